This is an optimization exercise on Yosys and OpenROAD, whose aim is small area and a short achievable clock period, not a production implementation. In this exercise RTL edits were held to simulation tests only and were not proved equivalent to the original. The runs stand in the order in which they began. Some may have run side by side, so a run need not build on the results above it, and the first need not be the original design. The series may have gaps, and a smaller design here may also do less where the tests do not look. Power and IR drop assume default switching activity.

[design.v]
package acc_hub_pkg;
  typedef enum logic [1:0] {
    StIdle,
    StRun,
    StDone
  } hub_state_e;
  localparam int unsigned DefDw    = 32;
  localparam int unsigned DefDepth = 16;
  function automatic integer ptr_width(input integer depth);
    ptr_width = $clog2(depth) + 1;
  endfunction
endpackage
module sync_fifo #(
  parameter int unsigned Dw    = acc_hub_pkg::DefDw,
  parameter int unsigned Depth = acc_hub_pkg::DefDepth
) (
  input  logic          clk_i,
  input  logic          reset_i,
  input  logic          push_i,
  input  logic [Dw-1:0] din_i,
  input  logic          pop_i,
  output logic [Dw-1:0] dout_o,
  output logic          full_o,
  output logic          empty_o
);
  localparam int unsigned AddrW = $clog2(Depth);
  localparam int unsigned PtrW  = acc_hub_pkg::ptr_width(Depth);
  logic [Dw-1:0]   mem_q [Depth];
  logic [PtrW-1:0] wr_ptr_q, wr_ptr_d;
  logic [PtrW-1:0] rd_ptr_q, rd_ptr_d;
  logic            do_push, do_pop;
  assign full_o  = (wr_ptr_q[PtrW-1] != rd_ptr_q[PtrW-1]) &&
                   (wr_ptr_q[AddrW-1:0] == rd_ptr_q[AddrW-1:0]);
  assign empty_o = (wr_ptr_q == rd_ptr_q);
  assign do_push = push_i & ~full_o;
  assign do_pop  = pop_i & ~empty_o;
  assign dout_o  = mem_q[rd_ptr_q[AddrW-1:0]];
  always_comb begin
    wr_ptr_d = wr_ptr_q + PtrW'(do_push);
    rd_ptr_d = rd_ptr_q + PtrW'(do_pop);
  end
  always_ff @(posedge clk_i) begin
    if (reset_i) begin
      wr_ptr_q <= '0;
      rd_ptr_q <= '0;
    end else begin
      wr_ptr_q <= wr_ptr_d;
      rd_ptr_q <= rd_ptr_d;
    end
  end
  always_ff @(posedge clk_i) begin
    if (do_push) begin
      mem_q[wr_ptr_q[AddrW-1:0]] <= din_i;
    end
  end
endmodule
module acc_channel_hub #(
  parameter int unsigned NCh   = 2,
  parameter int unsigned Dw    = acc_hub_pkg::DefDw,
  parameter int unsigned Depth = acc_hub_pkg::DefDepth,
  parameter int unsigned CntW  = 16
) (
  input  logic              clk_i,
  input  logic              reset_i,
  input  logic              start_i,
  input  logic [2:0]        ch_sel_i,
  input  logic              bypass_i,
  input  logic [CntW-1:0]   word_count_i,
  input  logic              tx_valid_i,
  input  logic [Dw-1:0]     tx_data_i,
  output logic              tx_ready_o,
  output logic              rx_valid_o,
  output logic [Dw-1:0]     rx_data_o,
  input  logic              rx_ready_i,
  output logic              busy_o,
  output logic              done_o,
  output logic              err_sel_o,
  output logic [NCh-1:0]    acc_enable_o,
  input  logic [NCh-1:0]    acc_get_i,
  output logic [NCh*Dw-1:0] acc_data_out_o,
  output logic [NCh-1:0]    to_acc_empty_o,
  input  logic [NCh-1:0]    acc_put_i,
  input  logic [NCh*Dw-1:0] acc_data_in_i,
  output logic [NCh-1:0]    from_acc_full_o,
  output logic [NCh-1:0]    ovf_err_o
);
  localparam int unsigned ChW = (NCh > 1) ? $clog2(NCh) : 1;
  acc_hub_pkg::hub_state_e      state_q;
  logic [ChW-1:0]  ch_q;
  logic            bypass_q;
  logic [CntW-1:0] count_q, sent_q, recv_q;
  logic            done_q, err_sel_q;
  logic [NCh-1:0]  ovf_q, ovf_d, ovf_set;
  logic [NCh-1:0]  to_push, to_full, to_empty;
  logic [NCh-1:0]  from_push, from_pop, from_full, from_empty;
  logic [NCh-1:0]  ch_hit, byp_hit;
  logic [Dw-1:0]   to_head   [NCh];
  logic [Dw-1:0]   from_head [NCh];
  logic [Dw-1:0]   from_din  [NCh];
  logic run, sel_valid, job_start, tx_xfer, rx_xfer;
  assign run       = (state_q == acc_hub_pkg::StRun);
  assign sel_valid = (32'(ch_sel_i) < NCh);
  assign job_start = (state_q == acc_hub_pkg::StIdle) & start_i & sel_valid;
  assign tx_ready_o = run & (sent_q < count_q) &
                      ~(bypass_q ? from_full[ch_q] : to_full[ch_q]);
  assign rx_valid_o = run & ~from_empty[ch_q] & (recv_q < count_q);
  assign rx_data_o  = from_empty[ch_q] ? '0 : from_head[ch_q];
  assign tx_xfer    = tx_valid_i & tx_ready_o;
  assign rx_xfer    = rx_valid_o & rx_ready_i;
  assign busy_o          = (state_q != acc_hub_pkg::StIdle);
  assign done_o          = done_q;
  assign err_sel_o       = err_sel_q;
  assign ovf_err_o       = ovf_q;
  assign to_acc_empty_o  = to_empty;
  assign from_acc_full_o = from_full;
  always_comb begin
    ch_hit         = '0;
    byp_hit        = '0;
    to_push        = '0;
    from_push      = '0;
    from_pop       = '0;
    ovf_set        = '0;
    acc_enable_o   = '0;
    acc_data_out_o = '0;
    for (int unsigned i = 0; i < NCh; i++) begin
      from_din[i]       = acc_data_in_i[i*Dw +: Dw];
      ch_hit[i]         = busy_o && (ch_q == ChW'(i));
      byp_hit[i]        = ch_hit[i] & bypass_q;
      to_push[i]        = tx_xfer & ch_hit[i] & ~bypass_q;
      from_pop[i]       = rx_xfer & ch_hit[i];
      acc_enable_o[i]   = run & ch_hit[i] & ~bypass_q;
      acc_data_out_o[i*Dw +: Dw] = to_empty[i] ? '0 : to_head[i];
      if (byp_hit[i]) begin
        from_push[i] = tx_xfer;
        from_din[i]  = tx_data_i;
      end else begin
        from_push[i] = acc_put_i[i];
        ovf_set[i]   = acc_put_i[i] & from_full[i];
      end
    end
  end
  always_comb begin
    ovf_d = ovf_q | ovf_set;
    if (job_start) begin
      ovf_d[ch_sel_i[ChW-1:0]] = 1'b0;
    end
  end
  always_ff @(posedge clk_i) begin
    if (reset_i) begin
      ovf_q <= '0;
    end else begin
      ovf_q <= ovf_d;
    end
  end
  always_ff @(posedge clk_i) begin
    if (reset_i) begin
      state_q   <= acc_hub_pkg::StIdle;
      ch_q      <= '0;
      bypass_q  <= 1'b0;
      count_q   <= '0;
      sent_q    <= '0;
      recv_q    <= '0;
      done_q    <= 1'b0;
      err_sel_q <= 1'b0;
    end else begin
      done_q    <= 1'b0;
      err_sel_q <= 1'b0;
      case (state_q)
        acc_hub_pkg::StIdle: begin
          if (start_i) begin
            if (sel_valid) begin
              ch_q     <= ch_sel_i[ChW-1:0];
              bypass_q <= bypass_i;
              count_q  <= word_count_i;
              sent_q   <= '0;
              recv_q   <= '0;
              if (word_count_i == '0) begin
                state_q <= acc_hub_pkg::StDone;
                done_q  <= 1'b1;
              end else begin
                state_q <= acc_hub_pkg::StRun;
              end
            end else begin
              err_sel_q <= 1'b1;
            end
          end
        end
        acc_hub_pkg::StRun: begin
          if (tx_xfer) sent_q <= sent_q + CntW'(1);
          if (rx_xfer) recv_q <= recv_q + CntW'(1);
          if ((recv_q + CntW'(rx_xfer)) == count_q) begin
            state_q <= acc_hub_pkg::StDone;
            done_q  <= 1'b1;
          end
        end
        acc_hub_pkg::StDone:  state_q <= acc_hub_pkg::StIdle;
        default: state_q <= acc_hub_pkg::StIdle;
      endcase
    end
  end
  for (genvar g = 0; g < NCh; g++) begin : g_ch
    sync_fifo #(
      .Dw    (Dw),
      .Depth (Depth)
    ) u_to_acc (
      .clk_i   (clk_i),
      .reset_i (reset_i),
      .push_i  (to_push[g]),
      .din_i   (tx_data_i),
      .pop_i   (acc_get_i[g]),
      .dout_o  (to_head[g]),
      .full_o  (to_full[g]),
      .empty_o (to_empty[g])
    );
    sync_fifo #(
      .Dw    (Dw),
      .Depth (Depth)
    ) u_from_acc (
      .clk_i   (clk_i),
      .reset_i (reset_i),
      .push_i  (from_push[g]),
      .din_i   (from_din[g]),
      .pop_i   (from_pop[g]),
      .dout_o  (from_head[g]),
      .full_o  (from_full[g]),
      .empty_o (from_empty[g])
    );
  end
endmodule
[run.sh]
#!/bin/bash
# synth_recipe.tcl (not shown) runs the flow's synth.tcl, then flattens the netlist and writes it again
# the make line also repeats each setting of config.mk as NAME=value (left out here)
make -C /OpenROAD-flow-scripts/flow DESIGN_CONFIG=/design/flow/config.mk WORK_HOME=/design/flow/orfs CLKGATE_MAP_FILE= SYNTH_SCRIPT=/design/flow/synth_recipe.tcl finish
[config.mk]
export PLATFORM = sky130hd
export DESIGN_NAME = acc_channel_hub
export DESIGN_NICKNAME = acc_channel_hub
export VERILOG_FILES = /design/flow/design.v
export SDC_FILE = /design/flow/constraint.sdc
export NUM_CORES = 4
export LEC_CHECK = 0
export CAP_MARGIN = 20
export CORE_MARGIN = 2
export CORE_UTILIZATION = 40
export SLEW_MARGIN = 20
[constraint.sdc]
create_clock -name core_clock -period 5.0 [get_ports {clk_i}]
set_input_delay 1.0000 -clock core_clock [delete_from_list [all_inputs] [get_ports {clk_i}]]
set_output_delay 1.0000 -clock core_clock [all_outputs]
set_load 0.01 [all_outputs]
==> results of run 1 <==
-- layout make-up --
class                           instances  area [um2]  share of cell area
Inverter                               29       108.9            0.001108
Clock inverter                        121        1008             0.01027
Multi-Input combinational cell       1481       20660              0.2104
Timing Repair Buffer                  399        3824             0.03893
Clock buffer                          270        5605             0.05707
Antenna cell                           15       37.54           0.0003822
Tap cell                             2805        3510             0.03573
Sequential cell                      2144       63470              0.6462
-- through the flow --
stage	instance area (um2)	hold WS [ns]	total power, W	std cells
after floorplan	84740	0.4578	0.02058	3882
after global placement	91550	0.4726	0.02124	6858
after detailed placement	91550	0.4809	0.02127	6858
after CTS	98180	0.4402	0.03645	7249
final	98220	0.4891	0.03613	7264
after global routing	98210	0.4828	0.03721	7258
-- registers in the layout (all words and copies together), names as in the netlist --
register and flops:
recv_q 16, state_q 2, ch_q 1, g_ch.u_from_acc.rd_ptr_q 10
bypass_q 1, ovf_q 2, g_ch.u_to_acc.mem_q 1024, count_q 16
err_sel_q 1, g_ch.u_from_acc.wr_ptr_q 10, g_ch.u_to_acc.rd_ptr_q 10, g_ch.u_to_acc.wr_ptr_q 10
done_q 1, sent_q 16, g_ch.u_from_acc.mem_q 1024
-- worst paths after layout --
| kind | from | end | slack, ns | cells past startpoint |
|---|---|---|---|---|
| worst max-delay path | count_q[13]$_SDFFE_PP0P_ | tx_ready_o | 0.18 | 8 |
| worst min-delay path | count_q[2]$_SDFFE_PP0P_ | count_q[2]$_SDFFE_PP0P_ | 0.49 | 2 |
| worst min register to register | count_q[2]$_SDFFE_PP0P_ | count_q[2]$_SDFFE_PP0P_ | 0.49 | 2 |
| worst max register to register | recv_q[9]$_SDFFE_PP0P_ | state_q[0]$_SDFFE_PP0P_ | 0.61 | 16 |
-- routing by layer --
metal  vias to the layer above  track usage  wire length (um)
met5                         -            0                27
met4                         4      0.06600              6895
met3                       282      0.03833             15630
met2                      1465       0.3144            102600
met1                     21860       0.2747             88550
li1                      17070            -                 -
-- worst reg2reg max path: cells and delay by family, from the launching register on --
family	cells	cell delay, ns
flops	1	0.51
buf+inv	1	0.06
simple gates	4	0.95
fa+ha+maj	3	0.67
compound gates	7	1.72
mux	1	0.38
-- synth_stat cells, types with 18 or more instances --
library cell / number / share of area
edfxtp_1: 2048 / 0.73
mux4_2: 640 / 0.17
nand2_1: 137 / 0.0061
clkbuf_1: 132 / 0.0059
dfxtp_1: 96 / 0.023
nor2b_1: 86 / 0.0064
buf_1: 76 / 0.0034
a21oi_1: 69 / 0.0041
mux2_2: 66 / 0.0088
nor2_1: 65 / 0.0029
nor3_1: 54 / 0.0032
ha_1: 50 / 0.0074
nand3_1: 39 / 0.0023
xnor2_1: 37 / 0.0038
o21ai_0: 32 / 0.0019
xor2_1: 32 / 0.0033
inv_1: 28 / 0.0012
nor4_1: 25 / 0.0019
nand2b_1: 21 / 0.0016
nand4_1: 18 / 0.0013
-- kinds of logic after synthesis --
| group | synth area share |
|---|---|
| buf+inv | 0.01203 |
| compound gates | 0.01170 |
| simple gates | 0.03007 |
| flops | 0.7516 |
| mux | 0.1800 |
| fa+ha+maj | 0.007414 |
| xor+xnor | 0.007162 |
-- power breakdown --
part / internal, W / total [W] / switching, W
logic: 0.000331 / 0.00106 / 0.000733
registers: 0.0198 / 0.0198 / 0.0000403
clock network: 0.00858 / 0.0153 / 0.00668
total: 0.0287 / 0.0361 / 0.00745
-- repair_timing --
action	CTS	global route
setup endpoints to repair	2	0
resized for setup	3	0
setup buffers	0	0
==> reports/metrics.yaml, run 1 <==
outcome:
  status: "finished clean"
sta:
  tns_ns: 0
  min_period_ns: 4.824
  setup_viol: 0
  finalMaxSlewViolations: 0
  max_freq_mhz: 207.3
  post-route-period-util: 0.9647
  relSlewSlack: 0.2879
  clock_skew_ns: 0.02963
  hold_violations: 0
  tightest_slew_ns: 1.068
  finalWorstSetupSlack_ns: 0.1763
  rsz0062_at_grt: "false"
worst_setup_path:
  path_delay_family: "simple AND/OR/NAND/NOR gates"
  path_max_fanout: 5
  startpoint_type: "register"
  worst_ep_arrival_time_ns: 3.82
  slowest_stage: "clkdlybuf4s50_1"
  critPathRequiredTime_ns: 4.00
  crit_buf_inv: 2
  cp_cell_sequence: "inv_1, ha_1, a211oi_2, nor2_1, or4_1, a311o_1, nor4_4, clkdlybuf4s50_1"
  slowest_delay_ns: 0.61
  worstSetupPathType: "register to output pin"
  end_kind: "output pin"
place:
  place_ws_ns: 0.6716
  port_buffers: 233
  dp_hpwl_um: 125600
  gp_congestion: 0.8311
route:
  wl_per_cell_um: 29.41
  drtIter0Drc: 4424
  postRouteAntennaNets: 0
  via_per_inst: 5.600
  drc: 0
  first_pass_iters: 8
  wl_um: 213700
  vias: 40680
final_layout:
  utilization: 0.4687
  synthToLayoutAreaGrowth_pct: 16.41
  final_common_cell: "edfxtp_1"
  final_cell_mix: "edfxtp_1 (2048), mux4_2 (640), clkbuf_16 (214)"
  drive_gt1_frac: 0.2907
  finalNetCount: 4440
  n_fill_cell: 17250
die:
  start_util: 0.4026
  io_pins: 234
  die_y_um: 463.3
  core_area_mm2: 0.2096
  die_area_mm2: 0.2146
  rows: 168
  fp.dieW_um: 463.3
logic_synthesis:
  synth-edff-count: 2048
  synth-main-ff-cell: "edfxtp_1"
  yosys_warnings: 6
  ys_types: 59
  syn-instance-count: 3882
  synth-seq-cells: 2144
  ys_seq_area_frac: 0.7516
  syn-mean-instance-area_um2: 21.74
  synthArstFlopShare: 0
  synth_nets: 4057
  netlist_area_mm2: 0.08438
clocking:
  clk_pin_slew_ns: 0.06
  cts_tree: "done"
  clk_latency_ns: 0.85
  cts_root_buf: "clkbuf_16"
  clock_sinks: 2144
  h-tree-depth: 4
  cts_hold_buf: 0
  clk_path_buf_depth: 3
  cts_buffers: 210
power:
  powerDensity_mw_per_mm2: 367.8
  leakagePower_nw: 29.90
  ir_worst_vdd_mv: 0.4154
global_route:
  grt_pass1_wl_um: 303700
  grt_pass1_vias: 41410
  grt.overflow.total: 0
  antenna_found_initial: 30
  grt_max_degree: 131
  grt_usage: 0.1977
flow_run:
  max_cap_viol_count: 0
hold_path:
  hold_class: "register to register"
==> run 2: changes to the inputs <==
==> design.v (replaced) <==
package acc_hub_pkg;
  typedef enum logic [1:0] {
    StIdle,
    StRun,
    StDone
  } hub_state_e;
  localparam int unsigned DefDw    = 32;
  localparam int unsigned DefDepth = 16;
  function automatic integer ptr_width(input integer depth);
    ptr_width = $clog2(depth) + 1;
  endfunction
endpackage
module sync_fifo #(
  parameter int unsigned Depth = acc_hub_pkg::DefDepth
) (
  input  logic             clk_i,
  input  logic             reset_i,
  input  logic             push_i,      
  input  logic             pop_i,       
  output logic             ld_din_o,    
  output logic             ld_body_o,   
  output logic             clr_o,       
  output logic [Depth-2:0] we_o,        
  output logic [Depth-2:0] rd_oh_o,
  output logic             empty_o,
  output logic             full_o,
  output logic             empty_d_o,   
  output logic             full_d_o
);
  localparam int unsigned BodyN = Depth - 1;
  logic [4:0]       n_q, n_d;
  logic [3:0]       wr_q;
  logic [BodyN-1:0] rd_q, wr_oh;
  logic             e_q, f_q, e_d, f_d;
  logic             one, fm1, bw;
  assign one = (n_q == 5'd1);
  assign fm1 = (n_q == 5'(Depth - 1));
  assign ld_din_o  = push_i & (e_q | (pop_i & one));
  assign ld_body_o = pop_i & ~one;
  assign clr_o     = pop_i & one & ~push_i;
  assign bw        = push_i & ~e_q & ~(pop_i & one);
  always_comb begin
    for (int r = 0; r < BodyN; r++) wr_oh[r] = (wr_q == 4'(r));
  end
  assign we_o = {BodyN{bw}} & wr_oh;
  assign e_d = e_q ? ~push_i : (one & pop_i & ~push_i);
  assign f_d = f_q ? ~pop_i  : (fm1 & push_i & ~pop_i);
  always_comb begin
    n_d = n_q;
    if (push_i & ~pop_i) n_d = n_q + 5'd1;
    if (pop_i & ~push_i) n_d = n_q - 5'd1;
  end
  always_ff @(posedge clk_i) begin
    if (reset_i) begin
      n_q  <= '0;
      wr_q <= '0;
      rd_q <= BodyN'(1);
      e_q  <= 1'b1;
      f_q  <= 1'b0;
    end else begin
      n_q <= n_d;
      e_q <= e_d;
      f_q <= f_d;
      if (bw)        wr_q <= (wr_q == 4'(BodyN - 1)) ? 4'd0 : wr_q + 4'd1;
      if (ld_body_o) rd_q <= {rd_q[BodyN-2:0], rd_q[BodyN-1]};
    end
  end
  assign rd_oh_o   = rd_q;
  assign empty_o   = e_q;
  assign full_o    = f_q;
  assign empty_d_o = e_d;
  assign full_d_o  = f_d;
endmodule
module acc_channel_hub #(
  parameter int unsigned NCh   = 2,
  parameter int unsigned Dw    = acc_hub_pkg::DefDw,
  parameter int unsigned Depth = acc_hub_pkg::DefDepth,
  parameter int unsigned CntW  = 16
) (
  input  logic              clk_i,
  input  logic              reset_i,
  input  logic              start_i,
  input  logic [2:0]        ch_sel_i,
  input  logic              bypass_i,
  input  logic [CntW-1:0]   word_count_i,
  input  logic              tx_valid_i,
  input  logic [Dw-1:0]     tx_data_i,
  output logic              tx_ready_o,
  output logic              rx_valid_o,
  output logic [Dw-1:0]     rx_data_o,
  input  logic              rx_ready_i,
  output logic              busy_o,
  output logic              done_o,
  output logic              err_sel_o,
  output logic [NCh-1:0]    acc_enable_o,
  input  logic [NCh-1:0]    acc_get_i,
  output logic [NCh*Dw-1:0] acc_data_out_o,
  output logic [NCh-1:0]    to_acc_empty_o,
  input  logic [NCh-1:0]    acc_put_i,
  input  logic [NCh*Dw-1:0] acc_data_in_i,
  output logic [NCh-1:0]    from_acc_full_o,
  output logic [NCh-1:0]    ovf_err_o
);
  localparam int unsigned BodyN = Depth - 1;
  logic            run_q, done_q, busy_q, err_q, ch_q, byp_q;
  logic [CntW-1:0] txr_q, rxr_q;           
  logic [1:0]      ovf_q, acc_en_q;
  logic            tx_ready_q, rx_valid_q;
  logic [1:0]      tcan_q;    
  logic [1:0]      fcan_q;    
  logic [1:0]      bhit_q;    
  logic [Dw-1:0]   head_a_q, head_b_q;     
  logic [Dw-1:0]   to_head_q [2];
  logic [BodyN-1:0][Dw-1:0] to_body_q   [2];
  logic [BodyN-1:0][Dw-1:0] from_body_q [2];
  logic [1:0] t_push, t_pop, t_ld_din, t_ld_body, t_clr, t_e, t_f, t_e_d, t_f_d;
  logic [1:0] f_push, f_pop, f_ld_din, f_ld_body, f_clr, f_e, f_f, f_e_d, f_f_d;
  logic [BodyN-1:0] t_we [2], t_rd [2], f_we [2], f_rd [2];
  logic [Dw-1:0] f_din [2];
  logic idle, sel_valid, job_start, rx_xfer;
  assign idle      = ~busy_q;
  assign sel_valid = (ch_sel_i[2:1] == 2'b00);
  assign job_start = idle & start_i & sel_valid;
  assign rx_xfer   = rx_ready_i & rx_valid_q;
  for (genvar c = 0; c < 2; c++) begin : g_ctl
    assign t_push[c] = tx_valid_i & tcan_q[c];
    assign t_pop[c]  = acc_get_i[c] & ~t_e[c];
    assign f_push[c] = bhit_q[c] ? (tx_valid_i & fcan_q[c]) : (acc_put_i[c] & ~f_f[c]);
    assign f_din[c]  = bhit_q[c] ? tx_data_i : acc_data_in_i[c*Dw +: Dw];
    assign f_pop[c]  = rx_xfer & (ch_q == c[0]);
    sync_fifo #(.Depth(Depth)) u_to_ctl (
      .clk_i, .reset_i, .push_i(t_push[c]), .pop_i(t_pop[c]),
      .ld_din_o(t_ld_din[c]), .ld_body_o(t_ld_body[c]), .clr_o(t_clr[c]), .we_o(t_we[c]),
      .rd_oh_o(t_rd[c]), .empty_o(t_e[c]), .full_o(t_f[c]),
      .empty_d_o(t_e_d[c]), .full_d_o(t_f_d[c]));
    sync_fifo #(.Depth(Depth)) u_from_ctl (
      .clk_i, .reset_i, .push_i(f_push[c]), .pop_i(f_pop[c]),
      .ld_din_o(f_ld_din[c]), .ld_body_o(f_ld_body[c]), .clr_o(f_clr[c]), .we_o(f_we[c]),
      .rd_oh_o(f_rd[c]), .empty_o(f_e[c]), .full_o(f_f[c]),
      .empty_d_o(f_e_d[c]), .full_d_o(f_f_d[c]));
  end
  logic [Dw-1:0] to_rd_data [2];
  logic [Dw-1:0] fr_rd_data [2];
  always_comb begin
    for (int c = 0; c < 2; c++) begin
      to_rd_data[c] = '0;
      fr_rd_data[c] = '0;
      for (int r = 0; r < BodyN; r++) begin
        to_rd_data[c] = to_rd_data[c] | ({Dw{t_rd[c][r]}} & to_body_q[c][r]);
        fr_rd_data[c] = fr_rd_data[c] | ({Dw{f_rd[c][r]}} & from_body_q[c][r]);
      end
    end
  end
  logic            run_d, done_d, ch_d, byp_d, txnz_d, busy_d;
  logic [1:0]      ovf_d;
  logic [Dw-1:0]   nh_a, nh_b;
  logic            sw;
  always_comb begin
    run_d  = run_q;
    done_d = 1'b0;
    ch_d   = ch_q;
    byp_d  = byp_q;
    txnz_d = (txr_q != '0);
    if (idle) begin
      if (job_start) begin
        ch_d   = ch_sel_i[0];
        byp_d  = bypass_i;
        run_d  = (word_count_i != '0);
        done_d = (word_count_i == '0);
        txnz_d = (word_count_i != '0);
      end
    end else if (run_q) begin
      if (tx_valid_i && tx_ready_q) txnz_d = (txr_q != CntW'(1));
      if (rx_xfer && (rxr_q == CntW'(1))) begin
        run_d  = 1'b0;
        done_d = 1'b1;
      end
    end
  end
  assign busy_d = run_d | done_d;
  always_comb begin
    for (int c = 0; c < 2; c++)
      ovf_d[c] = (ovf_q[c] | (~bhit_q[c] & acc_put_i[c] & f_f[c])) &
                 ~(job_start & (ch_sel_i[0] == c[0]));
  end
  logic ld_din_a, ld_body_a, clr_a, ld_din_b;
  assign ld_din_a  = ch_q ? f_ld_din[1]  : f_ld_din[0];
  assign ld_body_a = ch_q ? f_ld_body[1] : f_ld_body[0];
  assign clr_a     = ch_q ? f_clr[1]     : f_clr[0];
  assign ld_din_b  = ch_q ? f_ld_din[0]  : f_ld_din[1];
  always_comb begin
    if (ld_din_a)       nh_a = ch_q ? f_din[1] : f_din[0];
    else if (ld_body_a) nh_a = ch_q ? fr_rd_data[1] : fr_rd_data[0];
    else if (clr_a)     nh_a = '0;
    else                nh_a = head_a_q;
    if (ld_din_b)       nh_b = ch_q ? acc_data_in_i[0 +: Dw] : acc_data_in_i[Dw +: Dw];
    else                nh_b = head_b_q;
  end
  assign sw = job_start & (ch_sel_i[0] != ch_q);
  logic tx_ready_d;
  assign tx_ready_d = run_d & txnz_d & ~(byp_d ? f_f_d[ch_d] : t_f_d[ch_d]);
  always_ff @(posedge clk_i) begin
    if (reset_i) begin
      run_q      <= 1'b0;
      done_q     <= 1'b0;
      busy_q     <= 1'b0;
      err_q      <= 1'b0;
      ch_q       <= 1'b0;
      ovf_q      <= '0;
      acc_en_q   <= '0;
      tx_ready_q <= 1'b0;
      rx_valid_q <= 1'b0;
      tcan_q     <= '0;
      fcan_q     <= '0;
      bhit_q     <= '0;
      head_a_q   <= '0;
      head_b_q   <= '0;
    end else begin
      run_q      <= run_d;
      done_q     <= done_d;
      busy_q     <= busy_d;
      err_q      <= idle & start_i & ~sel_valid;
      ch_q       <= ch_d;
      ovf_q      <= ovf_d;
      acc_en_q   <= {run_d & ~byp_d & ch_d, run_d & ~byp_d & ~ch_d};
      tx_ready_q <= tx_ready_d;
      rx_valid_q <= run_d & ~f_e_d[ch_d];
      tcan_q     <= {tx_ready_d & ~byp_d & ch_d, tx_ready_d & ~byp_d & ~ch_d};
      fcan_q     <= {tx_ready_d &  byp_d & ch_d, tx_ready_d &  byp_d & ~ch_d};
      bhit_q     <= {busy_d & byp_d & ch_d, busy_d & byp_d & ~ch_d};
      head_a_q   <= sw ? nh_b : nh_a;
      head_b_q   <= sw ? nh_a : nh_b;
    end
  end
  always_ff @(posedge clk_i) begin
    byp_q <= byp_d;
    if (job_start) begin
      txr_q <= word_count_i;
      rxr_q <= word_count_i;
    end else begin
      if (tx_valid_i && tx_ready_q) txr_q <= txr_q - CntW'(1);
      if (rx_xfer)                  rxr_q <= rxr_q - CntW'(1);
    end
  end
  for (genvar c = 0; c < 2; c++) begin : g_data
    always_ff @(posedge clk_i) begin
      if (reset_i)               to_head_q[c] <= '0;
      else if (t_ld_din[c])      to_head_q[c] <= tx_data_i;
      else if (t_ld_body[c])     to_head_q[c] <= to_rd_data[c];
      else if (t_clr[c])         to_head_q[c] <= '0;
    end
    for (genvar r = 0; r < BodyN; r++) begin : g_row
      always_ff @(posedge clk_i) begin
        if (t_we[c][r]) to_body_q[c][r]   <= tx_data_i;
        if (f_we[c][r]) from_body_q[c][r] <= f_din[c];
      end
    end
  end
  assign tx_ready_o      = tx_ready_q;
  assign rx_valid_o      = rx_valid_q;
  assign rx_data_o       = head_a_q;
  assign busy_o          = busy_q;
  assign done_o          = done_q;
  assign err_sel_o       = err_q;
  assign acc_enable_o    = acc_en_q;
  assign acc_data_out_o  = {to_head_q[1], to_head_q[0]};
  assign to_acc_empty_o  = t_e;
  assign from_acc_full_o = f_f;
  assign ovf_err_o       = ovf_q;
endmodule
==> reports/metrics.yaml, run 2 <==
die:
  rows: 166  # was 168
  fp.dieW_um: 457.3  # was 463.3 um
  start_util: 0.4022  # was 0.4026
  die_y_um: 457.3  # was 463.3 um
  core_area_mm2: 0.2044  # was 0.2096 mm2
  io_pins: 234  # unchanged
  die_area_mm2: 0.2092  # was 0.2146 mm2
sta:
  min_period_ns: 3.657  # was 4.824 ns
  clock_skew_ns: 0.07943  # was 0.02963 ns
  tns_ns: 0  # unchanged
  tightest_slew_ns: 1.135  # was 1.068 ns
  post-route-period-util: 0.7313  # was 0.9647
  finalMaxSlewViolations: 0  # unchanged
  relSlewSlack: 0.2362  # was 0.2879
  max_freq_mhz: 273.5  # was 207.3 MHz
  setup_viol: 0  # unchanged
  hold_violations: 0  # unchanged
  rsz0062_at_grt: "false"  # unchanged
final_layout:
  n_fill_cell: 17360  # was 17250
  finalNetCount: 5603  # was 4440
  final_common_cell: "edfxtp_1"  # unchanged
  drive_gt1_frac: 0.1295  # was 0.2907
  synthToLayoutAreaGrowth_pct: 16.64  # was 16.41%
  multi_input_area_mm2: 0.01748  # was 0.02066 mm2
  final_cell_mix: "edfxtp_1 (1952), a22oi_1 (576), nand2_1 (355)"  # was edfxtp_1 (2048), mux4_2 (640), clkbuf_16 (214)
  final_cell_area_mm2: 0.09588  # was 0.09822 mm2
  ff_latch_area_mm2: 0.06366  # was 0.06347 mm2
logic_synthesis:
  synth_commonest_cells: "edfxtp_1 (1952), a22oi_1 (576), nand2_1 (355)"  # was edfxtp_1 (2048), mux4_2 (640), nand2_1 (137)
  yosysTopAreaCell: "edfxtp_1"  # unchanged
  syn-mean-instance-area_um2: 15.84  # was 21.74 um2
  synth_nets: 5340  # was 4057
  synth-edff-count: 1952  # was 2048
  ys_types: 66  # was 59
  synth_top_area_frac: 0.7131  # was 0.7289
  syn-instance-count: 5191  # was 3882
  synthArstFlopShare: 0  # unchanged
  synth-seq-cells: 2202  # was 2144
  post-synth-top-count-cell: "edfxtp_1"  # unchanged
  netlist_area_mm2: 0.08220  # was 0.08438 mm2
  yosys_warnings: 18  # was 6
  synth-main-ff-cell: "edfxtp_1"  # unchanged
  synth_area_leaders: "edfxtp_1 (71%), dfxtp_1 (6.1%), a22oi_1 (5.3%)"  # was edfxtp_1 (73%), mux4_2 (17%), dfxtp_1 (2.3%)
  ys_seq_area_frac: 0.7739  # was 0.7516
place:
  port_buffers: 233  # unchanged
  placed_area_mm2: 0.08859  # was 0.09155 mm2
  dp_hpwl_um: 151600  # was 125600 um
  gp_congestion: 0.8375  # was 0.8311
global_route:
  antenna_found_initial: 12  # was 30
  grt_pass1_vias: 48850  # was 41410
  grt_pass1_wl_um: 359500  # was 303700 um
  grt_max_degree: 136  # was 131
  grt_usage: 0.2371  # was 0.1977
  grt.overflow.total: 0  # unchanged
clocking:
  cts_setup_buffers: 0  # unchanged
  cts_tree: "done"  # unchanged
  h-tree-depth: 4  # unchanged
  cts_resized: 0  # was 3
  cts_root_buf: "clkbuf_16"  # unchanged
  cts_hold_buf: 0  # unchanged
  cts_buffers: 218  # was 210
  clock_sinks: 2202  # was 2144
  clk_pin_slew_ns: 0.06  # about the same
  clk_path_buf_depth: 3  # unchanged
  clk_latency_ns: 0.88  # was 0.85 ns
route:
  wl_um: 255100  # was 213700 um
  postRouteAntennaNets: 0  # unchanged
  drtIter0Drc: 7243  # was 4424
  vias: 51320  # was 40680
  drc: 0  # unchanged
  wl_per_cell_um: 30.55  # was 29.41 um
  via_per_inst: 6.146  # was 5.600
  first_pass_iters: 8  # unchanged
worst_setup_path:
  path_max_fanout: 23  # was 5
  worstSetupPathType: "primary input to register"  # was register to output pin
  critPathRequiredTime_ns: 5.56  # was 4.00 ns
  startpoint_type: "primary input"  # was register
  end_kind: "register"  # was output pin
  worst_ep_arrival_time_ns: 4.21  # was 3.82 ns
hold_path:
  hold_class: "register to register"  # unchanged
outcome:
  status: "finished clean"  # unchanged
flow_run:
  max_cap_viol_count: 0  # unchanged
power:
  powerDensity_mw_per_mm2: 395.9  # was 367.8 mW/mm2
  leakagePower_nw: 30.03  # was 29.90 nW
  ir_worst_vdd_mv: 0.3791  # was 0.4154 mV
==> run 2: final timing paths <==
path,depth (start not counted),to,from,slack (ns)
min,2,g_ctl[1].u_to_ctl.rd_q[14]$_SDFFE_PP0P_,g_ctl[1].u_to_ctl.rd_q[13]$_SDFFE_PP0P_,0.46
max reg2reg,8,from_body_q[1][222]$_DFFE_PP_,g_ctl[1].u_from_ctl.n_q[1]$_SDFFE_PP0P_,1.64
max,7,from_body_q[1][222]$_DFFE_PP_,rx_ready_i,1.34
min reg2reg,2,g_ctl[1].u_to_ctl.rd_q[14]$_SDFFE_PP0P_,g_ctl[1].u_to_ctl.rd_q[13]$_SDFFE_PP0P_,0.46
==> run 2: worst max-delay path, stage by stage <==
cell             delay (ns)
clkdlybuf4s50_1        0.59
and2_0                 0.40
a31oi_1                0.79
and3_1                 0.33
nand2b_1               0.27
nor2_4                 0.50
buf_12                 0.28
==> run 2: area by class of cell <==
type	count	share of cell area
Multi-Input combinational cell	2581	0.1823
Antenna cell	17	0.0004437
Clock inverter	108	0.01214
Inverter	32	0.001253
Tap cell	2688	0.03508
Sequential cell	2202	0.6640
Timing Repair Buffer	419	0.04141
Clock buffer	303	0.06341
==> run 2: per-layer routing <==
metal / global-route usage / share of wire / vias up
li1: - / - / 21520
met1: 0.3429 / 0.42 / 26390
met2: 0.3665 / 0.45 / 2996
met3: 0.03694 / 0.095 / 420
met4: 0.07855 / 0.033 / 0
met5: 0 / 0 / -
==> run 2: power by group <==
group          switching (W)  internal (W)  total [W]
Clock                0.00711       0.00931     0.0164
Combinational       0.000909      0.000389    0.00130
Sequential         0.0000969        0.0201     0.0202
Total                0.00812        0.0298     0.0380
==> run 2: cells by family (layout without fill, tap and decap cells) <==
| group | after synthesis | after routing | share of synthesized area |
|---|---|---|---|
| compound gates | 1400 | 1400 | 0.1290 |
| buf+inv | 408 | 862 | 0.01922 |
| fa+ha+maj | 24 | 24 | 0.003653 |
| mux | 103 | 103 | 0.01368 |
| simple gates | 1018 | 1018 | 0.05670 |
| other cells | 0 | 17 | 0 |
| xor+xnor | 36 | 36 | 0.003836 |
| flops | 2202 | 2202 | 0.7739 |
==> run 2: through the flow <==
step	instances	utilization	setup slack, ns	hold slack, ns	total power, W
after floorplan	5191	-	0.1902	0.4728	0.02114
after CTS	8333	0.4689	1.530	0.4492	0.03813
final	8350	0.4691	1.343	0.4581	0.03796
after global routing	8334	0.4689	1.339	0.4770	0.03893
after global placement	7922	0.4335	0.6399	0.4417	0.02188
after detailed placement	7922	0.4335	0.6098	0.4507	0.02191
==> run 3: changes to the inputs <==
==> flow/run.sh (new file) <==
#!/bin/bash
# Standard ORFS layout, with the ports buffered by buf_4 cells instead of the
# slow delay-buffer cell buffer_ports picks by default.
set -euo pipefail
export BUFFER_PORTS_ARGS="-buffer_cell sky130_fd_sc_hd__buf_4"
bash standard.sh > flow_standard.log 2>&1
==> standard.sh (new file) <==
#!/bin/bash
# synth_recipe.tcl (not shown) runs the flow's synth.tcl, then flattens the netlist and writes it again
# the make line also repeats each setting of config.mk as NAME=value (left out here)
make -C /OpenROAD-flow-scripts/flow DESIGN_CONFIG=/design/flow/config.mk WORK_HOME=/design/flow/orfs CLKGATE_MAP_FILE= SYNTH_SCRIPT=/design/flow/synth_recipe.tcl "${@:-finish}"
--- a/config.mk
+++ b/config.mk
@@ -10,2 +10,3 @@
 export CORE_UTILIZATION = 40
+export SETUP_SLACK_MARGIN = 2.3
 export SLEW_MARGIN = 20
removed: run.sh
==> reports/metrics.yaml, run 3 <==
die:
  die_y_um: 457.3  # unchanged
  io_pins: 234  # unchanged
  start_util: 0.4022  # unchanged
  fp.dieW_um: 457.3  # unchanged
  core_area_mm2: 0.2044  # unchanged
  rows: 166  # unchanged
  die_area_mm2: 0.2092  # unchanged
logic_synthesis:
  syn-instance-count: 5191  # unchanged
  synth_commonest_cells: "edfxtp_1 (1952), a22oi_1 (576), nand2_1 (355)"  # unchanged
  synth_top_area_frac: 0.7131  # unchanged
  syn-mean-instance-area_um2: 15.84  # unchanged
  synthArstFlopShare: 0  # unchanged
  post-synth-top-count-cell: "edfxtp_1"  # unchanged
  synth_nets: 5340  # unchanged
  synth-seq-cells: 2202  # unchanged
  ys_seq_area_frac: 0.7739  # unchanged
  synth-main-ff-cell: "edfxtp_1"  # unchanged
  synth_area_leaders: "edfxtp_1 (71%), dfxtp_1 (6.1%), a22oi_1 (5.3%)"  # unchanged
  yosys_warnings: 18  # unchanged
  yosysTopAreaCell: "edfxtp_1"  # unchanged
  ys_types: 66  # unchanged
  netlist_area_mm2: 0.08220  # unchanged
  synth-edff-count: 1952  # unchanged
sta:
  relSlewSlack: 0.2228  # was 0.2362
  clock_skew_ns: 0.06322  # was 0.07943 ns
  finalWorstSetupSlack_ns: 2.226  # was 1.343 ns
  holdWs_ns: 0.4005  # was 0.4581 ns
  finalMaxSlewViolations: 0  # unchanged
  min_period_ns: 2.774  # was 3.657 ns
  post-route-period-util: 0.5548  # was 0.7313
  setup_viol: 0  # unchanged
  tightest_slew_ns: 1.164  # was 1.135 ns
  rsz0062_at_grt: "true"  # was false
  hold_violations: 0  # unchanged
  max_freq_mhz: 360.5  # was 273.5 MHz
  tns_ns: 0  # unchanged
worst_setup_path:
  cp_cell_sequence: "buf_4, a21oi_1, nand4_1, nor3_1, nor3_1, a211oi_1, o32ai_1"  # was clkdlybuf4s50_1, and2_0, a31oi_1, and3_1, nand2b_1, nor2_4, buf_12
  path_delay_family: "simple AND/OR/NAND/NOR gates"  # unchanged
  worstSetupPathType: "register to register"  # was primary input to register
  end_kind: "register"  # unchanged
  crit_buf_inv: 1  # was 2
  critPathRequiredTime_ns: 5.69  # was 5.56 ns
  path_max_fanout: 20  # was 23
  worst_ep_arrival_time_ns: 3.46  # was 4.21 ns
  slowest_delay_ns: 0.83  # was 0.79 ns
  slowest_stage: "nor3_1"  # was a31oi_1
  worst_path_most_repeated_cell: "nor3_1"
  startpoint_type: "register"  # was primary input
route:
  postRouteAntennaNets: 0  # unchanged
  vias: 51810  # was 51320
  drtIter0Drc: 7412  # was 7243
  wl_um: 259700  # was 255100 um
  via_per_inst: 6.161  # was 6.146
  wl_per_cell_um: 30.89  # was 30.55 um
  drc: 0  # unchanged
  first_pass_iters: 6  # was 8
outcome:
  status: "finished clean"  # unchanged
clocking:
  clk_pin_slew_ns: 0.06  # about the same
  clk_latency_ns: 0.88  # about the same
  cts_root_buf: "clkbuf_16"  # unchanged
  cts_buffers: 217  # was 218
  cts_tree: "done"  # unchanged
  h-tree-depth: 4  # unchanged
  clk_path_buf_depth: 3  # unchanged
  clock_sinks: 2202  # unchanged
place:
  dp_hpwl_um: 147800  # was 151600 um
  place_ws_ns: 1.132  # was 0.6098 ns
  placed_cells: 7888  # was 7922
  port_buffers: 233  # unchanged
  gp_congestion: 0.8314  # was 0.8375
hold_path:
  hold_class: "primary input to register"  # was register to register
power:
  ir_worst_vdd_mv: 0.3801  # was 0.3791 mV
  powerDensity_mw_per_mm2: 394.8  # was 395.9 mW/mm2
  leakagePower_nw: 30.82  # was 30.03 nW
final_layout:
  synthToLayoutAreaGrowth_pct: 17.80  # was 16.64%
  finalNetCount: 5661  # was 5603
  drive_gt1_frac: 0.1854  # was 0.1295
  n_fill_cell: 17220  # was 17360
  utilization: 0.4738  # was 0.4691
  final_cell_mix: "edfxtp_1 (1952), a22oi_1 (576), buf_4 (400)"  # was edfxtp_1 (1952), a22oi_1 (576), nand2_1 (355)
  final_common_cell: "edfxtp_1"  # unchanged
  final_cells: 8409  # was 8350
global_route:
  grt_usage: 0.2396  # was 0.2371
  grt.overflow.total: 0  # unchanged
  grt_pass1_wl_um: 363000  # was 359500 um
  antenna_found_initial: 11  # was 12
  grt_max_degree: 112  # was 136
  grt_pass1_vias: 49150  # was 48850
flow_run:
  max_cap_viol_count: 0  # unchanged
==> run 3: what timing repair did <==
action                                  in CTS  in global routing
hold buffers                                 0                  0
setup buffers                               56                 18
cloned                                       8                 10
endpoints found under the setup margin    1622                954
resized for setup                           55                 62
pin swaps                                   29                 14
==> run 3: tightest hold or removal path, stage by stage <==
cell	delay, ns
buf_4	0.13
inv_1	0.05
nor4_1	0.04
==> run 3: routing by layer <==
metal	wire, um	track usage	vias to the layer above
met5	0	0	-
met4	8924	0.08390	0
met3	25850	0.04280	375
met2	118700	0.3700	3016
met1	106200	0.3413	26790
li1	-	-	21630
==> run 3: cell families (layout without fill, tap and decap cells) <==
kind of cell    after synthesis  in the layout  synth area share
flops                      2202           2202            0.7739
other cells                   0             13                 0
fa+ha+maj                    24             24          0.003653
buf+inv                     408            918           0.01922
simple gates               1018           1024           0.05670
xor+xnor                     36             36          0.003836
compound gates             1400           1401            0.1290
mux                         103            103           0.01368
==> run 3: per-stage QoR <==
stage                     total power, W  cell area [um2]
after floorplan                  0.02115            82900
after global placement           0.02184            87820
after detailed placement         0.02187            87850
after CTS                        0.03838            96100
after global routing             0.03922            96820
final                            0.03823            96840
==> run 3: final cells by class <==
type	count	area, um2	area share
multi-input cells	2588	18000	0.1858
inverters	32	123.9	0.001279
repair inverters	1	7.507	0.00007752
well taps	2688	3363	0.03473
flip-flops and latches	2202	63680	0.6576
diodes	13	32.53	0.0003359
repair buffers	470	4229	0.04367
clock buffers	284	5913	0.06106
clock inverters	131	1495	0.01544
==> run 3: final timing paths <==
kind                                       from                 endpoint  slack, ns  cells past startpoint
worst min-delay path                    start_i         err_q$_SDFF_PP0_       0.40                      3
worst max-delay path            ch_q$_SDFF_PP0_  head_a_q[22]$_SDFF_PP0_       2.23                      7
worst max register to register  ch_q$_SDFF_PP0_  head_a_q[22]$_SDFF_PP0_       2.23                      7
worst min register to register    byp_q$_DFF_P_            byp_q$_DFF_P_       0.51                      2
==> run 3: report_power, final <==
group,switching [W],internal [W]
logic,0.000913,0.000372
clock network,0.00716,0.00954
registers,0.000106,0.0201
total,0.00818,0.0300
==> run 4: changes to the inputs <==
==> run.sh (new file) <==
#!/bin/bash
# synth_recipe.tcl (not shown) runs the flow's synth.tcl, then flattens the netlist and writes it again
# the make line also repeats each setting of config.mk as NAME=value (left out here)
make -C /OpenROAD-flow-scripts/flow DESIGN_CONFIG=/design/flow/config.mk WORK_HOME=/design/flow/orfs CLKGATE_MAP_FILE= SYNTH_SCRIPT=/design/flow/synth_recipe.tcl finish
--- a/config.mk
+++ b/config.mk
@@ -10,3 +10,3 @@
 export CORE_UTILIZATION = 40
-export SETUP_SLACK_MARGIN = 2.3
+export SETUP_SLACK_MARGIN = 2.0
 export SLEW_MARGIN = 20
removed: flow/run.sh
removed: standard.sh
==> reports/metrics.yaml, run 4 <==
place:
  port_buffers: 233  # unchanged
  gp_congestion: 0.8472  # was 0.8314
  place_ws_ns: 0.9943  # was 1.132 ns
  dp_hpwl_um: 151300  # was 147800 um
die:
  fp.dieW_um: 457.3  # unchanged
  core_area_mm2: 0.2044  # unchanged
  rows: 166  # unchanged
  die_area_mm2: 0.2092  # unchanged
  io_pins: 234  # unchanged
  die_y_um: 457.3  # unchanged
  start_util: 0.4022  # unchanged
worst_setup_path:
  startpoint_type: "primary input"  # was register
  worst_ep_arrival_time_ns: 3.45  # was 3.46 ns
  end_kind: "register"  # unchanged
  worstSetupPathType: "primary input to register"  # was register to register
  path_max_fanout: 32  # was 20
  regToRegSetupSlack_ns: 2.06  # was 2.23 ns
  critPathRequiredTime_ns: 5.47  # was 5.69 ns
outcome:
  status: "finished clean"  # unchanged
logic_synthesis:
  netlist_area_mm2: 0.08220  # unchanged
  synth-seq-cells: 2202  # unchanged
  synth_nets: 5340  # unchanged
  synth-main-ff-cell: "edfxtp_1"  # unchanged
  synth_top_area_frac: 0.7131  # unchanged
  post-synth-top-count-cell: "edfxtp_1"  # unchanged
  syn-instance-count: 5191  # unchanged
  syn-mean-instance-area_um2: 15.84  # unchanged
  synth_area_leaders: "edfxtp_1 (71%), dfxtp_1 (6.1%), a22oi_1 (5.3%)"  # unchanged
  synthArstFlopShare: 0  # unchanged
  yosysTopAreaCell: "edfxtp_1"  # unchanged
  yosys_warnings: 18  # unchanged
  synth_commonest_cells: "edfxtp_1 (1952), a22oi_1 (576), nand2_1 (355)"  # unchanged
  synth-edff-count: 1952  # unchanged
  ys_types: 66  # unchanged
  ys_seq_area_frac: 0.7739  # unchanged
hold_path:
  hold_class: "register to register"  # was primary input to register
sta:
  tightest_slew_ns: 1.169  # was 1.164 ns
  finalMaxSlewViolations: 0  # unchanged
  max_freq_mhz: 335.9  # was 360.5 MHz
  clock_skew_ns: 0.06565  # was 0.06322 ns
  rsz0062_at_grt: "true"  # unchanged
  min_period_ns: 2.977  # was 2.774 ns
  relSlewSlack: 0.2210  # was 0.2228
  finalWorstSetupSlack_ns: 2.023  # was 2.226 ns
  hold_violations: 0  # unchanged
  tns_ns: 0  # unchanged
  post-route-period-util: 0.5954  # was 0.5548
  setup_viol: 0  # unchanged
power:
  leakagePower_nw: 30.19  # was 30.82 nW
  powerDensity_mw_per_mm2: 395.2  # was 394.8 mW/mm2
  ir_worst_vdd_mv: 0.3956  # was 0.3801 mV
  power.total_w: 0.03811  # was 0.03823 W
clocking:
  cts_root_buf: "clkbuf_16"  # unchanged
  h-tree-depth: 4  # unchanged
  clk_pin_slew_ns: 0.07  # was 0.06 ns
  cts_hold_buf: 0  # unchanged
  clk_path_buf_depth: 3  # unchanged
  cts_tree: "done"  # unchanged
  clk_latency_ns: 0.88  # about the same
  cts_buffers: 220  # was 217
  clock_sinks: 2202  # unchanged
global_route:
  grt_pass1_wl_um: 361500  # was 363000 um
  grt_usage: 0.2385  # was 0.2396
  grt.overflow.total: 0  # unchanged
  grt_max_degree: 66  # was 112
  grt_pass1_vias: 49300  # was 49150
  antenna_found_initial: 16  # was 11
route:
  wl_um: 256200  # was 259700 um
  postRouteAntennaNets: 0  # unchanged
  vias: 51230  # was 51810
  drc: 0  # unchanged
  via_per_inst: 6.107  # was 6.161
  drtIter0Drc: 6762  # was 7412
  wl_per_cell_um: 30.55  # was 30.89 um
  first_pass_iters: 9  # was 6
flow_run:
  max_cap_viol_count: 0  # unchanged
final_layout:
  synthToLayoutAreaGrowth_pct: 17.31  # was 17.80%
  finalNetCount: 5633  # was 5661
  utilization: 0.4718  # was 0.4738
  final_cell_mix: "edfxtp_1 (1952), a22oi_1 (576), nand2_1 (350)"  # was edfxtp_1 (1952), a22oi_1 (576), buf_4 (400)
  drive_gt1_frac: 0.1394  # was 0.1854
  final_common_cell: "edfxtp_1"  # unchanged
[run 4: cell types whose count changed in the layout (fill, tap and decap cells not counted), sizes merged, moves of 6 or more]
cell and delta:
clkbuf -14, diode +6, buf -214, clkdlybuf4s50 +196
clkinv +14, nor2 -6
[run 4: cells by family after synthesis]
kind of cell / count (synthesis) / synth area share
muxes: 103 / 0.01368
adders and majority gates: 24 / 0.003653
DFF: 2202 / 0.7739
buffers and inverters: 408 / 0.01922
xor gates and xnor gates: 36 / 0.003836
and+or+nand+nor: 1018 / 0.05670
AOI/OAI and AO/OA: 1400 / 0.1290
[run 4: critical path, stage by stage]
cell and delay [ns]:
clkdlybuf4s50_1 0.46, buf_4 0.31, nand3_1 0.23, o21ai_4 0.21
nand4_1 0.45, nor2_4 0.22, buf_4 0.52
[run 4: stage by stage]
step / area, um2 / std cells / hold slack [ns]
2_1_floorplan: 82760 / 5191 / 0.4728
3_3_place_gp: 88550 / 7912 / 0.4871
3_5_place_dp: 88550 / 7912 / 0.4917
4_1_cts: 96130 / 8349 / 0.4427
5_1_grt: 96390 / 8372 / 0.4864
6_report: 96430 / 8388 / 0.5046
[run 4: layout make-up]
class / count / area [um2]
Tap cell: 2688 / 3363
Timing Repair Buffer: 447 / 4131
Fill cell: 17260 / 107900
Antenna cell: 19 / 47.55
Clock inverter: 141 / 1504
Sequential cell: 2202 / 63690
Multi-Input combinational cell: 2581 / 17760
Inverter: 32 / 120.1
Clock buffer: 278 / 5816
[run 4: per-layer routing]
metal	up-vias	track usage	part of all wire
met3	411	0.03866	0.092
met5	-	0	0.00012
li1	21570	-	-
met1	26440	0.3333	0.41
met2	2807	0.3769	0.46
met4	4	0.08681	0.037
[run 4: where the power goes]
part | switching (W) | internal [W]
Clock | 0.00714 | 0.00943
Sequential | 0.0000997 | 0.0201
Combinational | 0.000910 | 0.000393
[run 4: what timing repair did]
action | 4_1_cts | 5_1_grt
endpoints found under the setup margin | 511 | 668
endpoints found under the hold margin | 0 | 0
setup buffers | 18 | 20
pin swaps | 7 | 5
resized for setup | 29 | 22
[run 4: path summary, 6_finish.rpt]
check                                           start                                       end  cells past startpoint
min          g_ctl[1].u_from_ctl.rd_q[2]$_SDFFE_PP0P_  g_ctl[1].u_from_ctl.rd_q[3]$_SDFFE_PP0P_                      2
max                                        tx_valid_i             from_body_q[0][470]$_DFFE_PP_                      7
min reg2reg  g_ctl[1].u_from_ctl.rd_q[2]$_SDFFE_PP0P_  g_ctl[1].u_from_ctl.rd_q[3]$_SDFFE_PP0P_                      2
max reg2reg                           ch_q$_SDFF_PP0_                   head_a_q[27]$_SDFF_PP0_                      8
==> run 5: changes to the inputs <==
==> flow/run.sh (new file) <==
#!/bin/bash
# Standard ORFS layout, with the ports buffered by buf_4 cells instead of the
# slow delay-buffer cell buffer_ports picks by default.
set -euo pipefail
export BUFFER_PORTS_ARGS="-buffer_cell sky130_fd_sc_hd__buf_4"
bash standard.sh > flow_standard.log 2>&1
==> standard.sh (new file) <==
#!/bin/bash
# synth_recipe.tcl (not shown) runs the flow's synth.tcl, then flattens the netlist and writes it again
# the make line also repeats each setting of config.mk as NAME=value (left out here)
make -C /OpenROAD-flow-scripts/flow DESIGN_CONFIG=/design/flow/config.mk WORK_HOME=/design/flow/orfs CLKGATE_MAP_FILE= SYNTH_SCRIPT=/design/flow/synth_recipe.tcl "${@:-finish}"
--- a/config.mk
+++ b/config.mk
@@ -10,3 +10,6 @@
 export CORE_UTILIZATION = 40
-export SETUP_SLACK_MARGIN = 2.0
+export CTS_BUF_LIST = sky130_fd_sc_hd__clkbuf_16
+export CTS_CLUSTER_DIAMETER = 80
+export CTS_CLUSTER_SIZE = 24
+export SETUP_SLACK_MARGIN = 2.4
 export SLEW_MARGIN = 20
removed: run.sh
==> reports/metrics.yaml, run 5 <==
outcome:
  status: "finished clean"  # unchanged
flow_run:
  max_cap_viol_count: 0  # unchanged
sta:
  hold_violations: 0  # unchanged
  max_freq_mhz: 389.7  # was 335.9 MHz
  relSlewSlack: 0.2576  # was 0.2210
  tightest_slew_ns: 1.114  # was 1.169 ns
  clock_skew_ns: 0.07262  # was 0.06565 ns
  tns_ns: 0  # unchanged
  rsz0062_at_grt: "true"  # unchanged
  min_period_ns: 2.566  # was 2.977 ns
  finalMaxSlewViolations: 0  # unchanged
  setup_viol: 0  # unchanged
  post-route-period-util: 0.5132  # was 0.5954
route:
  postRouteAntennaNets: 0  # unchanged
  drtIter0Drc: 7529  # was 6762
  vias: 50830  # was 51230
  drc: 0  # unchanged
  via_per_inst: 6.194  # was 6.107
  wl_um: 255900  # was 256200 um
  wl_per_cell_um: 31.18  # was 30.55 um
  first_pass_iters: 6  # was 9
worst_setup_path:
  slowest_stage: "nor3_1"  # was buf_4
  path_delay_family: "simple AND/OR/NAND/NOR gates"  # was buffers and inverters
  crit_buf_inv: 1  # was 3
  path_max_fanout: 18  # was 32
  slowest_delay_ns: 0.69  # was 0.52 ns
  startpoint_type: "register"  # was primary input
  end_kind: "register"  # unchanged
  cp_cell_sequence: "buf_4, a22oi_1, nand2_1, nor3_1, nor3_1, a211oi_1, o32ai_1"  # was clkdlybuf4s50_1, buf_4, nand3_1, o21ai_4, nand4_1, nor2_4, buf_4
  worst_ep_arrival_time_ns: 3.21  # was 3.45 ns
  worst_path_most_repeated_cell: "nor3_1"  # was buf_4
  worstSetupPathType: "register to register"  # was primary input to register
  critPathRequiredTime_ns: 5.64  # was 5.47 ns
logic_synthesis:
  synth_top_area_frac: 0.7131  # unchanged
  synth_nets: 5340  # unchanged
  synthArstFlopShare: 0  # unchanged
  synth-edff-count: 1952  # unchanged
  syn-instance-count: 5191  # unchanged
  synth_commonest_cells: "edfxtp_1 (1952), a22oi_1 (576), nand2_1 (355)"  # unchanged
  synth-seq-cells: 2202  # unchanged
  post-synth-top-count-cell: "edfxtp_1"  # unchanged
  ys_types: 66  # unchanged
  synth_area_leaders: "edfxtp_1 (71%), dfxtp_1 (6.1%), a22oi_1 (5.3%)"  # unchanged
  ys_seq_area_frac: 0.7739  # unchanged
  yosys_warnings: 18  # unchanged
  netlist_area_mm2: 0.08220  # unchanged
  syn-mean-instance-area_um2: 15.84  # unchanged
  yosysTopAreaCell: "edfxtp_1"  # unchanged
  synth-main-ff-cell: "edfxtp_1"  # unchanged
die:
  core_area_mm2: 0.2044  # unchanged
  die_y_um: 457.3  # unchanged
  start_util: 0.4022  # unchanged
  fp.dieW_um: 457.3  # unchanged
  die_area_mm2: 0.2092  # unchanged
  io_pins: 234  # unchanged
  rows: 166  # unchanged
final_layout:
  final_cell_mix: "edfxtp_1 (1952), a22oi_1 (576), buf_4 (396)"  # was edfxtp_1 (1952), a22oi_1 (576), nand2_1 (350)
  ff_latch_area_mm2: 0.06369  # about the same
  synthToLayoutAreaGrowth_pct: 13.38  # was 17.31%
  drive_gt1_frac: 0.1626  # was 0.1394
  final_common_cell: "edfxtp_1"  # unchanged
  multi_input_area_mm2: 0.01804  # was 0.01776 mm2
  n_fill_cell: 17650  # was 17260
  final_cell_area_mm2: 0.09320  # was 0.09643 mm2
  finalNetCount: 5573  # was 5633
power:
  leakagePower_nw: 29.23  # was 30.19 nW
  powerDensity_mw_per_mm2: 338.6  # was 395.2 mW/mm2
  ir_worst_vdd_mv: 0.3168  # was 0.3956 mV
  power.total_w: 0.03156  # was 0.03811 W
place:
  dp_hpwl_um: 147000  # was 151300 um
  placed_area_mm2: 0.08791  # was 0.08855 mm2
  port_buffers: 233  # unchanged
  gp_congestion: 0.8290  # was 0.8472
clocking:
  clk_pin_slew_ns: 0.10  # was 0.07 ns
  cts_tree: "done"  # unchanged
  cts_buffers: 108  # was 220
  cts_root_buf: "clkbuf_16"  # unchanged
  cts_hold_buf: 0  # unchanged
  clk_latency_ns: 0.83  # was 0.88 ns
  clock_sinks: 2202  # unchanged
  h-tree-depth: 3  # was 4
  clk_path_buf_depth: 3  # unchanged
global_route:
  grt_usage: 0.2365  # was 0.2385
  grt_max_degree: 126  # was 66
  antenna_found_initial: 11  # was 16
  grt.overflow.total: 0  # unchanged
  grt_pass1_vias: 48310  # was 49300
  grt_pass1_wl_um: 359500  # was 361500 um
hold_path:
  hold_class: "primary input to register"  # was register to register
## run 5: cell counts after synthesis
No cell type changed its count.
## run 5: final cells by class
type	instances	area share
multi-input cells	2587	0.1936
flip-flops and latches	2202	0.6833
clock buffers	109	0.02927
well taps	2688	0.03608
diodes	3	0.00008055
clock inverters	93	0.006846
inverters	32	0.001329
repair inverters	1	0.00008055
repair buffers	492	0.04939
## run 5: kinds of logic after synthesis
group | after synthesis | synth area share
buffers and inverters | 408 | 0.01922
adders and majority gates | 24 | 0.003653
muxes | 103 | 0.01368
and+or+nand+nor | 1018 | 0.05670
xor gates and xnor gates | 36 | 0.003836
AOI/OAI and AO/OA | 1400 | 0.1290
DFF | 2202 | 0.7739
## run 5: timing repair
action / 4_1_cts / 5_1_grt
setup endpoints to repair: 1859 / 998
setup buffers: 75 / 26
gates resized for setup: 85 / 76
pin swaps: 37 / 17
hold endpoints to repair: 0 / 0
cloned: 8 / 7
## run 5: per-layer routing
layer / track usage / wire length, um / vias up
met3: 0.03623 / 23660 / 328
li1: - / - / 21320
met5: 0 / 0 / -
met2: 0.3658 / 117300 / 2740
met4: 0.07259 / 7925 / 0
met1: 0.3446 / 107000 / 26440
## run 5: worst paths after layout
kind / start / end / slack [ns] / cells past startpoint
worst max register to register: g_ctl[0].u_from_ctl.rd_q[1]$_SDFFE_PP0P_ / head_b_q[23]$_SDFF_PP0_ / 2.43 / 7
worst min register to register: g_ctl[0].u_from_ctl.rd_q[14]$_SDFFE_PP0P_ / g_ctl[0].u_from_ctl.rd_q[14]$_SDFFE_PP0P_ / 0.51 / 2
worst min-delay path: start_i / err_q$_SDFF_PP0_ / 0.45 / 3
worst max-delay path: g_ctl[0].u_from_ctl.rd_q[1]$_SDFFE_PP0P_ / head_b_q[23]$_SDFF_PP0_ / 2.43 / 7
## run 5: where the power goes
part           switching (W)  leakage [nW]  internal, W
clock network        0.00592          1.85      0.00415
registers          0.0000970          19.6       0.0201
logic               0.000913          7.77     0.000374
total                0.00693          29.2       0.0246
## run 5: metrics by stage
stage,std cells,hold WS (ns),worst slack (ns),utilization
after floorplan,5191,0.4728,1.762,-
after global placement,7883,0.4838,1.372,0.4298
after detailed placement,7886,0.4851,1.315,0.4301
after CTS,8171,0.3860,2.402,0.4525
after global routing,8206,0.4171,2.350,0.4560
final,8207,0.4520,2.434,0.4560
## run 5: worst reg2reg max path, cell delays in order, from the launching register on
cell and delay, ns:
dfxtp_2 0.48, buf_4 0.30, a22oi_1 0.22, nand2_1 0.09
nor3_1 0.69, nor3_1 0.16, a211oi_1 0.34, o32ai_1 0.14
==> run 6: changes to the inputs <==
==> flow/run.sh (replaced) <==
#!/bin/bash
# Standard ORFS layout, with the ports buffered by buf_2 cells instead of the
# slow delay-buffer cell buffer_ports picks by default.
set -euo pipefail
export BUFFER_PORTS_ARGS="-buffer_cell sky130_fd_sc_hd__buf_2"
bash standard.sh > flow_standard.log 2>&1
--- a/config.mk
+++ b/config.mk
@@ -11,5 +11,5 @@
 export CTS_BUF_LIST = sky130_fd_sc_hd__clkbuf_16
-export CTS_CLUSTER_DIAMETER = 80
-export CTS_CLUSTER_SIZE = 24
-export SETUP_SLACK_MARGIN = 2.4
+export CTS_CLUSTER_DIAMETER = 90
+export CTS_CLUSTER_SIZE = 27
+export SETUP_SLACK_MARGIN = 2.7
 export SLEW_MARGIN = 20
==> reports/metrics.yaml, run 6 <==
logic_synthesis:
  synth_commonest_cells: "edfxtp_1 (1952), a22oi_1 (576), nand2_1 (355)"  # unchanged
  synth_top_area_frac: 0.7131  # unchanged
  ys_seq_area_frac: 0.7739  # unchanged
  synth-seq-cells: 2202  # unchanged
  syn-mean-instance-area_um2: 15.84  # unchanged
  synth-main-ff-cell: "edfxtp_1"  # unchanged
  netlist_area_mm2: 0.08220  # unchanged
  post-synth-top-count-cell: "edfxtp_1"  # unchanged
  ys_types: 66  # unchanged
  synthArstFlopShare: 0  # unchanged
  synth-edff-count: 1952  # unchanged
  yosysTopAreaCell: "edfxtp_1"  # unchanged
  synth_area_leaders: "edfxtp_1 (71%), dfxtp_1 (6.1%), a22oi_1 (5.3%)"  # unchanged
  synth_nets: 5340  # unchanged
  yosys_warnings: 18  # unchanged
  syn-instance-count: 5191  # unchanged
outcome:
  status: "finished clean"  # unchanged
final_layout:
  final_common_cell: "edfxtp_1"  # unchanged
  multi_input_area_mm2: 0.01921  # was 0.01804 mm2
  final_cell_mix: "edfxtp_1 (1952), a22oi_1 (576), nand2_1 (340)"  # was edfxtp_1 (1952), a22oi_1 (576), buf_4 (396)
  finalNetCount: 5906  # was 5573
  final_cell_area_mm2: 0.1009  # was 0.09320 mm2
  ff_latch_area_mm2: 0.06405  # was 0.06369 mm2
  synthToLayoutAreaGrowth_pct: 22.69  # was 13.38%
  drive_gt1_frac: 0.2557  # was 0.1626
  n_fill_cell: 16630  # was 17650
worst_setup_path:
  path_max_fanout: 7  # was 18
  critPathRequiredTime_ns: 5.54  # was 5.64 ns
  worstSetupPathType: "register to register"  # unchanged
  regToRegSetupSlack_ns: 2.49  # was 2.43 ns
  startpoint_type: "register"  # unchanged
  end_kind: "register"  # unchanged
  worst_ep_arrival_time_ns: 3.05  # was 3.21 ns
global_route:
  grt.overflow.total: 0  # unchanged
  grt_max_degree: 129  # was 126
  grt_pass1_wl_um: 379000  # was 359500 um
  antenna_found_initial: 16  # was 11
  grt_pass1_vias: 49750  # was 48310
  grt_usage: 0.2516  # was 0.2365
die:
  start_util: 0.4022  # unchanged
  io_pins: 234  # unchanged
  fp.dieW_um: 457.3  # unchanged
  core_area_mm2: 0.2044  # unchanged
  rows: 166  # unchanged
  die_area_mm2: 0.2092  # unchanged
  die_y_um: 457.3  # unchanged
route:
  wl_per_cell_um: 33.93  # was 31.18 um
  first_pass_iters: 6  # unchanged
  drc: 0  # unchanged
  wl_um: 289800  # was 255900 um
  via_per_inst: 6.420  # was 6.194
  vias: 54830  # was 50830
  drtIter0Drc: 9458  # was 7529
  postRouteAntennaNets: 0  # unchanged
place:
  dp_hpwl_um: 154100  # was 147000 um
  port_buffers: 233  # unchanged
  place_ws_ns: 1.139  # was 1.315 ns
  placed_area_mm2: 0.08766  # was 0.08791 mm2
  gp_congestion: 0.8350  # was 0.8290
sta:
  max_freq_mhz: 398.0  # was 389.7 MHz
  tightest_slew_ns: 1.160  # was 1.114 ns
  min_period_ns: 2.512  # was 2.566 ns
  post-route-period-util: 0.5025  # was 0.5132
  holdWs_ns: 0.4874  # was 0.4520 ns
  finalMaxSlewViolations: 0  # unchanged
  clock_skew_ns: 0.07695  # was 0.07262 ns
  setup_viol: 0  # unchanged
  tns_ns: 0  # unchanged
  relSlewSlack: 0.2267  # was 0.2576
  rsz0062_at_grt: "true"  # unchanged
  finalWorstSetupSlack_ns: 2.488  # was 2.434 ns
  hold_violations: 0  # unchanged
power:
  power.total_w: 0.03169  # was 0.03156 W
  powerDensity_mw_per_mm2: 314.2  # was 338.6 mW/mm2
  leakagePower_nw: 32.22  # was 29.23 nW
  ir_worst_vdd_mv: 0.2936  # was 0.3168 mV
clocking:
  cts_root_buf: "clkbuf_16"  # unchanged
  clock_sinks: 2202  # unchanged
  clk_pin_slew_ns: 0.11  # was 0.10 ns
  clk_latency_ns: 0.84  # was 0.83 ns
  cts_buffers: 98  # was 108
  clk_path_buf_depth: 3  # unchanged
  cts_tree: "done"  # unchanged
  h-tree-depth: 3  # unchanged
hold_path:
  hold_class: "primary input to register"  # unchanged
flow_run:
  max_cap_viol_count: 0  # unchanged
## run 6: worst paths after layout
| path | from | end | cells after the start |
|---|---|---|---|
| min reg2reg | to_head_q[0][5]$_SDFFE_PP0P_ | to_head_q[0][5]$_SDFFE_PP0P_ | 2 |
| max reg2reg | g_ctl[0].u_from_ctl.n_q[1]$_SDFFE_PP0P_ | from_body_q[0][283]$_DFFE_PP_ | 13 |
| max | g_ctl[0].u_from_ctl.n_q[1]$_SDFFE_PP0P_ | from_body_q[0][283]$_DFFE_PP_ | 13 |
| min | start_i | err_q$_SDFF_PP0_ | 3 |
## run 6: area by class of cell
class,count,area share
Inverter,32,0.001253
Tap cell,2688,0.03335
Timing Repair Buffer,834,0.1088
Clock inverter,82,0.005917
Clock buffer,100,0.02481
Antenna cell,13,0.0003225
Sequential cell,2202,0.6350
Multi-Input combinational cell,2588,0.1905
Timing Repair inverter,1,0.00007443
## run 6: logic make-up (layout without fill, tap and decap cells)
kind of cell	after synthesis	in the layout	share of synthesized area
DFF	2202	2202	0.7739
AOI/OAI and AO/OA	1400	1400	0.1290
and+or+nand+nor	1018	1025	0.05670
buffers and inverters	408	1049	0.01922
muxes	103	103	0.01368
xor gates and xnor gates	36	36	0.003836
adders and majority gates	24	24	0.003653
other	0	13	0
## run 6: critical path, cell delays in order (launching register included)
cell	delay (ns)
dfxtp_2	0.35
inv_2	0.05
ha_4	0.14
nor4b_4	0.14
buf_12	0.14
a21oi_4	0.18
buf_6	0.14
buf_6	0.10
nand4_1	0.17
buf_6	0.23
nor3_4	0.21
buf_12	0.16
buf_12	0.12
buf_12	0.14
## run 6: what timing repair did
item / in CTS / in global routing
cloned: 54 / 77
endpoints found under the setup margin: 2188 / 1984
gates resized for setup: 614 / 285
endpoints found under the hold margin: 0 / 0
setup buffers: 224 / 85
hold buffers: 0 / 0
pin swaps: 85 / 111
## run 6: per-stage QoR
stage                       util  instances
after floorplan                -       5191
after global placement    0.4283       7900
after detailed placement  0.4289       7905
after CTS                 0.4730       8365
after global routing      0.4934       8533
final                     0.4935       8540
## run 6: where the power goes
group | internal (W) | switching, W | leakage, nW
Sequential | 0.0201 | 0.000116 | 19.7
Clock | 0.00386 | 0.00593 | 1.68
Combinational | 0.000593 | 0.00111 | 10.9
Total | 0.0245 | 0.00715 | 32.2
## run 6: layer usage
layer / vias to the layer above / GRT usage / routed length, um
met1: 28310 / 0.3641 / 112300
li1: 22020 / - / -
met4: 6 / 0.07993 / 11180
met2: 3966 / 0.3890 / 130500
met3: 535 / 0.04044 / 35720
met5: - / 0 / 41
==> run 7: changes to the inputs <==
--- a/config.mk
+++ b/config.mk
@@ -13,3 +13,4 @@
 export CTS_CLUSTER_SIZE = 27
-export SETUP_SLACK_MARGIN = 2.7
+export SETUP_SLACK_MARGIN = 3.0
 export SLEW_MARGIN = 20
+export TNS_END_PERCENT = 0
==> reports/metrics.yaml, run 7 <==
sta:
  post-route-period-util: 0.4957  # was 0.5025
  hold_violations: 0  # unchanged
  finalMaxSlewViolations: 0  # unchanged
  tightest_slew_ns: 1.144  # was 1.160 ns
  setup_viol: 0  # unchanged
  rsz0062_at_grt: "true"  # unchanged
  tns_ns: 0  # unchanged
  max_freq_mhz: 403.5  # was 398.0 MHz
  relSlewSlack: 0.2375  # was 0.2267
  min_period_ns: 2.478  # was 2.512 ns
  clock_skew_ns: 0.06968  # was 0.07695 ns
logic_synthesis:
  synth_nets: 5340  # unchanged
  synth-seq-cells: 2202  # unchanged
  muxShareOfSynthArea: 0.01368  # unchanged
  syn-mean-instance-area_um2: 15.84  # unchanged
  ys_types: 66  # unchanged
  syn-instance-count: 5191  # unchanged
  synth_adder_area_share: 0.003653  # unchanged
  synthArstFlopShare: 0  # unchanged
  synth-main-ff-cell: "edfxtp_1"  # unchanged
  netlist_area_mm2: 0.08220  # unchanged
  synth_comb_area_leader: "compound AO/OA/AOI/OAI gates"  # unchanged
  synth_commonest_cells: "edfxtp_1 (1952), a22oi_1 (576), nand2_1 (355)"  # unchanged
  post-synth-top-count-cell: "edfxtp_1"  # unchanged
  ys_seq_area_frac: 0.7739  # unchanged
  synth_top_area_frac: 0.7131  # unchanged
  synth_xor_area_frac: 0.003836  # unchanged
  synth-simple-area-share: 0.05670  # unchanged
  yosysTopAreaCell: "edfxtp_1"  # unchanged
  synth-edff-count: 1952  # unchanged
  yosys_warnings: 18  # unchanged
  synth_compound_area_frac: 0.1290  # unchanged
  synth_area_leaders: "edfxtp_1 (71%), dfxtp_1 (6.1%), a22oi_1 (5.3%)"  # unchanged
final_layout:
  n_fill_cell: 17470  # was 16630
  utilization: 0.4588  # was 0.4935
  synthToLayoutAreaGrowth_pct: 14.07  # was 22.69%
  multi_input_area_mm2: 0.01823  # was 0.01921 mm2
  final_common_cell: "edfxtp_1"  # unchanged
  finalNetCount: 5610  # was 5906
  final_cell_area_mm2: 0.09377  # was 0.1009 mm2
  drive_gt1_frac: 0.1863  # was 0.2557
  final_cell_mix: "edfxtp_1 (1952), a22oi_1 (576), nand2_1 (347)"  # was edfxtp_1 (1952), a22oi_1 (576), nand2_1 (340)
  ff_latch_area_mm2: 0.06385  # was 0.06405 mm2
clocking:
  cts_root_buf: "clkbuf_16"  # unchanged
  clk_path_buf_depth: 3  # unchanged
  clk_pin_slew_ns: 0.10  # was 0.11 ns
  cts_buffers: 102  # was 98
  cts_tree: "done"  # unchanged
  clk_latency_ns: 0.80  # was 0.84 ns
  h-tree-depth: 3  # unchanged
  clock_sinks: 2202  # unchanged
global_route:
  grt_usage: 0.2431  # was 0.2516
  grt_pass1_vias: 48440  # was 49750
  grt.overflow.total: 0  # unchanged
  antenna_found_initial: 17  # was 16
  grt_max_degree: 75  # was 129
  grt_pass1_wl_um: 366400  # was 379000 um
die:
  fp.dieW_um: 457.3  # unchanged
  io_pins: 234  # unchanged
  core_area_mm2: 0.2044  # unchanged
  start_util: 0.4022  # unchanged
  die_y_um: 457.3  # unchanged
  rows: 166  # unchanged
  die_area_mm2: 0.2092  # unchanged
route:
  vias: 51420  # was 54830
  first_pass_iters: 8  # was 6
  wl_um: 262500  # was 289800 um
  drtIter0Drc: 7642  # was 9458
  postRouteAntennaNets: 0  # unchanged
  wl_per_cell_um: 31.83  # was 33.93 um
  via_per_inst: 6.236  # was 6.420
  drc: 0  # unchanged
power:
  ir_worst_vdd_mv: 0.2970  # was 0.2936 mV
  leakagePower_nw: 29.52  # was 32.22 nW
  powerDensity_mw_per_mm2: 337.0  # was 314.2 mW/mm2
worst_setup_path:
  path_max_fanout: 19  # was 7
  worst_ep_arrival_time_ns: 3.12  # was 3.05 ns
  critPathRequiredTime_ns: 5.64  # was 5.54 ns
  worstSetupPathType: "register to register"  # unchanged
  end_kind: "register"  # unchanged
  startpoint_type: "register"  # unchanged
place:
  port_buffers: 233  # unchanged
  dp_hpwl_um: 150300  # was 154100 um
  gp_congestion: 0.8301  # was 0.8350
  placed_area_mm2: 0.08736  # was 0.08766 mm2
hold_path:
  hold_class: "primary input to register"  # unchanged
outcome:
  status: "finished clean"  # unchanged
flow_run:
  max_cap_viol_count: 0  # unchanged
-- run 7: cell count changes in the layout (fill, tap and decap cells not counted), sizes merged, moves of 2 or more --
cell / before / now
clkbuf: 162 / 105
buf: 770 / 527
bufbuf: 2 / 9
nand2b: 23 / 21
clkinvlp: 4 / 1
clkinv: 20 / 22
inv: 89 / 96
diode: 13 / 9
-- run 7: stage by stage --
step	hold WS, ns	cells	setup WS, ns	power (W)
final	0.4786	8246	2.522	0.03160
after global placement	0.4614	7903	1.171	0.02181
after detailed placement	0.4604	7903	1.142	0.02183
after floorplan	0.4728	5191	1.761	0.02114
after global routing	0.4688	8239	2.519	0.03241
after CTS	0.4054	8234	2.605	0.03171
-- run 7: timing repair --
action                     4_1_cts  5_1_grt
hold buffers                     0        0
cloned                          28        0
hold endpoints to repair         0        0
setup buffers                  111        2
setup endpoints to repair     2320     2289
gates resized for setup        320       25
pin swaps                       68       10
-- run 7: worst paths after layout --
kind / start / end / slack, ns / cells past startpoint
min reg2reg: g_ctl[1].u_to_ctl.rd_q[14]$_SDFFE_PP0P_ / g_ctl[1].u_to_ctl.rd_q[0]$_SDFFE_PP1P_ / 0.48 / 2
max: g_ctl[1].u_from_ctl.rd_q[2]$_SDFFE_PP0P_ / head_a_q[4]$_SDFF_PP0_ / 2.52 / 7
min: start_i / err_q$_SDFF_PP0_ / 0.48 / 3
max reg2reg: g_ctl[1].u_from_ctl.rd_q[2]$_SDFFE_PP0P_ / head_a_q[4]$_SDFF_PP0_ / 2.52 / 7
-- run 7: logic make-up after synthesis --
family                     after synthesis
and+or+nand+nor                       1018
DFF                                   2202
AOI/OAI and AO/OA                     1400
adders and majority gates               24
xor gates and xnor gates                36
buffers and inverters                  408
muxes                                  103
-- run 7: where the power goes --
| part | total (W) | switching [W] | internal, W |
|---|---|---|---|
| logic | 0.00141 | 0.000988 | 0.000418 |
| registers | 0.0202 | 0.0000973 | 0.0201 |
| clock network | 0.0100 | 0.00597 | 0.00403 |
-- run 7: area by class of cell --
cell class / instances / share of cell area
antenna: 9 / 0.0002402
tap: 2688 / 0.03587
clock inverter: 88 / 0.007219
timing repair buffer: 537 / 0.05223
clock buffer: 104 / 0.02775
sequential: 2202 / 0.6810
inverter: 32 / 0.001334
multi-input combinational: 2586 / 0.1944
-- run 7: critical path: stages (launching register included) --
cell      delay (ns)
dfxtp_2         0.49
buf_4           0.32
a22oi_1         0.24
nand2_1         0.11
nor4_2          0.52
nor3_1          0.19
a211oi_1        0.30
o32ai_1         0.14
-- run 7: routing by layer --
layer	global-route usage	wire [um]
met1	0.3438	105600
met2	0.3785	119400
met3	0.03906	26690
met4	0.09103	10700
met5	0	34
==> run 8: changes to the inputs <==
--- a/design.v
+++ b/design.v
@@ -34,5 +34,5 @@
   logic             e_q, f_q, e_d, f_d;
-  logic             one, fm1, bw;
-  assign one = (n_q == 5'd1);
-  assign fm1 = (n_q == 5'(Depth - 1));
+  logic             one, fm1, one_d, fm1_d, inc, dec, bw;
+  assign inc = push_i & ~pop_i;
+  assign dec = pop_i & ~push_i;
   assign ld_din_o  = push_i & (e_q | (pop_i & one));
@@ -45,8 +45,10 @@
   assign we_o = {BodyN{bw}} & wr_oh;
-  assign e_d = e_q ? ~push_i : (one & pop_i & ~push_i);
-  assign f_d = f_q ? ~pop_i  : (fm1 & push_i & ~pop_i);
+  assign e_d   = inc ? 1'b0 : dec ? one : e_q;
+  assign f_d   = inc ? fm1 : dec ? 1'b0 : f_q;
+  assign one_d = inc ? e_q : dec ? (n_q == 5'd2) : one;
+  assign fm1_d = inc ? (n_q == 5'(Depth - 2)) : dec ? f_q : fm1;
   always_comb begin
     n_d = n_q;
-    if (push_i & ~pop_i) n_d = n_q + 5'd1;
-    if (pop_i & ~push_i) n_d = n_q - 5'd1;
+    if (inc) n_d = n_q + 5'd1;
+    if (dec) n_d = n_q - 5'd1;
   end
@@ -59,4 +61,8 @@
       f_q  <= 1'b0;
+      one  <= 1'b0;
+      fm1  <= 1'b0;
     end else begin
       n_q <= n_d;
+      one <= one_d;
+      fm1 <= fm1_d;
       e_q <= e_d;
@@ -141,11 +147,12 @@
   end
+  logic [1:0]    act_q;
   logic [Dw-1:0] to_rd_data [2];
-  logic [Dw-1:0] fr_rd_data [2];
-  always_comb begin
+  logic [Dw-1:0] fr_rd_data;
+  always_comb begin
+    fr_rd_data = '0;
     for (int c = 0; c < 2; c++) begin
       to_rd_data[c] = '0;
-      fr_rd_data[c] = '0;
       for (int r = 0; r < BodyN; r++) begin
         to_rd_data[c] = to_rd_data[c] | ({Dw{t_rd[c][r]}} & to_body_q[c][r]);
-        fr_rd_data[c] = fr_rd_data[c] | ({Dw{f_rd[c][r]}} & from_body_q[c][r]);
+        fr_rd_data    = fr_rd_data | ({Dw{f_rd[c][r] & act_q[c]}} & from_body_q[c][r]);
       end
@@ -190,8 +197,15 @@
   assign ld_din_b  = ch_q ? f_ld_din[0]  : f_ld_din[1];
-  always_comb begin
-    if (ld_din_a)       nh_a = ch_q ? f_din[1] : f_din[0];
-    else if (ld_body_a) nh_a = ch_q ? fr_rd_data[1] : fr_rd_data[0];
+  logic       a_tx_q, a_in0_q, a_in1_q;    
+  logic [Dw-1:0] din_a, din_b;
+  assign din_a = ({Dw{a_tx_q}}  & tx_data_i) |
+                 ({Dw{a_in0_q}} & acc_data_in_i[0 +: Dw]) |
+                 ({Dw{a_in1_q}} & acc_data_in_i[Dw +: Dw]);
+  assign din_b = ({Dw{act_q[1]}} & acc_data_in_i[0 +: Dw]) |
+                 ({Dw{act_q[0]}} & acc_data_in_i[Dw +: Dw]);
+  always_comb begin
+    if (ld_din_a)       nh_a = din_a;
+    else if (ld_body_a) nh_a = fr_rd_data;
     else if (clr_a)     nh_a = '0;
     else                nh_a = head_a_q;
-    if (ld_din_b)       nh_b = ch_q ? acc_data_in_i[0 +: Dw] : acc_data_in_i[Dw +: Dw];
+    if (ld_din_b)       nh_b = din_b;
     else                nh_b = head_b_q;
@@ -217,2 +231,6 @@
       head_b_q   <= '0;
+      act_q      <= 2'b01;
+      a_tx_q     <= 1'b0;
+      a_in0_q    <= 1'b1;
+      a_in1_q    <= 1'b0;
     end else begin
@@ -232,2 +250,6 @@
       head_b_q   <= sw ? nh_a : nh_b;
+      act_q      <= {ch_d, ~ch_d};
+      a_tx_q     <= busy_d & byp_d;
+      a_in0_q    <= ~(busy_d & byp_d) & ~ch_d;
+      a_in1_q    <= ~(busy_d & byp_d) &  ch_d;
     end
==> reports/metrics.yaml, run 8 <==
global_route:
  grt_pass1_wl_um: 386000  # was 366400 um
  grt_usage: 0.2541  # was 0.2431
  grt_max_degree: 85  # was 75
  grt.overflow.total: 0  # unchanged
  antenna_found_initial: 24  # was 17
  grt_pass1_vias: 50570  # was 48440
clocking:
  clock_sinks: 2214  # was 2202
  cts_buffers: 100  # was 102
  clk_path_buf_depth: 3  # unchanged
  clk_latency_ns: 0.82  # was 0.80 ns
  cts_tree: "done"  # unchanged
  h-tree-depth: 3  # unchanged
  clk_pin_slew_ns: 0.11  # was 0.10 ns
  cts_root_buf: "clkbuf_16"  # unchanged
final_layout:
  multi_input_area_mm2: 0.01893  # was 0.01823 mm2
  finalNetCount: 5750  # was 5610
  final_common_cell: "edfxtp_1"  # unchanged
  final_cell_mix: "edfxtp_1 (1952), a22oi_1 (663), nand2_1 (320)"  # was edfxtp_1 (1952), a22oi_1 (576), nand2_1 (347)
  n_fill_cell: 18140  # was 17470
  final_cell_area_mm2: 0.09430  # was 0.09377 mm2
  synthToLayoutAreaGrowth_pct: 13.03  # was 14.07%
  drive_gt1_frac: 0.1732  # was 0.1863
  ff_latch_area_mm2: 0.06401  # was 0.06385 mm2
logic_synthesis:
  synth_top_area_frac: 0.7026  # was 0.7131
  synth_area_leaders: "edfxtp_1 (70%), dfxtp_1 (6.3%), a22oi_1 (6.0%)"  # was edfxtp_1 (71%), dfxtp_1 (6.1%), a22oi_1 (5.3%)
  synthArstFlopShare: 0  # unchanged
  netlist_area_mm2: 0.08343  # was 0.08220 mm2
  post-synth-top-count-cell: "edfxtp_1"  # unchanged
  ys_types: 69  # was 66
  syn-mean-instance-area_um2: 15.66  # was 15.84 um2
  synth-edff-count: 1952  # unchanged
  synth_commonest_cells: "edfxtp_1 (1952), a22oi_1 (663), clkbuf_1 (356)"  # was edfxtp_1 (1952), a22oi_1 (576), nand2_1 (355)
  synth-main-ff-cell: "edfxtp_1"  # unchanged
  synth-seq-cells: 2214  # was 2202
  synth_nets: 5479  # was 5340
  ys_seq_area_frac: 0.7655  # was 0.7739
  yosysTopAreaCell: "edfxtp_1"  # unchanged
  yosys_warnings: 16  # was 18
  syn-instance-count: 5326  # was 5191
worst_setup_path:
  cp_cell_sequence: "or3b_4, a211oi_4, buf_4, nand3_1, nor2_4, buf_8"  # was buf_4, a22oi_1, nand2_1, nor4_2, nor3_1, a211oi_1, o32ai_1
  slowest_delay_ns: 0.45  # was 0.52 ns
  startpoint_type: "register"  # unchanged
  worst_ep_arrival_time_ns: 2.93  # was 3.12 ns
  slowest_stage: "or3b_4"  # was nor4_2
  end_kind: "register"  # unchanged
  worstSetupPathType: "register to register"  # unchanged
  path_max_fanout: 32  # was 19
  critPathRequiredTime_ns: 5.45  # was 5.64 ns
route:
  drc: 0  # unchanged
  first_pass_iters: 7  # was 8
  via_per_inst: 6.286  # was 6.236
  wl_per_cell_um: 32.56  # was 31.83 um
  drtIter0Drc: 8483  # was 7642
  wl_um: 276100  # was 262500 um
  postRouteAntennaNets: 0  # unchanged
  vias: 53300  # was 51420
sta:
  max_freq_mhz: 403.8  # was 403.5 MHz
  rsz0062_at_grt: "true"  # unchanged
  clock_skew_ns: 0.05267  # was 0.06968 ns
  setup_viol: 0  # unchanged
  post-route-period-util: 0.4953  # was 0.4957
  hold_violations: 0  # unchanged
  relSlewSlack: 0.2100  # was 0.2375
  holdWs_ns: 0.4819  # was 0.4786 ns
  tns_ns: 0  # unchanged
  min_period_ns: 2.476  # was 2.478 ns
  tightest_slew_ns: 1.185  # was 1.144 ns
  finalMaxSlewViolations: 0  # unchanged
  finalWorstSetupSlack_ns: 2.524  # was 2.522 ns
place:
  dp_hpwl_um: 162300  # was 150300 um
  gp_congestion: 0.9059  # was 0.8301
  place_ws_ns: 0.6318  # was 1.142 ns
  port_buffers: 233  # unchanged
  placed_area_mm2: 0.08894  # was 0.08736 mm2
die:
  die_area_mm2: 0.2122  # was 0.2092 mm2
  die_y_um: 460.7  # was 457.3 um
  start_util: 0.4025  # was 0.4022
  fp.dieW_um: 460.7  # was 457.3 um
  rows: 167  # was 166
  io_pins: 234  # unchanged
  core_area_mm2: 0.2073  # was 0.2044 mm2
power:
  ir_worst_vdd_mv: 0.2701  # was 0.2970 mV
  power.total_w: 0.03190  # was 0.03160 W
  leakagePower_nw: 29.75  # was 29.52 nW
  powerDensity_mw_per_mm2: 338.3  # was 337.0 mW/mm2
hold_path:
  hold_class: "primary input to register"  # unchanged
flow_run:
  max_cap_viol_count: 0  # unchanged
outcome:
  status: "finished clean"  # unchanged
## run 8: metal layers
layer,track usage,part of all wire
met5,0,0.00011
met4,0.1101,0.052
met3,0.04599,0.10
met2,0.4021,0.46
met1,0.3440,0.38
## run 8: worst paths after layout
kind	start	slack, ns	cells after the start	end
max	g_ctl[0].u_from_ctl.f_q$_SDFF_PP0_	2.52	6	from_body_q[0][356]$_DFFE_PP_
min	start_i	0.48	2	err_q$_SDFF_PP0_
max reg2reg	g_ctl[0].u_from_ctl.f_q$_SDFF_PP0_	2.52	6	from_body_q[0][356]$_DFFE_PP_
min reg2reg	g_ctl[1].u_to_ctl.rd_q[8]$_SDFFE_PP0P_	0.48	2	g_ctl[1].u_to_ctl.rd_q[8]$_SDFFE_PP0P_
## run 8: stage by stage
stage	instances	util
floorplan	5326	-
global placement	8158	0.4290
detailed placement	8159	0.4291
CTS	8456	0.4538
global route	8474	0.4549
finish	8479	0.4549
## run 8: area by class of cell
| type | count | share of cell area |
|---|---|---|
| Antenna cell | 10 | 0.0002654 |
| Tap cell | 2788 | 0.03699 |
| Timing Repair Buffer | 559 | 0.04704 |
| Sequential cell | 2214 | 0.6788 |
| Multi-Input combinational cell | 2687 | 0.2008 |
| Clock inverter | 80 | 0.006568 |
| Inverter | 35 | 0.001446 |
| Clock buffer | 106 | 0.02813 |
## run 8: logic make-up (layout without fill, tap and decap cells)
logic type	Yosys count	count (layout)	synth area share
buf+inv	430	780	0.01990
simple gates	916	921	0.05225
compound gates	1629	1629	0.1442
other cells	0	10	0
mux	76	76	0.01014
fa+ha+maj	28	28	0.004559
xor+xnor	33	33	0.003465
flops	2214	2214	0.7655
## run 8: critical path, delay by kind of cell (launching register included)
family          cells  cell delay, ns
simple gates        3            0.96
buf+inv             2            0.54
flops               1            0.37
compound gates      1            0.21
## run 8: power by group
part           switching, W  total (W)  internal [W]
clock               0.00592     0.0101       0.00418
sequential         0.000134     0.0204        0.0202
combinational       0.00104    0.00144      0.000392
## run 8: repair_timing
action	CTS	global route
hold endpoints to repair	0	0
hold buffers	0	0
cloned	11	0
pin swaps	41	14
gates resized for setup	228	32
endpoints found under the setup margin	2760	2289
setup buffers	100	13
==> run 9: changes to the inputs <==
--- a/design.v
+++ b/design.v
@@ -34,5 +34,5 @@
   logic             e_q, f_q, e_d, f_d;
-  logic             one, fm1, one_d, fm1_d, inc, dec, bw;
-  assign inc = push_i & ~pop_i;
-  assign dec = pop_i & ~push_i;
+  logic             one, fm1, bw;
+  assign one = (n_q == 5'd1);
+  assign fm1 = (n_q == 5'(Depth - 1));
   assign ld_din_o  = push_i & (e_q | (pop_i & one));
@@ -44,11 +44,9 @@
   end
-  assign we_o = {BodyN{bw}} & wr_oh;
-  assign e_d   = inc ? 1'b0 : dec ? one : e_q;
-  assign f_d   = inc ? fm1 : dec ? 1'b0 : f_q;
-  assign one_d = inc ? e_q : dec ? (n_q == 5'd2) : one;
-  assign fm1_d = inc ? (n_q == 5'(Depth - 2)) : dec ? f_q : fm1;
+  assign we_o = {BodyN{push_i}} & wr_oh;
+  assign e_d = e_q ? ~push_i : (one & pop_i & ~push_i);
+  assign f_d = f_q ? ~pop_i  : (fm1 & push_i & ~pop_i);
   always_comb begin
     n_d = n_q;
-    if (inc) n_d = n_q + 5'd1;
-    if (dec) n_d = n_q - 5'd1;
+    if (push_i & ~pop_i) n_d = n_q + 5'd1;
+    if (pop_i & ~push_i) n_d = n_q - 5'd1;
   end
@@ -61,8 +59,4 @@
       f_q  <= 1'b0;
-      one  <= 1'b0;
-      fm1  <= 1'b0;
     end else begin
       n_q <= n_d;
-      one <= one_d;
-      fm1 <= fm1_d;
       e_q <= e_d;
@@ -147,12 +141,11 @@
   end
-  logic [1:0]    act_q;
   logic [Dw-1:0] to_rd_data [2];
-  logic [Dw-1:0] fr_rd_data;
-  always_comb begin
-    fr_rd_data = '0;
+  logic [Dw-1:0] fr_rd_data [2];
+  always_comb begin
     for (int c = 0; c < 2; c++) begin
       to_rd_data[c] = '0;
+      fr_rd_data[c] = '0;
       for (int r = 0; r < BodyN; r++) begin
         to_rd_data[c] = to_rd_data[c] | ({Dw{t_rd[c][r]}} & to_body_q[c][r]);
-        fr_rd_data    = fr_rd_data | ({Dw{f_rd[c][r] & act_q[c]}} & from_body_q[c][r]);
+        fr_rd_data[c] = fr_rd_data[c] | ({Dw{f_rd[c][r]}} & from_body_q[c][r]);
       end
@@ -197,15 +190,8 @@
   assign ld_din_b  = ch_q ? f_ld_din[0]  : f_ld_din[1];
-  logic       a_tx_q, a_in0_q, a_in1_q;    
-  logic [Dw-1:0] din_a, din_b;
-  assign din_a = ({Dw{a_tx_q}}  & tx_data_i) |
-                 ({Dw{a_in0_q}} & acc_data_in_i[0 +: Dw]) |
-                 ({Dw{a_in1_q}} & acc_data_in_i[Dw +: Dw]);
-  assign din_b = ({Dw{act_q[1]}} & acc_data_in_i[0 +: Dw]) |
-                 ({Dw{act_q[0]}} & acc_data_in_i[Dw +: Dw]);
-  always_comb begin
-    if (ld_din_a)       nh_a = din_a;
-    else if (ld_body_a) nh_a = fr_rd_data;
+  always_comb begin
+    if (ld_din_a)       nh_a = ch_q ? f_din[1] : f_din[0];
+    else if (ld_body_a) nh_a = ch_q ? fr_rd_data[1] : fr_rd_data[0];
     else if (clr_a)     nh_a = '0;
     else                nh_a = head_a_q;
-    if (ld_din_b)       nh_b = din_b;
+    if (ld_din_b)       nh_b = ch_q ? acc_data_in_i[0 +: Dw] : acc_data_in_i[Dw +: Dw];
     else                nh_b = head_b_q;
@@ -231,6 +217,2 @@
       head_b_q   <= '0;
-      act_q      <= 2'b01;
-      a_tx_q     <= 1'b0;
-      a_in0_q    <= 1'b1;
-      a_in1_q    <= 1'b0;
     end else begin
@@ -250,6 +232,2 @@
       head_b_q   <= sw ? nh_a : nh_b;
-      act_q      <= {ch_d, ~ch_d};
-      a_tx_q     <= busy_d & byp_d;
-      a_in0_q    <= ~(busy_d & byp_d) & ~ch_d;
-      a_in1_q    <= ~(busy_d & byp_d) &  ch_d;
     end
==> reports/metrics.yaml, run 9 <==
outcome:
  status: "finished clean"  # unchanged
global_route:
  grt_pass1_vias: 48010  # was 50570
  antenna_found_initial: 21  # was 24
  grt_pass1_wl_um: 364000  # was 386000 um
  grt.overflow.total: 0  # unchanged
  grt_max_degree: 101  # was 85
  grt_usage: 0.2413  # was 0.2541
hold_path:
  whs_endpoint: "g_ctl[1].u_from_ctl.rd_q[8]$_SDFFE_PP0P_"  # was err_q$_SDFF_PP0_
  hp-start: "g_ctl[1].u_from_ctl.rd_q[7]$_SDFFE_PP0P_"  # was start_i
  hold_depth: 2  # unchanged
  hold_class: "register to register"  # was primary input to register
clocking:
  clk_latency_ns: 0.77  # was 0.82 ns
  clk_path_buf_depth: 3  # unchanged
  h-tree-depth: 3  # unchanged
  clk_pin_slew_ns: 0.11  # about the same
  cts_hold_buf: 0  # unchanged
  cts_tree: "done"  # unchanged
  cts_root_buf: "clkbuf_16"  # unchanged
  cts_buffers: 95  # was 100
  clock_sinks: 2202  # was 2214
route:
  vias: 50850  # was 53300
  wl_um: 262200  # was 276100 um
  drc: 0  # unchanged
  via_per_inst: 6.221  # was 6.286
  first_pass_iters: 8  # was 7
  postRouteAntennaNets: 0  # unchanged
  wl_per_cell_um: 32.08  # was 32.56 um
  drtIter0Drc: 7130  # was 8483
die:
  io_pins: 234  # unchanged
  rows: 166  # was 167
  fp.dieW_um: 457.4  # was 460.7 um
  die_y_um: 457.4  # was 460.7 um
  start_util: 0.4019  # was 0.4025
  core_area_mm2: 0.2046  # was 0.2073 mm2
  die_area_mm2: 0.2092  # was 0.2122 mm2
final_layout:
  multi_input_area_mm2: 0.01845  # was 0.01893 mm2
  final_cell_mix: "edfxtp_1 (1952), a22oi_1 (586), nand2_1 (355)"  # was edfxtp_1 (1952), a22oi_1 (663), nand2_1 (320)
  ff_latch_area_mm2: 0.06383  # was 0.06401 mm2
  final_common_cell: "edfxtp_1"  # unchanged
  drive_gt1_frac: 0.1683  # was 0.1732
  final_cells: 8174  # was 8479
  synthToLayoutAreaGrowth_pct: 12.26  # was 13.03%
  finalNetCount: 5539  # was 5750
  n_fill_cell: 17550  # was 18140
flow_run:
  max_cap_viol_count: 0  # unchanged
logic_synthesis:
  synth_commonest_cells: "edfxtp_1 (1952), a22oi_1 (586), nand2_1 (362)"  # was edfxtp_1 (1952), a22oi_1 (663), clkbuf_1 (356)
  netlist_area_mm2: 0.08223  # was 0.08343 mm2
  syn-mean-instance-area_um2: 15.78  # was 15.66 um2
  post-synth-top-count-cell: "edfxtp_1"  # unchanged
  synth-main-ff-cell: "edfxtp_1"  # unchanged
  synth_area_leaders: "edfxtp_1 (71%), dfxtp_1 (6.1%), a22oi_1 (5.3%)"  # was edfxtp_1 (70%), dfxtp_1 (6.3%), a22oi_1 (6.0%)
  ys_types: 57  # was 69
  yosysTopAreaCell: "edfxtp_1"  # unchanged
  ys_seq_area_frac: 0.7737  # was 0.7655
  synth_nets: 5359  # was 5479
  synth_top_area_frac: 0.7128  # was 0.7026
  yosys_warnings: 18  # was 16
  synthArstFlopShare: 0  # unchanged
  synth-edff-count: 1952  # unchanged
  synth-seq-cells: 2202  # was 2214
  syn-instance-count: 5210  # was 5326
sta:
  tightest_slew_ns: 1.150  # was 1.185 ns
  relSlewSlack: 0.2330  # was 0.2100
  clock_skew_ns: 0.03907  # was 0.05267 ns
  min_period_ns: 2.387  # was 2.476 ns
  post-route-period-util: 0.4774  # was 0.4953
  tns_ns: 0  # unchanged
  max_freq_mhz: 419.0  # was 403.8 MHz
  finalWorstSetupSlack_ns: 2.613  # was 2.524 ns
  setup_viol: 0  # unchanged
  holdWs_ns: 0.4458  # was 0.4819 ns
  finalMaxSlewViolations: 0  # unchanged
  rsz0062_at_grt: "true"  # unchanged
  hold_violations: 0  # unchanged
place:
  port_buffers: 233  # unchanged
  gp_congestion: 0.8700  # was 0.9059
  dp_hpwl_um: 152000  # was 162300 um
  placed_cells: 7903  # was 8159
  place_ws_ns: 1.262  # was 0.6318 ns
worst_setup_path:
  worstSetupPathType: "register to register"  # unchanged
  path_max_fanout: 26  # was 32
  worst_ep_arrival_time_ns: 3.10  # was 2.93 ns
  r2r_cells: 7  # was 6
  r2r-end: "to_head_q[1][17]$_SDFFE_PP0P_"  # was from_body_q[0][356]$_DFFE_PP_
  startpoint_type: "register"  # unchanged
  end_kind: "register"  # unchanged
  regToRegSetupSlack_ns: 2.61  # was 2.52 ns
  crit-reg2reg-launch: "g_ctl[1].u_to_ctl.rd_q[7]$_SDFFE_PP0P_"  # was g_ctl[0].u_from_ctl.f_q$_SDFF_PP0_
  critPathRequiredTime_ns: 5.71  # was 5.45 ns
power:
  power.total_w: 0.03118  # was 0.03190 W
  ir_worst_vdd_mv: 0.2652  # was 0.2701 mV
  leakagePower_nw: 28.75  # was 29.75 nW
  powerDensity_mw_per_mm2: 337.8  # was 338.3 mW/mm2
==> run 9: cell types whose count changed in the layout (fill, tap and decap cells not counted), sizes merged, moves of 42 or more <==
cell | previous run | this run
a22o | 210 | 123
a221oi | 79 | 184
a22oi | 663 | 586
o221ai | 68 | 2
nor4 | 6 | 48
nor2 | 144 | 286
buf | 552 | 448
nor3 | 54 | 100
nand4 | 79 | 33
nand3 | 171 | 57
o21ai | 169 | 32
a31oi | 10 | 76
o32ai | 0 | 65
==> run 9: kinds of logic after synthesis <==
family	share of synthesized area
compound gates	0.1287
xor+xnor	0.004047
fa+ha+maj	0.003652
buf+inv	0.01938
flops	0.7737
mux	0.01388
simple gates	0.05666
==> run 9: worst max-delay path by stage <==
| stage | from | end | slack [ns] | cells past startpoint |
|---|---|---|---|---|
| after floorplan | acc_put_i[0] | from_body_q[0][32]$_DFFE_PP_ | 1.92 | 6 |
| after global placement | tx_valid_i | to_body_q[1][305]$_DFFE_PP_ | 1.37 | 7 |
| after detailed placement | tx_valid_i | to_body_q[1][308]$_DFFE_PP_ | 1.26 | 7 |
| after CTS | g_ctl[0].u_from_ctl.f_q$_SDFF_PP0_ | from_acc_full_o[0] | 2.60 | 1 |
| after global routing | g_ctl[1].u_from_ctl.n_q[1]$_SDFFE_PP0P_ | head_b_q[27]$_SDFF_PP0_ | 2.59 | 10 |
| final | g_ctl[1].u_to_ctl.rd_q[7]$_SDFFE_PP0P_ | to_head_q[1][17]$_SDFFE_PP0P_ | 2.61 | 7 |
==> run 9: metrics by stage <==
step / cell area, um2 / utilization
5_1_grt: 92290 / 0.4511
3_3_place_gp: 87220 / 0.4263
3_5_place_dp: 87240 / 0.4264
2_1_floorplan: 82680 / -
4_1_cts: 91570 / 0.4476
6_report: 92310 / 0.4512
==> run 9: repair_timing <==
action / in CTS / in global routing
setup buffers: 52 / 9
setup endpoints to repair: 2297 / 2298
gates cloned: 11 / 6
gates resized for setup: 211 / 111
pin swaps: 30 / 18
==> run 9: per-layer routing <==
metal | up-vias | GRT usage | wire length [um]
met3 | 407 | 0.03200 | 22010
met4 | 4 | 0.1217 | 14840
met5 | - | 0 | 27
li1 | 21300 | - | -
met2 | 2657 | 0.3810 | 122200
met1 | 26490 | 0.3286 | 103100
==> run 9: area by class of cell <==
type,count,area share
antenna,15,0.0004066
timing repair buffer,455,0.03909
clock inverter,81,0.005205
inverter,31,0.001315
sequential,2202,0.6914
clock buffer,97,0.02629
multi-input combinational,2605,0.1998
tap,2688,0.03643
==> run 9: worst max-delay path, stage by stage, from the launching register on <==
cell	delay [ns]
dfxtp_1	0.68
buf_4	0.54
a22o_1	0.20
a221oi_1	0.04
and3_1	0.22
a31oi_1	0.42
a221oi_1	0.10
nor2_1	0.13
==> run 9: power breakdown <==
| part | switching (W) | total, W | internal, W |
|---|---|---|---|
| sequential | 0.000139 | 0.0203 | 0.0201 |
| combinational | 0.00106 | 0.00147 | 0.000413 |
| clock | 0.00567 | 0.00942 | 0.00375 |
==> run 10: changes to the inputs <==
--- a/design.v
+++ b/design.v
@@ -34,5 +34,5 @@
   logic             e_q, f_q, e_d, f_d;
-  logic             one, fm1, bw;
-  assign one = (n_q == 5'd1);
-  assign fm1 = (n_q == 5'(Depth - 1));
+  logic             one, fm1, one_d, fm1_d, inc, dec, bw;
+  assign inc = push_i & ~pop_i;
+  assign dec = pop_i & ~push_i;
   assign ld_din_o  = push_i & (e_q | (pop_i & one));
@@ -45,8 +45,10 @@
   assign we_o = {BodyN{push_i}} & wr_oh;
-  assign e_d = e_q ? ~push_i : (one & pop_i & ~push_i);
-  assign f_d = f_q ? ~pop_i  : (fm1 & push_i & ~pop_i);
+  assign e_d   = inc ? 1'b0 : dec ? one : e_q;
+  assign f_d   = inc ? fm1 : dec ? 1'b0 : f_q;
+  assign one_d = inc ? e_q : dec ? (n_q == 5'd2) : one;
+  assign fm1_d = inc ? (n_q == 5'(Depth - 2)) : dec ? f_q : fm1;
   always_comb begin
     n_d = n_q;
-    if (push_i & ~pop_i) n_d = n_q + 5'd1;
-    if (pop_i & ~push_i) n_d = n_q - 5'd1;
+    if (inc) n_d = n_q + 5'd1;
+    if (dec) n_d = n_q - 5'd1;
   end
@@ -59,4 +61,8 @@
       f_q  <= 1'b0;
+      one  <= 1'b0;
+      fm1  <= 1'b0;
     end else begin
       n_q <= n_d;
+      one <= one_d;
+      fm1 <= fm1_d;
       e_q <= e_d;
@@ -141,11 +147,12 @@
   end
+  logic [1:0]    act_q;
   logic [Dw-1:0] to_rd_data [2];
-  logic [Dw-1:0] fr_rd_data [2];
-  always_comb begin
+  logic [Dw-1:0] fr_rd_data;
+  always_comb begin
+    fr_rd_data = '0;
     for (int c = 0; c < 2; c++) begin
       to_rd_data[c] = '0;
-      fr_rd_data[c] = '0;
       for (int r = 0; r < BodyN; r++) begin
         to_rd_data[c] = to_rd_data[c] | ({Dw{t_rd[c][r]}} & to_body_q[c][r]);
-        fr_rd_data[c] = fr_rd_data[c] | ({Dw{f_rd[c][r]}} & from_body_q[c][r]);
+        fr_rd_data    = fr_rd_data | ({Dw{f_rd[c][r] & act_q[c]}} & from_body_q[c][r]);
       end
@@ -190,8 +197,15 @@
   assign ld_din_b  = ch_q ? f_ld_din[0]  : f_ld_din[1];
-  always_comb begin
-    if (ld_din_a)       nh_a = ch_q ? f_din[1] : f_din[0];
-    else if (ld_body_a) nh_a = ch_q ? fr_rd_data[1] : fr_rd_data[0];
+  logic       a_tx_q, a_in0_q, a_in1_q;    
+  logic [Dw-1:0] din_a, din_b;
+  assign din_a = ({Dw{a_tx_q}}  & tx_data_i) |
+                 ({Dw{a_in0_q}} & acc_data_in_i[0 +: Dw]) |
+                 ({Dw{a_in1_q}} & acc_data_in_i[Dw +: Dw]);
+  assign din_b = ({Dw{act_q[1]}} & acc_data_in_i[0 +: Dw]) |
+                 ({Dw{act_q[0]}} & acc_data_in_i[Dw +: Dw]);
+  always_comb begin
+    if (ld_din_a)       nh_a = din_a;
+    else if (ld_body_a) nh_a = fr_rd_data;
     else if (clr_a)     nh_a = '0;
     else                nh_a = head_a_q;
-    if (ld_din_b)       nh_b = ch_q ? acc_data_in_i[0 +: Dw] : acc_data_in_i[Dw +: Dw];
+    if (ld_din_b)       nh_b = din_b;
     else                nh_b = head_b_q;
@@ -217,2 +231,6 @@
       head_b_q   <= '0;
+      act_q      <= 2'b01;
+      a_tx_q     <= 1'b0;
+      a_in0_q    <= 1'b1;
+      a_in1_q    <= 1'b0;
     end else begin
@@ -232,2 +250,6 @@
       head_b_q   <= sw ? nh_a : nh_b;
+      act_q      <= {ch_d, ~ch_d};
+      a_tx_q     <= busy_d & byp_d;
+      a_in0_q    <= ~(busy_d & byp_d) & ~ch_d;
+      a_in1_q    <= ~(busy_d & byp_d) &  ch_d;
     end
--- a/config.mk
+++ b/config.mk
@@ -11,4 +11,4 @@
 export CTS_BUF_LIST = sky130_fd_sc_hd__clkbuf_16
-export CTS_CLUSTER_DIAMETER = 90
-export CTS_CLUSTER_SIZE = 27
+export CTS_CLUSTER_DIAMETER = 80
+export CTS_CLUSTER_SIZE = 24
 export SETUP_SLACK_MARGIN = 3.0
==> reports/metrics.yaml, run 10 <==
outcome:
  status: "finished clean"  # unchanged
sta:
  finalMaxSlewViolations: 0  # unchanged
  tightest_slew_ns: 1.136  # was 1.150 ns
  clock_skew_ns: 0.04096  # was 0.03907 ns
  finalWorstSetupSlack_ns: 2.592  # was 2.613 ns
  rsz0062_at_grt: "true"  # unchanged
  tns_ns: 0  # unchanged
  min_period_ns: 2.408  # was 2.387 ns
  post-route-period-util: 0.4816  # was 0.4774
  max_freq_mhz: 415.3  # was 419.0 MHz
  setup_viol: 0  # unchanged
  relSlewSlack: 0.2424  # was 0.2330
  hold_violations: 0  # unchanged
route:
  drc: 0  # unchanged
  first_pass_iters: 11  # was 8
  drtIter0Drc: 8350  # was 7130
  via_per_inst: 6.379  # was 6.221
  postRouteAntennaNets: 0  # unchanged
  wl_um: 268400  # was 262200 um
  wl_per_cell_um: 32.84  # was 32.08 um
  vias: 52130  # was 50850
worst_setup_path:
  critPathRequiredTime_ns: 5.71  # about the same
  worstSetupPathType: "register to register"  # unchanged
  path_delay_family: "compound AO/OA/AOI/OAI gates"  # unchanged
  regToRegSetupSlack_ns: 2.59  # was 2.61 ns
  startpoint_type: "register"  # unchanged
  path_max_fanout: 18  # was 26
  crit_buf_inv: 1  # unchanged
  end_kind: "register"  # unchanged
  slowest_stage: "dfxtp_2"  # was dfxtp_1
  slowest_delay_ns: 0.71  # was 0.68 ns
  cp_cell_sequence: "buf_4, a22o_1, a221oi_1, a41oi_1, nor4_1, a221o_1, o22ai_1"  # was buf_4, a22o_1, a221oi_1, and3_1, a31oi_1, a221oi_1, nor2_1
  worst_ep_arrival_time_ns: 3.12  # was 3.10 ns
global_route:
  busiest_layer: "met2"  # unchanged
  gr-usage-met1: 0.3374  # was 0.3286
  grt.overflow.total: 0  # unchanged
  grt_max_degree: 86  # was 101
  met3_usage: 0.04175  # was 0.03200
  grt_pass1_vias: 50020  # was 48010
  antenna_found_initial: 27  # was 21
  gr-usage-met2: 0.3870  # was 0.3810
  grt_usage: 0.2463  # was 0.2413
  grt_pass1_wl_um: 373300  # was 364000 um
final_layout:
  final_cell_mix: "edfxtp_1 (1952), a22oi_1 (523), nand2_1 (226)"  # was edfxtp_1 (1952), a22oi_1 (586), nand2_1 (355)
  finalNetCount: 5532  # was 5539
  drive_gt1_frac: 0.1809  # was 0.1683
  final_common_cell: "edfxtp_1"  # unchanged
  synthToLayoutAreaGrowth_pct: 12.58  # was 12.26%
logic_synthesis:
  post-synth-top-count-cell: "edfxtp_1"  # unchanged
  yosys_warnings: 16  # was 18
  synth-main-ff-cell: "edfxtp_1"  # unchanged
  ys_seq_area_frac: 0.7709  # was 0.7737
  synthArstFlopShare: 0  # unchanged
  synth_top_area_frac: 0.7076  # was 0.7128
  synth_area_leaders: "edfxtp_1 (71%), dfxtp_1 (6.3%), a22oi_1 (4.7%)"  # was edfxtp_1 (71%), dfxtp_1 (6.1%), a22oi_1 (5.3%)
  ys_types: 74  # was 57
  yosysTopAreaCell: "edfxtp_1"  # unchanged
  syn-mean-instance-area_um2: 16.12  # was 15.78 um2
  syn-instance-count: 5138  # was 5210
  synth_nets: 5291  # was 5359
  synth-edff-count: 1952  # unchanged
  synth-seq-cells: 2214  # was 2202
  netlist_area_mm2: 0.08284  # was 0.08223 mm2
  synth_commonest_cells: "edfxtp_1 (1952), a22oi_1 (523), clkbuf_1 (301)"  # was edfxtp_1 (1952), a22oi_1 (586), nand2_1 (362)
clocking:
  cts_buffers: 112  # was 95
  clk_latency_ns: 0.81  # was 0.77 ns
  clock_sinks: 2214  # was 2202
  cts_root_buf: "clkbuf_16"  # unchanged
  h-tree-depth: 3  # unchanged
  cts_tree: "done"  # unchanged
  clk_path_buf_depth: 3  # unchanged
  clk_pin_slew_ns: 0.09  # was 0.11 ns
  cts_hold_buf: 0  # unchanged
place:
  port_buffers: 233  # unchanged
  place_ws_ns: 1.347  # was 1.262 ns
  gp_congestion: 0.8772  # was 0.8700
  dp_hpwl_um: 155400  # was 152000 um
die:
  fp.dieW_um: 459.1  # was 457.4 um
  die_y_um: 459.1  # was 457.4 um
  start_util: 0.4013  # was 0.4019
  die_area_mm2: 0.2108  # was 0.2092 mm2
  core_area_mm2: 0.2064  # was 0.2046 mm2
  io_pins: 234  # unchanged
  rows: 167  # was 166
hold_path:
  hold_class: "register to register"  # unchanged
power:
  powerDensity_mw_per_mm2: 345.2  # was 337.8 mW/mm2
  ir_worst_vdd_mv: 0.3809  # was 0.2652 mV
  power.total_w: 0.03219  # was 0.03118 W
  leakagePower_nw: 29.02  # was 28.75 nW
flow_run:
  max_cap_viol_count: 0  # unchanged
run 10: cell types whose count changed in the layout (fill, tap and decap cells not counted), sizes merged, moves of 57 or more:
cell,previous run,this run
a222oi,64,219
o32ai,65,2
a22oi,586,523
nand2,362,233
a31oi,76,14
buf,448,505
nand4,33,102
run 10: area by class of cell:
type | instances | area [um2]
Antenna cell | 6 | 15.01
Clock buffer | 114 | 2853
Clock inverter | 82 | 559.3
Fill cell | 17890 | 113200
Inverter | 37 | 141.4
Multi-Input combinational cell | 2505 | 18440
Sequential cell | 2214 | 64100
Tap cell | 2704 | 3383
Timing Repair Buffer | 509 | 3770
run 10: worst reg2reg max path, cell delays in order (launching register included):
cell,delay (ns)
dfxtp_2,0.71
buf_4,0.40
a22o_1,0.19
a221oi_1,0.06
a41oi_1,0.43
nor4_1,0.10
a221o_1,0.29
o22ai_1,0.15
run 10: report_power, final:
group / total, W / switching (W) / internal, W
clock network: 0.0103 / 0.00602 / 0.00427
registers: 0.0204 / 0.000144 / 0.0202
logic: 0.00152 / 0.00108 / 0.000440
total: 0.0322 / 0.00724 / 0.0250
run 10: cells by family (layout without fill, tap and decap cells):
family                     count (synthesis)  count (layout)  share of synthesized area
xor gates and xnor gates                  38              38                   0.004017
AOI/OAI and AO/OA                       1460            1460                     0.1371
adders and majority gates                 28              28                   0.004591
buffers and inverters                    425             742                    0.02007
and+or+nand+nor                          886             891                    0.05182
DFF                                     2214            2214                     0.7709
muxes                                     87              88                    0.01155
other                                      0               6                          0
run 10: per-stage QoR:
stage	util	instances	instance area, um2	hold slack, ns
finish	0.4518	8171	93260	0.4641
global route	0.4517	8168	93260	0.4711
CTS	0.4492	8148	92730	0.4425
floorplan	-	5138	83080	0.4598
global placement	0.4261	7875	87970	0.4434
detailed placement	0.4263	7876	88000	0.4549
run 10: timing repair:
item	CTS	global route
pin swaps	38	18
setup endpoints to repair	2256	2181
setup buffers	73	14
resized for setup	212	90
gates cloned	3	3
run 10: per-layer routing:
| layer | part of all wire | vias up |
|---|---|---|
| li1 | - | 21570 |
| met1 | 0.39 | 26930 |
| met2 | 0.46 | 3149 |
| met3 | 0.10 | 466 |
| met4 | 0.049 | 6 |
| met5 | 0.00018 | - |
run 10: worst paths after layout:
| kind | startpoint | endpoint | depth (start not counted) |
|---|---|---|---|
| worst min register to register | g_ctl[1].u_to_ctl.rd_q[7]$_SDFFE_PP0P_ | g_ctl[1].u_to_ctl.rd_q[7]$_SDFFE_PP0P_ | 2 |
| worst max register to register | g_ctl[0].u_from_ctl.rd_q[14]$_SDFFE_PP0P_ | head_b_q[25]$_SDFF_PP0_ | 7 |
| worst min-delay path | g_ctl[1].u_to_ctl.rd_q[7]$_SDFFE_PP0P_ | g_ctl[1].u_to_ctl.rd_q[7]$_SDFFE_PP0P_ | 2 |
| worst max-delay path | g_ctl[0].u_from_ctl.rd_q[14]$_SDFFE_PP0P_ | head_b_q[25]$_SDFF_PP0_ | 7 |
==> run 11: changes to the inputs <==
==> design.v: back to that of run 9 <==
--- a/config.mk
+++ b/config.mk
@@ -11,6 +11,6 @@
 export CTS_BUF_LIST = sky130_fd_sc_hd__clkbuf_16
-export CTS_CLUSTER_DIAMETER = 80
-export CTS_CLUSTER_SIZE = 24
+export CTS_CLUSTER_DIAMETER = 90
+export CTS_CLUSTER_SIZE = 27
 export SETUP_SLACK_MARGIN = 3.0
-export SLEW_MARGIN = 20
+export SLEW_MARGIN = 50
 export TNS_END_PERCENT = 0
==> reports/metrics.yaml, run 11 <==
outcome:
  status: "finished clean"  # unchanged
worst_setup_path:
  regToRegSetupSlack_ns: 2.68  # was 2.59 ns
  critPathRequiredTime_ns: 4.00  # was 5.71 ns
  slowest_delay_ns: 0.45  # was 0.71 ns
  path_delay_family: "flip-flops"  # was compound AO/OA/AOI/OAI gates
  startpoint_type: "register"  # unchanged
  end_kind: "output pin"  # was register
  crit-reg2reg-launch: "g_ctl[1].u_to_ctl.wr_q[2]$_SDFFE_PP0P_"  # was g_ctl[0].u_from_ctl.rd_q[14]$_SDFFE_PP0P_
  worst_ep_arrival_time_ns: 1.38  # was 3.12 ns
  worstSetupPathType: "register to output pin"  # was register to register
  cp-startpoint: "head_a_q[7]$_SDFF_PP0_"  # was g_ctl[0].u_from_ctl.rd_q[14]$_SDFFE_PP0P_
  cp_cell_sequence: "buf_2"  # was buf_4, a22o_1, a221oi_1, a41oi_1, nor4_1, a221o_1, o22ai_1
  slowest_stage: "dfxtp_2"  # unchanged
  path_max_fanout: 2  # was 18
  r2r-end: "to_body_q[1][249]$_DFFE_PP_"  # was head_b_q[25]$_SDFF_PP0_
  r2r_cells: 3  # was 7
  crit_buf_inv: 1  # unchanged
sta:
  post-route-period-util: 0.4761  # was 0.4816
  relSlewSlack: 0.4565  # was 0.2424
  min_period_ns: 2.380  # was 2.408 ns
  tightest_slew_ns: 0.8090  # was 1.136 ns
  setup_viol: 0  # unchanged
  hold_violations: 0  # unchanged
  tns_ns: 0  # unchanged
  clock_skew_ns: 0.04288  # was 0.04096 ns
  finalMaxSlewViolations: 0  # unchanged
  holdWs_ns: 0.4529  # was 0.4641 ns
  max_freq_mhz: 420.1  # was 415.3 MHz
  rsz0062_at_grt: "true"  # unchanged
die:
  die_y_um: 457.4  # was 459.1 um
  start_util: 0.4019  # was 0.4013
  die_area_mm2: 0.2092  # was 0.2108 mm2
  rows: 166  # was 167
  io_pins: 234  # unchanged
  fp.dieW_um: 457.4  # was 459.1 um
  core_area_mm2: 0.2046  # was 0.2064 mm2
clocking:
  clk_pin_slew_ns: 0.11  # was 0.09 ns
  cts_tree: "done"  # unchanged
  h-tree-depth: 3  # unchanged
  clk_latency_ns: 0.78  # was 0.81 ns
  clk_path_buf_depth: 3  # unchanged
  cts_root_buf: "clkbuf_16"  # unchanged
  cts_buffers: 95  # was 112
  clock_sinks: 2202  # was 2214
power:
  switching_share: 0.2196  # was 0.2249
  leakagePower_nw: 28.72  # was 29.02 nW
  pwr-share-seq: 0.653  # was 0.633
  power.total_w: 0.03106  # was 0.03219 W
  p_int_w: 0.02424  # was 0.02495 W
  powerDensity_mw_per_mm2: 337.1  # was 345.2 mW/mm2
  ir_worst_vdd_mv: 0.2930  # was 0.3809 mV
  p_clk_frac: 0.301  # was 0.320
  power_frac_comb: 0.046  # was 0.047
  p_sw_w: 0.006820  # was 0.007241 W
route:
  via_per_inst: 6.174  # was 6.379
  postRouteAntennaNets: 0  # unchanged
  wl_per_cell_um: 31.62  # was 32.84 um
  drc: 0  # unchanged
  drtIter0Drc: 7459  # was 8350
  first_pass_iters: 6  # was 11
  wl_um: 258400  # was 268400 um
  vias: 50460  # was 52130
logic_synthesis:
  syn-instance-count: 5210  # was 5138
  synth_area_leaders: "edfxtp_1 (71%), dfxtp_1 (6.1%), a22oi_1 (5.3%)"  # was edfxtp_1 (71%), dfxtp_1 (6.3%), a22oi_1 (4.7%)
  syn-mean-instance-area_um2: 15.78  # was 16.12 um2
  synth_nets: 5359  # was 5291
  synth-seq-cells: 2202  # was 2214
  yosys_warnings: 18  # was 16
  synth-main-ff-cell: "edfxtp_1"  # unchanged
  synthArstFlopShare: 0  # unchanged
  yosysTopAreaCell: "edfxtp_1"  # unchanged
  synth_top_area_frac: 0.7128  # was 0.7076
  post-synth-top-count-cell: "edfxtp_1"  # unchanged
  ys_types: 57  # was 74
  synth-edff-count: 1952  # unchanged
  netlist_area_mm2: 0.08223  # was 0.08284 mm2
  synth_commonest_cells: "edfxtp_1 (1952), a22oi_1 (586), nand2_1 (362)"  # was edfxtp_1 (1952), a22oi_1 (523), clkbuf_1 (301)
  ys_seq_area_frac: 0.7737  # was 0.7709
hold_path:
  hp-start: "g_ctl[1].u_from_ctl.rd_q[7]$_SDFFE_PP0P_"  # was g_ctl[1].u_to_ctl.rd_q[7]$_SDFFE_PP0P_
  whs_endpoint: "g_ctl[1].u_from_ctl.rd_q[8]$_SDFFE_PP0P_"  # was g_ctl[1].u_to_ctl.rd_q[7]$_SDFFE_PP0P_
  hold_depth: 2  # unchanged
  hold_class: "register to register"  # unchanged
place:
  dp_hpwl_um: 153900  # was 155400 um
  gp_congestion: 0.8700  # was 0.8772
  port_buffers: 233  # unchanged
  placed_cells: 7926  # was 7876
final_layout:
  synthToLayoutAreaGrowth_pct: 12.05  # was 12.58%
  final_common_cell: "edfxtp_1"  # unchanged
  final_cell_mix: "edfxtp_1 (1952), a22oi_1 (586), nand2_1 (355)"  # was edfxtp_1 (1952), a22oi_1 (523), nand2_1 (226)
  final_cells: 8172  # was 8171
  finalNetCount: 5536  # was 5532
  drive_gt1_frac: 0.1670  # was 0.1809
global_route:
  grt_pass1_wl_um: 360000  # was 373300 um
  grt_max_degree: 85  # was 86
  grt.overflow.total: 0  # unchanged
  grt_pass1_vias: 47980  # was 50020
  grt_usage: 0.2381  # was 0.2463
  antenna_found_initial: 19  # was 27
flow_run:
  max_cap_viol_count: 0  # unchanged
[run 11: cell types whose count changed in the layout (fill, tap and decap cells not counted), moves of 45 or more]
cell      change
a221oi_1     +62
a222oi_1    -155
a22oi_1      +63
a31oi_1      +63
buf_4        -71
nand2_1     +129
nand4_1      -69
nor3_1       +45
o22ai_1      -47
o32ai_1      +62
[run 11: power by group through the flow]
stage | sequential [W] | combinational [W] | clock, W
floorplan | 0.0206 | 0.000616 | 0
global placement | 0.0207 | 0.00128 | 0
detailed placement | 0.0207 | 0.00132 | 0
CTS | 0.0203 | 0.00135 | 0.00946
global route | 0.0203 | 0.00151 | 0.0100
finish | 0.0203 | 0.00144 | 0.00934
[run 11: routing by layer]
metal  GRT usage  wire [um]  vias up
li1            -          -    21290
met1      0.3221     102000    26100
met2      0.3725     119100     2676
met3     0.03258      21760      389
met4      0.1316      15580        2
met5           0         13        -
[run 11: area by class of cell]
cell class	count	area [um2]
Antenna cell	18	45.04
Clock buffer	96	2402
Clock inverter	80	465.4
Fill cell	17560	112400
Inverter	31	118.9
Multi-Input combinational cell	2598	18270
Sequential cell	2202	63860
Tap cell	2688	3363
Timing Repair Buffer	459	3621
[run 11: worst max path at each step]
stage	end	depth (start not counted)
after floorplan	from_body_q[0][32]$_DFFE_PP_	6
after global placement	to_body_q[1][305]$_DFFE_PP_	7
after detailed placement	to_body_q[1][149]$_DFFE_PP_	6
after CTS	to_body_q[0][301]$_DFFE_PP_	5
after global routing	head_a_q[27]$_SDFF_PP0_	10
final	rx_data_o[7]	1
[run 11: repair_timing]
action	CTS	global route
resized for setup	109	146
setup endpoints to repair	2268	2266
pin swaps	18	11
setup buffers	26	19
cloned	3	4
hold buffers	0	0
[run 11: metrics by stage]
stage	utilization	area (um2)	setup WS [ns]
floorplan	-	82680	1.924
global placement	0.4263	87220	1.367
detailed placement	0.4291	87790	1.334
CTS	0.4461	91260	2.558
global route	0.4503	92120	2.602
finish	0.4504	92140	2.620
[run 11: worst register-to-register path, delay by kind of cell, from the launching register on]
kind	cells	cell delay [ns]
buffers and inverters	1	0.59
AND/OR/NAND/NOR	2	0.58
flip-flops	1	0.72
[run 11: kinds of logic (layout without fill, tap and decap cells)]
| logic type | Yosys count | after routing | synth area share |
|---|---|---|---|
| flip-flops | 2202 | 2202 | 0.7737 |
| buffers and inverters | 412 | 666 | 0.01938 |
| AND/OR/NAND/NOR | 1021 | 1022 | 0.05666 |
| adder cells (fa/ha/maj) | 24 | 24 | 0.003652 |
| XOR/XNOR | 38 | 38 | 0.004047 |
| AO/OA/AOI/OAI | 1407 | 1408 | 0.1287 |
| multiplexers | 106 | 106 | 0.01388 |
| other | 0 | 18 | 0 |
==> run 12: changes to the inputs <==
--- a/config.mk
+++ b/config.mk
@@ -7,3 +7,3 @@
 export LEC_CHECK = 0
-export CAP_MARGIN = 20
+export CAP_MARGIN = 50
 export CORE_MARGIN = 2
==> reports/metrics.yaml, run 12 <==
global_route:
  grt_pass1_vias: 47830  # was 47980
  grt_pass1_wl_um: 359700  # was 360000 um
  grt_max_degree: 85  # unchanged
  antenna_found_initial: 18  # was 19
  grt_usage: 0.2380  # was 0.2381
  grt.overflow.total: 0  # unchanged
sta:
  tightest_slew_ns: 0.7694  # was 0.8090 ns
  finalWorstSetupSlack_ns: 2.617  # was 2.620 ns
  post-route-period-util: 0.4766  # was 0.4761
  finalMaxSlewViolations: 0  # unchanged
  max_freq_mhz: 419.6  # was 420.1 MHz
  tns_ns: 0  # unchanged
  min_period_ns: 2.383  # was 2.380 ns
  holdWs_ns: 0.4344  # was 0.4529 ns
  setup_viol: 0  # unchanged
  clock_skew_ns: 0.04946  # was 0.04288 ns
  rsz0062_at_grt: "true"  # unchanged
  relSlewSlack: 0.4871  # was 0.4565
  hold_violations: 0  # unchanged
route:
  drc: 0  # unchanged
  wl_um: 258100  # was 258400 um
  postRouteAntennaNets: 0  # unchanged
  vias: 50590  # was 50460
  via_per_inst: 6.185  # was 6.174
  first_pass_iters: 7  # was 6
  drtIter0Drc: 7050  # was 7459
  wl_per_cell_um: 31.56  # was 31.62 um
hold_path:
  hp-start: "g_ctl[1].u_from_ctl.rd_q[7]$_SDFFE_PP0P_"  # unchanged
  whs_endpoint: "g_ctl[1].u_from_ctl.rd_q[8]$_SDFFE_PP0P_"  # unchanged
  hold_class: "register to register"  # unchanged
  hold_depth: 2  # unchanged
logic_synthesis:
  synth-main-ff-cell: "edfxtp_1"  # unchanged
  post-synth-top-count-cell: "edfxtp_1"  # unchanged
  ys_seq_area_frac: 0.7737  # unchanged
  synth-edff-count: 1952  # unchanged
  netlist_area_mm2: 0.08223  # unchanged
  syn-instance-count: 5210  # unchanged
  syn-mean-instance-area_um2: 15.78  # unchanged
  synth_nets: 5359  # unchanged
  synth_top_area_frac: 0.7128  # unchanged
  yosys_warnings: 18  # unchanged
  synth_area_leaders: "edfxtp_1 (71%), dfxtp_1 (6.1%), a22oi_1 (5.3%)"  # unchanged
  synth-seq-cells: 2202  # unchanged
  synthArstFlopShare: 0  # unchanged
  synth_commonest_cells: "edfxtp_1 (1952), a22oi_1 (586), nand2_1 (362)"  # unchanged
  yosysTopAreaCell: "edfxtp_1"  # unchanged
  ys_types: 57  # unchanged
worst_setup_path:
  crit-reg2reg-launch: "g_ctl[1].u_to_ctl.rd_q[3]$_SDFFE_PP0P_"  # was g_ctl[1].u_to_ctl.wr_q[2]$_SDFFE_PP0P_
  critPathRequiredTime_ns: 4.00  # about the same
  cp_cell_sequence: "buf_2"  # unchanged
  r2r_cells: 6  # was 3
  path_delay_family: "flip-flops"  # unchanged
  path_max_fanout: 2  # unchanged
  r2r-end: "to_head_q[1][25]$_SDFFE_PP0P_"  # was to_body_q[1][249]$_DFFE_PP_
  slowest_stage: "dfxtp_2"  # unchanged
  worst_ep_arrival_time_ns: 1.38  # about the same
  worstSetupPathType: "register to output pin"  # unchanged
  slowest_delay_ns: 0.45  # about the same
  path_depth: 1  # unchanged
  startpoint_type: "register"  # unchanged
  end_kind: "output pin"  # unchanged
  regToRegSetupSlack_ns: 2.62  # was 2.68 ns
  crit_buf_inv: 1  # unchanged
clocking:
  cts_buffers: 95  # unchanged
  cts_tree: "done"  # unchanged
  clk_path_buf_depth: 3  # unchanged
  clock_sinks: 2202  # unchanged
  cts_hold_buf: 0  # unchanged
  h-tree-depth: 3  # unchanged
  clk_pin_slew_ns: 0.11  # about the same
  cts_root_buf: "clkbuf_16"  # unchanged
  clk_latency_ns: 0.78  # about the same
place:
  port_buffers: 233  # unchanged
  placed_cells: 7926  # unchanged
  place_ws_ns: 1.338  # was 1.334 ns
  dp_hpwl_um: 153800  # was 153900 um
  gp_congestion: 0.8700  # unchanged
final_layout:
  synthToLayoutAreaGrowth_pct: 12.10  # was 12.05%
  drive_gt1_frac: 0.1665  # was 0.1670
  final_cells: 8179  # was 8172
  final_cell_mix: "edfxtp_1 (1952), a22oi_1 (586), nand2_1 (357)"  # was edfxtp_1 (1952), a22oi_1 (586), nand2_1 (355)
  finalNetCount: 5539  # was 5536
  final_common_cell: "edfxtp_1"  # unchanged
power:
  powerDensity_mw_per_mm2: 337.3  # was 337.1 mW/mm2
  ir_worst_vdd_mv: 0.2701  # was 0.2930 mV
  leakagePower_nw: 28.74  # was 28.72 nW
die:
  die_y_um: 457.4  # unchanged
  fp.dieW_um: 457.4  # unchanged
  io_pins: 234  # unchanged
  rows: 166  # unchanged
  core_area_mm2: 0.2046  # unchanged
  die_area_mm2: 0.2092  # unchanged
  start_util: 0.4019  # unchanged
flow_run:
  max_cap_viol_count: 0  # unchanged
outcome:
  status: "finished clean"  # unchanged
run 12: cell counts after synthesis:
No cell type changed its count.
run 12: logic make-up (layout without fill, tap and decap cells):
logic type	Yosys count	after routing	synth area share
AOI/OAI and AO/OA	1407	1408	0.1287
xor gates and xnor gates	38	38	0.004047
adders and majority gates	24	24	0.003652
buffers and inverters	412	672	0.01938
DFF	2202	2202	0.7737
muxes	106	106	0.01388
other	0	19	0
and+or+nand+nor	1021	1022	0.05666
run 12: worst max-delay path by stage:
stage                                     startpoint                             to  slack, ns
2_1_floorplan                           acc_put_i[0]   from_body_q[0][32]$_DFFE_PP_       1.92
6_report                      head_a_q[7]$_SDFF_PP0_                   rx_data_o[7]       2.62
3_3_place_gp                              tx_valid_i    to_body_q[1][305]$_DFFE_PP_       1.37
4_1_cts                         bhit_q[0]$_SDFF_PP0_  from_body_q[0][222]$_DFFE_PP_       2.55
3_5_place_dp                              tx_valid_i    to_body_q[1][151]$_DFFE_PP_       1.34
5_1_grt        g_ctl[0].u_to_ctl.n_q[0]$_SDFFE_PP0P_  to_head_q[0][25]$_SDFFE_PP0P_       2.60
run 12: what timing repair did:
action                      CTS  global route
setup buffers                24            24
cloned                        3             3
setup endpoints to repair  2264          2266
gates resized for setup     102           137
pin swaps                    16            12
run 12: layout make-up:
class	count	area [um2]
Antenna cell	19	47.55
Clock buffer	99	2477
Clock inverter	80	432.9
Fill cell	17550	112400
Inverter	31	118.9
Multi-Input combinational cell	2598	18280
Sequential cell	2202	63850
Tap cell	2688	3363
Timing Repair Buffer	462	3616
run 12: layer usage:
| layer | up-vias | GRT usage | share of wire |
|---|---|---|---|
| met5 | - | 0 | 0.000050 |
| met1 | 26260 | 0.3252 | 0.40 |
| met2 | 2647 | 0.3743 | 0.47 |
| li1 | 21300 | - | - |
| met3 | 383 | 0.02841 | 0.082 |
| met4 | 2 | 0.1255 | 0.055 |
run 12: stage by stage:
stage	total power [W]	area, um2	utilization
6_report	0.03109	92180	0.4506
5_1_grt	0.03187	92160	0.4505
4_1_cts	0.03112	91290	0.4462
3_5_place_dp	0.02202	87790	0.4291
3_3_place_gp	0.02198	87220	0.4263
2_1_floorplan	0.02126	82680	-
run 12: power by group:
| group | internal [W] | switching (W) | total (W) |
|---|---|---|---|
| combinational | 0.000401 | 0.00103 | 0.00143 |
| clock | 0.00374 | 0.00565 | 0.00938 |
| sequential | 0.0201 | 0.000138 | 0.0203 |
| total | 0.0243 | 0.00681 | 0.0311 |
==> run 13: changes to the inputs <==
--- a/config.mk
+++ b/config.mk
@@ -7,3 +7,3 @@
 export LEC_CHECK = 0
-export CAP_MARGIN = 50
+export CAP_MARGIN = 20
 export CORE_MARGIN = 2
@@ -14,3 +14,3 @@
 export SETUP_SLACK_MARGIN = 3.0
-export SLEW_MARGIN = 50
+export SLEW_MARGIN = 70
 export TNS_END_PERCENT = 0
==> reports/metrics.yaml, run 13 <==
final_layout:
  final_cell_mix: "edfxtp_1 (1952), a22oi_1 (586), nand2_1 (353)"  # was edfxtp_1 (1952), a22oi_1 (586), nand2_1 (357)
  multi_input_area_mm2: 0.01842  # was 0.01828 mm2
  final_common_cell: "edfxtp_1"  # unchanged
  final_cells: 8276  # was 8179
  finalNetCount: 5645  # was 5539
  final_cell_area_mm2: 0.09412  # was 0.09218 mm2
  synthToLayoutAreaGrowth_pct: 14.46  # was 12.10%
  drive_gt1_frac: 0.1839  # was 0.1665
  ff_latch_area_mm2: 0.06391  # was 0.06385 mm2
  n_fill_cell: 17390  # was 17550
logic_synthesis:
  synth-seq-cells: 2202  # unchanged
  muxShareOfSynthArea: 0.01388  # unchanged
  synth_xor_area_frac: 0.004047  # unchanged
  synth_commonest_cells: "edfxtp_1 (1952), a22oi_1 (586), nand2_1 (362)"  # unchanged
  synth_compound_area_frac: 0.1287  # unchanged
  synth_comb_area_leader: "compound AO/OA/AOI/OAI gates"  # unchanged
  synth-main-ff-cell: "edfxtp_1"  # unchanged
  syn-mean-instance-area_um2: 15.78  # unchanged
  ys_seq_area_frac: 0.7737  # unchanged
  synth_area_leaders: "edfxtp_1 (71%), dfxtp_1 (6.1%), a22oi_1 (5.3%)"  # unchanged
  synthArstFlopShare: 0  # unchanged
  synth-edff-count: 1952  # unchanged
  ys_types: 57  # unchanged
  post-synth-top-count-cell: "edfxtp_1"  # unchanged
  yosysTopAreaCell: "edfxtp_1"  # unchanged
  synth-simple-area-share: 0.05666  # unchanged
  synth_nets: 5359  # unchanged
  yosys_warnings: 18  # unchanged
  netlist_area_mm2: 0.08223  # unchanged
  synth_adder_area_share: 0.003652  # unchanged
  synth_top_area_frac: 0.7128  # unchanged
  syn-instance-count: 5210  # unchanged
worst_setup_path:
  cp_cell_sequence: "buf_2"  # unchanged
  slowest_stage: "dfxtp_2"  # unchanged
  r2r-end: "head_b_q[25]$_SDFF_PP0_"  # was to_head_q[1][25]$_SDFFE_PP0P_
  slowest_delay_ns: 0.45  # about the same
  r2r_cells: 7  # was 6
  startpoint_type: "register"  # unchanged
  crit-reg2reg-launch: "busy_q$_SDFF_PP0_"  # was g_ctl[1].u_to_ctl.rd_q[3]$_SDFFE_PP0P_
  crit_buf_inv: 1  # unchanged
  worstSetupPathType: "register to output pin"  # unchanged
  regToRegSetupSlack_ns: 2.66  # was 2.62 ns
  critPathRequiredTime_ns: 4.00  # about the same
  path_delay_family: "flip-flops"  # unchanged
  end_kind: "output pin"  # unchanged
  worst_ep_arrival_time_ns: 1.37  # was 1.38 ns
  path_max_fanout: 2  # unchanged
die:
  start_util: 0.4019  # unchanged
  fp.dieW_um: 457.4  # unchanged
  rows: 166  # unchanged
  die_y_um: 457.4  # unchanged
  core_area_mm2: 0.2046  # unchanged
  die_area_mm2: 0.2092  # unchanged
  io_pins: 234  # unchanged
place:
  placed_cells: 8045  # was 7926
  dp_hpwl_um: 161500  # was 153800 um
  port_buffers: 233  # unchanged
  placed_area_mm2: 0.09006  # was 0.08779 mm2
  gp_congestion: 0.8700  # unchanged
sta:
  tightest_slew_ns: 0.5330  # was 0.7694 ns
  clock_skew_ns: 0.04057  # was 0.04946 ns
  min_period_ns: 2.372  # was 2.383 ns
  hold_violations: 0  # unchanged
  setup_viol: 0  # unchanged
  max_freq_mhz: 421.5  # was 419.6 MHz
  post-route-period-util: 0.4745  # was 0.4766
  relSlewSlack: 0.6428  # was 0.4871
  rsz0062_at_grt: "true"  # unchanged
  finalMaxSlewViolations: 0  # unchanged
  tns_ns: 0  # unchanged
route:
  wl_per_cell_um: 31.15  # was 31.56 um
  via_per_inst: 6.148  # was 6.185
  drtIter0Drc: 6669  # was 7050
  drc: 0  # unchanged
  vias: 50880  # was 50590
  wl_um: 257800  # was 258100 um
  first_pass_iters: 6  # was 7
  postRouteAntennaNets: 0  # unchanged
power:
  power_frac_comb: 0.048  # was 0.046
  p_clk_frac: 0.303  # was 0.302
  ir_worst_vdd_mv: 0.2440  # was 0.2701 mV
  powerDensity_mw_per_mm2: 331.6  # was 337.3 mW/mm2
  p_sw_w: 0.006840  # was 0.006811 W
  pwr-share-seq: 0.649  # was 0.652
  leakagePower_nw: 29.61  # was 28.74 nW
  switching_share: 0.2192  # was 0.2191
  p_int_w: 0.02437  # was 0.02428 W
clocking:
  cts_root_buf: "clkbuf_16"  # unchanged
  clk_latency_ns: 0.77  # was 0.78 ns
  cts_buffers: 95  # unchanged
  clk_pin_slew_ns: 0.10  # was 0.11 ns
  clk_path_buf_depth: 3  # unchanged
  h-tree-depth: 3  # unchanged
  clock_sinks: 2202  # unchanged
  cts_tree: "done"  # unchanged
  cts_hold_buf: 0  # unchanged
hold_path:
  hold_depth: 2  # unchanged
  hp-start: "g_ctl[1].u_from_ctl.rd_q[7]$_SDFFE_PP0P_"  # unchanged
  whs_endpoint: "g_ctl[1].u_from_ctl.rd_q[8]$_SDFFE_PP0P_"  # unchanged
  hold_class: "register to register"  # unchanged
global_route:
  grt.overflow.total: 0  # unchanged
  grt_usage: 0.2392  # was 0.2380
  antenna_found_initial: 16  # was 18
  grt_pass1_wl_um: 362200  # was 359700 um
  grt_max_degree: 65  # was 85
  grt_pass1_vias: 48790  # was 47830
flow_run:
  max_cap_viol_count: 0  # unchanged
outcome:
  status: "finished clean"  # unchanged
[run 13: cell counts after synthesis]
Identical to the previous run, type by type.
[run 13: repair_timing]
item / 4_1_cts / 5_1_grt
resized for setup: 108 / 51
setup buffers: 20 / 12
gates cloned: 2 / 2
setup endpoints to repair: 2171 / 2044
pin swaps: 10 / 6
[run 13: worst max path at each step]
stage	endpoint	slack, ns	from	cells past startpoint
2_1_floorplan	from_body_q[0][32]$_DFFE_PP_	1.92	acc_put_i[0]	6
3_3_place_gp	to_body_q[1][305]$_DFFE_PP_	1.37	tx_valid_i	7
3_5_place_dp	to_body_q[1][150]$_DFFE_PP_	1.30	tx_valid_i	6
4_1_cts	from_acc_full_o[0]	2.60	g_ctl[0].u_from_ctl.f_q$_SDFF_PP0_	1
5_1_grt	head_a_q[0]$_SDFF_PP0_	2.60	g_ctl[1].u_from_ctl.n_q[1]$_SDFFE_PP0P_	10
6_report	rx_data_o[7]	2.63	head_a_q[7]$_SDFF_PP0_	1
[run 13: routing by layer]
layer / GRT usage / share of wire / vias up
li1: - / - / 21500
met1: 0.3234 / 0.39 / 26360
met2: 0.3755 / 0.47 / 2662
met3: 0.03120 / 0.082 / 361
met4: 0.1316 / 0.058 / 2
met5: 0 / 0.000054 / -
[run 13: cell families (layout without fill, tap and decap cells)]
logic type / count (synthesis) / count (layout)
compound gates: 1407 / 1407
xor+xnor: 38 / 38
fa+ha+maj: 24 / 24
buf+inv: 412 / 780
flops: 2202 / 2202
mux: 106 / 106
other cells: 0 / 10
simple gates: 1021 / 1021
[run 13: power by group through the flow]
stage,clock [W],sequential [W],combinational [W]
3_5_place_dp,0,0.0207,0.00140
6_report,0.00945,0.0203,0.00150
2_1_floorplan,0,0.0206,0.000616
4_1_cts,0.00957,0.0203,0.00143
3_3_place_gp,0,0.0207,0.00128
5_1_grt,0.0101,0.0203,0.00158
[run 13: layout make-up]
| cell class | instances | area share |
|---|---|---|
| flip-flops and latches | 2202 | 0.6790 |
| multi-input cells | 2596 | 0.1957 |
| repair buffers | 570 | 0.05697 |
| well taps | 2688 | 0.03573 |
| clock buffers | 97 | 0.02579 |
| clock inverters | 82 | 0.005277 |
| inverters | 31 | 0.001236 |
| diodes | 10 | 0.0002659 |
[run 13: metrics by stage]
stage | util | setup WS (ns) | power, W | hold WS, ns
after floorplan | - | 1.924 | 0.02126 | 0.4728
after global placement | 0.4263 | 1.367 | 0.02198 | 0.4471
after detailed placement | 0.4402 | 1.302 | 0.02208 | 0.4679
after CTS | 0.4569 | 2.600 | 0.03126 | 0.4425
after global routing | 0.4600 | 2.601 | 0.03199 | 0.4873
final | 0.4601 | 2.628 | 0.03121 | 0.4565
==> run 14: changes to the inputs <==
==> design.v: back to that of run 10 <==
--- a/config.mk
+++ b/config.mk
@@ -14,3 +14,3 @@
 export SETUP_SLACK_MARGIN = 3.0
-export SLEW_MARGIN = 70
+export SLEW_MARGIN = 50
 export TNS_END_PERCENT = 0
==> reports/metrics.yaml, run 14 <==
clocking:
  clk_path_buf_depth: 3  # unchanged
  clk_pin_slew_ns: 0.10  # about the same
  cts_root_buf: "clkbuf_16"  # unchanged
  cts_buffers: 99  # was 95
  clock_sinks: 2214  # was 2202
  cts_tree: "done"  # unchanged
  h-tree-depth: 3  # unchanged
  cts_hold_buf: 0  # unchanged
  clk_latency_ns: 0.80  # was 0.77 ns
die:
  io_pins: 234  # unchanged
  core_area_mm2: 0.2064  # was 0.2046 mm2
  die_y_um: 459.1  # was 457.4 um
  fp.dieW_um: 459.1  # was 457.4 um
  rows: 167  # was 166
  die_area_mm2: 0.2108  # was 0.2092 mm2
  start_util: 0.4013  # was 0.4019
worst_setup_path:
  startpoint_type: "primary input"  # was register
  end_kind: "register"  # was output pin
  critPathRequiredTime_ns: 5.48  # was 4.00 ns
  path_max_fanout: 16  # was 2
  worstSetupPathType: "primary input to register"  # was register to output pin
  worst_ep_arrival_time_ns: 2.90  # was 1.37 ns
  regToRegSetupSlack_ns: 2.61  # was 2.66 ns
global_route:
  grt_pass1_wl_um: 370500  # was 362200 um
  antenna_found_initial: 23  # was 16
  grt_max_degree: 86  # was 65
  grt_usage: 0.2440  # was 0.2392
  grt.overflow.total: 0  # unchanged
  grt_pass1_vias: 49600  # was 48790
logic_synthesis:
  synth_top_area_frac: 0.7076  # was 0.7128
  syn-mean-instance-area_um2: 16.12  # was 15.78 um2
  synth_commonest_cells: "edfxtp_1 (1952), a22oi_1 (523), clkbuf_1 (301)"  # was edfxtp_1 (1952), a22oi_1 (586), nand2_1 (362)
  synth_area_leaders: "edfxtp_1 (71%), dfxtp_1 (6.3%), a22oi_1 (4.7%)"  # was edfxtp_1 (71%), dfxtp_1 (6.1%), a22oi_1 (5.3%)
  synth-main-ff-cell: "edfxtp_1"  # unchanged
  post-synth-top-count-cell: "edfxtp_1"  # unchanged
  netlist_area_mm2: 0.08284  # was 0.08223 mm2
  synthArstFlopShare: 0  # unchanged
  ys_seq_area_frac: 0.7709  # was 0.7737
  synth-edff-count: 1952  # unchanged
  yosys_warnings: 16  # was 18
  synth-seq-cells: 2214  # was 2202
  synth_nets: 5291  # was 5359
  ys_types: 74  # was 57
  yosysTopAreaCell: "edfxtp_1"  # unchanged
  syn-instance-count: 5138  # was 5210
final_layout:
  finalNetCount: 5503  # was 5645
  final_cell_area_mm2: 0.09304  # was 0.09412 mm2
  drive_gt1_frac: 0.1785  # was 0.1839
  n_fill_cell: 17880  # was 17390
  multi_input_area_mm2: 0.01846  # was 0.01842 mm2
  final_common_cell: "edfxtp_1"  # unchanged
  ff_latch_area_mm2: 0.06412  # was 0.06391 mm2
  final_cell_mix: "edfxtp_1 (1952), a22oi_1 (523), nand2_1 (225)"  # was edfxtp_1 (1952), a22oi_1 (586), nand2_1 (353)
  synthToLayoutAreaGrowth_pct: 12.31  # was 14.46%
sta:
  rsz0062_at_grt: "true"  # unchanged
  hold_violations: 0  # unchanged
  finalWorstSetupSlack_ns: 2.583  # was 2.628 ns
  clock_skew_ns: 0.04792  # was 0.04057 ns
  min_period_ns: 2.417  # was 2.372 ns
  relSlewSlack: 0.4848  # was 0.6428
  finalMaxSlewViolations: 0  # unchanged
  tns_ns: 0  # unchanged
  post-route-period-util: 0.4835  # was 0.4745
  max_freq_mhz: 413.7  # was 421.5 MHz
  tightest_slew_ns: 0.7718  # was 0.5330 ns
  setup_viol: 0  # unchanged
place:
  place_ws_ns: 1.362  # was 1.302 ns
  gp_congestion: 0.8772  # was 0.8700
  port_buffers: 233  # unchanged
  dp_hpwl_um: 156700  # was 161500 um
  placed_area_mm2: 0.08832  # was 0.09006 mm2
route:
  drtIter0Drc: 8292  # was 6669
  via_per_inst: 6.389  # was 6.148
  wl_um: 267200  # was 257800 um
  postRouteAntennaNets: 0  # unchanged
  vias: 52010  # was 50880
  drc: 0  # unchanged
  wl_per_cell_um: 32.82  # was 31.15 um
  first_pass_iters: 10  # was 6
power:
  leakagePower_nw: 28.89  # was 29.61 nW
  ir_worst_vdd_mv: 0.3963  # was 0.2440 mV
  powerDensity_mw_per_mm2: 341.8  # was 331.6 mW/mm2
hold_path:
  hold_class: "register to register"  # unchanged
flow_run:
  max_cap_viol_count: 0  # unchanged
outcome:
  status: "finished clean"  # unchanged
==> run 14: cell count changes in the layout (fill, tap and decap cells not counted), sizes merged, moves of 53 or more <==
cell    change
a31oi      -62
a22oi      -63
buf        -58
o32ai      -63
a221oi     -53
a222oi    +155
nand2     -129
nand4      +69
==> run 14: path summary, 6_finish.rpt <==
kind                                           from                                      to  depth (start not counted)
min reg2reg  g_ctl[1].u_to_ctl.rd_q[7]$_SDFFE_PP0P_  g_ctl[1].u_to_ctl.rd_q[7]$_SDFFE_PP0P_                          2
max reg2reg      g_ctl[0].u_from_ctl.f_q$_SDFF_PP0_            from_body_q[0][74]$_DFFE_PP_                          8
max                                    acc_put_i[0]            from_body_q[0][74]$_DFFE_PP_                          9
min          g_ctl[1].u_to_ctl.rd_q[7]$_SDFFE_PP0P_  g_ctl[1].u_to_ctl.rd_q[7]$_SDFFE_PP0P_                          2
==> run 14: logic make-up after synthesis <==
family          Yosys count  share of synthesized area
xor+xnor                 38                   0.004017
buf+inv                 425                    0.02007
fa+ha+maj                28                   0.004591
simple gates            886                    0.05182
mux                      87                    0.01155
flops                  2214                     0.7709
compound gates         1460                     0.1371
==> run 14: power breakdown <==
| group | total (W) | leakage (nW) | switching [W] | internal, W |
|---|---|---|---|---|
| registers | 0.0204 | 19.8 | 0.000146 | 0.0202 |
| logic | 0.00153 | 7.38 | 0.00108 | 0.000447 |
| clock network | 0.00989 | 1.72 | 0.00585 | 0.00404 |
| total | 0.0318 | 28.9 | 0.00707 | 0.0247 |
==> run 14: worst max-delay path, cell delays in order <==
cell and delay [ns]:
buf_2 0.17, or3b_4 0.45, and2_4 0.19, inv_4 0.09, nand2_2 0.07, or2_4 0.32
nor3_4 0.17, buf_4 0.19, clkbuf_16 0.23
==> run 14: metrics by stage <==
| stage | total power (W) | utilization | hold WS (ns) | instances |
|---|---|---|---|---|
| 2_1_floorplan | 0.02145 | - | 0.4598 | 5138 |
| 3_3_place_gp | 0.02221 | 0.4261 | 0.4434 | 7875 |
| 3_5_place_dp | 0.02225 | 0.4278 | 0.4549 | 7892 |
| 4_1_cts | 0.03185 | 0.4480 | 0.4681 | 8117 |
| 5_1_grt | 0.03262 | 0.4506 | 0.4845 | 8138 |
| 6_report | 0.03180 | 0.4507 | 0.4645 | 8141 |
==> run 14: timing repair <==
action / CTS / global route
endpoints found under the hold margin: 0 / 0
setup endpoints to repair: 2240 / 2190
setup buffers: 44 / 11
pin swaps: 25 / 21
resized for setup: 211 / 92
cloned: 0 / 6
==> run 14: final cells by class <==
cell class	instances	area share
flip-flops and latches	2214	0.6892
multi-input cells	2503	0.1984
repair buffers	495	0.04073
well taps	2704	0.03636
clock buffers	102	0.02743
clock inverters	79	0.006186
inverters	37	0.001520
diodes	7	0.0001883
==> run 14: routing by layer <==
metal  global-route usage  share of wire  vias up
met5                    0        0.00012        -
met1               0.3330           0.39    26900
met3              0.04197           0.10      441
met4               0.1118          0.051        4
met2               0.3824           0.46     3151
li1                     -              -    21520
==> run 15: changes to the inputs <==
==> design.v: back to that of run 9 <==
--- a/config.mk
+++ b/config.mk
@@ -11,4 +11,4 @@
 export CTS_BUF_LIST = sky130_fd_sc_hd__clkbuf_16
-export CTS_CLUSTER_DIAMETER = 90
-export CTS_CLUSTER_SIZE = 27
+export CTS_CLUSTER_DIAMETER = 80
+export CTS_CLUSTER_SIZE = 24
 export SETUP_SLACK_MARGIN = 3.0
==> reports/metrics.yaml, run 15 <==
outcome:
  status: "finished clean"  # unchanged
worst_setup_path:
  end_kind: "output pin"  # was register
  crit_buf_inv: 1  # was 4
  startpoint_type: "register"  # was primary input
  path_max_fanout: 2  # was 16
  slowest_delay_ns: 0.40  # was 0.45 ns
  cp_cell_sequence: "buf_2"  # was buf_2, or3b_4, and2_4, inv_4, nand2_2, or2_4, nor3_4, buf_4, clkbuf_16
  worstSetupPathType: "register to output pin"  # was primary input to register
  path_delay_family: "flip-flops"  # was simple AND/OR/NAND/NOR gates
  regToRegSetupSlack_ns: 2.67  # was 2.61 ns
  slowest_stage: "dfxtp_1"  # was or3b_4
  worst_ep_arrival_time_ns: 1.35  # was 2.90 ns
  critPathRequiredTime_ns: 4.00  # was 5.48 ns
final_layout:
  multi_input_area_mm2: 0.01836  # was 0.01846 mm2
  final_common_cell: "edfxtp_1"  # unchanged
  final_cell_area_mm2: 0.09285  # was 0.09304 mm2
  utilization: 0.4538  # was 0.4507
  synthToLayoutAreaGrowth_pct: 12.91  # was 12.31%
  n_fill_cell: 17490  # was 17880
  ff_latch_area_mm2: 0.06392  # was 0.06412 mm2
  finalNetCount: 5550  # was 5503
  final_cell_mix: "edfxtp_1 (1952), a22oi_1 (586), nand2_1 (356)"  # was edfxtp_1 (1952), a22oi_1 (523), nand2_1 (225)
  drive_gt1_frac: 0.1758  # was 0.1785
global_route:
  grt_pass1_wl_um: 360600  # was 370500 um
  grt.overflow.total: 0  # unchanged
  grt_usage: 0.2386  # was 0.2440
  antenna_found_initial: 19  # was 23
  grt_pass1_vias: 47980  # was 49600
  grt_max_degree: 85  # was 86
logic_synthesis:
  synth_commonest_cells: "edfxtp_1 (1952), a22oi_1 (586), nand2_1 (362)"  # was edfxtp_1 (1952), a22oi_1 (523), clkbuf_1 (301)
  synth-seq-cells: 2202  # was 2214
  netlist_area_mm2: 0.08223  # was 0.08284 mm2
  ys_types: 57  # was 74
  yosysTopAreaCell: "edfxtp_1"  # unchanged
  synthArstFlopShare: 0  # unchanged
  post-synth-top-count-cell: "edfxtp_1"  # unchanged
  synth_area_leaders: "edfxtp_1 (71%), dfxtp_1 (6.1%), a22oi_1 (5.3%)"  # was edfxtp_1 (71%), dfxtp_1 (6.3%), a22oi_1 (4.7%)
  synth_top_area_frac: 0.7128  # was 0.7076
  synth-main-ff-cell: "edfxtp_1"  # unchanged
  synth_nets: 5359  # was 5291
  synth-edff-count: 1952  # unchanged
  yosys_warnings: 18  # was 16
  syn-mean-instance-area_um2: 15.78  # was 16.12 um2
  syn-instance-count: 5210  # was 5138
  ys_seq_area_frac: 0.7737  # was 0.7709
route:
  drtIter0Drc: 7127  # was 8292
  vias: 50740  # was 52010
  first_pass_iters: 8  # was 10
  wl_um: 259800  # was 267200 um
  drc: 0  # unchanged
  via_per_inst: 6.193  # was 6.389
  postRouteAntennaNets: 0  # unchanged
  wl_per_cell_um: 31.71  # was 32.82 um
sta:
  setup_viol: 0  # unchanged
  max_freq_mhz: 426.3  # was 413.7 MHz
  hold_violations: 0  # unchanged
  tns_ns: 0  # unchanged
  finalMaxSlewViolations: 0  # unchanged
  post-route-period-util: 0.4691  # was 0.4835
  finalWorstSetupSlack_ns: 2.654  # was 2.583 ns
  min_period_ns: 2.346  # was 2.417 ns
  tightest_slew_ns: 0.7225  # was 0.7718 ns
  clock_skew_ns: 0.05159  # was 0.04792 ns
  rsz0062_at_grt: "true"  # unchanged
  relSlewSlack: 0.5184  # was 0.4848
place:
  placed_area_mm2: 0.08779  # was 0.08832 mm2
  gp_congestion: 0.8700  # was 0.8772
  port_buffers: 233  # unchanged
  dp_hpwl_um: 153900  # was 156700 um
  place_ws_ns: 1.334  # was 1.362 ns
clocking:
  clock_sinks: 2202  # was 2214
  clk_latency_ns: 0.79  # was 0.80 ns
  clk_pin_slew_ns: 0.10  # about the same
  clk_path_buf_depth: 3  # unchanged
  cts_root_buf: "clkbuf_16"  # unchanged
  cts_tree: "done"  # unchanged
  cts_buffers: 111  # was 99
  h-tree-depth: 3  # unchanged
power:
  leakagePower_nw: 28.98  # was 28.89 nW
  ir_worst_vdd_mv: 0.3104  # was 0.3963 mV
  power.total_w: 0.03207  # was 0.03180 W
  powerDensity_mw_per_mm2: 345.4  # was 341.8 mW/mm2
die:
  start_util: 0.4019  # was 0.4013
  rows: 166  # was 167
  io_pins: 234  # unchanged
  fp.dieW_um: 457.4  # was 459.1 um
  die_area_mm2: 0.2092  # was 0.2108 mm2
  die_y_um: 457.4  # was 459.1 um
  core_area_mm2: 0.2046  # was 0.2064 mm2
hold_path:
  hold_class: "register to register"  # unchanged
flow_run:
  max_cap_viol_count: 0  # unchanged
run 15: cell families after synthesis:
kind of cell,share of synthesized area
xor gates and xnor gates,0.004047
AOI/OAI and AO/OA,0.1287
buffers and inverters,0.01938
and+or+nand+nor,0.05666
muxes,0.01388
DFF,0.7737
adders and majority gates,0.003652
run 15: final cells by class:
cell class / count / share of cell area
diodes: 18 / 0.0004851
clock buffers: 113 / 0.03045
clock inverters: 87 / 0.007034
inverters: 31 / 0.001280
multi-input cells: 2599 / 0.1977
flip-flops and latches: 2202 / 0.6884
well taps: 2688 / 0.03622
repair buffers: 456 / 0.03841
run 15: worst paths after layout:
check / end / cells after the start / from
max: rx_data_o[10] / 1 / head_a_q[10]$_SDFF_PP0_
min reg2reg: g_ctl[1].u_from_ctl.rd_q[1]$_SDFFE_PP0P_ / 2 / g_ctl[1].u_from_ctl.rd_q[0]$_SDFFE_PP1P_
min: g_ctl[1].u_from_ctl.rd_q[1]$_SDFFE_PP0P_ / 2 / g_ctl[1].u_from_ctl.rd_q[0]$_SDFFE_PP1P_
max reg2reg: to_body_q[1][274]$_DFFE_PP_ / 5 / tcan_q[1]$_SDFF_PP0_
run 15: what timing repair did:
| item | in CTS | in global routing |
|---|---|---|
| resized for setup | 183 | 109 |
| gates cloned | 3 | 5 |
| hold buffers | 0 | 0 |
| setup buffers | 27 | 14 |
| pin swaps | 18 | 6 |
| setup endpoints to repair | 2269 | 2267 |
run 15: routing by layer:
metal	up-vias	part of all wire	wire length [um]	track usage
met5	-	0.000050	13	0
met4	2	0.057	14780	0.1287
met3	389	0.083	21650	0.03001
met2	2716	0.47	121100	0.3744
met1	26330	0.39	102300	0.3247
li1	21310	-	-	-
run 15: stage by stage:
stage / hold slack (ns) / instances
finish: 0.4422 / 8194
global placement: 0.4471 / 7902
CTS: 0.4372 / 8156
floorplan: 0.4728 / 5210
detailed placement: 0.4485 / 7926
global route: 0.4978 / 8188
run 15: report_power, final:
part / total (W) / internal (W) / switching, W
registers: 0.0203 / 0.0201 / 0.000140
logic: 0.00146 / 0.000413 / 0.00104
clock network: 0.0103 / 0.00439 / 0.00594

re-timing with driven ports:
No port has a modelled driver above. Below, the same layouts with a new extraction and two added sets of constraints.
Step 1 assumes that a clkbuf_16 drives the clock port and a buf_2 every other input.
Step 2 also shifts input and output timing later by t, the mid clock arrival at the registers, as if the neighbouring blocks saw the same clock.
a / b / c = ideal / step 1 / step 2; a / b = the first two.
| run | t, ns | setup WS [ns] | worst slew at a driven data input, ns | cell pins on the clock port's net |
|---|---|---|---|---|
| run 1 | 0.919 | 0.176 / 0.089 / 0.614 | 0.20 | 1 |
| run 2 | 0.923 | 1.343 / 1.403 / 0.480 | 0.09 | 1 |
| run 3 | 0.932 | 2.226 / 2.226 / 1.622 | 0.14 | 1 |
| run 4 | 0.932 | 2.023 / 1.955 / 1.141 | 0.15 | 1 |
| run 5 | 0.883 | 2.434 / 2.427 / 1.649 | 0.15 | 1 |
| run 6 | 0.879 | 2.488 / 2.488 / 1.752 | 0.19 | 1 |
| run 7 | 0.857 | 2.522 / 2.522 / 1.777 | 0.11 | 1 |
| run 8 | 0.884 | 2.524 / 2.445 / 1.671 | 0.17 | 1 |
| run 9 | 0.842 | 2.613 / 2.533 / 1.737 | 0.21 | 1 |
| run 10 | 0.883 | 2.592 / 2.511 / 1.734 | 0.18 | 1 |
| run 11 | 0.840 | 2.620 / 2.535 / 1.875 | 0.22 | 1 |
| run 12 | 0.842 | 2.617 / 2.529 / 1.867 | 0.22 | 1 |
| run 13 | 0.837 | 2.628 / 2.545 / 1.934 | 0.22 | 1 |
| run 14 | 0.873 | 2.583 / 2.532 / 1.785 | 0.19 | 1 |
| run 15 | 0.861 | 2.654 / 2.561 / 1.863 | 0.23 | 1 |
After both steps every run listed still meets setup and hold. The setup slack of run 4, which loses most, moves by -0.068 ns with the drivers and by -0.882 ns with both steps.
